Source: an optimization exercise on an open RTL-to-GDS flow (aim: small area). Production flows keep margins and buffers that such runs may drop.
Function was checked by simulation only, so behaviour that the tests miss may differ from the original.
The runs stand in the order in which they began. Some may have run side by side, so a run need not build on the results above it, and the first need not be the original design.
Not every run is shown, and edits may drop behaviour that the tests do not exercise.
Power figures rest on the tool's default switching activity, not on a simulated workload.

<file path="design/flow/run.sh">
#!/bin/bash
# synth_recipe.tcl (not shown) runs the flow's synth.tcl, then flattens the netlist and writes it again
# the make line also repeats each setting of config.mk as NAME=value (left out here)
make -C /OpenROAD-flow-scripts/flow DESIGN_CONFIG=/design/flow/config.mk WORK_HOME=/design/flow/orfs CLKGATE_MAP_FILE= SYNTH_SCRIPT=/design/flow/synth_recipe.tcl finish
</file>
<file path="design/flow/config.mk">
export PLATFORM = sky130hd
export DESIGN_NAME = axi_rt_budget_ctrl
export DESIGN_NICKNAME = axi_rt_budget_ctrl
export VERILOG_FILES = /design/flow/design.v
export SDC_FILE = /design/flow/constraint.sdc
export NUM_CORES = 4
export LEC_CHECK = 0
export CAP_MARGIN = 20
export CORE_MARGIN = 2
export CORE_UTILIZATION = 40
export SLEW_MARGIN = 20
</file>
<file path="design/flow/constraint.sdc">
create_clock -name core_clock -period 10.0 [get_ports {clk_i}]
set_input_delay 2.0000 -clock core_clock [delete_from_list [all_inputs] [get_ports {clk_i}]]
set_output_delay 2.0000 -clock core_clock [all_outputs]
set_load 0.01 [all_outputs]
</file>
<file path="design/flow/design.v">
package axi_rt_pkg;
    localparam int unsigned BudgetWidth = 32;
    localparam int unsigned PeriodWidth = 32;
    localparam int unsigned BeatsWidth  = 9;
    localparam int unsigned OvrWidth    = 8;
    typedef logic [BudgetWidth-1:0] budget_t;
    typedef logic [PeriodWidth-1:0] period_t;
    typedef logic [BeatsWidth-1:0]  beats_t;
    typedef logic [OvrWidth-1:0]    ovr_t;
    typedef struct packed {
        budget_t budget;
        period_t period;
    } rt_cfg_t;
    function automatic budget_t sat_sub(budget_t a, beats_t b);
        budget_t bz;
        bz = budget_t'(b);
        sat_sub = (a > bz) ? a - bz : '0;
    endfunction
endpackage
module axi_rt_budget_cnt
(
    input  logic    clk_i,
    input  logic    rst_ni,
    input  logic    enable_i,
    input  axi_rt_pkg::rt_cfg_t shadow_i,
    input  logic    commit_i,
    input  logic    req_i,
    input  axi_rt_pkg::beats_t  beats_i,
    input  logic    ovr_clear_i,
    output logic    ready_o,
    output axi_rt_pkg::budget_t budget_left_o,
    output axi_rt_pkg::period_t period_left_o,
    output axi_rt_pkg::ovr_t    overrun_o,
    output logic    pending_o,
    output logic    irq_o
);
    axi_rt_pkg::rt_cfg_t active_q, active_d, staged_q, staged_d, next_cfg;
    axi_rt_pkg::budget_t budget_q, budget_d;
    axi_rt_pkg::period_t period_q, period_d;
    axi_rt_pkg::ovr_t    ovr_q, ovr_d;
    logic    pending_q, pending_d, stall_q, stall_d, irq_q;
    logic    restricted, accept, stall, wrap, ovr_evt;
    assign restricted = enable_i && (active_q.period != '0);
    assign ready_o    = !restricted || (budget_q >= axi_rt_pkg::budget_t'(beats_i));
    assign accept     = req_i && ready_o && restricted;
    assign stall      = req_i && !ready_o;
    assign wrap       = restricted && (period_q <= axi_rt_pkg::period_t'(1));
    assign next_cfg   = pending_q ? staged_q : active_q;
    assign ovr_evt    = wrap && (stall_q || stall);
    always_comb begin
        active_d  = active_q;
        staged_d  = staged_q;
        pending_d = pending_q;
        budget_d  = budget_q;
        period_d  = period_q;
        stall_d   = stall_q;
        ovr_d     = ovr_q;
        if (!restricted) begin
            active_d  = next_cfg;
            pending_d = 1'b0;
            budget_d  = next_cfg.budget;
            period_d  = next_cfg.period;
            stall_d   = 1'b0;
        end else if (wrap) begin
            active_d  = next_cfg;
            pending_d = 1'b0;
            period_d  = next_cfg.period;
            budget_d  = accept ? axi_rt_pkg::sat_sub(next_cfg.budget, beats_i) : next_cfg.budget;
            stall_d   = 1'b0;
        end else begin
            period_d = period_q - axi_rt_pkg::period_t'(1);
            if (accept) budget_d = budget_q - axi_rt_pkg::budget_t'(beats_i);
            stall_d = stall_q || stall;
        end
        if (commit_i) begin
            staged_d  = shadow_i;
            pending_d = 1'b1;
        end
        if (ovr_clear_i)                  ovr_d = '0;
        else if (ovr_evt && ovr_q != '1)  ovr_d = ovr_q + axi_rt_pkg::ovr_t'(1);
    end
    always_ff @(posedge clk_i or negedge rst_ni) begin
        if (!rst_ni) begin
            active_q  <= '0;
            staged_q  <= '0;
            pending_q <= 1'b0;
            budget_q  <= '0;
            period_q  <= '0;
            stall_q   <= 1'b0;
            ovr_q     <= '0;
            irq_q     <= 1'b0;
        end else begin
            active_q  <= active_d;
            staged_q  <= staged_d;
            pending_q <= pending_d;
            budget_q  <= budget_d;
            period_q  <= period_d;
            stall_q   <= stall_d;
            ovr_q     <= ovr_d;
            irq_q     <= ovr_evt;
        end
    end
    assign budget_left_o = budget_q;
    assign period_left_o = period_q;
    assign overrun_o     = ovr_q;
    assign pending_o     = pending_q;
    assign irq_o         = irq_q;
endmodule
module axi_rt_budget_ctrl
#(
    parameter int unsigned NumChannels = 2,
    parameter int unsigned NumRegions  = 4,
    localparam int unsigned RegW = (NumRegions > 1) ? $clog2(NumRegions) : 1,
    localparam int unsigned NCR  = NumChannels * NumRegions
) (
    input  logic                        clk_i,
    input  logic                        rst_ni,
    input  logic [NCR-1:0]              enable_i,
    input  logic [NCR*axi_rt_pkg::BudgetWidth-1:0]  cfg_budget_i,
    input  logic [NCR*axi_rt_pkg::PeriodWidth-1:0]  cfg_period_i,
    input  logic                        cfg_commit_i,
    output logic                        cfg_pending_o,
    input  logic [NumChannels-1:0]      req_valid_i,
    input  logic [NumChannels*RegW-1:0] req_region_i,
    input  logic [NumChannels*axi_rt_pkg::BeatsWidth-1:0] req_beats_i,
    output logic [NumChannels-1:0]      req_ready_o,
    output logic [NCR*axi_rt_pkg::BudgetWidth-1:0]  budget_left_o,
    output logic [NCR*axi_rt_pkg::PeriodWidth-1:0]  period_left_o,
    output logic [NCR*axi_rt_pkg::OvrWidth-1:0]     overrun_o,
    input  logic                        ovr_clear_i,
    output logic                        irq_o
);
    logic [NCR-1:0] rdy, pend, irq;
    for (genvar c = 0; c < NumChannels; c++) begin : g_ch
        logic [RegW-1:0] region;
        logic            ready_c;
        assign region = req_region_i[c*RegW +: RegW];
        always_comb begin
            ready_c = 1'b0;
            for (int r = 0; r < NumRegions; r++)
                if (region == RegW'(r)) ready_c = rdy[c*NumRegions + r];
        end
        assign req_ready_o[c] = ready_c;
        for (genvar r = 0; r < NumRegions; r++) begin : g_rg
            localparam int unsigned I = c*NumRegions + r;
            axi_rt_pkg::rt_cfg_t shadow;
            assign shadow.budget = cfg_budget_i[I*axi_rt_pkg::BudgetWidth +: axi_rt_pkg::BudgetWidth];
            assign shadow.period = cfg_period_i[I*axi_rt_pkg::PeriodWidth +: axi_rt_pkg::PeriodWidth];
            axi_rt_budget_cnt u_cnt (
                .clk_i        (clk_i),
                .rst_ni       (rst_ni),
                .enable_i     (enable_i[I]),
                .shadow_i     (shadow),
                .commit_i     (cfg_commit_i),
                .req_i        (req_valid_i[c] && (region == RegW'(r))),
                .beats_i      (req_beats_i[c*axi_rt_pkg::BeatsWidth +: axi_rt_pkg::BeatsWidth]),
                .ovr_clear_i  (ovr_clear_i),
                .ready_o      (rdy[I]),
                .budget_left_o(budget_left_o[I*axi_rt_pkg::BudgetWidth +: axi_rt_pkg::BudgetWidth]),
                .period_left_o(period_left_o[I*axi_rt_pkg::PeriodWidth +: axi_rt_pkg::PeriodWidth]),
                .overrun_o    (overrun_o[I*axi_rt_pkg::OvrWidth +: axi_rt_pkg::OvrWidth]),
                .pending_o    (pend[I]),
                .irq_o        (irq[I])
            );
        end
    end
    assign cfg_pending_o = |pend;
    assign irq_o         = |irq;
endmodule
</file>
==> results of run 1 <==
## metrics by stage
stage	hold slack [ps]	power [W]	instances	worst slack, ps	util [%]
after floorplan	456	0.0114	8986	3710	-
after global placement	470	0.0139	12792	1680	46.6
after detailed placement	479	0.0140	12792	1610	46.6
after CTS	493	0.0214	13147	1590	49.6
after global routing	516	0.0223	13174	1410	49.6
final	489	0.0213	13187	1550	49.7
## cells in the mapped netlist, types with 16 or more instances
master,n
nand2b_1,69
or3_1,85
nor4b_1,27
xnor2_1,229
a31oi_1,96
mux2_2,920
mux2i_1,419
o22ai_1,64
a211oi_1,96
buf_2,74
nand3b_1,22
o31ai_1,46
dfrtp_1,1624
xor2_1,275
a21o_1,63
o21ai_0,495
o21bai_1,22
o221ai_1,24
buf_1,61
nand2_1,592
inv_1,126
nor4_1,205
and3_1,52
a221oi_1,19
o21a_1,100
nor2_1,980
fa_1,16
or2_2,42
nand3_1,163
ha_1,168
and2_1,25
nor3b_1,28
a21oi_1,560
nor3_1,285
o22a_1,18
or4_1,72
o31a_1,25
nor2b_1,82
o211ai_1,31
a22oi_1,23
nand4_1,93
clkbuf_1,288
## worst max-delay path, delay by kind of cell
kind / cells / cell delay [ps]
AND/OR/NAND/NOR: 4 / 1080
adder cells (fa/ha/maj): 1 / 430
AO/OA/AOI/OAI: 1 / 560
buffers and inverters: 3 / 1690
multiplexers: 1 / 640
## worst min path at each step
stage | start | end | slack, ps | cells after the start
finish | g_ch[0].g_rg[0].u_cnt.active_q[34]$_DFFE_PN0P_ | g_ch[0].g_rg[0].u_cnt.active_q[34]$_DFFE_PN0P_ | 490 | 1
global route | g_ch[1].g_rg[0].u_cnt.active_q[62]$_DFFE_PN0P_ | g_ch[1].g_rg[0].u_cnt.active_q[62]$_DFFE_PN0P_ | 520 | 1
CTS | g_ch[0].g_rg[0].u_cnt.active_q[34]$_DFFE_PN0P_ | g_ch[0].g_rg[0].u_cnt.active_q[34]$_DFFE_PN0P_ | 490 | 1
detailed placement | g_ch[0].g_rg[0].u_cnt.active_q[34]$_DFFE_PN0P_ | g_ch[0].g_rg[0].u_cnt.active_q[34]$_DFFE_PN0P_ | 480 | 1
global placement | g_ch[0].g_rg[3].u_cnt.active_q[39]$_DFFE_PN0P_ | g_ch[0].g_rg[3].u_cnt.active_q[39]$_DFFE_PN0P_ | 470 | 1
floorplan | g_ch[0].g_rg[3].u_cnt.stall_q$_DFF_PN0_ | g_ch[0].g_rg[3].u_cnt.stall_q$_DFF_PN0_ | 460 | 2
## cell type report
cell class / instances / area [sq um] / area share [%]
Antenna cell: 39 / 97.6 / 0.0876
Multi-Input combinational cell: 6805 / 47500 / 42.6
Clock inverter: 95 / 1130 / 1.02
Timing Repair Buffer: 1246 / 12400 / 11.1
Clock buffer: 260 / 5480 / 4.92
Sequential cell: 1624 / 40700 / 36.5
Tap cell: 2992 / 3740 / 3.36
Inverter: 126 / 473 / 0.424
## kinds of logic after synthesis
family,synth area share (%)
XOR/XNOR,4.90
flip-flops,45.1
AND/OR/NAND/NOR,15.7
AO/OA/AOI/OAI,12.9
buffers and inverters,2.47
multiplexers,16.2
adder cells (fa/ha/maj),2.69
## sequential cells by signal (all words and copies together), names as in the netlist
register	flops
g_ch.g_rg.u_cnt.active_q	512
g_ch.g_rg.u_cnt.staged_q	512
g_ch.g_rg.u_cnt.budget_q	256
g_ch.g_rg.u_cnt.period_q	256
g_ch.g_rg.u_cnt.ovr_q	64
g_ch.g_rg.u_cnt.irq_q	8
g_ch.g_rg.u_cnt.pending_q	8
g_ch.g_rg.u_cnt.stall_q	8
## metal layers
metal	global-route usage [%]	up-vias	part of all wire, %
li1	-	34847	-
met1	38.0	38086	42
met2	44.9	2686	45
met3	6.45	645	7.1
met4	14.0	80	5.4
met5	0	-	0.15
## power by group
part / internal, W / total, W / switching, W
registers: 0.00752 / 0.00869 / 0.00116
logic: 0.00249 / 0.00523 / 0.00274
clock network: 0.00430 / 0.00734 / 0.00304
total: 0.0143 / 0.0213 / 0.00694
==> results.txt, run 1 <==
- Reg2reg start: g_ch[0].g_rg[3].u_cnt.pending_q$_DFFE_PN0P_
- Final Critical Period: roughly 8400 ps
- Clock buffer depth: 3
- Vias per cell: 5.79
- Top cells by area, synth: dfrtp_1 (45%), mux2_2 (11%), mux2i_1 (4.7%)
- Most frequent CP cell: clkdlybuf4s50_1
- Final Hold Viols: 0
- Avg Synthesized Cell Area: 10.0 sq um
- Die extent in x: 479 um
- 1st-iter DRT viols: 6009
- DPL Wire Length: between 200 and 300 mm
- Htree depth: 4
- Crit path from: req_beats_i[17]
- Post-synthesis cell count: 8986
- Yosys reg bits: 1624
- Arrival time at the worst endpoint: 6450 ps
- Drt total wl: 341 mm
- Final #Nets: 10.7k
- Synthesis Warnings: 2
- Leakage: 45.8 nW
- Distinct cell type count after synthesis: 106
- Setup TNS: 0 ps
- Die Y-Extent: 479 um
- Largest net degree at the start of global routing: 160
- Synth top area share: ~45%
- Slew HR: 20.5%
- Ports: 1128
- Routed length per placed instance: 25.8 um
- Max-slew violations: 0
- Vias in the first global route: 74.5k
- Critical path's slowest cell: inv_1
- Status: timing/DRC/antenna clean
- Syn Nets: just under 10k
- Crit path largest cell delay: 680 ps
- TritonCTS clock tree: done
- Final setup viols: 0
- Post-Syn Area: 90100 sq um
- Final instance area: 111000 sq um
- Initial antenna violation count: 87
- Fmax: 0.118 GHz
- Worst setup endpoint: req_ready_o[1]
- Cell area after placement: 105000 sq um
- Placement Rows: 174
- Die footprint: 229000 sq um
- GRT Total Usage: 28.9%
- Synth area leader: dfrtp_1
- Synth-to-Final Area Change: 23.7%
- DRC errors left: 0
- Hold buffer count at cts: 0
- Clk root buf: clkbuf_16
- Actual slew at the worst max-slew pin: between 1000 and 1500 ps
- Crit Path Category: in2out
- Startpoint Class: input pin
- R2r worst-path depth: 14
- Crit Path Max Fanout: 10
- Port Buffers: around 1.1k
- Maximum VDD drop: 144 uV
- Most frequent cells in the layout: dfrtp_1 (1616), clkdlybuf4s50_1 (1124), nor2_1 (972), mux2_2 (920), nand2_1 (580)
- Max_cap viols: 0
- Main synth FF type: dfrtp_1
- Max Clock Skew: around 73 ps
- Register area share after synthesis: 45.1%
- Vias post-DR: between 70k and 80k
- Post-CTS Setup Inserts: 0
- Clock Pin Slew Worst Setup and Hold Paths: about 60 ps
- Share of post-route cells with drive strength above 1: roughly 15%
- Skew-Pair Late Insertion Delay: 860 ps
- ANT nets after route: 0
- Gates resized, CTS repair: 0
- GRT overflow: 0
- Crit end category: output port
- Reg2reg end: g_ch[0].g_rg[3].u_cnt.budget_q[23]$_DFFE_PN0P_
- First-pass GRT wire length: 502 mm
- CTS buffer count: roughly 190
- FILL cells: between 20k and 25k
- Most common cell after layout, fill and taps aside: dfrtp_1
- Final Cycle Share: 84.5%
- Min-delay worst type: reg2reg
- Synth async-reset ratio: 100%
- Core area: 224000 sq um
- GP Congestion: 0.942
- WP data required: 8000 ps
- Pwr/cell area: ~190 nW/um^2
- CTS Sinks: 1624
- Post-synth EDFFs: 0
- CP Cell Sequence: clkdlybuf4s50_1, inv_1, ha_1, and2_1, and3_1, a211oi_1, and4_1, nand2_1, mux4_2, clkdlybuf4s50_1
- Unrepaired setup endpoints after global routing: false
- Initial Util: approximately 40%
- FF-to-FF setup slack: 4370 ps
- Drt first pass iters: 6
==> inputs of run 2 (changes only) <==
--- a/design/flow/design.v
+++ b/design/flow/design.v
@@ -24,6 +24,7 @@
     input  logic    enable_i,
     input  axi_rt_pkg::rt_cfg_t shadow_i,
     input  logic    commit_i,
+    input  logic    zero_i,
     input  logic    req_i,
     input  axi_rt_pkg::beats_t  beats_i,
     input  logic    ovr_clear_i,
@@ -32,79 +33,62 @@
     output axi_rt_pkg::period_t period_left_o,
     output axi_rt_pkg::ovr_t    overrun_o,
     output logic    pending_o,
-    output logic    irq_o
+    output logic    ovr_evt_o
 );
-    axi_rt_pkg::rt_cfg_t active_q, active_d, staged_q, staged_d, next_cfg;
-    axi_rt_pkg::budget_t budget_q, budget_d;
-    axi_rt_pkg::period_t period_q, period_d;
+    axi_rt_pkg::rt_cfg_t cfg_q;
+    axi_rt_pkg::budget_t budget_q, budget_d, next_budget, sub_a;
+    axi_rt_pkg::period_t period_q, period_d, next_period;
     axi_rt_pkg::ovr_t    ovr_q, ovr_d;
-    logic    pending_q, pending_d, stall_q, stall_d, irq_q;
-    logic    restricted, accept, stall, wrap, ovr_evt;
-    assign restricted = enable_i && (active_q.period != '0);
-    assign ready_o    = !restricted || (budget_q >= axi_rt_pkg::budget_t'(beats_i));
-    assign accept     = req_i && ready_o && restricted;
-    assign stall      = req_i && !ready_o;
-    assign wrap       = restricted && (period_q <= axi_rt_pkg::period_t'(1));
-    assign next_cfg   = pending_q ? staged_q : active_q;
+    axi_rt_pkg::beats_t  sub_b;
+    logic [axi_rt_pkg::BudgetWidth:0] diff;
+    logic    pending_q, pending_d, stall_q, stall_d;
+    logic    restricted, ge, accept, stall, wrap, reload, ovr_evt, cfg_zero;
+    assign restricted = enable_i && (period_q != '0);
+    assign ge         = budget_q >= axi_rt_pkg::budget_t'(beats_i);
+    assign ready_o    = !restricted || ge;
+    assign accept     = req_i && restricted && ge;
+    assign stall      = req_i && restricted && !ge;
+    assign wrap       = enable_i && (period_q == axi_rt_pkg::period_t'(1));
+    assign reload     = !restricted || wrap;
     assign ovr_evt    = wrap && (stall_q || stall);
+    assign cfg_zero    = zero_i && !pending_q;
+    assign next_budget = cfg_zero ? '0 : cfg_q.budget;
+    assign next_period = cfg_zero ? '0 : cfg_q.period;
+    assign sub_a    = reload ? next_budget : budget_q;
+    assign sub_b    = accept ? beats_i : '0;
+    assign diff     = {1'b0, sub_a} - {{(axi_rt_pkg::BudgetWidth+1-axi_rt_pkg::BeatsWidth){1'b0}}, sub_b};
+    assign budget_d = diff[axi_rt_pkg::BudgetWidth] ? '0 : diff[axi_rt_pkg::BudgetWidth-1:0];
+    assign period_d  = reload ? next_period : period_q - axi_rt_pkg::period_t'(1);
+    assign pending_d = commit_i || (pending_q && !reload);
+    assign stall_d   = !reload && (stall_q || stall);
     always_comb begin
-        active_d  = active_q;
-        staged_d  = staged_q;
-        pending_d = pending_q;
-        budget_d  = budget_q;
-        period_d  = period_q;
-        stall_d   = stall_q;
-        ovr_d     = ovr_q;
-        if (!restricted) begin
-            active_d  = next_cfg;
-            pending_d = 1'b0;
-            budget_d  = next_cfg.budget;
-            period_d  = next_cfg.period;
-            stall_d   = 1'b0;
-        end else if (wrap) begin
-            active_d  = next_cfg;
-            pending_d = 1'b0;
-            period_d  = next_cfg.period;
-            budget_d  = accept ? axi_rt_pkg::sat_sub(next_cfg.budget, beats_i) : next_cfg.budget;
-            stall_d   = 1'b0;
-        end else begin
-            period_d = period_q - axi_rt_pkg::period_t'(1);
-            if (accept) budget_d = budget_q - axi_rt_pkg::budget_t'(beats_i);
-            stall_d = stall_q || stall;
-        end
-        if (commit_i) begin
-            staged_d  = shadow_i;
-            pending_d = 1'b1;
-        end
         if (ovr_clear_i)                  ovr_d = '0;
         else if (ovr_evt && ovr_q != '1)  ovr_d = ovr_q + axi_rt_pkg::ovr_t'(1);
+        else                              ovr_d = ovr_q;
+    end
+    always_ff @(posedge clk_i) begin
+        if (commit_i) cfg_q <= shadow_i;
     end
     always_ff @(posedge clk_i or negedge rst_ni) begin
         if (!rst_ni) begin
-            active_q  <= '0;
-            staged_q  <= '0;
             pending_q <= 1'b0;
             budget_q  <= '0;
             period_q  <= '0;
             stall_q   <= 1'b0;
             ovr_q     <= '0;
-            irq_q     <= 1'b0;
         end else begin
-            active_q  <= active_d;
-            staged_q  <= staged_d;
             pending_q <= pending_d;
             budget_q  <= budget_d;
             period_q  <= period_d;
             stall_q   <= stall_d;
             ovr_q     <= ovr_d;
-            irq_q     <= ovr_evt;
         end
     end
     assign budget_left_o = budget_q;
     assign period_left_o = period_q;
     assign overrun_o     = ovr_q;
     assign pending_o     = pending_q;
-    assign irq_o         = irq_q;
+    assign ovr_evt_o     = ovr_evt;
 endmodule
 module axi_rt_budget_ctrl
 #(
@@ -130,7 +114,17 @@
     input  logic                        ovr_clear_i,
     output logic                        irq_o
 );
-    logic [NCR-1:0] rdy, pend, irq;
+    logic [NCR-1:0] rdy, pend, evt;
+    logic zero_q, irq_q;
+    always_ff @(posedge clk_i or negedge rst_ni) begin
+        if (!rst_ni) begin
+            zero_q <= 1'b1;
+            irq_q  <= 1'b0;
+        end else begin
+            zero_q <= zero_q && !pend[0];
+            irq_q  <= |evt;
+        end
+    end
     for (genvar c = 0; c < NumChannels; c++) begin : g_ch
         logic [RegW-1:0] region;
         logic            ready_c;
@@ -152,6 +146,7 @@
                 .enable_i     (enable_i[I]),
                 .shadow_i     (shadow),
                 .commit_i     (cfg_commit_i),
+                .zero_i       (zero_q),
                 .req_i        (req_valid_i[c] && (region == RegW'(r))),
                 .beats_i      (req_beats_i[c*axi_rt_pkg::BeatsWidth +: axi_rt_pkg::BeatsWidth]),
                 .ovr_clear_i  (ovr_clear_i),
@@ -160,10 +155,10 @@
                 .period_left_o(period_left_o[I*axi_rt_pkg::PeriodWidth +: axi_rt_pkg::PeriodWidth]),
                 .overrun_o    (overrun_o[I*axi_rt_pkg::OvrWidth +: axi_rt_pkg::OvrWidth]),
                 .pending_o    (pend[I]),
-                .irq_o        (irq[I])
+                .ovr_evt_o    (evt[I])
             );
         end
     end
     assign cfg_pending_o = |pend;
-    assign irq_o         = |irq;
+    assign irq_o         = irq_q;
 endmodule
--- a/design/flow/config.mk
+++ b/design/flow/config.mk
@@ -7,5 +7,5 @@
 export LEC_CHECK = 0
 export CAP_MARGIN = 20
 export CORE_MARGIN = 2
-export CORE_UTILIZATION = 40
+export CORE_UTILIZATION = 60
 export SLEW_MARGIN = 20
==> results.txt, run 2 <==
- Status: stopped before the end
- Failed at: I/O pin placement
- Tool error: [ERROR PPL-0024] Number of IO pins (1128) exceeds maximum number of available positions (1118). Increase the die perimeter from 1238.94um to 1534.08um.
- Synth area leader: edfxtp_1
- Post-synthesis cell count: 5457 (-39%)
- Adder-Cell Fraction of Synth Area: 4.93% (+2.2 points)
- Post-synth EDFFs: 512 (+512)
- Most numerous cell in the Yosys netlist: nand2_1
- Synth top area share: 27.4% (-18 points)
- Main synth FF type: dfrtp_1
- Synth async-reset ratio: 53.7% (-46 points)
- Distinct cell type count after synthesis: 94 (-11%)
- Compound-Gate Fraction of Synth Area: 11.3% (-1.6 points)
- Largest family of logic cells by synthesized area: simple AND/OR/NAND/NOR gates
- Die Y-Extent: 310 um (-35%)
- Synthesis Warnings: 2 (unchanged)
- Post-Syn Area: 56100 sq um (-38%)
- Register area share after synthesis: 53.9% (+8.8 points)
- Top cells by area, synth: edfxtp_1 (27%), dfrtp_1 (26%), ha_1 (4.6%)
- XOR/XNOR Fraction of Synth Area: 6.15% (+1.3 points)
- Placement Rows: 112 (-36%)
- Avg Synthesized Cell Area: 10.3 sq um (+2.5%)
- Die extent in x: 310 um (-35%)
- Yosys reg bits: 1106 (-32%)
- Top post-synthesis cells by count: nand2_1 (597), dfrtp_1 (593), edfxtp_1 (512)
- Mux contribution to synthesized area: 1.47% (-15 points)
- Syn Nets: 6221 (-36%)
- Initial Util: 60.4% (+20 points)
- Simple-gate share of the synthesized area: 19.9% (+4.1 points)
[run 2: cells by family after synthesis]
group	after synthesis
DFF	1106
muxes	80
adders and majority gates	216
buffers and inverters	340
xor gates and xnor gates	394
AOI/OAI and AO/OA	1045
and+or+nand+nor	2276
==> inputs of run 3 (changes only) <==
--- a/design/flow/config.mk
+++ b/design/flow/config.mk
@@ -7,5 +7,5 @@
 export LEC_CHECK = 0
 export CAP_MARGIN = 20
 export CORE_MARGIN = 2
-export CORE_UTILIZATION = 60
+export CORE_UTILIZATION = 40
 export SLEW_MARGIN = 20
==> results.txt, run 3 <==
- Reg2reg start: g_ch[0].g_rg[1].u_cnt.period_q[16]$_DFF_PN0_
- Vias in the first global route: ~46k
- Fmax: 0.133 GHz
- Maximum VDD drop: approximately 160 uV
- Crit path from: req_beats_i[8]
- Crit Path Max Fanout: 5
- Main synth FF type: dfrtp_1
- Distinct cell type count after synthesis: 94 (unchanged)
- Startpoint Class: input pin
- Synth-to-Final Area Change: 31.1%
- 1st-iter DRT viols: around 3.9k
- Synth top area share: 27.4% (unchanged)
- Area of the multi-input gates: 24700 sq um
- Synthesis Warnings: 2 (unchanged)
- Die Y-Extent: 378 um (+22%)
- Sum of buffers and inverters on the critical path: 3
- Most common cell after layout, fill and taps aside: clkdlybuf4s50_1
- Most frequent CP cell: clkdlybuf4s50_1
- DPL Wire Length: 162 mm
- Pwr/cell area: 192 nW/um^2
- Final Hold Viols: 0
- Critical path's slowest cell: clkdlybuf4s50_1
- DRC errors left: 0
- ANT nets after route: 0
- Arrival time at the worst endpoint: 5530 ps
- Placement Rows: 137 (+22%)
- Setup TNS: 0 ps
- Max-slew violations: 0
- Vias post-DR: a little under 50k
- Syn Nets: 6221 (unchanged)
- Largest family of logic cells by synthesized area: simple AND/OR/NAND/NOR gates
- Crit end category: output port
- Clk root buf: clkbuf_16
- Setup WS pre-CTS: 2160 ps
- Drt total wl: 216 mm
- Storage cell area: 30200 sq um
- Synth async-reset ratio: 53.7% (unchanged)
- Register area share after synthesis: 53.9% (unchanged)
- Post-synth EDFFs: 512 (unchanged)
- Clock share of power: between 30% and 40%
- Most numerous cell in the Yosys netlist: nand2_1
- Pwr Total: 0.0141 W
- Clock Pin Slew Worst Setup and Hold Paths: 60 ps
- Top Registers: g_ch.g_rg.u_cnt.cfg_q (512), g_ch.g_rg.u_cnt.budget_q (256), g_ch.g_rg.u_cnt.period_q (256)
- Internal power: approximately 0.0096 W
- Setup slack after layout: roughly 2500 ps
- Final setup viols: 0
- Ports: between 1k and 1.5k
- GRT Total Usage: 29.3%
- Share of post-route cells with drive strength above 1: 4.87%
- Compound-Gate Fraction of Synth Area: 11.3% (unchanged)
- Final Critical Period: 7530 ps
- Initial Util: 40.2% (-20 points)
- GP Congestion: 0.945
- WP data required: 8000 ps
- Drt first pass iters: 5
- GRT overflow: 0
- Biggest register: g_ch.g_rg.u_cnt.cfg_q
- Port Buffers: 1127
- Skew-Pair Late Insertion Delay: 760 ps
- Synth area leader: edfxtp_1
- TritonCTS clock tree: done
- Hold wc startpoint: g_ch[0].g_rg[0].u_cnt.cfg_q[25]$_DFFE_PP_
- FILL cells: 12.4k
- Crit path largest cell delay: 680 ps
- Combinational power share: 24.7%
- Yosys reg bits: 1106 (unchanged)
- Die footprint: between 100000 and 150000 sq um
- XOR/XNOR Fraction of Synth Area: 6.15% (unchanged)
- Hold buffer count at cts: 0
- Adder-Cell Fraction of Synth Area: 4.93% (unchanged)
- Sequential share of power: a little over two fifths
- Simple-gate share of the synthesized area: 19.9% (unchanged)
- Gates resized, CTS repair: 0
- Post-synthesis cell count: 5457 (unchanged)
- Unrepaired setup endpoints after global routing: false
- Htree depth: 4
- Slew HR: 18.7%
- Initial antenna violation count: between 50 and 60
- Clock buffer depth: 3
- Core area: 139000 sq um
- Mux contribution to synthesized area: 1.47% (unchanged)
- Die extent in x: 378 um (+22%)
- Post-CTS Setup Inserts: 0
- Most frequent cells in the layout: clkdlybuf4s50_1 (1124), nand2_1 (597), dfrtp_1 (593), edfxtp_1 (512), nand3_1 (460)
- Min-delay worst type: reg2reg
- Max Clock Skew: 30.8 ps
- CTS Sinks: 1106
- Status: timing/DRC/antenna clean
- First-pass GRT wire length: 312 mm
- Leakage: roughly 29 nW
- CTS buffer count: 131
- Avg Synthesized Cell Area: 10.3 sq um (unchanged)
- Top cells by area, synth: edfxtp_1 (27%), dfrtp_1 (26%), ha_1 (4.6%)
- Crit-path leading delay family: buffers and inverters
- Vias per cell: roughly 5.6
- Switch share: 32.1%
- Routed length per placed instance: about 25 um
- Crit Path Category: in2out
- Max_cap viols: 0
- Sw power: about 0.0045 W
- Post-Syn Area: 56100 sq um (unchanged)
- Top post-synthesis cells by count: nand2_1 (597), dfrtp_1 (593), edfxtp_1 (512)
- Largest net degree at the start of global routing: 151
- Final #Nets: 7291
- Final Cycle Share: 75.3%
- Number of flip-flops in the largest register: 512
- CP Cell Sequence: clkdlybuf4s50_1, inv_1, ha_1, a211oi_1, nand3_1, nor4_1, a32oi_1, o21ai_0, a41oi_1, clkdlybuf4s50_1
- Actual slew at the worst max-slew pin: 1220 ps
==> run 3: cell counts after synthesis <==
No cell type changed its count.
==> run 3: path summary, 6_finish.rpt <==
path / to / slack [ps] / depth (start not counted)
worst max-delay path: req_ready_o[0] / 2470 / 10
max in group asynchronous: g_ch[1].g_rg[0].u_cnt.period_q[11]$_DFF_PN0_ / 6460 / 3
min in group asynchronous: g_ch[0].g_rg[0].u_cnt.period_q[0]$_DFF_PN0_ / 1270 / 1
worst min register to register: g_ch[0].g_rg[0].u_cnt.period_q[25]$_DFF_PN0_ / 470 / 2
worst max register to register: g_ch[0].g_rg[1].u_cnt.budget_q[4]$_DFF_PN0_ / 3720 / 17
worst min-delay path: g_ch[0].g_rg[0].u_cnt.period_q[25]$_DFF_PN0_ / 470 / 2
==> run 3: stage by stage <==
stage | hold slack [ps] | area (sq um) | instances | util, %
5_1_grt | 488 | 73500 | 8546 | 52.8
4_1_cts | 470 | 73400 | 8510 | 52.7
2_1_floorplan | 435 | 56100 | 5457 | -
3_5_place_dp | 456 | 69400 | 8269 | 49.8
6_report | 468 | 73500 | 8550 | 52.8
3_3_place_gp | 448 | 69300 | 8268 | 49.8
==> run 3: worst register-to-register path: stages, from the launching register on <==
cell and delay [ps]:
dfrtp_1 470, or4_1 650, nor4_1 280, nand4_1 210, buf_4 250, o21ai_4 600
buf_4 790, nand3_1 200, nand2_1 160, ha_1 290, nand2_1 100, nand2_1 60
o211a_1 190, nor3_1 190, mux2i_1 250, or4_1 710, nor2_4 600, nor2_1 130
==> run 3: cells by family (layout without fill, tap and decap cells) <==
family,count (synthesis),after routing
buf+inv,340,1518
xor+xnor,394,394
flops,1106,1106
other cells,0,39
compound gates,1045,1045
fa+ha+maj,216,216
mux,80,80
simple gates,2276,2276
==> run 3: cell type report <==
cell class | instances | area share, %
sequential | 1106 | 41.1
multi-input combinational | 4011 | 33.5
timing repair buffer | 1185 | 16.0
clock buffer | 187 | 4.94
tap | 1876 | 3.19
clock inverter | 54 | 0.565
inverter | 92 | 0.470
antenna | 39 | 0.133
==> run 3: layer usage <==
| layer | GRT usage [%] | vias to the layer above | wire (um) |
|---|---|---|---|
| li1 | - | 22036 | - |
| met1 | 36.6 | 23617 | 85400 |
| met2 | 46.2 | 1882 | 101000 |
| met3 | 7.53 | 438 | 17500 |
| met4 | 15.9 | 28 | 12200 |
| met5 | 0 | - | 189 |
==> run 3: power by group through the flow <==
| stage | combinational, W | sequential, W | clock, W |
|---|---|---|---|
| 2_1_floorplan | 0.00151 | 0.00599 | 0 |
| 3_3_place_gp | 0.00342 | 0.00608 | 0 |
| 3_5_place_dp | 0.00346 | 0.00607 | 0 |
| 4_1_cts | 0.00348 | 0.00600 | 0.00471 |
| 5_1_grt | 0.00378 | 0.00607 | 0.00488 |
| 6_report | 0.00348 | 0.00602 | 0.00462 |
==> inputs of run 4 (changes only) <==
--- a/design/flow/config.mk
+++ b/design/flow/config.mk
@@ -6,6 +6,6 @@
 export NUM_CORES = 4
 export LEC_CHECK = 0
 export CAP_MARGIN = 20
-export CORE_MARGIN = 2
-export CORE_UTILIZATION = 40
+export CORE_AREA = 2.3 2.72 197.7 577.3
+export DIE_AREA = 0 0 200 580
 export SLEW_MARGIN = 20
==> results.txt, run 4 <==
- Vias per cell: 5.95 (+6.0%)
- Final #Nets: 7250 (-0.56%)
- Drt total wl: 217 mm (+0.48%)
- Final setup viols: 0 (unchanged)
- Post-Syn Area: 56100 sq um (unchanged)
- Post-synthesis cell count: 5457 (unchanged)
- First-pass GRT wire length: 314 mm (+0.71%)
- Routed length per placed instance: 26.8 um (+6.3%)
- Biggest register: g_ch.g_rg.u_cnt.cfg_q
- Synth top area share: 27.4% (unchanged)
- Top post-synthesis cells by count: nand2_1 (597), dfrtp_1 (593), edfxtp_1 (512)
- Number of flip-flops in the largest register: 512 (unchanged)
- Arrival time at the worst endpoint: 5400 ps (-130 ps)
- Core area: 112000 sq um (-20%)
- Max-slew violations: 0 (unchanged)
- Gates resized, CTS repair: 0 (unchanged)
- Setup TNS: 0 ps (unchanged)
- Post-synth EDFFs: 512 (unchanged)
- Port Buffers: 1127 (unchanged)
- Crit Path Max Fanout: 5 (unchanged)
- Synth-to-Final Area Change: 28.4%
- Htree depth: 3 (-1)
- Post-CTS Setup Inserts: 0 (unchanged)
- Clock buffer depth: 3 (unchanged)
- Share of post-route cells with drive strength above 1: 4.43% (-0.43 points)
- Placement Rows: 211 (+54%)
- Clock Pin Slew Worst Setup and Hold Paths: 70 ps (about the same)
- 1st-iter DRT viols: 3230 (-16%)
- GRT overflow: 0 (unchanged)
- Synth area leader: edfxtp_1
- Max Clock Skew: 25.0 ps (-5.73 ps)
- Final Util: 64.3% (+12 points)
- Fmax: 0.135 GHz (+1.7%)
- Die extent in x: 200 um (-47%)
- CTS Sinks: 1106 (unchanged)
- Distinct cell type count after synthesis: 94 (unchanged)
- Vias post-DR: 48.1k (+0.18%)
- Most numerous cell in the Yosys netlist: nand2_1
- CTS buffer count: 94 (-28%)
- Synthesis Warnings: 2 (unchanged)
- Max_cap viols: 0 (unchanged)
- TritonCTS clock tree: done
- Hold buffer count at cts: 0 (unchanged)
- Leakage: 28.1 nW (-1.8%)
- GRT Total Usage: 36.8% (+7.5 points)
- Maximum VDD drop: 182 uV (+13%)
- Syn Nets: 6221 (unchanged)
- Startpoint Class: input pin
- CP Cell Sequence: clkdlybuf4s50_1, inv_1, ha_1, o211a_1, o21ai_0, or4b_2, a31oi_1, and4b_1, o31ai_1, clkdlybuf4s50_1
- Final instance area: 72000 sq um (-2.1%)
- Crit Path Category: in2out
- Synth async-reset ratio: 53.7% (unchanged)
- Yosys reg bits: 1106 (unchanged)
- Critical path's slowest cell: clkdlybuf4s50_1
- Die Y-Extent: 580 um (+53%)
- Largest net degree at the start of global routing: 153 (+1.3%)
- Unrepaired setup endpoints after global routing: false
- Min-delay worst type: reg2reg
- Most frequent CP cell: clkdlybuf4s50_1
- Slew HR: 19.3% (+0.61 points)
- Register area share after synthesis: 53.9% (unchanged)
- DRC errors left: 0 (unchanged)
- Actual slew at the worst max-slew pin: 1200 ps (-17.3 ps)
- Crit end category: output port
- Top cells by area, synth: edfxtp_1 (27%), dfrtp_1 (26%), ha_1 (4.6%)
- Crit path largest cell delay: 700 ps (+20 ps)
- Cell area after placement: 68800 sq um (-0.77%)
- Ports: 1128 (unchanged)
- Initial Util: 50.1% (+9.9 points)
- Skew-Pair Late Insertion Delay: 710 ps (-50 ps)
- Status: timing/DRC/antenna clean
- Avg Synthesized Cell Area: 10.3 sq um (unchanged)
- GP Congestion: 0.964 (+2.0%)
- ANT nets after route: 0 (unchanged)
- Drt first pass iters: 5 (unchanged)
- Die footprint: 116000 sq um (-19%)
- Clk root buf: clkbuf_16
- Final Hold Viols: 0 (unchanged)
- WP data required: 8000 ps (about the same)
- Vias in the first global route: 47.9k (+3.3%)
- Initial antenna violation count: 48 (-7.7%)
- Pwr/cell area: 186 nW/um^2 (-3.1%)
- DPL Wire Length: 164 mm (+1.3%)
- Most common cell after layout, fill and taps aside: clkdlybuf4s50_1
- Most frequent cells in the layout: clkdlybuf4s50_1 (1124), nand2_1 (597), dfrtp_1 (593), edfxtp_1 (512), nand3_1 (460)
- Top Registers: g_ch.g_rg.u_cnt.cfg_q (512), g_ch.g_rg.u_cnt.budget_q (256), g_ch.g_rg.u_cnt.period_q (256)
- Final Critical Period: 7400 ps (-128 ps)
- Main synth FF type: dfrtp_1
- Final Cycle Share: 74.0% (-1.3 points)
==> run 4: cell count changes in the layout (fill, tap and decap cells not counted), moves of 2 or more <==
| cell | delta |
|---|---|
| clkinv_1 | -13 |
| buf_4 | -4 |
| bufinv_16 | +6 |
| o21ai_1 | -2 |
| o21ai_0 | +2 |
| clkinv_2 | +4 |
| inv_6 | -2 |
| clkinvlp_4 | +8 |
| inv_16 | -4 |
| diode_2 | -9 |
| clkbuf_1 | -29 |
| clkbuf_16 | -38 |
==> run 4: path summary, 6_finish.rpt <==
kind                            cells after the start                                         start  slack [ps]                                      endpoint
worst max-delay path                               10                               req_beats_i[15]        2600                                req_ready_o[1]
worst min register to register                      2     g_ch[0].g_rg[2].u_cnt.cfg_q[13]$_DFFE_PP_         460  g_ch[0].g_rg[2].u_cnt.period_q[13]$_DFF_PN0_
worst max register to register                     17  g_ch[1].g_rg[0].u_cnt.period_q[20]$_DFF_PN0_        3090   g_ch[1].g_rg[0].u_cnt.budget_q[8]$_DFF_PN0_
worst min-delay path                                2     g_ch[0].g_rg[2].u_cnt.cfg_q[13]$_DFFE_PP_         460  g_ch[0].g_rg[2].u_cnt.period_q[13]$_DFF_PN0_
min in group asynchronous                           1                                        rst_ni        1290  g_ch[0].g_rg[0].u_cnt.period_q[30]$_DFF_PN0_
max in group asynchronous                           3                                        rst_ni        6500   g_ch[1].g_rg[0].u_cnt.period_q[6]$_DFF_PN0_
==> run 4: cells by family after synthesis <==
kind of cell	after synthesis	synth area share (%)
compound gates	1045	11.3
xor+xnor	394	6.15
fa+ha+maj	216	4.93
buf+inv	340	2.37
flops	1106	53.9
mux	80	1.47
simple gates	2276	19.9
==> run 4: critical path: cells and delay by family <==
family	cells	cell delay, ps
AOI/OAI and AO/OA	4	620
and+or+nand+nor	2	910
adders and majority gates	1	330
buffers and inverters	3	1530
==> run 4: cell type report <==
type | count | area [sq um]
fillers | 9238 | 39900
flip-flops and latches | 1106 | 30200
multi-input cells | 4011 | 24600
repair buffers | 1181 | 11800
clock buffers | 120 | 2570
well taps | 1491 | 1870
clock inverters | 53 | 522
inverters | 92 | 345
diodes | 30 | 75.1
==> run 4: metrics by stage <==
| step | total power [W] | instances | hold WS [ps] | worst slack [ps] |
|---|---|---|---|---|
| 2_1_floorplan | 0.00750 | 5457 | 435 | 3790 |
| 5_1_grt | 0.0139 | 8078 | 494 | 2440 |
| 3_5_place_dp | 0.00954 | 7881 | 456 | 2130 |
| 3_3_place_gp | 0.00948 | 7881 | 438 | 2200 |
| 4_1_cts | 0.0134 | 8054 | 469 | 2650 |
| 6_report | 0.0134 | 8084 | 464 | 2600 |
==> run 4: power by group <==
part / leakage [nW] / internal (W) / total [W] / switching, W
sequential: 12.3 / 0.00534 / 0.00600 / 0.000660
clock: 1.50 / 0.00206 / 0.00386 / 0.00180
combinational: 14.3 / 0.00162 / 0.00353 / 0.00191
total: 28.1 / 0.00902 / 0.0134 / 0.00437
==> run 4: metal layers <==
layer,wire length [um],GRT usage (%)
met5,183,0
met4,15700,24.4
met3,23400,13.0
met2,104000,60.4
met1,73700,39.5
==> inputs of run 5 (changes only) <==
--- a/design/flow/design.v
+++ b/design/flow/design.v
@@ -35,32 +35,49 @@
     output logic    pending_o,
     output logic    ovr_evt_o
 );
+    localparam int unsigned BW = axi_rt_pkg::BudgetWidth;
+    localparam int unsigned PW = axi_rt_pkg::PeriodWidth;
+    localparam int unsigned NW = axi_rt_pkg::BeatsWidth;
     axi_rt_pkg::rt_cfg_t cfg_q;
-    axi_rt_pkg::budget_t budget_q, budget_d, next_budget, sub_a;
-    axi_rt_pkg::period_t period_q, period_d, next_period;
+    logic [BW-1:0] budget_q, budget_d, sub_a, sub_d;
+    logic [PW-1:0] period_q, period_d, dec;
     axi_rt_pkg::ovr_t    ovr_q, ovr_d;
-    axi_rt_pkg::beats_t  sub_b;
-    logic [axi_rt_pkg::BudgetWidth:0] diff;
+    logic [NW-1:0] sub_b;
+    logic [NW:0]   sub_lo;
+    logic [BW-NW:0] bw;
+    logic [PW:0]    pz;
     logic    pending_q, pending_d, stall_q, stall_d;
-    logic    restricted, ge, accept, stall, wrap, reload, ovr_evt, cfg_zero;
-    assign restricted = enable_i && (period_q != '0);
-    assign ge         = budget_q >= axi_rt_pkg::budget_t'(beats_i);
+    logic    nz, one, restricted, ge, accept, stall, wrap, reload, ld, run, ovr_evt;
+    assign pz[0] = 1'b1;
+    for (genvar i = 0; i < PW; i++) begin : g_dec
+        assign pz[i+1] = pz[i] & ~period_q[i];
+        assign dec[i]  = period_q[i] ^ pz[i];
+    end
+    assign nz  = !pz[PW];
+    assign one = period_q[0] && (period_q[PW-1:1] == '0);
+    assign restricted = enable_i && nz;
+    assign ge         = (|budget_q[BW-1:NW]) || (budget_q[NW-1:0] >= beats_i);
     assign ready_o    = !restricted || ge;
     assign accept     = req_i && restricted && ge;
     assign stall      = req_i && restricted && !ge;
-    assign wrap       = enable_i && (period_q == axi_rt_pkg::period_t'(1));
-    assign reload     = !restricted || wrap;
+    assign wrap       = enable_i && one;
+    assign run        = restricted && !one;
+    assign reload     = !run;
+    assign ld         = reload && !(zero_i && !pending_q);
     assign ovr_evt    = wrap && (stall_q || stall);
-    assign cfg_zero    = zero_i && !pending_q;
-    assign next_budget = cfg_zero ? '0 : cfg_q.budget;
-    assign next_period = cfg_zero ? '0 : cfg_q.period;
-    assign sub_a    = reload ? next_budget : budget_q;
-    assign sub_b    = accept ? beats_i : '0;
-    assign diff     = {1'b0, sub_a} - {{(axi_rt_pkg::BudgetWidth+1-axi_rt_pkg::BeatsWidth){1'b0}}, sub_b};
-    assign budget_d = diff[axi_rt_pkg::BudgetWidth] ? '0 : diff[axi_rt_pkg::BudgetWidth-1:0];
-    assign period_d  = reload ? next_period : period_q - axi_rt_pkg::period_t'(1);
-    assign pending_d = commit_i || (pending_q && !reload);
-    assign stall_d   = !reload && (stall_q || stall);
+    assign sub_a  = ld ? cfg_q.budget : budget_q;
+    assign sub_b  = accept ? beats_i : '0;
+    assign sub_lo = {1'b0, sub_a[NW-1:0]} - {1'b0, sub_b};
+    assign bw[0]  = sub_lo[NW];
+    for (genvar i = 0; i < BW-NW; i++) begin : g_sub
+        assign bw[i+1]     = bw[i] & ~sub_a[NW+i];
+        assign sub_d[NW+i] = sub_a[NW+i] ^ bw[i];
+    end
+    assign sub_d[NW-1:0] = sub_lo[NW-1:0];
+    assign budget_d = bw[BW-NW] ? '0 : sub_d;
+    assign period_d  = ({PW{run}} & dec) | ({PW{ld}} & cfg_q.period);
+    assign pending_d = commit_i || (pending_q && run);
+    assign stall_d   = run && (stall_q || stall);
     always_comb begin
         if (ovr_clear_i)                  ovr_d = '0;
         else if (ovr_evt && ovr_q != '1)  ovr_d = ovr_q + axi_rt_pkg::ovr_t'(1);
==> results.txt, run 5 <==
- ANT nets after route: 0 (unchanged)
- Drt total wl: 195 mm (-10%)
- Most numerous cell in the Yosys netlist: dfrtp_1
- Main synth FF type: dfrtp_1
- GRT Total Usage: 33.2% (-3.7 points)
- Storage cell area: 30200 sq um (unchanged)
- DPL Wire Length: 147 mm (-10%)
- Status: finished with violations
- Slew HR: 25.2% (+5.9 points)
- Largest net degree at the start of global routing: 158 (+3.3%)
- CTS Sinks: 1106 (unchanged)
- Arrival time at the worst endpoint: 11670 ps (+6270 ps)
- Avg Synthesized Cell Area: 12.0 sq um (+16%)
- GP Congestion: 0.902 (-6.4%)
- Top cells by area, synth: edfxtp_1 (30%), dfrtp_1 (29%), ha_1 (14%)
- Htree depth: 3 (unchanged)
- R2r worst-path depth: 68 (+51)
- Crit end category: flop
- DRC errors left: 0 (unchanged)
- Distinct cell type count after synthesis: 77 (-18%)
- Actual slew at the worst max-slew pin: 1110 ps (-89.5 ps)
- Hold path cells: 2 (unchanged)
- Max Clock Skew: 25.0 ps (-0.0876 ps)
- Final Cycle Share: 111% (+37 points)
- Crit path largest cell delay: 380 ps (-320 ps)
- Post-synthesis cell count: 4285 (-21%)
- FILL cells: 8133 (-12%)
- Leakage: 31.6 nW (+13%)
- Syn Nets: 5409 (-13%)
- GRT overflow: 0 (unchanged)
- Die footprint: 116000 sq um (unchanged)
- Initial Util: 45.8% (-4.3 points)
- WHS: 449 ps (-14.7 ps)
- Drt first pass iters: 5 (unchanged)
- Initial antenna violation count: 64 (+33%)
- Clock Pin Slew Worst Setup and Hold Paths: 70 ps (about the same)
- Register area share after synthesis: 59.0% (+5.1 points)
- Min-delay worst type: reg2reg
- Top post-synthesis cells by count: dfrtp_1 (593), ha_1 (568), nand2_1 (517)
- Clock buffer depth: 3 (unchanged)
- Most frequent CP cell: ha_4
- Fail Reasons: setup timing
- Die Y-Extent: 580 um (unchanged)
- Synthesis Warnings: 2 (unchanged)
- Share of post-route cells with drive strength above 1: 24.4% (+20 points)
- Most frequent cells in the layout: clkdlybuf4s50_1 (1124), dfrtp_1 (593), edfxtp_1 (512), nand2_1 (499), ha_4 (421)
- Pwr/cell area: 176 nW/um^2 (-5.2%)
- Most common cell after layout, fill and taps aside: clkdlybuf4s50_1
- Hold buffer count at cts: 0 (unchanged)
- Biggest register: g_ch.g_rg.u_cnt.cfg_q
- Pwr Total: 0.0139 W (+3.7%)
- Synth async-reset ratio: 53.7% (unchanged)
- Final Hold Viols: 0 (unchanged)
- Skew-Pair Late Insertion Delay: 690 ps (-20 ps)
- Fmax: 0.0904 GHz (-33%)
- Die extent in x: 200 um (unchanged)
- Vias per cell: 5.42 (-8.9%)
- Setup slack after layout: -1060 ps (-3660 ps)
- TritonCTS clock tree: done
- Final Critical Period: 11060 ps (+3660 ps)
- Post-Syn Area: 51300 sq um (-8.6%)
- Crit Path Max Fanout: 8 (+3)
- Synth top area share: 30.0% (+2.6 points)
- WP data required: 10610 ps (+2610 ps)
- Synth-to-Final Area Change: 53.7%
- Number of flip-flops in the largest register: 512 (unchanged)
- Crit Path Category: reg2reg
- Routed length per placed instance: 26.3 um (-2.0%)
- Startpoint Class: flop
- Area of the multi-input gates: 26700 sq um (+8.4%)
- Core area: 112000 sq um (unchanged)
- Final #Nets: 6944 (-4.2%)
- 1st-iter DRT viols: 2187 (-32%)
- First-pass GRT wire length: 278 mm (-11%)
- Vias post-DR: 40.2k (-16%)
- Top Registers: g_ch.g_rg.u_cnt.cfg_q (512), g_ch.g_rg.u_cnt.budget_q (256), g_ch.g_rg.u_cnt.period_q (256)
- Critical path's slowest cell: dfrtp_1
- Maximum VDD drop: 183 uV (+0.53%)
- Vias in the first global route: 42.4k (-12%)
- Max-slew violations: 0 (unchanged)
- Yosys reg bits: 1106 (unchanged)
- Max_cap viols: 0 (unchanged)
- Final setup viols: 256 (+256)
- Post-synth EDFFs: 512 (unchanged)
- Synth area leader: edfxtp_1
- CTS buffer count: 94 (unchanged)
- Ports: 1128 (unchanged)
- Unrepaired setup endpoints after global routing: true
- Clk root buf: clkbuf_16
- Port Buffers: 1127 (unchanged)
- Placement Rows: 211 (unchanged)
run 5: changes by cell type in the layout (fill, tap and decap cells not counted), sizes merged, moves of 117 or more:
cell and change:
inv +259, a21oi -199, ha +360, buf +380, nand3 -400, mux2i +135
xnor2 -207, nor3 -117, xor2 -141
run 5: worst paths after layout:
kind	startpoint	endpoint	slack (ps)
min in group asynchronous	rst_ni	g_ch[1].g_rg[0].u_cnt.budget_q[8]$_DFF_PN0_	1340
worst min register to register	g_ch[0].g_rg[2].u_cnt.cfg_q[25]$_DFFE_PP_	g_ch[0].g_rg[2].u_cnt.period_q[25]$_DFF_PN0_	450
worst max register to register	g_ch[0].g_rg[0].u_cnt.period_q[1]$_DFF_PN0_	g_ch[0].g_rg[0].u_cnt.budget_q[3]$_DFF_PN0_	-1060
worst min-delay path	g_ch[0].g_rg[2].u_cnt.cfg_q[25]$_DFFE_PP_	g_ch[0].g_rg[2].u_cnt.period_q[25]$_DFF_PN0_	450
worst max-delay path	g_ch[0].g_rg[0].u_cnt.period_q[1]$_DFF_PN0_	g_ch[0].g_rg[0].u_cnt.budget_q[3]$_DFF_PN0_	-1060
max in group asynchronous	rst_ni	g_ch[0].g_rg[2].u_cnt.period_q[4]$_DFF_PN0_	7090
run 5: cells by family after synthesis:
logic type	after synthesis	share of synthesized area, %
and+or+nand+nor	1307	11.9
AOI/OAI and AO/OA	545	6.14
muxes	221	4.38
buffers and inverters	484	3.67
DFF	1106	59.0
adders and majority gates	576	14.2
xor gates and xnor gates	46	0.786
run 5: per-layer routing:
metal | GRT usage, % | wire (um) | vias up
li1 | - | - | 18220
met4 | 20.0 | 14100 | 66
met2 | 56.4 | 95600 | 1542
met5 | 0 | 483 | -
met1 | 33.7 | 64400 | 19922
met3 | 13.1 | 20700 | 442
run 5: cell type report:
cell class	instances	area share, %
diodes	32	0.102
clock buffers	128	3.45
clock inverters	44	0.570
inverters	350	1.67
multi-input cells	2698	33.9
flip-flops and latches	1106	38.4
well taps	1491	2.37
repair buffers	1570	19.5
run 5: per-stage QoR:
| step | setup slack, ps | TNS (ps) | instances | instance area [sq um] | utilization, % |
|---|---|---|---|---|---|
| floorplan | -807 | -165750 | 4285 | 57000 | - |
| global placement | -1040 | -230660 | 7075 | 71900 | 64.3 |
| detailed placement | -1150 | -262780 | 7075 | 71900 | 64.3 |
| CTS | -1070 | -229120 | 7367 | 77300 | 69.0 |
| global route | -1290 | -292910 | 7407 | 78700 | 70.3 |
| finish | -1060 | -224620 | 7419 | 78800 | 70.4 |
run 5: timing repair:
| item | CTS | global route |
|---|---|---|
| endpoints found under the setup margin | 256 | 256 |
| gates resized for setup | 256 | 328 |
| cloned | 20 | 6 |
| pin swaps | 73 | 51 |
| setup buffers | 101 | 26 |
run 5: report_power, final:
part | leakage [nW] | switching [W] | total, W | internal (W)
clock network | 1.56 | 0.00179 | 0.00390 | 0.00212
registers | 12.2 | 0.000488 | 0.00583 | 0.00534
logic | 17.8 | 0.00197 | 0.00415 | 0.00218
total | 31.6 | 0.00425 | 0.0139 | 0.00963
run 5: worst max-delay path: cells and delay by family, from the launching register on:
family,cells,cell delay (ps)
AND/OR/NAND/NOR,4,480
multiplexers,1,330
buffers and inverters,2,230
adder cells (fa/ha/maj),53,8380
flip-flops,1,380
AO/OA/AOI/OAI,8,1100
==> inputs of run 6 (changes only) <==
==> design/flow/flow/run.sh (new file) <==
#!/bin/bash
# Own layout flow: the standard ORFS flow with two changes.
#  1. Synthesis is synth_recipe.tcl unchanged except that the final ABC
#     technology mapping uses flow/abc_map.script (area-oriented mapping).
#     Registers, their names and cell types are untouched (dfflibmap runs
#     before ABC).
#  2. Port buffers use the smallest buffer (buf_1) instead of the default.
# Each tool's full output goes to the ORFS logs under orfs/logs and the
# make output to make_*.log in this folder.
set -euo pipefail
W=$(pwd)
{
  echo "set ::own_abc_script $W/flow/abc_map.script"
  cat <<'TCL'
proc abc {args} {
  set i [lsearch -exact $args -script]
  if { $i >= 0 } { lset args [expr { $i + 1 }] $::own_abc_script }
  yosys abc {*}$args
}
TCL
  cat "$W/synth_recipe.tcl"
} > "$W/own_synth.tcl"

EXTRA=(SYNTH_SCRIPT="$W/own_synth.tcl" "BUFFER_PORTS_ARGS=-buffer_cell sky130_fd_sc_hd__buf_1")
if [[ -f "$W/flow/extra.mk" ]]; then
  while IFS= read -r line; do [[ -n "$line" ]] && EXTRA+=("$line"); done < "$W/flow/extra.mk"
fi
bash "$W/standard.sh" "${EXTRA[@]}" finish > "$W/make_finish.log" 2>&1
==> design/flow/flow/abc_map.script (new file) <==
&get -n
&st
&dch
&nf -R 1000
&put
==> design/flow/standard.sh (new file) <==
#!/bin/bash
# synth_recipe.tcl (not shown) runs the flow's synth.tcl, then flattens the netlist and writes it again
# the make line also repeats each setting of config.mk as NAME=value (left out here)
make -C /OpenROAD-flow-scripts/flow DESIGN_CONFIG=/design/flow/config.mk WORK_HOME=/design/flow/orfs CLKGATE_MAP_FILE= SYNTH_SCRIPT=/design/flow/synth_recipe.tcl "${@:-finish}"
removed: design/flow/run.sh
==> results.txt, run 6 <==
- Status: finished with violations
- Fail Reasons: setup timing
- Critical path's slowest cell: dfrtp_1
- 1st-iter DRT viols: 2014 (-7.9%)
- Synth async-reset ratio: 53.7% (unchanged)
- Placement Rows: 211 (unchanged)
- Post-synth EDFFs: 512 (unchanged)
- Max_cap viols: 0 (unchanged)
- Internal power: 0.00887 W (-7.9%)
- Crit Path Category: reg2reg
- Yosys reg bits: 1106 (unchanged)
- Setup WS pre-CTS: -1480 ps (-335 ps)
- Max-slew violations: 0 (unchanged)
- Vias per cell: 5.35 (-1.2%)
- Clock Pin Slew Worst Setup and Hold Paths: 70 ps (about the same)
- Arrival time at the worst endpoint: 11880 ps (+210 ps)
- Syn Nets: 5100 (-5.7%)
- Sequential share of power: 44.6% (+2.6 points)
- CTS buffer count: 94 (unchanged)
- FF-to-FF setup slack: -1260 ps (-200 ps)
- Min-delay worst type: reg2reg
- Setup TNS: -249050 ps (-24420 ps)
- Initial antenna violation count: 71 (+11%)
- Most frequent CP cell: ha_4
- Leakage: 26.9 nW (-15%)
- Vias post-DR: 38.7k (-3.6%)
- Final Hold Viols: 0 (unchanged)
- Most frequent cells in the layout: buf_1 (1124), dfrtp_1 (593), edfxtp_1 (512), ha_4 (432)
- Clk root buf: clkbuf_16
- Synthesis Warnings: 2 (unchanged)
- GRT Total Usage: 31.2% (-2.0 points)
- Crit path largest cell delay: 360 ps (-20 ps)
- Hold wc startpoint: g_ch[1].g_rg[3].u_cnt.cfg_q[12]$_DFFE_PP_
- GP Congestion: 0.923 (+2.3%)
- Slew HR: 31.7% (+6.5 points)
- Hold worst-path end: g_ch[1].g_rg[3].u_cnt.period_q[12]$_DFF_PN0_
- Distinct cell type count after synthesis: 44 (-43%)
- Most common cell after layout, fill and taps aside: buf_1
- DPL Wire Length: 137 mm (-6.7%)
- Top post-synthesis cells by count: dfrtp_1 (593), ha_1 (568), edfxtp_1 (512)
- Largest net degree at the start of global routing: 150 (-5.1%)
- Ports: 1128 (unchanged)
- Register area share after synthesis: 60.8% (+1.8 points)
- Unrepaired setup endpoints after global routing: true
- Final setup viols: 256 (unchanged)
- Htree depth: 3 (unchanged)
- Startpoint Class: flop
- Clock buffer depth: 3 (unchanged)
- Fmax: 0.0888 GHz (-1.7%)
- Final Critical Period: 11260 ps (+196 ps)
- Hold buffer count at cts: 0 (unchanged)
- Avg Synthesized Cell Area: 12.5 sq um (+4.5%)
- Crit end category: flop
- Die footprint: 116000 sq um (unchanged)
- Skew-Pair Late Insertion Delay: 720 ps (+30 ps)
- Initial Util: 44.4% (-1.4 points)
- Sw power: 0.00418 W (-1.5%)
- Synth-to-Final Area Change: 40.3%
- Top cells by area, synth: edfxtp_1 (31%), dfrtp_1 (30%), ha_1 (14%)
- Top Registers: g_ch.g_rg.u_cnt.cfg_q (512), g_ch.g_rg.u_cnt.budget_q (256), g_ch.g_rg.u_cnt.period_q (256)
- Share of post-route cells with drive strength above 1: 24.0% (-0.38 points)
- TritonCTS clock tree: done
- GRT overflow: 0 (unchanged)
- Main synth FF type: dfrtp_1
- Die extent in x: 200 um (unchanged)
- Drt first pass iters: 5 (unchanged)
- Actual slew at the worst max-slew pin: 1020 ps (-87.5 ps)
- R2r worst-path depth: 68 (unchanged)
- Crit Path Max Fanout: 7 (-1)
- DRC errors left: 0 (unchanged)
- Port Buffers: 1127 (unchanged)
- Combinational power share: 25.7% (-4.2 points)
- Post-Syn Area: 49700 sq um (-3.0%)
- Maximum VDD drop: 174 uV (-5.2%)
- Clock share of power: 29.7% (+1.6 points)
- Routed length per placed instance: 25.3 um (-3.9%)
- Synth area leader: edfxtp_1
- Biggest register: g_ch.g_rg.u_cnt.cfg_q
- Max Clock Skew: 33.0 ps (+8.03 ps)
- Setup slack after layout: -1260 ps (-196 ps)
- Core area: 112000 sq um (unchanged)
- Hold path cells: 2 (unchanged)
- Reg2reg start: g_ch[0].g_rg[1].u_cnt.period_q[0]$_DFF_PN0_
- Pwr/cell area: 187 nW/um^2 (+6.2%)
- Synth top area share: 30.9% (+0.93 points)
- Number of flip-flops in the largest register: 512 (unchanged)
- Die Y-Extent: 580 um (unchanged)
- Drt total wl: 183 mm (-6.3%)
- Post-synthesis cell count: 3976 (-7.2%)
- First-pass GRT wire length: 263 mm (-5.4%)
- Final Util: 62.3% (-8.0 points)
- Vias in the first global route: 41.4k (-2.3%)
- Final #Nets: 6746 (-2.9%)
- CTS Sinks: 1106 (unchanged)
- WP data required: 10620 ps (about the same)
- Most numerous cell in the Yosys netlist: dfrtp_1
- Reg2reg end: g_ch[0].g_rg[1].u_cnt.budget_q[5]$_DFF_PN0_
- Final Cycle Share: 113% (+2.0 points)
- Switch share: 32.0% (+1.4 points)
- ANT nets after route: 0 (unchanged)
run 6: cell types whose count changed in the layout (fill, tap and decap cells not counted), moves of 24 or more:
cell / previous run / this run
and3_4: 3 / 27
buf_1: 0 / 1124
clkdlybuf4s50_1: 1124 / 0
clkinv_1: 7 / 315
inv_1: 339 / 0
nand2_1: 499 / 374
nor2_1: 135 / 185
nor2_2: 29 / 117
nor2_4: 157 / 89
or3_1: 33 / 9
run 6: kinds of logic (layout without fill, tap and decap cells):
kind of cell,Yosys count,count (layout),share of synthesized area [%]
muxes,232,232,4.77
buffers and inverters,319,2024,2.42
and+or+nand+nor,1136,1154,10.2
adders and majority gates,576,576,14.6
DFF,1106,1106,60.8
other,0,49,0
xor gates and xnor gates,50,50,0.881
AOI/OAI and AO/OA,557,557,6.28
run 6: area by class of cell:
class                   count  area, sq um
diodes                     49          123
clock buffers             125         2560
clock inverters            48          544
fillers                  9135        42200
inverters                 317         1210
multi-input cells        2569        25600
flip-flops and latches   1106        30200
well taps                1491         1870
repair buffers           1534         7590
run 6: per-layer routing:
| metal | wire length, um | up-vias | part of all wire, % | track usage, % |
|---|---|---|---|---|
| li1 | - | 17638 | - | - |
| met1 | 63200 | 19041 | 35 | 33.0 |
| met2 | 86400 | 1547 | 47 | 51.3 |
| met3 | 19900 | 477 | 11 | 12.3 |
| met4 | 13300 | 46 | 7.3 | 19.6 |
| met5 | 297 | - | 0.16 | 0 |
run 6: critical path, delay by kind of cell (launching register included):
| family | cells | cell delay (ps) |
|---|---|---|
| buffers and inverters | 2 | 220 |
| and+or+nand+nor | 7 | 1060 |
| DFF | 1 | 360 |
| muxes | 1 | 360 |
| adders and majority gates | 53 | 8510 |
| AOI/OAI and AO/OA | 5 | 640 |
run 6: stage by stage:
step | hold slack (ps) | power (W) | area, sq um | cells
global placement | 428 | 0.00869 | 63000 | 6872
finish | 443 | 0.0131 | 69800 | 7239
CTS | 439 | 0.0129 | 68700 | 7166
floorplan | 426 | 0.00730 | 54700 | 3976
detailed placement | 436 | 0.00877 | 63000 | 6872
global route | 466 | 0.0137 | 69700 | 7219
run 6: worst max-delay path by stage:
stage,from,endpoint,slack [ps],cells after the start
floorplan,g_ch[1].g_rg[2].u_cnt.period_q[0]$_DFF_PN0_,g_ch[1].g_rg[2].u_cnt.budget_q[5]$_DFF_PN0_,-1170,67
global placement,g_ch[0].g_rg[3].u_cnt.period_q[1]$_DFF_PN0_,g_ch[0].g_rg[3].u_cnt.budget_q[5]$_DFF_PN0_,-1280,69
detailed placement,g_ch[0].g_rg[3].u_cnt.period_q[1]$_DFF_PN0_,g_ch[0].g_rg[3].u_cnt.budget_q[5]$_DFF_PN0_,-1480,69
CTS,g_ch[0].g_rg[1].u_cnt.period_q[0]$_DFF_PN0_,g_ch[0].g_rg[1].u_cnt.budget_q[5]$_DFF_PN0_,-1230,68
global route,g_ch[1].g_rg[1].u_cnt.period_q[0]$_DFF_PN0_,g_ch[1].g_rg[1].u_cnt.budget_q[1]$_DFF_PN0_,-1520,69
finish,g_ch[0].g_rg[1].u_cnt.period_q[0]$_DFF_PN0_,g_ch[0].g_rg[1].u_cnt.budget_q[5]$_DFF_PN0_,-1260,68
run 6: timing repair:
item                       in CTS  in global routing
gates cloned                   21                  1
gates resized for setup       328                215
pin swaps                     206                 94
setup endpoints to repair     256                266
setup buffers                 101                 38
run 6: power by group through the flow:
stage | clock network [W] | registers (W) | logic [W]
5_1_grt | 0.00410 | 0.00588 | 0.00370
3_5_place_dp | 0 | 0.00590 | 0.00287
6_report | 0.00387 | 0.00582 | 0.00336
3_3_place_gp | 0 | 0.00588 | 0.00281
2_1_floorplan | 0 | 0.00593 | 0.00137
4_1_cts | 0.00394 | 0.00581 | 0.00316
==> inputs of run 7 (changes only) <==
--- a/design/flow/design.v
+++ b/design/flow/design.v
@@ -42,9 +42,10 @@
     logic [BW-1:0] budget_q, budget_d, sub_a, sub_d;
     logic [PW-1:0] period_q, period_d, dec;
     axi_rt_pkg::ovr_t    ovr_q, ovr_d;
-    logic [NW-1:0] sub_b;
-    logic [NW:0]   sub_lo;
-    logic [BW-NW:0] bw;
+    logic [NW:0]   gb, lb;
+    logic [BW-NW:0] uz;
+    logic [NW-1:0]  sub_lo;
+    logic           b9;
     logic [PW:0]    pz;
     logic    pending_q, pending_d, stall_q, stall_d;
     logic    nz, one, restricted, ge, accept, stall, wrap, reload, ld, run, ovr_evt;
@@ -53,10 +54,14 @@
         assign pz[i+1] = pz[i] & ~period_q[i];
         assign dec[i]  = period_q[i] ^ pz[i];
     end
-    assign nz  = !pz[PW];
+    assign nz  = |period_q;
     assign one = period_q[0] && (period_q[PW-1:1] == '0);
     assign restricted = enable_i && nz;
-    assign ge         = (|budget_q[BW-1:NW]) || (budget_q[NW-1:0] >= beats_i);
+    assign gb[0] = 1'b0;
+    for (genvar i = 0; i < NW; i++) begin : g_ge
+        assign gb[i+1] = (!budget_q[i] && beats_i[i]) || (!budget_q[i] && gb[i]) || (beats_i[i] && gb[i]);
+    end
+    assign ge         = (|budget_q[BW-1:NW]) || !gb[NW];
     assign ready_o    = !restricted || ge;
     assign accept     = req_i && restricted && ge;
     assign stall      = req_i && restricted && !ge;
@@ -65,16 +70,20 @@
     assign reload     = !run;
     assign ld         = reload && !(zero_i && !pending_q);
     assign ovr_evt    = wrap && (stall_q || stall);
-    assign sub_a  = ld ? cfg_q.budget : budget_q;
-    assign sub_b  = accept ? beats_i : '0;
-    assign sub_lo = {1'b0, sub_a[NW-1:0]} - {1'b0, sub_b};
-    assign bw[0]  = sub_lo[NW];
+    assign sub_a = ld ? cfg_q.budget : budget_q;
+    assign lb[0] = 1'b0;
+    for (genvar i = 0; i < NW; i++) begin : g_lo
+        assign sub_lo[i] = sub_a[i] ^ beats_i[i] ^ lb[i];
+        assign lb[i+1]   = (!sub_a[i] && beats_i[i]) || (!sub_a[i] && lb[i]) || (beats_i[i] && lb[i]);
+    end
+    assign sub_d[NW-1:0] = accept ? sub_lo[NW-1:0] : sub_a[NW-1:0];
+    assign b9    = accept && lb[NW];
+    assign uz[0] = 1'b1;
     for (genvar i = 0; i < BW-NW; i++) begin : g_sub
-        assign bw[i+1]     = bw[i] & ~sub_a[NW+i];
-        assign sub_d[NW+i] = sub_a[NW+i] ^ bw[i];
+        assign uz[i+1]     = uz[i] & ~sub_a[NW+i];
+        assign sub_d[NW+i] = sub_a[NW+i] ^ (b9 & uz[i]);
     end
-    assign sub_d[NW-1:0] = sub_lo[NW-1:0];
-    assign budget_d = bw[BW-NW] ? '0 : sub_d;
+    assign budget_d = (b9 && uz[BW-NW]) ? '0 : sub_d;
     assign period_d  = ({PW{run}} & dec) | ({PW{ld}} & cfg_q.period);
     assign pending_d = commit_i || (pending_q && run);
     assign stall_d   = run && (stall_q || stall);
--- a/design/flow/flow/run.sh
+++ b/design/flow/flow/run.sh
@@ -1,10 +1,13 @@
 #!/bin/bash
-# Own layout flow: the standard ORFS flow with two changes.
+# Own layout flow: the standard ORFS flow with these changes.
 #  1. Synthesis is synth_recipe.tcl unchanged except that the final ABC
 #     technology mapping uses flow/abc_map.script (area-oriented mapping).
 #     Registers, their names and cell types are untouched (dfflibmap runs
 #     before ABC).
 #  2. Port buffers use the smallest buffer (buf_1) instead of the default.
+#  3. Any extra make variables listed one per line in flow/extra.mk
+#     (here: no full-adder extraction before ABC, and clock tree settings:
+#     smaller clock buffers, no dummy loads).
 # Each tool's full output goes to the ORFS logs under orfs/logs and the
 # make output to make_*.log in this folder.
 set -euo pipefail
==> design/flow/flow/abc_map.script (replaced) <==
&get -n
&st
&dch
&nf -R 1000
&put
strash
&get -n
&st
&dch -f
&nf -R 1000
&put
==> design/flow/flow/extra.mk (new file) <==
ADDER_MAP_FILE=
CTS_ARGS=-sink_clustering_enable -repair_clock_nets -dont_use_dummy_load -buf_list sky130_fd_sc_hd__clkbuf_8 -sink_clustering_size 12 -sink_clustering_max_diameter 50
==> results.txt, run 7 <==
- Share of post-route cells with drive strength above 1: 3.45% (-21 points)
- Clock Pin Slew Worst Setup and Hold Paths: 90 ps (+20 ps)
- Max_cap viols: 0 (unchanged)
- Status: timing/DRC/antenna clean
- Main synth FF type: dfrtp_1
- Hold buffer count at cts: 0 (unchanged)
- Top cells by area, synth: edfxtp_1 (32%), dfrtp_1 (31%), mux2i_1 (5.0%)
- FILL cells: 10.4k (+14%)
- DRC errors left: 0 (unchanged)
- Vias post-DR: 37.3k (-3.8%)
- Routed length per placed instance: 26.5 um (+4.8%)
- Vias per cell: 5.52 (+3.0%)
- Initial Util: 42.7% (-1.7 points)
- Synth area leader: edfxtp_1
- Critical path's slowest cell: or4_1
- Biggest register: g_ch.g_rg.u_cnt.cfg_q
- Setup TNS: 0 ps (+249050 ps)
- Min-delay worst type: reg2reg
- DPL Wire Length: 136 mm (-0.98%)
- Arrival time at the worst endpoint: 7000 ps (-4880 ps)
- 1st-iter DRT viols: 2066 (+2.6%)
- CTS Sinks: 1106 (unchanged)
- Die footprint: 116000 sq um (unchanged)
- Top Registers: g_ch.g_rg.u_cnt.cfg_q (512), g_ch.g_rg.u_cnt.budget_q (256), g_ch.g_rg.u_cnt.period_q (256)
- Top post-synthesis cells by count: dfrtp_1 (593), edfxtp_1 (512), nor2_1 (375)
- Crit Path Category: in2out
- Crit-path leading delay family: adder cells
- Initial antenna violation count: 57 (-20%)
- Post-Syn Area: 47800 sq um (-3.9%)
- Pwr/cell area: 175 nW/um^2 (-6.6%)
- Ports: 1128 (unchanged)
- Final Hold Viols: 0 (unchanged)
- Sequential share of power: 57.7% (+13 points)
- Drt total wl: 179 mm (-2.2%)
- Most numerous cell in the Yosys netlist: dfrtp_1
- Switch share: 31.3% (-0.77 points)
- Sum of buffers and inverters on the critical path: 5 (+3)
- Final Cycle Share: 90.0% (-23 points)
- TritonCTS clock tree: done
- Placement Rows: 211 (unchanged)
- CP Cell Sequence: buf_1, buf_4, clkinv_1, o22ai_1, o21ai_0, maj3_1, maj3_1, maj3_1, maj3_1, maj3_1, maj3_1, maj3_1, or4_1, nor2_1, clkinv_1, a221oi_1, a41oi_1, buf_1
- Fmax: 0.111 GHz (+25%)
- Crit Path Max Fanout: 14 (+7)
- Most common cell after layout, fill and taps aside: buf_1
- Most frequent cells in the layout: buf_1 (1124), dfrtp_1 (593), edfxtp_1 (512), nor2_1 (373), nand2_1 (361)
- Startpoint Class: input pin
- Number of flip-flops in the largest register: 512 (unchanged)
- Core area: 112000 sq um (unchanged)
- GP Congestion: 0.943 (+2.2%)
- ANT nets after route: 0 (unchanged)
- Clock share of power: 25.2% (-4.5 points)
- Gates resized, CTS repair: 0 (-100%)
- GRT overflow: 0 (unchanged)
- GRT Total Usage: 30.3% (-0.93 points)
- Final instance area: 55900 sq um (-20%)
- Avg Synthesized Cell Area: 12.1 sq um (-3.4%)
- Cell total after placement: 6629 (-3.5%)
- Final Critical Period: 9000 ps (-2250 ps)
- Combinational power share: 17.1% (-8.6 points)
- Crit path largest cell delay: 560 ps (+200 ps)
- Drt first pass iters: 5 (unchanged)
- Slew HR: 25.8% (-5.9 points)
- Clock buffer depth: 3 (unchanged)
- Post-synthesis cell count: 3957 (-0.48%)
- Register area share after synthesis: 63.3% (+2.5 points)
- WP data required: 8000 ps (-2620 ps)
- Cell area after placement: 54500 sq um (-14%)
- Synthesis Warnings: 2 (unchanged)
- Crit end category: output port
- Die extent in x: 200 um (unchanged)
- Syn Nets: 4505 (-12%)
- Actual slew at the worst max-slew pin: 1110 ps (+88.5 ps)
- Max Clock Skew: 74.6 ps (+41.6 ps)
- First-pass GRT wire length: 254 mm (-3.4%)
- Sw power: 0.00306 W (-27%)
- Final #Nets: 5791 (-14%)
- Post-CTS Setup Inserts: 0 (-100%)
- Synth async-reset ratio: 53.7% (unchanged)
- Vias in the first global route: 37.4k (-9.6%)
- Max-slew violations: 0 (unchanged)
- Post-synth EDFFs: 512 (unchanged)
- Yosys reg bits: 1106 (unchanged)
- Synth top area share: 32.2% (+1.3 points)
- Distinct cell type count after synthesis: 58 (+32%)
- Die Y-Extent: 580 um (unchanged)
- Internal power: 0.00672 W (-24%)
- WHS: 425 ps (-17.8 ps)
- Clk root buf: clkbuf_8
- Htree depth: 3 (unchanged)
- Final setup viols: 0 (-100%)
- Port Buffers: 1127 (unchanged)
- CTS buffer count: 103 (+9.6%)
- Skew-Pair Late Insertion Delay: 830 ps (+110 ps)
- Most frequent CP cell: maj3_1
- Synth-to-Final Area Change: 17.1%
- Maximum VDD drop: 164 uV (-5.5%)
- Largest net degree at the start of global routing: 163 (+8.7%)
- Finished Layout Cells: 6755 (-6.7%)
- Leakage: 21.1 nW (-21%)
- Unrepaired setup endpoints after global routing: false
[run 7: cell types whose count changed after synthesis, moves of 97 or more]
cell      before  now
ha_1         568    0
xnor2_1       32  194
a21oi_1      107  210
xor2_1        18  123
clkinv_1     317   45
maj3_1         0   97
[run 7: final timing paths]
path | from | end | slack, ps | cells past startpoint
setup / recovery | req_beats_i[10] | req_ready_o[1] | 1000 | 18
hold / removal | g_ch[1].g_rg[2].u_cnt.cfg_q[27]$_DFFE_PP_ | g_ch[1].g_rg[2].u_cnt.period_q[27]$_DFF_PN0_ | 430 | 2
setup reg to reg | g_ch[1].g_rg[1].u_cnt.period_q[11]$_DFF_PN0_ | g_ch[1].g_rg[1].u_cnt.budget_q[8]$_DFF_PN0_ | 2220 | 26
hold reg to reg | g_ch[1].g_rg[2].u_cnt.cfg_q[27]$_DFFE_PP_ | g_ch[1].g_rg[2].u_cnt.period_q[27]$_DFF_PN0_ | 430 | 2
max in group asynchronous | rst_ni | g_ch[1].g_rg[3].u_cnt.period_q[12]$_DFF_PN0_ | 6560 | 3
min in group asynchronous | rst_ni | g_ch[0].g_rg[1].u_cnt.budget_q[28]$_DFF_PN0_ | 1280 | 1
[run 7: logic make-up after synthesis]
family	share of synthesized area [%]
compound gates	9.40
xor+xnor	5.81
fa+ha+maj	2.03
buf+inv	0.385
flops	63.3
mux	5.48
simple gates	13.6
[run 7: final cells by class]
class / instances / area (sq um) / share of cell area [%]
flip-flops and latches: 1106 / 30200 / 54.1
diodes: 23 / 57.6 / 0.103
clock buffers: 103 / 1420 / 2.53
multi-input cells: 2804 / 17500 / 31.2
well taps: 1491 / 1870 / 3.33
inverters: 45 / 169 / 0.302
repair buffers: 1183 / 4730 / 8.46
[run 7: per-layer routing]
metal	GRT usage, %	up-vias	routed length (um)
li1	-	16952	-
met1	31.9	18291	60800
met2	49.3	1548	83800
met3	13.2	402	21400
met4	18.4	66	12600
met5	0	-	427
[run 7: metrics by stage]
| stage | worst slack, ps | util [%] | total power [W] |
|---|---|---|---|
| 6_report | 997 | 50.0 | 0.00978 |
| 4_1_cts | 936 | 49.9 | 0.00983 |
| 3_5_place_dp | 942 | 48.7 | 0.00738 |
| 2_1_floorplan | 5.53 | - | 0.00646 |
| 5_1_grt | 631 | 50.0 | 0.0102 |
| 3_3_place_gp | 991 | 48.7 | 0.00735 |
[run 7: power groups by stage]
stage / Clock (W) / Combinational [W] / Sequential [W]
after floorplan: 0 / 0.000748 / 0.00571
after global placement: 0 / 0.00163 / 0.00571
after detailed placement: 0 / 0.00166 / 0.00573
final: 0.00246 / 0.00168 / 0.00564
after CTS: 0.00253 / 0.00167 / 0.00563
after global routing: 0.00268 / 0.00182 / 0.00569
[run 7: tightest hold or removal path, stage by stage, from the launching register on]
cell and delay [ps]:
edfxtp_1 320, nand2_1 40, o21ai_0 50
==> inputs of run 8 (changes only) <==
--- a/design/flow/design.v
+++ b/design/flow/design.v
@@ -26,9 +26,13 @@
     input  logic    commit_i,
     input  logic    zero_i,
     input  logic    req_i,
-    input  axi_rt_pkg::beats_t  beats_i,
     input  logic    ovr_clear_i,
-    output logic    ready_o,
+    input  logic    ge_i,
+    input  axi_rt_pkg::beats_t  lo_diff_i,
+    input  logic    lo_borrow_i,
+    output logic    restricted_o,
+    output logic    budget_hi_nz_o,
+    output axi_rt_pkg::beats_t  sub_a_lo_o,
     output axi_rt_pkg::budget_t budget_left_o,
     output axi_rt_pkg::period_t period_left_o,
     output axi_rt_pkg::ovr_t    overrun_o,
@@ -42,9 +46,7 @@
     logic [BW-1:0] budget_q, budget_d, sub_a, sub_d;
     logic [PW-1:0] period_q, period_d, dec;
     axi_rt_pkg::ovr_t    ovr_q, ovr_d;
-    logic [NW:0]   gb, lb;
     logic [BW-NW:0] uz;
-    logic [NW-1:0]  sub_lo;
     logic           b9;
     logic [PW:0]    pz;
     logic    pending_q, pending_d, stall_q, stall_d;
@@ -57,12 +59,9 @@
     assign nz  = |period_q;
     assign one = period_q[0] && (period_q[PW-1:1] == '0);
     assign restricted = enable_i && nz;
-    assign gb[0] = 1'b0;
-    for (genvar i = 0; i < NW; i++) begin : g_ge
-        assign gb[i+1] = (!budget_q[i] && beats_i[i]) || (!budget_q[i] && gb[i]) || (beats_i[i] && gb[i]);
-    end
-    assign ge         = (|budget_q[BW-1:NW]) || !gb[NW];
-    assign ready_o    = !restricted || ge;
+    assign restricted_o   = restricted;
+    assign budget_hi_nz_o = |budget_q[BW-1:NW];
+    assign ge             = ge_i;
     assign accept     = req_i && restricted && ge;
     assign stall      = req_i && restricted && !ge;
     assign wrap       = enable_i && one;
@@ -71,13 +70,9 @@
     assign ld         = reload && !(zero_i && !pending_q);
     assign ovr_evt    = wrap && (stall_q || stall);
     assign sub_a = ld ? cfg_q.budget : budget_q;
-    assign lb[0] = 1'b0;
-    for (genvar i = 0; i < NW; i++) begin : g_lo
-        assign sub_lo[i] = sub_a[i] ^ beats_i[i] ^ lb[i];
-        assign lb[i+1]   = (!sub_a[i] && beats_i[i]) || (!sub_a[i] && lb[i]) || (beats_i[i] && lb[i]);
-    end
-    assign sub_d[NW-1:0] = accept ? sub_lo[NW-1:0] : sub_a[NW-1:0];
-    assign b9    = accept && lb[NW];
+    assign sub_a_lo_o = sub_a[NW-1:0];
+    assign sub_d[NW-1:0] = accept ? lo_diff_i : sub_a[NW-1:0];
+    assign b9    = accept && lo_borrow_i;
     assign uz[0] = 1'b1;
     for (genvar i = 0; i < BW-NW; i++) begin : g_sub
         assign uz[i+1]     = uz[i] & ~sub_a[NW+i];
@@ -140,7 +135,7 @@
     input  logic                        ovr_clear_i,
     output logic                        irq_o
 );
-    logic [NCR-1:0] rdy, pend, evt;
+    logic [NCR-1:0] pend, evt;
     logic zero_q, irq_q;
     always_ff @(posedge clk_i or negedge rst_ni) begin
         if (!rst_ni) begin
@@ -151,37 +146,65 @@
             irq_q  <= |evt;
         end
     end
+    localparam int unsigned NW = axi_rt_pkg::BeatsWidth;
     for (genvar c = 0; c < NumChannels; c++) begin : g_ch
         logic [RegW-1:0] region;
-        logic            ready_c;
+        logic [NW-1:0]   beats, bq_sel, a_sel, diff;
+        logic [NW:0]     gb, lb;
+        logic [NumRegions-1:0] restr, hi_nz;
+        logic [NumRegions*NW-1:0] a_lo;
+        logic            restr_sel, hi_nz_sel, ge;
         assign region = req_region_i[c*RegW +: RegW];
+        assign beats  = req_beats_i[c*NW +: NW];
         always_comb begin
-            ready_c = 1'b0;
+            restr_sel = 1'b0;
+            hi_nz_sel = 1'b0;
+            bq_sel    = '0;
+            a_sel     = '0;
             for (int r = 0; r < NumRegions; r++)
-                if (region == RegW'(r)) ready_c = rdy[c*NumRegions + r];
-        end
-        assign req_ready_o[c] = ready_c;
+                if (region == RegW'(r)) begin
+                    restr_sel = restr[r];
+                    hi_nz_sel = hi_nz[r];
+                    bq_sel    = budget_left_o[(c*NumRegions + r)*axi_rt_pkg::BudgetWidth +: NW];
+                    a_sel     = a_lo[r*NW +: NW];
+                end
+        end
+        assign gb[0] = 1'b0;
+        for (genvar i = 0; i < NW; i++) begin : g_ge
+            assign gb[i+1] = (!bq_sel[i] && beats[i]) || (!bq_sel[i] && gb[i]) || (beats[i] && gb[i]);
+        end
+        assign ge = hi_nz_sel || !gb[NW];
+        assign req_ready_o[c] = !restr_sel || ge;
+        assign lb[0] = 1'b0;
+        for (genvar i = 0; i < NW; i++) begin : g_lo
+            assign diff[i]  = a_sel[i] ^ beats[i] ^ lb[i];
+            assign lb[i+1]  = (!a_sel[i] && beats[i]) || (!a_sel[i] && lb[i]) || (beats[i] && lb[i]);
+        end
         for (genvar r = 0; r < NumRegions; r++) begin : g_rg
             localparam int unsigned I = c*NumRegions + r;
             axi_rt_pkg::rt_cfg_t shadow;
             assign shadow.budget = cfg_budget_i[I*axi_rt_pkg::BudgetWidth +: axi_rt_pkg::BudgetWidth];
             assign shadow.period = cfg_period_i[I*axi_rt_pkg::PeriodWidth +: axi_rt_pkg::PeriodWidth];
             axi_rt_budget_cnt u_cnt (
-                .clk_i        (clk_i),
-                .rst_ni       (rst_ni),
-                .enable_i     (enable_i[I]),
-                .shadow_i     (shadow),
-                .commit_i     (cfg_commit_i),
-                .zero_i       (zero_q),
-                .req_i        (req_valid_i[c] && (region == RegW'(r))),
-                .beats_i      (req_beats_i[c*axi_rt_pkg::BeatsWidth +: axi_rt_pkg::BeatsWidth]),
-                .ovr_clear_i  (ovr_clear_i),
-                .ready_o      (rdy[I]),
-                .budget_left_o(budget_left_o[I*axi_rt_pkg::BudgetWidth +: axi_rt_pkg::BudgetWidth]),
-                .period_left_o(period_left_o[I*axi_rt_pkg::PeriodWidth +: axi_rt_pkg::PeriodWidth]),
-                .overrun_o    (overrun_o[I*axi_rt_pkg::OvrWidth +: axi_rt_pkg::OvrWidth]),
-                .pending_o    (pend[I]),
-                .ovr_evt_o    (evt[I])
+                .clk_i         (clk_i),
+                .rst_ni        (rst_ni),
+                .enable_i      (enable_i[I]),
+                .shadow_i      (shadow),
+                .commit_i      (cfg_commit_i),
+                .zero_i        (zero_q),
+                .req_i         (req_valid_i[c] && (region == RegW'(r))),
+                .ovr_clear_i   (ovr_clear_i),
+                .ge_i          (ge),
+                .lo_diff_i     (diff),
+                .lo_borrow_i   (lb[NW]),
+                .restricted_o  (restr[r]),
+                .budget_hi_nz_o(hi_nz[r]),
+                .sub_a_lo_o    (a_lo[r*NW +: NW]),
+                .budget_left_o (budget_left_o[I*axi_rt_pkg::BudgetWidth +: axi_rt_pkg::BudgetWidth]),
+                .period_left_o (period_left_o[I*axi_rt_pkg::PeriodWidth +: axi_rt_pkg::PeriodWidth]),
+                .overrun_o     (overrun_o[I*axi_rt_pkg::OvrWidth +: axi_rt_pkg::OvrWidth]),
+                .pending_o     (pend[I]),
+                .ovr_evt_o     (evt[I])
             );
         end
     end
==> results.txt, run 8 <==
- Status: timing/DRC/antenna clean
- Post-Syn Area: 46900 sq um (-1.8%)
- Clk root buf: clkbuf_8
- Final Critical Period: 8870 ps (-138 ps)
- Reg2reg end: g_ch[1].g_rg[1].u_cnt.budget_q[18]$_DFF_PN0_
- Port Buffers: 1127 (unchanged)
- Leakage: 21.2 nW (about the same)
- Drt total wl: 178 mm (-0.75%)
- GP Congestion: 0.971 (+3.0%)
- Vias in the first global route: 37.5k (+0.15%)
- First-pass GRT wire length: 254 mm (-0.19%)
- Placement Rows: 211 (unchanged)
- Most numerous cell in the Yosys netlist: dfrtp_1
- Initial antenna violation count: 42 (-26%)
- Share of post-route cells with drive strength above 1: 3.59% (+0.14 points)
- Post-CTS Setup Inserts: 0 (unchanged)
- Arrival time at the worst endpoint: 6870 ps (-130 ps)
- Distinct cell type count after synthesis: 57 (-1.7%)
- CTS Sinks: 1106 (unchanged)
- Max-slew violations: 0 (unchanged)
- Final Cycle Share: 88.7% (-1.4 points)
- Final Hold Viols: 0 (unchanged)
- Synth area leader: edfxtp_1
- Initial Util: 41.9% (-0.77 points)
- Synth top area share: 32.8% (+0.59 points)
- Hold worst-path end: g_ch[1].g_rg[0].u_cnt.period_q[22]$_DFF_PN0_
- Htree depth: 3 (unchanged)
- Clock Pin Slew Worst Setup and Hold Paths: 80 ps (about the same)
- Hold buffer count at cts: 0 (unchanged)
- Avg Synthesized Cell Area: 12.2 sq um (+0.69%)
- Gates resized, CTS repair: 0 (unchanged)
- Actual slew at the worst max-slew pin: 1110 ps (-0.00611 ps)
- Syn Nets: 4407 (-2.2%)
- Crit end category: output port
- Skew-Pair Late Insertion Delay: 800 ps (-30 ps)
- Routed length per placed instance: 26.6 um (+0.50%)
- Hold path cells: 2 (unchanged)
- GRT Total Usage: 30.2% (-0.10 points)
- Max_cap viols: 0 (unchanged)
- Synth-to-Final Area Change: 17.6%
- Die Y-Extent: 580 um (unchanged)
- Post-synthesis cell count: 3859 (-2.5%)
- Largest net degree at the start of global routing: 175 (+7.4%)
- Most frequent cells in the layout: buf_1 (1124), dfrtp_1 (593), edfxtp_1 (512), nand2_1 (372), nor2_1 (340)
- Pwr/cell area: 176 nW/um^2 (+0.54%)
- DRC errors left: 0 (unchanged)
- Number of flip-flops in the largest register: 512 (unchanged)
- Final #Nets: 5700 (-1.6%)
- Top Registers: g_ch.g_rg.u_cnt.cfg_q (512), g_ch.g_rg.u_cnt.budget_q (256), g_ch.g_rg.u_cnt.period_q (256)
- Die footprint: 116000 sq um (unchanged)
- Slew HR: 25.8% (about the same)
- Vias per cell: 5.57 (+0.96%)
- CTS buffer count: 103 (unchanged)
- 1st-iter DRT viols: 2174 (+5.2%)
- Post-synth EDFFs: 512 (unchanged)
- Maximum VDD drop: 161 uV (-1.6%)
- Top post-synthesis cells by count: dfrtp_1 (593), edfxtp_1 (512), nand2_1 (372)
- Startpoint Class: input pin
- Pwr Total: 0.00969 W (-0.86%)
- Biggest register: g_ch.g_rg.u_cnt.cfg_q
- Final setup viols: 0 (unchanged)
- Hold wc startpoint: g_ch[1].g_rg[0].u_cnt.cfg_q[22]$_DFFE_PP_
- Synthesis Warnings: 2 (unchanged)
- Top cells by area, synth: edfxtp_1 (33%), dfrtp_1 (32%), mux2i_1 (4.8%)
- Die extent in x: 200 um (unchanged)
- Setup TNS: 0 ps (unchanged)
- FF-to-FF setup slack: 1200 ps (-1020 ps)
- Synth async-reset ratio: 53.7% (unchanged)
- Most common cell after layout, fill and taps aside: buf_1
- DPL Wire Length: 137 mm (+0.81%)
- Reg2reg start: g_ch[1].g_rg[2].u_cnt.period_q[16]$_DFF_PN0_
- Max Clock Skew: 85.9 ps (+11.2 ps)
- Core area: 112000 sq um (unchanged)
- Clock buffer depth: 3 (unchanged)
- Main synth FF type: dfrtp_1
- Register area share after synthesis: 64.5% (+1.2 points)
- Yosys reg bits: 1106 (unchanged)
- Drt first pass iters: 8 (+3)
- GRT overflow: 0 (unchanged)
- Vias post-DR: 37.1k (-0.30%)
- Crit Path Category: in2out
- Fmax: 0.113 GHz (+1.6%)
- Min-delay worst type: reg2reg
- TritonCTS clock tree: done
- Unrepaired setup endpoints after global routing: false
- WP data required: 8000 ps (about the same)
- Ports: 1128 (unchanged)
- ANT nets after route: 0 (unchanged)
- R2r worst-path depth: 32 (+23%)
- Crit Path Max Fanout: 10 (-4)
[run 8: cell types whose count changed after synthesis, moves of 23 or more]
cell      before  now
a21o_1        63   86
nor2_1       375  345
maj3_1        97   25
o21ai_0      320  293
a211oi_1      23   57
xnor2_1      194  139
or3_1         33   65
[run 8: where the power goes]
group / internal, W / switching [W]
Sequential: 0.00522 / 0.000426
Clock: 0.000915 / 0.00150
Combinational: 0.000561 / 0.00107
[run 8: worst max path at each step]
stage	slack, ps	endpoint	depth (start not counted)	start
final	1130	req_ready_o[0]	17	req_region_i[0]
after global routing	340	g_ch[1].g_rg[1].u_cnt.budget_q[18]$_DFF_PN0_	32	g_ch[1].g_rg[2].u_cnt.period_q[16]$_DFF_PN0_
after CTS	1110	g_ch[1].g_rg[2].u_cnt.budget_q[4]$_DFF_PN0_	32	g_ch[1].g_rg[2].u_cnt.period_q[16]$_DFF_PN0_
after detailed placement	690	g_ch[1].g_rg[2].u_cnt.budget_q[4]$_DFF_PN0_	23	req_region_i[2]
after global placement	820	g_ch[1].g_rg[2].u_cnt.budget_q[2]$_DFF_PN0_	23	req_region_i[2]
after floorplan	2	g_ch[1].g_rg[3].u_cnt.budget_q[0]$_DFF_PN0_	26	enable_i[5]
[run 8: area by class of cell]
type	instances	area, sq um
Fill cell	10470	56800
Sequential cell	1106	30200
Multi-Input combinational cell	2710	16600
Timing Repair Buffer	1188	4780
Tap cell	1491	1870
Clock buffer	103	1420
Inverter	43	161
Antenna cell	30	75.1
[run 8: logic make-up (layout without fill, tap and decap cells)]
group                    count (synthesis)  in the layout  synth area share, %
adder cells (fa/ha/maj)                 25             25                0.533
multiplexers                           254            254                 5.49
other                                    0             30                    0
XOR/XNOR                               259            259                 4.84
buffers and inverters                   43           1334                0.344
AO/OA/AOI/OAI                          781            781                 9.92
AND/OR/NAND/NOR                       1391           1391                 14.4
flip-flops                            1106           1106                 64.5
[run 8: through the flow]
stage               instances  util (%)  worst slack, ps  hold WS, ps  instance area [sq um]
floorplan                3859         -             1.82          426                  47000
global placement         6538      48.0              816          428                  53700
detailed placement       6538      48.0              693          434                  53700
CTS                      6641      49.2             1110          413                  55100
global route             6660      49.3              343          456                  55100
finish                   6671      49.3             1130          412                  55200
[run 8: layer usage]
layer | track usage, % | vias to the layer above | wire, um
met5 | 0 | - | 166
met4 | 18.4 | 24 | 12000
met3 | 11.2 | 358 | 19500
met2 | 49.6 | 1712 | 84500
met1 | 32.6 | 18309 | 61500
li1 | - | 16745 | -
[run 8: worst max-delay path, cell delays in order]
cell       delay (ps)
buf_1             190
nor2_1            730
a22o_1            230
a21oi_1            40
o21ai_0           170
a21oi_1            60
maj3_1            360
maj3_1            340
maj3_1            370
maj3_1            370
maj3_1            370
maj3_1            350
maj3_1            320
a21oi_1           160
nor2_1            250
o2111ai_1         190
buf_1             340
==> inputs of run 9 (changes only) <==
--- a/design/flow/config.mk
+++ b/design/flow/config.mk
@@ -6,6 +6,6 @@
 export NUM_CORES = 4
 export LEC_CHECK = 0
 export CAP_MARGIN = 20
-export CORE_AREA = 2.3 2.72 197.7 577.3
-export DIE_AREA = 0 0 200 580
+export CORE_AREA = 2.3 2.72 147.7 617.3
+export DIE_AREA = 0 0 150 620
 export SLEW_MARGIN = 20
==> results.txt, run 9 <==
- Status: timing/DRC/antenna clean
- Synth async-reset ratio: 53.7% (unchanged)
- Post-Syn Area: 46900 sq um (unchanged)
- Setup WS pre-CTS: 611 ps (-82.5 ps)
- Htree depth: 3 (unchanged)
- Drt total wl: 171 mm (-3.9%)
- Vias per cell: 5.84 (+4.8%)
- WP data required: 10640 ps (+2640 ps)
- Critical path's slowest cell: or4_1
- Cell total after placement: 6180 (-5.5%)
- Leakage: 21.1 nW (about the same)
- Final Critical Period: 8990 ps (+127 ps)
- Synthesis Warnings: 2 (unchanged)
- TritonCTS clock tree: done
- Fmax: 0.111 GHz (-1.4%)
- Initial Util: 52.7% (+11 points)
- Setup slack after layout: 1010 ps (-127 ps)
- Skew-Pair Late Insertion Delay: 780 ps (-20 ps)
- DPL Wire Length: 130 mm (-5.0%)
- Final #Nets: 5697 (-0.053%)
- Biggest register: g_ch.g_rg.u_cnt.cfg_q
- Reg2reg start: g_ch[1].g_rg[1].u_cnt.period_q[3]$_DFF_PN0_
- Startpoint Class: flop
- Synth-to-Final Area Change: 16.6%
- Initial antenna violation count: 57 (+36%)
- Top Registers: g_ch.g_rg.u_cnt.cfg_q (512), g_ch.g_rg.u_cnt.budget_q (256), g_ch.g_rg.u_cnt.period_q (256)
- Maximum VDD drop: 141 uV (-13%)
- Hold buffer count at cts: 0 (unchanged)
- Avg Synthesized Cell Area: 12.2 sq um (unchanged)
- Final setup viols: 0 (unchanged)
- Max Clock Skew: 62.4 ps (-23.5 ps)
- Clock Pin Slew Worst Setup and Hold Paths: 80 ps (about the same)
- Main synth FF type: dfrtp_1
- Most common cell after layout, fill and taps aside: buf_1
- Slew HR: 20.4% (-5.4 points)
- Min-delay worst type: reg2reg
- Share of post-route cells with drive strength above 1: 3.54% (-0.056 points)
- Number of flip-flops in the largest register: 512 (unchanged)
- Max-slew violations: 0 (unchanged)
- Actual slew at the worst max-slew pin: 1190 ps (+80.6 ps)
- Max_cap viols: 0 (unchanged)
- ANT nets after route: 0 (unchanged)
- Die footprint: 93000 sq um (-20%)
- Post-synthesis cell count: 3859 (unchanged)
- Vias in the first global route: 36.0k (-4.0%)
- Final Cycle Share: 89.9% (+1.3 points)
- Most frequent cells in the layout: buf_1 (1124), dfrtp_1 (593), edfxtp_1 (512), nand2_1 (372), nor2_1 (340)
- Top post-synthesis cells by count: dfrtp_1 (593), edfxtp_1 (512), nand2_1 (372)
- GRT overflow: 0 (unchanged)
- Final Util: 61.5% (+12 points)
- Ports: 1128 (unchanged)
- Crit end category: flop
- DRC errors left: 0 (unchanged)
- Port Buffers: 1127 (unchanged)
- Synth top area share: 32.8% (unchanged)
- Top cells by area, synth: edfxtp_1 (33%), dfrtp_1 (32%), mux2i_1 (4.8%)
- Setup TNS: 0 ps (unchanged)
- Final Hold Viols: 0 (unchanged)
- Core area: 89000 sq um (-21%)
- GRT Total Usage: 36.0% (+5.8 points)
- Crit Path Category: reg2reg
- Post-synth EDFFs: 512 (unchanged)
- Yosys reg bits: 1106 (unchanged)
- Pwr/cell area: 177 nW/um^2 (+0.74%)
- FILL cells: 7696 (-26%)
- CTS Sinks: 1106 (unchanged)
- Most frequent CP cell: maj3_1
- Clock buffer depth: 3 (unchanged)
- Post-CTS Setup Inserts: 0 (unchanged)
- Crit Path Max Fanout: 21 (+11)
- Hold wc startpoint: g_ch[0].g_rg[3].u_cnt.cfg_q[13]$_DFFE_PP_
- Syn Nets: 4407 (unchanged)
- Crit path largest cell delay: 590 ps (-140 ps)
- Largest net degree at the start of global routing: 155 (-11%)
- Die Y-Extent: 620 um (+6.9%)
- Register area share after synthesis: 64.5% (unchanged)
- Die extent in x: 150 um (-25%)
- CTS buffer count: 102 (-0.97%)
- Crit path from: g_ch[1].g_rg[1].u_cnt.period_q[3]$_DFF_PN0_
- FF-to-FF setup slack: 1010 ps (-190 ps)
- Routed length per placed instance: 27.0 um (+1.5%)
- Placement Rows: 225 (+6.6%)
- Synth area leader: edfxtp_1
- Most numerous cell in the Yosys netlist: dfrtp_1
- Unrepaired setup endpoints after global routing: false
- GP Congestion: 1.01 (+3.8%)
- Finished Layout Cells: 6313 (-5.4%)
- Drt first pass iters: 6 (-2)
- Clk root buf: clkbuf_8
- Distinct cell type count after synthesis: 57 (unchanged)
- 1st-iter DRT viols: 2504 (+15%)
- Arrival time at the worst endpoint: 9630 ps (+2760 ps)
- Vias post-DR: 36.8k (-0.82%)
- Gates resized, CTS repair: 0 (unchanged)
- First-pass GRT wire length: 242 mm (-4.6%)
run 9: metrics by stage:
step	area, sq um	power, W	hold WS, ps
4_1_cts	54600	0.00971	420
2_1_floorplan	47000	0.00641	426
3_3_place_gp	53200	0.00730	426
5_1_grt	54700	0.0100	447
6_report	54700	0.00968	432
3_5_place_dp	53200	0.00732	434
run 9: final cells by class:
class	instances	area [sq um]	share of cell area, %
diodes	31	77.6	0.142
inverters	43	161	0.295
multi-input cells	2710	16600	30.4
flip-flops and latches	1106	30200	55.3
well taps	1135	1420	2.60
repair buffers	1186	4760	8.70
clock buffers	102	1400	2.57
run 9: critical path: cells and delay by family, from the launching register on:
family,cells,cell delay (ps)
simple gates,11,3580
fa+ha+maj,6,2060
compound gates,9,2040
buf+inv,2,440
flops,1,420
mux,1,330
run 9: power breakdown:
part	leakage, nW	switching, W	internal, W
Sequential	12.2	0.000418	0.00522
Clock	0.734	0.00152	0.000906
Combinational	8.19	0.00106	0.000560
Total	21.1	0.00300	0.00668
run 9: path summary, 6_finish.rpt:
path,end,depth (start not counted)
max,g_ch[1].g_rg[3].u_cnt.budget_q[15]$_DFF_PN0_,29
min,g_ch[0].g_rg[3].u_cnt.period_q[13]$_DFF_PN0_,2
max reg2reg,g_ch[1].g_rg[3].u_cnt.budget_q[15]$_DFF_PN0_,29
min reg2reg,g_ch[0].g_rg[3].u_cnt.period_q[13]$_DFF_PN0_,2
max in group asynchronous,g_ch[1].g_rg[3].u_cnt.period_q[0]$_DFF_PN0_,3
min in group asynchronous,g_ch[0].g_rg[0].u_cnt.budget_q[17]$_DFF_PN0_,1
run 9: kinds of logic (layout without fill, tap and decap cells):
| family | after synthesis | after routing | synth area share, % |
|---|---|---|---|
| compound gates | 781 | 781 | 9.92 |
| xor+xnor | 259 | 259 | 4.84 |
| fa+ha+maj | 25 | 25 | 0.533 |
| buf+inv | 43 | 1331 | 0.344 |
| flops | 1106 | 1106 | 64.5 |
| mux | 254 | 254 | 5.49 |
| other cells | 0 | 31 | 0 |
| simple gates | 1391 | 1391 | 14.4 |
run 9: metal layers:
metal	vias up	routed length [um]	GRT usage, %
li1	16722	-	-
met1	17973	60300	41.9
met2	1725	78800	56.2
met3	375	18600	12.7
met4	50	12600	22.8
met5	-	331	0
==> inputs of run 10 (changes only) <==
==> design/flow/config.mk (replaced) <==
export PLATFORM = sky130hd
export DESIGN_NAME = axi_rt_budget_ctrl
export DESIGN_NICKNAME = axi_rt_budget_ctrl
export VERILOG_FILES = /design/flow/design.v
export SDC_FILE = /design/flow/constraint.sdc
export NUM_CORES = 4
export LEC_CHECK = 0
export CAP_MARGIN = 5
export CORE_AREA = 2.3 2.72 197.7 577.3
export DIE_AREA = 0 0 200 580
export SLEW_MARGIN = 5
==> results.txt, run 10 <==
- GP Congestion: 0.971 (-3.7%)
- Slew HR: 19.6% (-0.77 points)
- Clock buffer depth: 3 (unchanged)
- Initial Util: 41.9% (-11 points)
- Pwr/cell area: 176 nW/um^2 (-0.74%)
- Top post-synthesis cells by count: dfrtp_1 (593), edfxtp_1 (512), nand2_1 (372)
- 1st-iter DRT viols: 2174 (-13%)
- Crit end category: output port
- Reg2reg end: g_ch[1].g_rg[1].u_cnt.budget_q[18]$_DFF_PN0_
- Final Hold Viols: 0 (unchanged)
- Unrepaired setup endpoints after global routing: false
- Final setup viols: 0 (unchanged)
- Most frequent CP cell: maj3_1
- Number of flip-flops in the largest register: 512 (unchanged)
- Final Cycle Share: 88.6% (-1.4 points)
- Maximum VDD drop: 161 uV (+14%)
- Clock Pin Slew Worst Setup and Hold Paths: 80 ps (about the same)
- Finished Layout Cells: 6672 (+5.7%)
- Ports: 1128 (unchanged)
- Hold path cells: 2 (unchanged)
- WP data required: 8000 ps (-2640 ps)
- CTS Sinks: 1106 (unchanged)
- Levels on crit path: 17 (-41%)
- Hold buffer count at cts: 0 (unchanged)
- Distinct cell type count after synthesis: 57 (unchanged)
- Crit path from: req_region_i[0]
- Fmax: 0.113 GHz (+1.5%)
- Syn Nets: 4407 (unchanged)
- Die Y-Extent: 580 um (-6.5%)
- Cell total after placement: 6538 (+5.8%)
- GRT Total Usage: 30.2% (-5.8 points)
- Htree depth: 3 (unchanged)
- Main synth FF type: dfrtp_1
- R2r worst-path depth: 32 (+10%)
- Final #Nets: 5700 (+0.053%)
- Gates resized, CTS repair: 0 (unchanged)
- Min-delay worst type: reg2reg
- Vias post-DR: 37.1k (+0.65%)
- Actual slew at the worst max-slew pin: 1190 ps (-0.992 ps)
- First-pass GRT wire length: 254 mm (+4.8%)
- Drt first pass iters: 9 (+3)
- Port Buffers: 1127 (unchanged)
- DRC errors left: 0 (unchanged)
- Final Critical Period: 8860 ps (-136 ps)
- Vias in the first global route: 37.5k (+4.2%)
- Synthesis Warnings: 2 (unchanged)
- Synth area leader: edfxtp_1
- Post-CTS Setup Inserts: 0 (unchanged)
- Sum of buffers and inverters on the critical path: 2 (unchanged)
- Vias per cell: 5.56 (-4.8%)
- ANT nets after route: 0 (unchanged)
- Register area share after synthesis: 64.5% (unchanged)
- Top Registers: g_ch.g_rg.u_cnt.cfg_q (512), g_ch.g_rg.u_cnt.budget_q (256), g_ch.g_rg.u_cnt.period_q (256)
- Die extent in x: 200 um (+33%)
- Synth async-reset ratio: 53.7% (unchanged)
- Most numerous cell in the Yosys netlist: dfrtp_1
- Worst setup endpoint: req_ready_o[0]
- Largest net degree at the start of global routing: 175 (+13%)
- FF-to-FF setup slack: 1200 ps (+190 ps)
- Post-Syn Area: 46900 sq um (unchanged)
- FILL cells: 10.5k (+36%)
- Crit Path Max Fanout: 10 (-52%)
- Max-slew violations: 0 (unchanged)
- Crit path largest cell delay: 720 ps (+130 ps)
- Setup TNS: 0 ps (unchanged)
- Core area: 112000 sq um (+26%)
- DPL Wire Length: 137 mm (+5.2%)
- Leakage: 21.2 nW (about the same)
- Initial antenna violation count: 42 (-26%)
- Routed length per placed instance: 26.6 um (-1.5%)
- Startpoint Class: input pin
- Biggest register: g_ch.g_rg.u_cnt.cfg_q
- Pwr Total: 0.00969 W (+0.14%)
- CTS buffer count: 103 (+0.98%)
- CP Cell Sequence: buf_1, nor2_1, a22o_1, a21oi_1, o21ai_0, a21oi_1, maj3_1, maj3_1, maj3_1, maj3_1, maj3_1, maj3_1, maj3_1, a21oi_1, nor2_1, o2111ai_1, buf_1
- Die footprint: 116000 sq um (+25%)
- Crit Path Category: in2out
- TritonCTS clock tree: done
- Avg Synthesized Cell Area: 12.2 sq um (unchanged)
- Yosys reg bits: 1106 (unchanged)
- Synth top area share: 32.8% (unchanged)
- Top cells by area, synth: edfxtp_1 (33%), dfrtp_1 (32%), mux2i_1 (4.8%)
- Placement Rows: 211 (-6.2%)
- Crit-path leading delay family: adder cells
- Most common cell after layout, fill and taps aside: buf_1
- Clk root buf: clkbuf_8
- Status: timing/DRC/antenna clean
- GRT overflow: 0 (unchanged)
- Arrival time at the worst endpoint: 6860 ps (-2770 ps)
- Post-synth EDFFs: 512 (unchanged)
- Reg2reg start: g_ch[1].g_rg[2].u_cnt.period_q[16]$_DFF_PN0_
- Skew-Pair Late Insertion Delay: 800 ps (+20 ps)
- Post-synthesis cell count: 3859 (unchanged)
- Most frequent cells in the layout: buf_1 (1124), dfrtp_1 (593), edfxtp_1 (512), nand2_1 (372), nor2_1 (340)
- Max_cap viols: 0 (unchanged)
- Max Clock Skew: 85.1 ps (+22.7 ps)
- Critical path's slowest cell: nor2_1
- Drt total wl: 178 mm (+4.1%)
- Synth-to-Final Area Change: 17.6%
- Share of post-route cells with drive strength above 1: 3.59% (+0.056 points)
## run 10: cell counts after synthesis
Identical to the previous run, type by type.
## run 10: routing by layer
layer / vias up / GRT usage, % / routed length, um
met1: 18263 / 32.6 / 61700
li1: 16748 / - / -
met2: 1700 / 49.6 / 84400
met5: - / 0 / 166
met4: 24 / 18.4 / 12000
met3: 348 / 11.2 / 19300
## run 10: final cells by class
class	count	area (sq um)	share of cell area (%)
sequential	1106	30200	54.8
multi-input combinational	2710	16600	30.1
timing repair buffer	1188	4780	8.67
tap	1491	1870	3.38
clock buffer	103	1420	2.57
inverter	43	161	0.293
antenna	31	77.6	0.141
## run 10: metrics by stage
stage          hold slack [ps]  setup slack, ps  utilization, %  area [sq um]
5_1_grt                    456              343            49.3         55100
2_1_floorplan              426             1.82               -         47000
3_5_place_dp               434              693            48.0         53700
6_report                   414             1140            49.3         55200
4_1_cts                    413             1110            49.2         55100
3_3_place_gp               428              816            48.0         53700
## run 10: logic make-up (layout without fill, tap and decap cells)
group | Yosys count | count (layout) | share of synthesized area, %
adders and majority gates | 25 | 25 | 0.533
other | 0 | 31 | 0
muxes | 254 | 254 | 5.49
buffers and inverters | 43 | 1334 | 0.344
xor gates and xnor gates | 259 | 259 | 4.84
AOI/OAI and AO/OA | 781 | 781 | 9.92
DFF | 1106 | 1106 | 64.5
and+or+nand+nor | 1391 | 1391 | 14.4
## run 10: worst min path at each step
stage | start | endpoint
finish | g_ch[1].g_rg[0].u_cnt.cfg_q[22]$_DFFE_PP_ | g_ch[1].g_rg[0].u_cnt.period_q[22]$_DFF_PN0_
global route | g_ch[1].g_rg[2].u_cnt.cfg_q[29]$_DFFE_PP_ | g_ch[1].g_rg[2].u_cnt.period_q[29]$_DFF_PN0_
CTS | g_ch[1].g_rg[0].u_cnt.cfg_q[22]$_DFFE_PP_ | g_ch[1].g_rg[0].u_cnt.period_q[22]$_DFF_PN0_
detailed placement | g_ch[0].g_rg[2].u_cnt.cfg_q[13]$_DFFE_PP_ | g_ch[0].g_rg[2].u_cnt.period_q[13]$_DFF_PN0_
global placement | g_ch[1].g_rg[0].u_cnt.cfg_q[7]$_DFFE_PP_ | g_ch[1].g_rg[0].u_cnt.period_q[7]$_DFF_PN0_
floorplan | g_ch[0].g_rg[1].u_cnt.cfg_q[25]$_DFFE_PP_ | g_ch[0].g_rg[1].u_cnt.period_q[25]$_DFF_PN0_
## run 10: tightest hold or removal path, delay by kind of cell (launching register included)
kind             cells  cell delay [ps]
AO/OA/AOI/OAI        1               60
flip-flops           1              330
AND/OR/NAND/NOR      1               40
## run 10: report_power, final
| part | leakage (nW) | internal [W] | switching, W |
|---|---|---|---|
| Sequential | 12.2 | 0.00522 | 0.000425 |
| Combinational | 8.20 | 0.000561 | 0.00107 |
| Clock | 0.741 | 0.000915 | 0.00150 |
==> inputs of run 11 (changes only) <==
==> design/flow/run.sh (new file) <==
#!/bin/bash
# synth_recipe.tcl (not shown) runs the flow's synth.tcl, then flattens the netlist and writes it again
# the make line also repeats each setting of config.mk as NAME=value (left out here)
make -C /OpenROAD-flow-scripts/flow DESIGN_CONFIG=/design/flow/config.mk WORK_HOME=/design/flow/orfs CLKGATE_MAP_FILE= SYNTH_SCRIPT=/design/flow/synth_recipe.tcl finish
--- a/design/flow/config.mk
+++ b/design/flow/config.mk
@@ -5,7 +5,11 @@
 export SDC_FILE = /design/flow/constraint.sdc
 export NUM_CORES = 4
 export LEC_CHECK = 0
-export CAP_MARGIN = 5
+export ABC_AREA = 1
+export CAP_MARGIN = 20
 export CORE_AREA = 2.3 2.72 197.7 577.3
+export CTS_BUF_LIST = sky130_fd_sc_hd__clkbuf_8
+export CTS_CLUSTER_DIAMETER = 50
+export CTS_CLUSTER_SIZE = 12
 export DIE_AREA = 0 0 200 580
-export SLEW_MARGIN = 5
+export SLEW_MARGIN = 20
removed: design/flow/flow/run.sh
removed: design/flow/flow/abc_map.script
removed: design/flow/flow/extra.mk
removed: design/flow/standard.sh
==> results.txt, run 11 <==
- GRT overflow: 0 (unchanged)
- Number of flip-flops in the largest register: 512 (unchanged)
- Drt first pass iters: 5 (-4)
- Crit Path Category: in2reg
- Post-synth EDFFs: 512 (unchanged)
- Final setup viols: 0 (unchanged)
- FF-to-FF setup slack: 2570 ps (+1370 ps)
- Arrival time at the worst endpoint: 8800 ps (+1940 ps)
- Htree depth: 3 (unchanged)
- Top post-synthesis cells by count: nand2_1 (707), inv_1 (672), nor2_1 (627)
- Reg2reg start: g_ch[1].g_rg[0].u_cnt.period_q[11]$_DFF_PN0_
- Register area share after synthesis: 57.4% (-7.1 points)
- Most frequent cells in the layout: clkdlybuf4s50_1 (1125), inv_1 (749), nand2_1 (704), nor2_1 (626), dfrtp_1 (593)
- Top Registers: g_ch.g_rg.u_cnt.cfg_q (512), g_ch.g_rg.u_cnt.budget_q (256), g_ch.g_rg.u_cnt.period_q (256)
- Die extent in x: 200 um (unchanged)
- Hold worst-path end: g_ch[1].g_rg[3].u_cnt.period_q[9]$_DFF_PN0_
- Crit Path Max Fanout: 18 (+8)
- First-pass GRT wire length: 301 mm (+18%)
- Avg Synthesized Cell Area: 9.98 sq um (-18%)
- Most frequent CP cell: fa_1
- Top cells by area, synth: edfxtp_1 (29%), dfrtp_1 (28%), ha_1 (6.1%)
- Slew HR: 22.5% (+2.9 points)
- Initial Util: 47.1% (+5.2 points)
- Hold wc startpoint: g_ch[1].g_rg[3].u_cnt.cfg_q[9]$_DFFE_PP_
- Fmax: 0.123 GHz (+9.0%)
- Synthesis Warnings: 2 (unchanged)
- Post-synthesis cell count: 5284 (+37%)
- Cell total after placement: 7773 (+19%)
- Unrepaired setup endpoints after global routing: false
- Die footprint: 116000 sq um (unchanged)
- Crit path largest cell delay: 480 ps (-240 ps)
- Ports: 1128 (unchanged)
- Clock share of power: 25.2% (+0.3 points)
- Port Buffers: 1127 (unchanged)
- Synth async-reset ratio: 53.7% (unchanged)
- CTS buffer count: 102 (-0.97%)
- Setup slack after layout: 1880 ps (+732 ps)
- Max Clock Skew: 37.5 ps (-47.5 ps)
- Hold path cells: 2 (unchanged)
- Max-slew violations: 0 (unchanged)
- Clock Pin Slew Worst Setup and Hold Paths: 90 ps (about the same)
- CTS Sinks: 1106 (unchanged)
- Post-CTS Setup Inserts: 0 (unchanged)
- Crit end category: flop
- Maximum VDD drop: 138 uV (-15%)
- Yosys reg bits: 1106 (unchanged)
- Synth-to-Final Area Change: 27.8%
- R2r worst-path depth: 28 (-13%)
- Switch share: 31.8% (+0.88 points)
- Synth area leader: edfxtp_1
- Sw power: 0.00337 W (+12%)
- Skew-Pair Late Insertion Delay: 830 ps (+30 ps)
- Most common cell after layout, fill and taps aside: clkdlybuf4s50_1
- Clk root buf: clkbuf_8
- Combinational power share: 21.9% (+5.0 points)
- Final Critical Period: 8120 ps (-732 ps)
- Routed length per placed instance: 26.7 um (+0.32%)
- Pwr/cell area: 157 nW/um^2 (-11%)
- Main synth FF type: dfrtp_1
- TritonCTS clock tree: done
- Syn Nets: 6106 (+39%)
- Synth top area share: 29.2% (-3.6 points)
- Leakage: 29.0 nW (+37%)
- Most numerous cell in the Yosys netlist: nand2_1
- WHS: 461 ps (+46.7 ps)
- DPL Wire Length: 169 mm (+23%)
- Vias post-DR: 43.6k (+18%)
- WP data required: 10670 ps (+2670 ps)
- Post-Syn Area: 52700 sq um (+12%)
- Vias in the first global route: 44.1k (+18%)
- Setup TNS: 0 ps (unchanged)
- Internal power: 0.00722 W (+7.8%)
- Finished Layout Cells: 7993 (+20%)
- Drt total wl: 213 mm (+20%)
- DRC errors left: 0 (unchanged)
- Setup WS pre-CTS: 1140 ps (+446 ps)
- Placement Rows: 211 (unchanged)
- Sequential share of power: 52.8% (-5.4 points)
- Vias per cell: 5.46 (-1.8%)
- Status: timing/DRC/antenna clean
- ANT nets after route: 0 (unchanged)
- Min-delay worst type: reg2reg
- Distinct cell type count after synthesis: 47 (-18%)
- Critical path's slowest cell: clkdlybuf4s50_1
- GP Congestion: 1.03 (+6.5%)
- Biggest register: g_ch.g_rg.u_cnt.cfg_q
- Largest net degree at the start of global routing: 155 (-11%)
- Gates resized, CTS repair: 0 (unchanged)
- Actual slew at the worst max-slew pin: 1160 ps (-30.9 ps)
- Final Util: 60.2% (+11 points)
- Final #Nets: 7208 (+26%)
- Initial antenna violation count: 72 (+71%)
- Startpoint Class: input pin
- Final Hold Viols: 0 (unchanged)
- GRT Total Usage: 36.6% (+6.4 points)
- Reg2reg end: g_ch[1].g_rg[1].u_cnt.budget_q[12]$_DFF_PN0_
- Clock buffer depth: 3 (unchanged)
- CP Cell Sequence: clkdlybuf4s50_1, inv_1, nor2_2, nand2_4, nand2_4, mux2_2, o2111ai_1, fa_1, fa_1, inv_1, fa_1, fa_1, fa_1, fa_1, fa_1, fa_1, inv_1, nand3_1, clkinv_1, nand2_1, nor2_1, xor2_1, nor2_1
- Die Y-Extent: 580 um (unchanged)
- Core area: 112000 sq um (unchanged)
- Max_cap viols: 0 (unchanged)
- Final Cycle Share: 81.2% (-7.3 points)
- Hold buffer count at cts: 0 (unchanged)
- Share of post-route cells with drive strength above 1: 4.05% (+0.46 points)
- 1st-iter DRT viols: 2620 (+21%)
## run 11: cell count changes in the layout (fill, tap and decap cells not counted), moves of 286 or more
cell             previous run  this run
nor2_1                    340       626
inv_1                       0       749
clkdlybuf4s50_1             0      1125
nand2_1                   372       704
nand3_1                    69       409
buf_1                    1124         0
## run 11: how the worst max path moves through the flow
stage                                                   endpoint   startpoint  cells after the start
floorplan           g_ch[1].g_rg[1].u_cnt.budget_q[10]$_DFF_PN0_  enable_i[6]                     28
global placement    g_ch[1].g_rg[3].u_cnt.budget_q[12]$_DFF_PN0_  enable_i[4]                     23
detailed placement  g_ch[1].g_rg[3].u_cnt.budget_q[12]$_DFF_PN0_  enable_i[4]                     23
CTS                 g_ch[1].g_rg[3].u_cnt.budget_q[12]$_DFF_PN0_  enable_i[4]                     23
global route        g_ch[1].g_rg[1].u_cnt.budget_q[12]$_DFF_PN0_  enable_i[6]                     24
finish              g_ch[1].g_rg[1].u_cnt.budget_q[12]$_DFF_PN0_  enable_i[4]                     23
## run 11: routing by layer
layer	track usage (%)	part of all wire (%)	vias up	routed length [um]
li1	-	-	19982	-
met1	36.2	32	20960	67700
met2	59.1	46	2018	97800
met3	12.6	11	589	22700
met4	33.9	12	72	24900
met5	0	0.21	-	448
## run 11: area by class of cell
type	count	area (sq um)
Multi-Input combinational cell	3305	19000
Fill cell	9667	44600
Timing Repair Buffer	1189	11800
Tap cell	1491	1870
Clock buffer	107	1470
Clock inverter	81	322
Antenna cell	32	80.1
Inverter	682	2560
Sequential cell	1106	30200
## run 11: worst max-delay path, delay by kind of cell
kind	cells	cell delay [ps]
mux	1	370
buf+inv	5	1420
compound gates	1	230
xor+xnor	1	150
fa+ha+maj	8	3000
simple gates	7	1610
## run 11: cells by family (layout without fill, tap and decap cells)
kind of cell | Yosys count | in the layout | synth area share [%]
adder cells (fa/ha/maj) | 274 | 274 | 6.73
buffers and inverters | 873 | 2059 | 6.62
multiplexers | 82 | 82 | 1.56
XOR/XNOR | 185 | 185 | 3.07
other | 0 | 32 | 0
AO/OA/AOI/OAI | 640 | 640 | 6.47
AND/OR/NAND/NOR | 2124 | 2124 | 18.2
flip-flops | 1106 | 1106 | 57.4
## run 11: metrics by stage
| stage | power (W) | cell area (sq um) |
|---|---|---|
| 2_1_floorplan | 0.00647 | 52700 |
| 3_3_place_gp | 0.00795 | 65500 |
| 3_5_place_dp | 0.00797 | 65500 |
| 4_1_cts | 0.0106 | 67300 |
| 5_1_grt | 0.0110 | 67300 |
| 6_report | 0.0106 | 67400 |
## run 11: power by group through the flow
stage                     registers [W]  logic [W]  clock network (W)
after CTS                       0.00558    0.00231            0.00274
after detailed placement        0.00567    0.00230                  0
after global placement          0.00567    0.00227                  0
after global routing            0.00563    0.00251            0.00287
final                           0.00559    0.00232            0.00267
after floorplan                 0.00566   0.000815                  0
==> inputs of run 12 (changes only) <==
--- a/design/flow/design.v
+++ b/design/flow/design.v
@@ -30,6 +30,7 @@
     input  logic    ge_i,
     input  axi_rt_pkg::beats_t  lo_diff_i,
     input  logic    lo_borrow_i,
+    output logic    sub_a_hi_zero_o,
     output logic    restricted_o,
     output logic    budget_hi_nz_o,
     output axi_rt_pkg::beats_t  sub_a_lo_o,
@@ -78,7 +79,8 @@
         assign uz[i+1]     = uz[i] & ~sub_a[NW+i];
         assign sub_d[NW+i] = sub_a[NW+i] ^ (b9 & uz[i]);
     end
-    assign budget_d = (b9 && uz[BW-NW]) ? '0 : sub_d;
+    assign sub_a_hi_zero_o = uz[BW-NW];
+    assign budget_d = sub_d;
     assign period_d  = ({PW{run}} & dec) | ({PW{ld}} & cfg_q.period);
     assign pending_d = commit_i || (pending_q && run);
     assign stall_d   = run && (stall_q || stall);
@@ -151,7 +153,9 @@
         logic [RegW-1:0] region;
         logic [NW-1:0]   beats, bq_sel, a_sel, diff;
         logic [NW:0]     gb, lb;
-        logic [NumRegions-1:0] restr, hi_nz;
+        logic [NumRegions-1:0] restr, hi_nz, a_hz;
+        logic [NW-1:0]   lo_res;
+        logic            a_hz_sel, sat, lo_bu;
         logic [NumRegions*NW-1:0] a_lo;
         logic            restr_sel, hi_nz_sel, ge;
         assign region = req_region_i[c*RegW +: RegW];
@@ -161,12 +165,14 @@
             hi_nz_sel = 1'b0;
             bq_sel    = '0;
             a_sel     = '0;
+            a_hz_sel  = 1'b0;
             for (int r = 0; r < NumRegions; r++)
                 if (region == RegW'(r)) begin
                     restr_sel = restr[r];
                     hi_nz_sel = hi_nz[r];
                     bq_sel    = budget_left_o[(c*NumRegions + r)*axi_rt_pkg::BudgetWidth +: NW];
                     a_sel     = a_lo[r*NW +: NW];
+                    a_hz_sel  = a_hz[r];
                 end
         end
         assign gb[0] = 1'b0;
@@ -180,6 +186,9 @@
             assign diff[i]  = a_sel[i] ^ beats[i] ^ lb[i];
             assign lb[i+1]  = (!a_sel[i] && beats[i]) || (!a_sel[i] && lb[i]) || (beats[i] && lb[i]);
         end
+        assign sat    = lb[NW] && a_hz_sel;
+        assign lo_res = sat ? '0 : diff;
+        assign lo_bu  = lb[NW] && !a_hz_sel;
         for (genvar r = 0; r < NumRegions; r++) begin : g_rg
             localparam int unsigned I = c*NumRegions + r;
             axi_rt_pkg::rt_cfg_t shadow;
@@ -195,8 +204,9 @@
                 .req_i         (req_valid_i[c] && (region == RegW'(r))),
                 .ovr_clear_i   (ovr_clear_i),
                 .ge_i          (ge),
-                .lo_diff_i     (diff),
-                .lo_borrow_i   (lb[NW]),
+                .lo_diff_i     (lo_res),
+                .lo_borrow_i   (lo_bu),
+                .sub_a_hi_zero_o(a_hz[r]),
                 .restricted_o  (restr[r]),
                 .budget_hi_nz_o(hi_nz[r]),
                 .sub_a_lo_o    (a_lo[r*NW +: NW]),
==> design/flow/flow/run.sh (new file) <==
#!/bin/bash
# Own layout flow: the standard ORFS flow with these changes.
#  1. Synthesis is synth_recipe.tcl unchanged except that the final ABC
#     technology mapping uses flow/abc_map.script (area-oriented mapping).
#     Registers, their names and cell types are untouched (dfflibmap runs
#     before ABC).
#  2. Port buffers use the smallest buffer (buf_1) instead of the default.
#  3. Any extra make variables listed one per line in flow/extra.mk
#     (here: no full-adder extraction before ABC, and clock tree settings:
#     smaller clock buffers, no dummy loads).
# Each tool's full output goes to the ORFS logs under orfs/logs and the
# make output to make_*.log in this folder.
set -euo pipefail
W=$(pwd)
{
  echo "set ::own_abc_script $W/flow/abc_map.script"
  cat <<'TCL'
proc abc {args} {
  set i [lsearch -exact $args -script]
  if { $i >= 0 } { lset args [expr { $i + 1 }] $::own_abc_script }
  yosys abc {*}$args
}
TCL
  cat "$W/synth_recipe.tcl"
} > "$W/own_synth.tcl"

EXTRA=(SYNTH_SCRIPT="$W/own_synth.tcl" "BUFFER_PORTS_ARGS=-buffer_cell sky130_fd_sc_hd__buf_1")
if [[ -f "$W/flow/extra.mk" ]]; then
  while IFS= read -r line; do [[ -n "$line" ]] && EXTRA+=("$line"); done < "$W/flow/extra.mk"
fi
bash "$W/standard.sh" "${EXTRA[@]}" finish > "$W/make_finish.log" 2>&1
==> design/flow/flow/abc_map.script (new file) <==
&get -n
&st
&dch
&nf -R 1000
&put
strash
&get -n
&st
&dch -f
&nf -R 1000
&put
==> design/flow/flow/extra.mk (new file) <==
ADDER_MAP_FILE=
CTS_ARGS=-sink_clustering_enable -repair_clock_nets -dont_use_dummy_load -buf_list sky130_fd_sc_hd__clkbuf_8 -sink_clustering_size 12 -sink_clustering_max_diameter 50
==> design/flow/standard.sh (new file) <==
#!/bin/bash
# synth_recipe.tcl (not shown) runs the flow's synth.tcl, then flattens the netlist and writes it again
# the make line also repeats each setting of config.mk as NAME=value (left out here)
make -C /OpenROAD-flow-scripts/flow DESIGN_CONFIG=/design/flow/config.mk WORK_HOME=/design/flow/orfs CLKGATE_MAP_FILE= SYNTH_SCRIPT=/design/flow/synth_recipe.tcl "${@:-finish}"
==> design/flow/config.mk (replaced) <==
export PLATFORM = sky130hd
export DESIGN_NAME = axi_rt_budget_ctrl
export DESIGN_NICKNAME = axi_rt_budget_ctrl
export VERILOG_FILES = /design/flow/design.v
export SDC_FILE = /design/flow/constraint.sdc
export NUM_CORES = 4
export LEC_CHECK = 0
export CAP_MARGIN = 20
export CORE_AREA = 2.3 2.72 197.7 577.3
export DIE_AREA = 0 0 200 580
export SLEW_MARGIN = 20
removed: design/flow/run.sh
==> results.txt, run 12 <==
- Setup WS pre-CTS: 1400 ps (+260 ps)
- Number of flip-flops in the largest register: 512 (unchanged)
- Synth area leader: edfxtp_1
- R2r worst-path depth: 23 (-18%)
- Crit Path Category: reg2reg
- Avg Synthesized Cell Area: 12.6 sq um (+26%)
- Setup slack after layout: 1320 ps (-552 ps)
- Register area share after synthesis: 65.5% (+8.2 points)
- Critical path's slowest cell: nor4_1
- Unrepaired setup endpoints after global routing: false
- CP Cell Sequence: nor4_1, nand4_1, or3_1, or3_1, o21ai_0, or2_0, a21boi_4, mux2i_1, o22ai_1, nor2_1, and2_0, maj3_1, maj3_1, maj3_1, maj3_1, maj3_1, maj3_1, maj3_1, maj3_1, nand2b_1, nor2_1, and4_1, or2_0
- Core area: 112000 sq um (unchanged)
- Post-CTS Setup Inserts: 0 (unchanged)
- Gates resized, CTS repair: 0 (unchanged)
- CTS Sinks: 1106 (unchanged)
- Most common cell after layout, fill and taps aside: buf_1
- Hold buffer count at cts: 0 (unchanged)
- Ports: 1128 (unchanged)
- Sequential share of power: 58.0% (+5.2 points)
- Hold path cells: 2 (unchanged)
- DRC errors left: 0 (unchanged)
- Crit Path Max Fanout: 14 (-4)
- GP Congestion: 0.968 (-6.4%)
- Yosys reg bits: 1106 (unchanged)
- Arrival time at the worst endpoint: 9360 ps (+560 ps)
- GRT Total Usage: 30.4% (-6.2 points)
- Skew-Pair Late Insertion Delay: 800 ps (-30 ps)
- Initial antenna violation count: 41 (-43%)
- Hold wc startpoint: g_ch[0].g_rg[3].u_cnt.cfg_q[21]$_DFFE_PP_
- Distinct cell type count after synthesis: 54 (+15%)
- Reg2reg end: g_ch[1].g_rg[3].u_cnt.budget_q[18]$_DFF_PN0_
- Synthesis Warnings: 2 (unchanged)
- Clock Pin Slew Worst Setup and Hold Paths: 90 ps (about the same)
- Port Buffers: 1127 (unchanged)
- Top Registers: g_ch.g_rg.u_cnt.cfg_q (512), g_ch.g_rg.u_cnt.budget_q (256), g_ch.g_rg.u_cnt.period_q (256)
- Drt first pass iters: 5 (unchanged)
- Biggest register: g_ch.g_rg.u_cnt.cfg_q
- Largest net degree at the start of global routing: 172 (+11%)
- Pwr/cell area: 179 nW/um^2 (+14%)
- Setup TNS: 0 ps (unchanged)
- Synth top area share: 33.3% (+4.2 points)
- Main synth FF type: dfrtp_1
- CTS buffer count: 103 (+0.98%)
- Reg2reg start: g_ch[1].g_rg[0].u_cnt.period_q[0]$_DFF_PN0_
- Sum of buffers and inverters on the critical path: 0 (-5)
- Top cells by area, synth: edfxtp_1 (33%), dfrtp_1 (32%), mux2i_1 (5.9%)
- Sw power: 0.00305 W (-9.5%)
- Max_cap viols: 0 (unchanged)
- Most frequent CP cell: maj3_1
- Max-slew violations: 0 (unchanged)
- Final Cycle Share: 86.8% (+5.5 points)
- Top post-synthesis cells by count: dfrtp_1 (593), edfxtp_1 (512), nand2_1 (352)
- Synth-to-Final Area Change: 17.9%
- Vias per cell: 5.53 (+1.3%)
- Share of post-route cells with drive strength above 1: 3.64% (-0.41 points)
- Synth async-reset ratio: 53.7% (unchanged)
- Fmax: 0.115 GHz (-6.4%)
- Clk root buf: clkbuf_8
- Vias in the first global route: 36.4k (-18%)
- WHS: 442 ps (-19.3 ps)
- Hold worst-path end: g_ch[0].g_rg[3].u_cnt.period_q[21]$_DFF_PN0_
- Combinational power share: 16.7% (-5.2 points)
- Internal power: 0.00667 W (-7.6%)
- Most frequent cells in the layout: buf_1 (1124), dfrtp_1 (593), edfxtp_1 (512), nand2_1 (352), o21ai_0 (295)
- Slew HR: 26.5% (+3.9 points)
- Htree depth: 3 (unchanged)
- Startpoint Class: flop
- Most numerous cell in the Yosys netlist: dfrtp_1
- Crit path largest cell delay: 740 ps (+260 ps)
- GRT overflow: 0 (unchanged)
- First-pass GRT wire length: 253 mm (-16%)
- FILL cells: 10.6k (+9.4%)
- Initial Util: 41.2% (-5.9 points)
- Drt total wl: 179 mm (-16%)
- Final Critical Period: 8680 ps (+552 ps)
- ANT nets after route: 0 (unchanged)
- Post-synth EDFFs: 512 (unchanged)
- Status: timing/DRC/antenna clean
- 1st-iter DRT viols: 2268 (-13%)
- Die footprint: 116000 sq um (unchanged)
- TritonCTS clock tree: done
- Die Y-Extent: 580 um (unchanged)
- Final Hold Viols: 0 (unchanged)
- FF-to-FF setup slack: 1320 ps (-1250 ps)
- Clock buffer depth: 3 (unchanged)
- Vias post-DR: 35.7k (-18%)
- Final setup viols: 0 (unchanged)
- Leakage: 20.7 nW (-29%)
- DPL Wire Length: 136 mm (-20%)
- Crit-path leading delay family: simple AND/OR/NAND/NOR gates
- Post-synthesis cell count: 3658 (-31%)
- Routed length per placed instance: 27.7 um (+3.9%)
- Clock share of power: 25.3% (about the same)
- Die extent in x: 200 um (unchanged)
- Switch share: 31.4% (-0.43 points)
- Syn Nets: 4206 (-31%)
- Crit end category: flop
- WP data required: 10680 ps (about the same)
- Maximum VDD drop: 135 uV (-1.6%)
- Actual slew at the worst max-slew pin: 1110 ps (-54.5 ps)
- Placement Rows: 211 (unchanged)
- Final #Nets: 5498 (-24%)
- Min-delay worst type: reg2reg
- Max Clock Skew: 80.6 ps (+43.1 ps)
- Post-Syn Area: 46100 sq um (-12%)
run 12: cell types whose count changed in the layout (fill, tap and decap cells not counted), sizes merged, moves of 124 or more:
cell	before	now
nor2	669	255
inv	755	0
clkdlybuf4s50	1125	0
mux2i	81	270
ha	258	0
o21ai	528	295
a21oi	30	182
nand4	164	40
nand2	722	352
buf	64	1184
nand3	410	70
run 12: power groups by stage:
stage | registers (W) | logic [W] | clock network, W
2_1_floorplan | 0.00570 | 0.000669 | 0
3_3_place_gp | 0.00571 | 0.00157 | 0
3_5_place_dp | 0.00572 | 0.00159 | 0
4_1_cts | 0.00563 | 0.00160 | 0.00252
5_1_grt | 0.00568 | 0.00176 | 0.00268
6_report | 0.00564 | 0.00162 | 0.00246
run 12: worst max-delay path by stage:
stage / to / slack [ps] / cells past startpoint / startpoint
3_3_place_gp: g_ch[1].g_rg[3].u_cnt.budget_q[18]$_DFF_PN0_ / 1620 / 23 / g_ch[1].g_rg[0].u_cnt.period_q[0]$_DFF_PN0_
4_1_cts: g_ch[1].g_rg[3].u_cnt.budget_q[18]$_DFF_PN0_ / 1390 / 23 / g_ch[1].g_rg[0].u_cnt.period_q[0]$_DFF_PN0_
3_5_place_dp: g_ch[1].g_rg[3].u_cnt.budget_q[18]$_DFF_PN0_ / 1400 / 23 / g_ch[1].g_rg[0].u_cnt.period_q[1]$_DFF_PN0_
5_1_grt: g_ch[1].g_rg[3].u_cnt.budget_q[18]$_DFF_PN0_ / 890 / 23 / g_ch[1].g_rg[0].u_cnt.period_q[1]$_DFF_PN0_
2_1_floorplan: g_ch[1].g_rg[2].u_cnt.budget_q[10]$_DFF_PN0_ / 70 / 23 / g_ch[1].g_rg[0].u_cnt.period_q[0]$_DFF_PN0_
6_report: g_ch[1].g_rg[3].u_cnt.budget_q[18]$_DFF_PN0_ / 1320 / 23 / g_ch[1].g_rg[0].u_cnt.period_q[0]$_DFF_PN0_
run 12: layout make-up:
class                   instances  area (sq um)  share of cell area (%)
flip-flops and latches       1106         30200                    55.6
well taps                    1491          1870                    3.43
repair buffers               1187          4780                    8.80
diodes                         26          65.1                   0.120
clock buffers                 103          1420                    2.61
inverters                      27           101                   0.186
multi-input cells            2525         15900                    29.2
run 12: cell families (layout without fill, tap and decap cells):
family	Yosys count	in the layout	share of synthesized area, %
simple gates	1217	1217	13.0
flops	1106	1106	65.5
compound gates	714	714	9.07
mux	295	295	6.47
xor+xnor	278	278	5.28
buf+inv	27	1317	0.220
fa+ha+maj	21	21	0.456
other cells	0	26	0
run 12: metal layers:
metal,vias up,GRT usage (%),part of all wire (%)
li1,16048,-,-
met1,17564,31.6,33
met2,1668,48.5,46
met3,421,12.7,12
met4,32,22.2,8.3
met5,-,0.349,0.14
run 12: stage by stage:
step / utilization, % / instances / power (W) / cell area [sq um]
floorplan: - / 3658 / 0.00637 / 46200
global placement: 47.2 / 6335 / 0.00728 / 52900
detailed placement: 47.2 / 6335 / 0.00731 / 52900
CTS: 48.5 / 6438 / 0.00975 / 54300
global route: 48.6 / 6455 / 0.0101 / 54300
finish: 48.6 / 6465 / 0.00972 / 54400
run 12: tightest hold or removal path: cells and delay by family, from the launching register on:
family	cells	cell delay, ps
simple gates	1	50
flops	1	330
compound gates	1	60
==> inputs of run 13 (changes only) <==
--- a/design/flow/config.mk
+++ b/design/flow/config.mk
@@ -8,4 +8,5 @@
 export CAP_MARGIN = 20
 export CORE_AREA = 2.3 2.72 197.7 577.3
 export DIE_AREA = 0 0 200 580
+export GPL_TIMING_DRIVEN = 0
 export SLEW_MARGIN = 20
==> results.txt, run 13 <==
- Top cells by area, synth: edfxtp_1 (33%), dfrtp_1 (32%), mux2i_1 (5.9%)
- Clock Pin Slew Worst Setup and Hold Paths: 90 ps (about the same)
- Synth-to-Final Area Change: 20.8%
- Post-Syn Area: 46100 sq um (unchanged)
- Final setup viols: 0 (unchanged)
- GRT Total Usage: 30.3% (-0.065 points)
- FILL cells: 10.3k (-2.9%)
- Status: timing/DRC/antenna clean
- Core area: 112000 sq um (unchanged)
- Vias per cell: 5.51 (-0.23%)
- FF-to-FF setup slack: 430 ps (-890 ps)
- Drt first pass iters: 5 (unchanged)
- Storage cell area: 30200 sq um (unchanged)
- Synth async-reset ratio: 53.7% (unchanged)
- Vias post-DR: 35.9k (+0.34%)
- Largest net degree at the start of global routing: 41 (-76%)
- Placement Rows: 211 (unchanged)
- GP Congestion: 0.976 (+0.74%)
- Die extent in x: 200 um (unchanged)
- Unrepaired setup endpoints after global routing: false
- Most frequent cells in the layout: buf_1 (1124), dfrtp_1 (593), edfxtp_1 (512), nand2_1 (352), o21ai_0 (295)
- Final Cycle Share: 95.7% (+8.9 points)
- DPL Wire Length: 138 mm (+2.0%)
- GRT overflow: 0 (unchanged)
- DRC errors left: 0 (unchanged)
- Arrival time at the worst endpoint: 10270 ps (+910 ps)
- Max Clock Skew: 64.6 ps (-16.0 ps)
- 1st-iter DRT viols: 2052 (-9.5%)
- Startpoint Class: flop
- ANT nets after route: 0 (unchanged)
- Final Critical Period: 9570 ps (+892 ps)
- Final #Nets: 5521 (+0.42%)
- Biggest register: g_ch.g_rg.u_cnt.cfg_q
- Htree depth: 3 (unchanged)
- Leakage: 21.2 nW (+2.5%)
- Maximum VDD drop: 134 uV (-1.2%)
- Slew HR: 23.6% (-2.8 points)
- Share of post-route cells with drive strength above 1: 4.49% (+0.85 points)
- Ports: 1128 (unchanged)
- Clk root buf: clkbuf_8
- WHS: 424 ps (-17.5 ps)
- Setup TNS: 0 ps (unchanged)
- Synth area leader: edfxtp_1
- Main synth FF type: dfrtp_1
- Die footprint: 116000 sq um (unchanged)
- Port Buffers: 1127 (unchanged)
- Area of the multi-input gates: 16000 sq um (+0.40%)
- Number of flip-flops in the largest register: 512 (unchanged)
- Hold buffer count at cts: 0 (unchanged)
- Most common cell after layout, fill and taps aside: buf_1
- Min-delay worst type: reg2reg
- Crit end category: flop
- Initial Util: 41.2% (unchanged)
- Vias in the first global route: 36.7k (+0.80%)
- Final Util: 49.8% (+1.2 points)
- Crit Path Max Fanout: 35 (+21)
- Yosys reg bits: 1106 (unchanged)
- CTS buffer count: 103 (unchanged)
- Synthesis Warnings: 2 (unchanged)
- Top Registers: g_ch.g_rg.u_cnt.cfg_q (512), g_ch.g_rg.u_cnt.budget_q (256), g_ch.g_rg.u_cnt.period_q (256)
- Distinct cell type count after synthesis: 54 (unchanged)
- Final Hold Viols: 0 (unchanged)
- Avg Synthesized Cell Area: 12.6 sq um (unchanged)
- Fmax: 0.105 GHz (-9.3%)
- Routed length per placed instance: 27.4 um (-1.1%)
- Syn Nets: 4206 (unchanged)
- Post-synth EDFFs: 512 (unchanged)
- Top post-synthesis cells by count: dfrtp_1 (593), edfxtp_1 (512), nand2_1 (352)
- Actual slew at the worst max-slew pin: 1140 ps (+34.4 ps)
- Initial antenna violation count: 60 (+46%)
- Clock buffer depth: 3 (unchanged)
- CTS Sinks: 1106 (unchanged)
- TritonCTS clock tree: done
- Max-slew violations: 0 (unchanged)
- Drt total wl: 178 mm (-0.55%)
- Pwr/cell area: 175 nW/um^2 (-2.3%)
- Skew-Pair Late Insertion Delay: 820 ps (+20 ps)
- Most numerous cell in the Yosys netlist: dfrtp_1
- First-pass GRT wire length: 252 mm (-0.42%)
- Max_cap viols: 0 (unchanged)
- Crit Path Category: reg2reg
- Register area share after synthesis: 65.5% (unchanged)
- Synth top area share: 33.3% (unchanged)
- Die Y-Extent: 580 um (unchanged)
- Post-synthesis cell count: 3658 (unchanged)
- WP data required: 10700 ps (+20 ps)
run 13: cell counts after synthesis:
No cell type changed its count.
run 13: layout make-up:
type | count | share of cell area (%)
Timing Repair Buffer | 1210 | 10.8
Inverter | 27 | 0.182
Clock buffer | 103 | 2.54
Multi-Input combinational cell | 2525 | 28.7
Tap cell | 1491 | 3.35
Sequential cell | 1106 | 54.3
Antenna cell | 40 | 0.180
run 13: repair_timing:
action                     in CTS  in global routing
setup endpoints to repair       0                  9
setup buffers                   0                  0
resized for setup               0                  2
run 13: cell families (layout without fill, tap and decap cells):
family | count (synthesis) | count (layout) | synth area share (%)
and+or+nand+nor | 1217 | 1217 | 13.0
DFF | 1106 | 1106 | 65.5
AOI/OAI and AO/OA | 714 | 714 | 9.07
muxes | 295 | 295 | 6.47
xor gates and xnor gates | 278 | 278 | 5.28
buffers and inverters | 27 | 1340 | 0.220
adders and majority gates | 21 | 21 | 0.456
other | 0 | 40 | 0
run 13: worst max-delay path, cell delays in order, from the launching register on:
cell and delay (ps):
dfrtp_1 500, nor4_2 580, nand4_1 330, or3_1 500, or3_1 450, o21ai_0 500
or2_2 670, a21boi_4 560, mux2i_1 190, o22ai_1 170, nor2_1 90, and2_0 230
maj3_1 410, maj3_1 420, maj3_1 410, maj3_1 410, maj3_1 390, maj3_1 410
maj3_1 390, maj3_1 430, nand2b_1 440, nor2_1 400, and4_1 390, or2_0 210
run 13: final timing paths:
kind                                                              from                                            to  cells past startpoint
max                        g_ch[1].g_rg[0].u_cnt.period_q[0]$_DFF_PN0_  g_ch[1].g_rg[3].u_cnt.budget_q[18]$_DFF_PN0_                     23
min                          g_ch[0].g_rg[3].u_cnt.cfg_q[20]$_DFFE_PP_  g_ch[0].g_rg[3].u_cnt.period_q[20]$_DFF_PN0_                      2
max reg2reg                g_ch[1].g_rg[0].u_cnt.period_q[0]$_DFF_PN0_  g_ch[1].g_rg[3].u_cnt.budget_q[18]$_DFF_PN0_                     23
min reg2reg                  g_ch[0].g_rg[3].u_cnt.cfg_q[20]$_DFFE_PP_  g_ch[0].g_rg[3].u_cnt.period_q[20]$_DFF_PN0_                      2
max in group asynchronous                                       rst_ni  g_ch[0].g_rg[1].u_cnt.budget_q[18]$_DFF_PN0_                      9
min in group asynchronous                                       rst_ni  g_ch[1].g_rg[2].u_cnt.period_q[22]$_DFF_PN0_                      1
run 13: power breakdown:
| group | internal [W] | total (W) | switching (W) | leakage [nW] |
|---|---|---|---|---|
| clock network | 0.000914 | 0.00244 | 0.00152 | 0.741 |
| registers | 0.00522 | 0.00561 | 0.000393 | 12.2 |
| logic | 0.000584 | 0.00168 | 0.00109 | 8.26 |
run 13: per-layer routing:
layer / up-vias / wire, um / GRT usage (%)
li1: 16135 / - / -
met1: 17589 / 57500 / 29.9
met2: 1653 / 83300 / 48.9
met3: 433 / 21700 / 13.8
met4: 46 / 15500 / 23.1
met5: - / 328 / 0.218
run 13: per-stage QoR:
| step | total power [W] | instance area, sq um | std cells | setup slack [ps] |
|---|---|---|---|---|
| global placement | 0.00734 | 52300 | 6276 | -27300 |
| floorplan | 0.00637 | 46200 | 3658 | 73.8 |
| finish | 0.00973 | 55700 | 6502 | 431 |
| CTS | 0.00977 | 55600 | 6462 | 177 |
| detailed placement | 0.00735 | 54200 | 6359 | 184 |
| global route | 0.0101 | 55700 | 6480 | 145 |

static timing again, ports no longer ideal:
How much do the figures lean on ideal ports? The routed layouts below were timed once more, with nothing changed but the port constraints. Step 1 assumes that a clkbuf_16 drives the clock port and a buf_2 every other input. Step 2 adds t to the input delays and takes it off the output delays; t is the mean of the earliest and latest rising clock arrival at the registers after step 1. Input paths then give back, and output paths get back, about the clock's delay inside the block. Three values: ideal ports, drivers, drivers and shift; two values: the first two.
run | t (ns) | setup WS [ns] | pins driven straight from the clock port
run 1 | 0.913 | 1.550 / 1.522 / 1.522 | 1
run 3 | 0.824 | 2.474 / 2.390 / 1.931 | 1
run 4 | 0.786 | 2.602 / 2.506 / 2.006 | 1
run 5 | 0.772 | -1.060 / -1.060 / -1.060 | 1
run 6 | 0.790 | -1.255 / -1.255 / -1.255 | 1
run 7 | 0.872 | 0.997 / 0.907 / 0.907 | 1
run 8 | 0.841 | 1.134 / 1.049 / 0.627 | 1
run 9 | 0.827 | 1.008 / 0.918 / 0.449 | 1
run 10 | 0.842 | 1.144 / 1.059 / 0.609 | 1
run 11 | 0.903 | 1.875 / 1.881 / 0.979 | 1
run 12 | 0.840 | 1.323 / 1.323 / 1.323 | 1
run 13 | 0.875 | 0.431 / 0.431 / 0.431 | 1
The setup slack of run 11, which loses most, moves by +0.006 ns with the drivers and by -0.896 ns with both steps.
